From an optimization exercise on the open Yosys and OpenROAD flow, aimed at small area and few clock cycles per item; shortcuts taken in it are not production practice.
RTL that was checked went through simulation tests only; none was proved equivalent to the original.
Order is by start time. A run may have started before the one above it ended, and the first run may already hold edits.
The series may have gaps, and a smaller design here may also do less where the tests do not look.
For run 2, only the layout was checked, not whether the RTL still works.

<file path="flow/config.mk">
export PLATFORM = sky130hd
export DESIGN_NAME = piecewise_linear_interpolator_core
export DESIGN_NICKNAME = piecewise_linear_interpolator_core
export VERILOG_FILES = /design/flow/design.v
export SDC_FILE = /design/flow/constraint.sdc
export NUM_CORES = 4
export LEC_CHECK = 0
export CAP_MARGIN = 20
export CORE_MARGIN = 2
export CORE_UTILIZATION = 40
export PLACE_DENSITY = 0.6
export SLEW_MARGIN = 20
</file>
<file path="flow/constraint.sdc">
create_clock -name core_clock -period 10.0 [get_ports {i_clk}]
set_input_delay 2.0000 -clock core_clock [delete_from_list [all_inputs] [get_ports {i_clk}]]
set_output_delay 2.0000 -clock core_clock [all_outputs]
set_load 0.01 [all_outputs]
</file>
<file path="flow/design.v">
`timescale 1ns / 1ps
package plc_pkg;
    localparam int MAX_POINTS_DEF  = 7;
    localparam int COORD_BITS_DEF  = 16;
    localparam int MIN_POINTS      = 2;
    localparam int SAMPLE_W   = 17;
    localparam int VALUE_W    = 32;
    localparam int SEG_W      = 3;
    localparam int PCOUNT_W   = 3;
    localparam int CFG_IDX_W  = 4;
    localparam int CFG_DATA_W = 32;
    localparam int PX_LSB     = 16;
    localparam logic [CFG_IDX_W-1:0] REG_POINT_COUNT = 4'd0;
    localparam logic [CFG_IDX_W-1:0] REG_POINT_BASE  = 4'd1;
    localparam logic [PCOUNT_W-1:0] PCOUNT_RESET = 3'd2;
    localparam logic signed [VALUE_W-1:0] VALUE_MAX = 32'sh7fff_ffff;
    localparam logic signed [VALUE_W-1:0] VALUE_MIN = 32'sh8000_0000;
    typedef struct packed {
        logic [SEG_W-1:0] seg;
        logic             bypass;   
        logic             zerr;
        logic             qneg;     
    } t_tag;
endpackage
`timescale 1ns / 1ps
module plc_regs #(
    parameter int MAX_POINTS = plc_pkg::MAX_POINTS_DEF,
    parameter int COORD_BITS = plc_pkg::COORD_BITS_DEF
) (
    input  logic                            i_clk,
    input  logic                            i_rst_n,
    input  logic                            i_cfg_valid,
    output logic                            o_cfg_ready,
    input  logic [plc_pkg::CFG_IDX_W-1:0]   i_cfg_index,
    input  logic [plc_pkg::CFG_DATA_W-1:0]  i_cfg_data,
    output logic [MAX_POINTS-1:0][COORD_BITS-1:0] o_px,
    output logic [MAX_POINTS-1:0][COORD_BITS-1:0] o_py,
    output logic [plc_pkg::PCOUNT_W-1:0]    o_n_use
);
    logic [plc_pkg::PCOUNT_W-1:0]          r_count;
    logic [MAX_POINTS-1:0][COORD_BITS-1:0] r_px;
    logic [MAX_POINTS-1:0][COORD_BITS-1:0] r_py;
    logic                         w_wr;
    assign o_cfg_ready = 1'b1;
    assign w_wr        = i_cfg_valid && o_cfg_ready;
    always_ff @(posedge i_clk) begin
        if (!i_rst_n) begin
            r_count <= plc_pkg::PCOUNT_RESET;
            for (int k = 0; k < MAX_POINTS; k++) begin
                r_px[k] <= COORD_BITS'(k == 1);
                r_py[k] <= COORD_BITS'(k == 1);
            end
        end else if (w_wr) begin
            if (i_cfg_index == plc_pkg::REG_POINT_COUNT) begin
                r_count <= i_cfg_data[plc_pkg::PCOUNT_W-1:0];
            end
            for (int k = 0; k < MAX_POINTS; k++) begin
                if (i_cfg_index == plc_pkg::CFG_IDX_W'(int'(plc_pkg::REG_POINT_BASE) + k)) begin
                    r_px[k] <= i_cfg_data[plc_pkg::PX_LSB +: COORD_BITS];
                    r_py[k] <= i_cfg_data[COORD_BITS-1:0];
                end
            end
        end
    end
    always_comb begin
        if (r_count < plc_pkg::PCOUNT_W'(plc_pkg::MIN_POINTS)) begin
            o_n_use = plc_pkg::PCOUNT_W'(plc_pkg::MIN_POINTS);
        end else if (r_count > plc_pkg::PCOUNT_W'(MAX_POINTS)) begin
            o_n_use = plc_pkg::PCOUNT_W'(MAX_POINTS);
        end else begin
            o_n_use = r_count;
        end
    end
    assign o_px = r_px;
    assign o_py = r_py;
endmodule
`timescale 1ns / 1ps
module plc_front #(
    parameter int MAX_POINTS = plc_pkg::MAX_POINTS_DEF,
    parameter int COORD_BITS = plc_pkg::COORD_BITS_DEF,
    localparam int DVD_W     = plc_pkg::SAMPLE_W - 1 + COORD_BITS,
    localparam int STAGES    = (DVD_W + 1) / 2,
    localparam int DVD_PW    = 2 * STAGES
) (
    input  logic                                i_clk,
    input  logic                                i_rst_n,
    input  logic                                i_valid,
    input  logic signed [plc_pkg::SAMPLE_W-1:0] i_sample_in,
    input  logic [MAX_POINTS-1:0][COORD_BITS-1:0] i_px,
    input  logic [MAX_POINTS-1:0][COORD_BITS-1:0] i_py,
    input  logic [plc_pkg::PCOUNT_W-1:0]        i_n_use,
    output logic                                o_valid,
    output plc_pkg::t_tag                       o_tag,
    output logic signed [COORD_BITS-1:0]        o_y0,
    output logic [DVD_PW-1:0]                   o_dvd,
    output logic [COORD_BITS-1:0]               o_dvs
);
    localparam int CB     = COORD_BITS;
    localparam int PI_W   = $clog2(MAX_POINTS);
    localparam int PROD_W = CB + 1 + plc_pkg::SAMPLE_W;
    logic                        r1_valid;
    logic signed [plc_pkg::SAMPLE_W-1:0]  r1_sample;
    logic [plc_pkg::SEG_W-1:0]            r1_seg;
    logic                        r1_neg;
    logic [plc_pkg::SEG_W-1:0]            n1_seg;
    always_comb begin
        logic stop;
        stop   = 1'b0;
        n1_seg = '0;
        for (int k = 1; k < MAX_POINTS - 1; k++) begin
            if (!stop && (k + 1 < int'(i_n_use))
                    && ($unsigned(i_sample_in) >= plc_pkg::SAMPLE_W'(i_px[k]))) begin
                n1_seg = plc_pkg::SEG_W'(k);
            end else begin
                stop = 1'b1;
            end
        end
        if (i_sample_in[plc_pkg::SAMPLE_W-1]) begin
            n1_seg = '0;
        end
    end
    always_ff @(posedge i_clk) begin
        if (!i_rst_n) begin
            r1_valid <= 1'b0;
        end else begin
            r1_valid <= i_valid;
        end
    end
    always_ff @(posedge i_clk) begin
        r1_sample <= i_sample_in;
        r1_seg    <= n1_seg;
        r1_neg    <= i_sample_in[plc_pkg::SAMPLE_W-1];
    end
    logic [PI_W-1:0]             w_sel;
    logic [PI_W-1:0]             w_sel_nx;
    logic [CB-1:0]               w_x0;
    logic [CB-1:0]               w_x1;
    logic signed [CB-1:0]        w_y0;
    logic signed [CB-1:0]        w_y1;
    logic signed [CB:0]          n2_dx;
    logic signed [CB:0]          n2_dy;
    logic signed [plc_pkg::SAMPLE_W-1:0]  n2_ds;
    plc_pkg::t_tag                        n2_tag;
    logic                        r2_valid;
    plc_pkg::t_tag                        r2_tag;
    logic signed [CB-1:0]        r2_y0;
    logic signed [CB:0]          r2_dx;
    logic signed [CB:0]          r2_dy;
    logic signed [plc_pkg::SAMPLE_W-1:0]  r2_ds;
    assign w_sel    = r1_seg[PI_W-1:0];
    assign w_sel_nx = w_sel + PI_W'(1);
    assign w_x0     = i_px[w_sel];
    assign w_x1     = i_px[w_sel_nx];
    assign w_y0     = i_py[w_sel];
    assign w_y1     = i_py[w_sel_nx];
    always_comb begin
        n2_dx = $signed({1'b0, w_x1}) - $signed({1'b0, w_x0});
        n2_dy = $signed({w_y1[CB-1], w_y1}) - $signed({w_y0[CB-1], w_y0});
        n2_ds = r1_sample - $signed(plc_pkg::SAMPLE_W'(w_x0));
        n2_tag.seg    = r1_seg;
        n2_tag.zerr   = !r1_neg && (n2_dx == '0);
        n2_tag.bypass = r1_neg || (n2_dx == '0);
        n2_tag.qneg   = 1'b0;
    end
    always_ff @(posedge i_clk) begin
        if (!i_rst_n) begin
            r2_valid <= 1'b0;
        end else begin
            r2_valid <= r1_valid;
        end
    end
    always_ff @(posedge i_clk) begin
        r2_tag <= n2_tag;
        r2_y0  <= w_y0;
        r2_dx  <= n2_dx;
        r2_dy  <= n2_dy;
        r2_ds  <= n2_ds;
    end
    logic                        r3_valid;
    plc_pkg::t_tag                        r3_tag;
    logic signed [CB-1:0]        r3_y0;
    logic signed [CB:0]          r3_dx;
    logic signed [PROD_W-1:0]    r3_prod;
    always_ff @(posedge i_clk) begin
        if (!i_rst_n) begin
            r3_valid <= 1'b0;
        end else begin
            r3_valid <= r2_valid;
        end
    end
    always_ff @(posedge i_clk) begin
        r3_tag  <= r2_tag;
        r3_y0   <= r2_y0;
        r3_dx   <= r2_dx;
        r3_prod <= r2_dy * r2_ds;
    end
    logic signed [PROD_W-1:0]    n4_pabs;
    logic signed [CB:0]          n4_dabs;
    plc_pkg::t_tag                        n4_tag;
    logic                        r4_valid;
    plc_pkg::t_tag                        r4_tag;
    logic signed [CB-1:0]        r4_y0;
    logic [DVD_PW-1:0]           r4_dvd;
    logic [CB-1:0]               r4_dvs;
    always_comb begin
        n4_pabs     = r3_prod[PROD_W-1] ? -r3_prod : r3_prod;
        n4_dabs     = r3_dx[CB] ? -r3_dx : r3_dx;
        n4_tag      = r3_tag;
        n4_tag.qneg = r3_prod[PROD_W-1] ^ r3_dx[CB];
    end
    always_ff @(posedge i_clk) begin
        if (!i_rst_n) begin
            r4_valid <= 1'b0;
        end else begin
            r4_valid <= r3_valid;
        end
    end
    always_ff @(posedge i_clk) begin
        r4_tag <= n4_tag;
        r4_y0  <= r3_y0;
        r4_dvd <= n4_pabs[DVD_PW-1:0];
        r4_dvs <= n4_dabs[CB-1:0];
    end
    assign o_valid = r4_valid;
    assign o_tag   = r4_tag;
    assign o_y0    = r4_y0;
    assign o_dvd   = r4_dvd;
    assign o_dvs   = r4_dvs;
endmodule
`timescale 1ns / 1ps
module plc_div #(
    parameter int COORD_BITS = plc_pkg::COORD_BITS_DEF,
    localparam int DVD_W     = plc_pkg::SAMPLE_W - 1 + COORD_BITS,
    localparam int STAGES    = (DVD_W + 1) / 2,
    localparam int DVD_PW    = 2 * STAGES
) (
    input  logic                          i_clk,
    input  logic                          i_rst_n,
    input  logic                          i_valid,
    input  plc_pkg::t_tag                 i_tag,
    input  logic signed [COORD_BITS-1:0]  i_y0,
    input  logic [DVD_PW-1:0]             i_dvd,
    input  logic [COORD_BITS-1:0]         i_dvs,
    output logic                          o_valid,
    output plc_pkg::t_tag                 o_tag,
    output logic signed [COORD_BITS-1:0]  o_y0,
    output logic [DVD_PW-1:0]             o_quo
);
    localparam int CB = COORD_BITS;
    function automatic logic [CB+DVD_PW-1:0] div_step2(
        input logic [CB-1:0]     rem,
        input logic [DVD_PW-1:0] quo,
        input logic [CB-1:0]     dvs
    );
        logic [CB:0]       sh;
        logic [CB-1:0]     rm;
        logic [DVD_PW-1:0] q;
        rm = rem;
        q  = quo;
        for (int i = 0; i < 2; i++) begin
            sh = {rm, q[DVD_PW-1]};
            q  = {q[DVD_PW-2:0], 1'b0};
            if (sh >= {1'b0, dvs}) begin
                sh   = sh - {1'b0, dvs};
                q[0] = 1'b1;
            end
            rm = sh[CB-1:0];
        end
        div_step2 = {rm, q};
    endfunction
    logic [STAGES-1:0]    a_valid;
    logic [STAGES-1:0][plc_pkg::SEG_W+2:0] a_tag;
    logic [STAGES-1:0][CB-1:0] a_y0;
    logic [STAGES-1:0][CB-1:0] a_rem;
    logic [STAGES-1:0][DVD_PW-1:0] a_quo;
    logic [STAGES-1:0][CB-1:0] a_dvs;
    logic [STAGES-1:0]    r_valid;
    logic [STAGES-1:0][plc_pkg::SEG_W+2:0] r_tag;
    logic [STAGES-1:0][CB-1:0] r_y0;
    logic [STAGES-1:0][CB-1:0] r_rem;
    logic [STAGES-1:0][DVD_PW-1:0] r_quo;
    logic [STAGES-1:0][CB-1:0] r_dvs;
    logic [STAGES-1:0][CB+DVD_PW-1:0] n_step;
    for (genvar g = 0; g < STAGES; g++) begin : g_stage
        if (g == 0) begin : g_first
            assign a_valid[g] = i_valid;
            assign a_tag[g]   = i_tag;
            assign a_y0[g]    = i_y0;
            assign a_rem[g]   = '0;
            assign a_quo[g]   = i_dvd;
            assign a_dvs[g]   = i_dvs;
        end else begin : g_next
            assign a_valid[g] = r_valid[g-1];
            assign a_tag[g]   = r_tag[g-1];
            assign a_y0[g]    = r_y0[g-1];
            assign a_rem[g]   = r_rem[g-1];
            assign a_quo[g]   = r_quo[g-1];
            assign a_dvs[g]   = r_dvs[g-1];
        end
        assign n_step[g] = div_step2(a_rem[g], a_quo[g], a_dvs[g]);
        always_ff @(posedge i_clk) begin
            if (!i_rst_n) begin
                r_valid[g] <= 1'b0;
            end else begin
                r_valid[g] <= a_valid[g];
            end
        end
        always_ff @(posedge i_clk) begin
            r_tag[g] <= a_tag[g];
            r_y0[g]  <= a_y0[g];
            r_dvs[g] <= a_dvs[g];
            r_rem[g] <= n_step[g][CB+DVD_PW-1:DVD_PW];
            r_quo[g] <= n_step[g][DVD_PW-1:0];
        end
    end
    assign o_valid = r_valid[STAGES-1];
    assign o_tag   = r_tag[STAGES-1];
    assign o_y0    = r_y0[STAGES-1];
    assign o_quo   = r_quo[STAGES-1];
endmodule
`timescale 1ns / 1ps
module piecewise_linear_interpolator_core #(
    parameter int MAX_POINTS = plc_pkg::MAX_POINTS_DEF,
    parameter int COORD_BITS = plc_pkg::COORD_BITS_DEF
) (
    input  logic                                i_clk,
    input  logic                                i_rst_n,
    input  logic                                start,
    output logic                                busy,
    input  logic signed [plc_pkg::SAMPLE_W-1:0] i_sample_in,
    output logic                                o_done,
    output logic signed [plc_pkg::VALUE_W-1:0]  o_curve_value,
    output logic [plc_pkg::SEG_W-1:0]           o_segment_index,
    output logic                                o_zero_width_error,
    output logic                                o_overflow_flag,
    input  logic                                i_cfg_valid,
    output logic                                o_cfg_ready,
    input  logic [plc_pkg::CFG_IDX_W-1:0]       i_cfg_index,
    input  logic [plc_pkg::CFG_DATA_W-1:0]      i_cfg_data
);
    localparam int CB      = COORD_BITS;
    localparam int DVD_W   = plc_pkg::SAMPLE_W - 1 + COORD_BITS;
    localparam int STAGES  = (DVD_W + 1) / 2;
    localparam int DVD_PW  = 2 * STAGES;
    localparam int SUM_W   = (DVD_PW + 2 > plc_pkg::VALUE_W + 1) ? DVD_PW + 2 : plc_pkg::VALUE_W + 1;
    localparam int LAT     = STAGES + 7;
    logic [MAX_POINTS-1:0][CB-1:0] w_px;
    logic [MAX_POINTS-1:0][CB-1:0] w_py;
    logic [plc_pkg::PCOUNT_W-1:0]    w_n_use;
    logic                   w_accept;
    logic                   f_valid;
    plc_pkg::t_tag                   f_tag;
    logic signed [CB-1:0]   f_y0;
    logic [DVD_PW-1:0]      f_dvd;
    logic [CB-1:0]          f_dvs;
    logic                   d_valid;
    plc_pkg::t_tag                   d_tag;
    logic signed [CB-1:0]   d_y0;
    logic [DVD_PW-1:0]      d_quo;
    logic                   r_busy;
    always_ff @(posedge i_clk) begin
        if (!i_rst_n) begin
            r_busy <= 1'b1;
        end else begin
            r_busy <= 1'b0;
        end
    end
    assign busy     = r_busy;
    assign w_accept = start && !busy;
    plc_regs #(
        .MAX_POINTS (MAX_POINTS),
        .COORD_BITS (COORD_BITS)
    ) u_regs (
        .i_clk       (i_clk),
        .i_rst_n     (i_rst_n),
        .i_cfg_valid (i_cfg_valid),
        .o_cfg_ready (o_cfg_ready),
        .i_cfg_index (i_cfg_index),
        .i_cfg_data  (i_cfg_data),
        .o_px        (w_px),
        .o_py        (w_py),
        .o_n_use     (w_n_use)
    );
    plc_front #(
        .MAX_POINTS (MAX_POINTS),
        .COORD_BITS (COORD_BITS)
    ) u_front (
        .i_clk       (i_clk),
        .i_rst_n     (i_rst_n),
        .i_valid     (w_accept),
        .i_sample_in (i_sample_in),
        .i_px        (w_px),
        .i_py        (w_py),
        .i_n_use     (w_n_use),
        .o_valid     (f_valid),
        .o_tag       (f_tag),
        .o_y0        (f_y0),
        .o_dvd       (f_dvd),
        .o_dvs       (f_dvs)
    );
    plc_div #(
        .COORD_BITS (COORD_BITS)
    ) u_div (
        .i_clk   (i_clk),
        .i_rst_n (i_rst_n),
        .i_valid (f_valid),
        .i_tag   (f_tag),
        .i_y0    (f_y0),
        .i_dvd   (f_dvd),
        .i_dvs   (f_dvs),
        .o_valid (d_valid),
        .o_tag   (d_tag),
        .o_y0    (d_y0),
        .o_quo   (d_quo)
    );
    logic                      r5_valid;
    plc_pkg::t_tag                      r5_tag;
    logic signed [CB-1:0]      r5_y0;
    logic signed [SUM_W-1:0]   r5_q;
    logic signed [SUM_W-1:0]   n5_qs;
    always_comb begin
        n5_qs = $signed(SUM_W'(d_quo));
        if (d_tag.bypass) begin
            n5_qs = '0;
        end else if (d_tag.qneg) begin
            n5_qs = -n5_qs;
        end
    end
    logic                      r6_valid;
    plc_pkg::t_tag                      r6_tag;
    logic signed [SUM_W-1:0]   r6_sum;
    logic                      r_done;
    logic signed [plc_pkg::VALUE_W-1:0] r_value;
    logic [plc_pkg::SEG_W-1:0]          r_seg;
    logic                      r_zerr;
    logic                      r_ovf;
    logic                      n_ovf;
    logic signed [plc_pkg::VALUE_W-1:0] n_value;
    always_comb begin
        n_ovf = (r6_sum[SUM_W-1:plc_pkg::VALUE_W-1] != '0) && (r6_sum[SUM_W-1:plc_pkg::VALUE_W-1] != '1);
        if (!n_ovf) begin
            n_value = r6_sum[plc_pkg::VALUE_W-1:0];
        end else if (r6_sum[SUM_W-1]) begin
            n_value = plc_pkg::VALUE_MIN;
        end else begin
            n_value = plc_pkg::VALUE_MAX;
        end
    end
    always_ff @(posedge i_clk) begin
        if (!i_rst_n) begin
            r5_valid <= 1'b0;
            r6_valid <= 1'b0;
            r_done   <= 1'b0;
        end else begin
            r5_valid <= d_valid;
            r6_valid <= r5_valid;
            r_done   <= r6_valid;
        end
    end
    always_ff @(posedge i_clk) begin
        r5_tag  <= d_tag;
        r5_y0   <= d_y0;
        r5_q    <= n5_qs;
        r6_tag  <= r5_tag;
        r6_sum  <= SUM_W'(r5_y0) + r5_q;
        r_value <= n_value;
        r_seg   <= r6_tag.seg;
        r_zerr  <= r6_tag.zerr;
        r_ovf   <= n_ovf;
    end
    assign o_done             = r_done;
    assign o_curve_value      = r_value;
    assign o_segment_index    = r_seg;
    assign o_zero_width_error = r_zerr;
    assign o_overflow_flag    = r_ovf;
endmodule
</file>
<file path="flow/run.sh">
#!/bin/bash
# synth_recipe.tcl (not shown) runs the flow's synth.tcl, then flattens the netlist and writes it again
# the make line also repeats each setting of config.mk as NAME=value (left out here)
make -C /OpenROAD-flow-scripts/flow DESIGN_CONFIG=/design/flow/config.mk WORK_HOME=/design/flow/orfs CLKGATE_MAP_FILE= SYNTH_SCRIPT=/design/flow/synth_recipe.tcl finish
</file>
==> run summary, run 1 <==
Mapped Cells 9311; Starting Density approximately 40%; max_cap viols 0; unrepaired setup endpoints after global routing no; Net count, final between 10k and 15k; CP Buf/Inv Count 3; Setup Buffers After CTS 0; vias per cell between 5 and 6; Startpoint Class register; main flop type after synthesis dfxtp_1; Filler cells 21.4k; initial antenna violation count 4; root buf cell clkbuf_16; Synth top cells by count dfxtp_1 (1957), nand2_1 (951), inv_1 (916); die span in y 483 microns; ranking of synthesized cells by area dfxtp_1 (43%), ha_1 (10%), fa_1 (7.2%); Seq cells post-synth 1957; asr flop ratio synth 0%; post_cts resized 0; Critical Path Stages 19; Longest Clk Path Bufs 3; Crit Path Max Fanout 17; post-route ant nets 0; gpl congestion 0.903; Final Max Tran Viols 0; Rows 175; Layout area overhead 12.6%; Worst slew margin 19.3%; largest net degree at the start of global routing between 100 and 150; Top Family by Delay on Critical Path adder cells; hold path depth 0; Worst Path Required 10.71 ns; slowest cell delay on critical path 0.89 ns; Achievable Freq 138 MHz; most common cell in the synthesized netlist dfxtp_1; CTS tree built; number of distinct library cells after synthesis 85; critical-path cell list nand2_1 > fa_1 > inv_1 > fa_1 > inv_1 > fa_1 > fa_1 > fa_1 > fa_1 > inv_1 > ha_1 > nand2_1 > or2_2 > o311ai_0 > a21oi_1 > nand2_1 > a31o_2 > a21oi_1 > xnor2_1; Setup CP Type reg2reg; Yosys top cell by area dfxtp_1; TritonRoute pass-1 iters 6; DP Cell Count 12.2k; total track usage 18.1%; via count between 60k and 70k; status finished clean; Post-synth EDFFs 0; Die Wd 483 microns; # IOs 97; first-pass GRT wire length 341000 microns; # setup viols final 0; routed len/inst 17.0 microns; Slew @ Worst Pin roughly 1.2 ns; core footprint 228000 sq um; Sink Count around 2.0k; post-place instance area 96000 sq um; Post-Layout Inst Area 103000 sq um; CTS Buf Count 203; Arr. time, crit path 7.96 ns; Worst R2R Path Depth 19; number of DRC markers in iteration 0 3636; DIE AREA 233000 sq um; setup TNS 0 ns; Synth warnings 4; area of the multi-input gates 48300 sq um; grt ovf 0; Layout Skew approximately 0.072 ns; Netlist Area Pre-Place 91700 sq um; Final Non-Filler Cells 12.6k; hold_buf cts 0; FF/Latch Area between 30000 and 40000 sq um; vias in the first global route 64.4k; H-tree depth 4; final hold vios 0; slowest CP cell fa_1; total routed wirelength 214000 microns; I/O Buffers 95; Avg Inst Size Synth between 9 and 10 sq um; Seq/Total Area, Yosys about 43%; Remaining DRCs 0; period utilisation layout 72.5%; worst-skew pair later-pin latency 0.85 ns; Syn Nets 10.4k; share of the synthesized area in the top cell type 42.7%; Worst-path clk slew roughly 0.07 ns; Setup crit end kind register; dpl hpwl about 160000 microns; share of cells above drive strength 1 under 10%; minimum clock period after layout just over 7 ns; Top cell by count, worst path fa_1; Worst Hold Class reg2reg
## worst reg2reg max path, stage by stage, from the launching register on
cell and delay (ns):
dfxtp_1 0.69, nand2_1 0.23, fa_1 0.62, inv_1 0.08
fa_1 0.89, inv_1 0.19, fa_1 0.55, fa_1 0.44
fa_1 0.52, fa_1 0.58, inv_1 0.05, ha_1 0.34
nand2_1 0.09, or2_2 0.29, o311ai_0 0.85, a21oi_1 0.22
nand2_1 0.14, a31o_2 0.15, a21oi_1 0.07, xnor2_1 0.12
## layout make-up
class | instances | share of cell area, %
diodes | 4 | 0.00969
clock buffers | 269 | 5.57
clock inverters | 105 | 1.51
inverters | 918 | 3.34
multi-input cells | 6192 | 46.7
flip-flops and latches | 1957 | 37.9
well taps | 3009 | 3.64
repair buffers | 140 | 1.27
## cells in the final DEF (no fill, tap or decap), drive strengths merged, types with 53 or more instances in the layout
master         count
o21ai            334
nand2b            72
nor2             568
and2             193
clkbuf           269
a21o             180
nand3             96
o21a              87
nor2b             95
nand4             93
clkdlybuf4s50     95
xor2             135
nand2            951
mux4              64
mux2             294
inv              930
xnor2            383
clkinv            53
a21oi            662
o31ai             55
ha               748
fa               330
mux2i            100
dfxtp           1957
nor3             118
## layer usage
layer	track usage [%]	share of wire, %
met1	22.6	44
met2	31.6	49
met3	2.60	4.0
met4	6.66	3.3
met5	0	0
## registers in the layout, indices dropped and copies added, names as in the netlist, 32 cells and up
signal           count
u_div.r_tag         96
r6_sum              34
u_div.r_dvs        240
u_front.r4_dvd      32
u_div.r_y0         256
u_regs.r_py        112
r5_q                34
u_regs.r_px        112
u_front.r3_prod     33
r_value             32
u_div.r_rem        240
u_div.r_quo        512
## cell families (layout without fill, tap and decap cells)
logic type	count (synthesis)	after routing	synth area share [%]
xor gates and xnor gates	518	518	4.95
other	1	5	0.00409
buffers and inverters	1162	1432	4.77
DFF	1957	1957	42.7
muxes	458	458	6.27
and+or+nand+nor	2406	2406	12.2
AOI/OAI and AO/OA	1731	1731	11.7
adders and majority gates	1078	1078	17.4
## through the flow
step | worst slack [ns] | hold WS (ns) | utilization, %
floorplan | 3.70 | 0.310 | -
global placement | 2.77 | 0.310 | 42.1
detailed placement | 2.71 | 0.312 | 42.1
finish | 2.75 | 0.283 | 45.4
global route | 2.13 | 0.289 | 45.4
CTS | 2.67 | 0.271 | 45.3
## worst paths after layout
check,endpoint,slack (ns),startpoint
setup / recovery,u_front.r3_prod[33]$_DFF_P_,2.75,u_front.r2_ds[6]$_DFF_P_
hold / removal,u_front.r3_y0[0]$_DFF_P_,0.28,u_front.r2_y0[0]$_DFF_P_
setup reg to reg,u_front.r3_prod[33]$_DFF_P_,2.75,u_front.r2_ds[6]$_DFF_P_
hold reg to reg,u_front.r3_y0[0]$_DFF_P_,0.28,u_front.r2_y0[0]$_DFF_P_
Testbench counts, summed over its fixed seeds: cycles 17,984, items 16,000.
Power of run 1 is left out: the tool's default activity adds up to more than one toggle a clock period on the data nets, which glitch-free logic cannot reach.
--- run 2: outline of the changes from run 1 ---
flow/design.v: 476 -> 2821 lines; modules unchanged: 0
  plc_regs: edited, 51 -> 30 lines
  plc_front: edited, 152 -> 91 lines
  plc_div: edited, 90 -> 2601 lines, shown in part
  piecewise_linear_interpolator_core: edited, 155 -> 84 lines
  code outside the modules changed too, not shown
==> module plc_regs as of run 2 <==
module plc_regs (
    input  logic                 i_clk,
    input  logic                 i_rst_n,
    input  logic                 i_cfg_valid,
    input  logic [3:0]           i_cfg_index,
    input  logic [31:0]          i_cfg_data,
    output logic [6:0][15:0]     o_px,
    output logic [6:0][15:0]     o_py,
    output logic [2:0]           o_count
);
    always_ff @(posedge i_clk) begin
        if (!i_rst_n) begin
            o_count <= plc_pkg::PCOUNT_RESET;
            for (int k = 0; k < 7; k++) begin
                o_px[k] <= 16'(k == 1);
                o_py[k] <= 16'(k == 1);
            end
        end else if (i_cfg_valid) begin
            if (i_cfg_index == 4'd0) begin
                o_count <= i_cfg_data[2:0];
            end
            for (int k = 0; k < 7; k++) begin
                if (i_cfg_index == 4'(k + 1)) begin
                    o_px[k] <= i_cfg_data[31:16];
                    o_py[k] <= i_cfg_data[15:0];
                end
            end
        end
    end
endmodule
==> module plc_front as of run 2 <==
module plc_front (
    input  logic               i_clk,
    input  logic               i_rst_n,
    input  logic               i_valid,
    input  logic signed [16:0] i_sample_in,
    input  logic [6:0][15:0]   i_px,
    input  logic [6:0][15:0]   i_py,
    input  logic [2:0]         i_count,
    output logic               o_valid,
    output logic [5:0]         o_tag,      
    output logic [31:0]        o_dvd,
    output logic [15:0]        o_dvs
);
    logic [5:1] n1_ge;
    logic [2:0] n1_seg;
    logic       n1_neg;
    always_comb begin
        n1_neg = i_sample_in[16];
        for (int k = 1; k <= 5; k++) begin
            n1_ge[k] = (i_sample_in[15:0] >= i_px[k]) && (i_count >= 3'(k + 2));
        end
        if (n1_neg || !n1_ge[1])      n1_seg = 3'd0;
        else if (!n1_ge[2])           n1_seg = 3'd1;
        else if (!n1_ge[3])           n1_seg = 3'd2;
        else if (!n1_ge[4])           n1_seg = 3'd3;
        else if (!n1_ge[5])           n1_seg = 3'd4;
        else                          n1_seg = 3'd5;
    end
    logic        r1_valid;
    logic        r1_neg;
    logic [15:0] r1_s;
    logic [2:0]  r1_seg;
    always_ff @(posedge i_clk) begin
        if (!i_rst_n) r1_valid <= 1'b0;
        else          r1_valid <= i_valid;
    end
    always_ff @(posedge i_clk) begin
        r1_neg <= n1_neg;
        r1_s   <= i_sample_in[15:0];
        r1_seg <= n1_seg;
    end
    logic [15:0] w_x0, w_x1, w_y0, w_y1;
    logic signed [16:0] n2_dx, n2_dy, n2_ds;
    logic        n2_zero;
    logic        n2_byp;
    logic [15:0] n2_adx, n2_ady, n2_ads;
    always_comb begin
        w_x0 = i_px[r1_seg];
        w_x1 = i_px[r1_seg + 3'd1];
        w_y0 = i_py[r1_seg];
        w_y1 = i_py[r1_seg + 3'd1];
        n2_dx = $signed({1'b0, w_x1}) - $signed({1'b0, w_x0});
        n2_ds = $signed({1'b0, r1_s}) - $signed({1'b0, w_x0});
        n2_dy = $signed({w_y1[15], w_y1}) - $signed({w_y0[15], w_y0});
        n2_zero = (w_x1 == w_x0);
        n2_byp  = r1_neg || n2_zero;
        n2_adx = n2_dx[16] ? 16'(-n2_dx) : n2_dx[15:0];
        n2_ads = n2_ds[16] ? 16'(-n2_ds) : n2_ds[15:0];
        n2_ady = n2_dy[16] ? 16'(-n2_dy) : n2_dy[15:0];
    end
    logic        r2_valid;
    logic [5:0]  r2_tag;
    logic [15:0] r2_a, r2_b, r2_d;
    always_ff @(posedge i_clk) begin
        if (!i_rst_n) r2_valid <= 1'b0;
        else          r2_valid <= r1_valid;
    end
    always_ff @(posedge i_clk) begin
        r2_tag <= {r1_seg, !r1_neg && n2_zero, n2_dx[16] ^ n2_ds[16] ^ n2_dy[16], 1'b0};
        r2_a   <= n2_byp ? 16'd0 : n2_ady;
        r2_b   <= n2_ads;
        r2_d   <= {n2_adx[15:1], n2_adx[0] | n2_zero};
    end
    logic        r3_valid;
    logic [5:0]  r3_tag;
    logic [31:0] r3_p;
    logic [15:0] r3_d;
    always_ff @(posedge i_clk) begin
        if (!i_rst_n) r3_valid <= 1'b0;
        else          r3_valid <= r2_valid;
    end
    always_ff @(posedge i_clk) begin
        r3_tag <= r2_tag;
        r3_p   <= r2_a * r2_b;
        r3_d   <= r2_d;
    end
    assign o_valid = r3_valid;
    assign o_tag   = r3_tag;
    assign o_dvd   = r3_p;
    assign o_dvs   = r3_d;
endmodule
==> module plc_div, changes in run 2, first 49 of 2690 lines <==
@@ -1,90 +1,2601 @@
-module plc_div #(
-    parameter int COORD_BITS = plc_pkg::COORD_BITS_DEF,
-    localparam int DVD_W     = plc_pkg::SAMPLE_W - 1 + COORD_BITS,
-    localparam int STAGES    = (DVD_W + 1) / 2,
-    localparam int DVD_PW    = 2 * STAGES
-) (
-    input  logic                          i_clk,
-    input  logic                          i_rst_n,
-    input  logic                          i_valid,
-    input  plc_pkg::t_tag                 i_tag,
-    input  logic signed [COORD_BITS-1:0]  i_y0,
-    input  logic [DVD_PW-1:0]             i_dvd,
-    input  logic [COORD_BITS-1:0]         i_dvs,
-    output logic                          o_valid,
-    output plc_pkg::t_tag                 o_tag,
-    output logic signed [COORD_BITS-1:0]  o_y0,
-    output logic [DVD_PW-1:0]             o_quo
+module plc_div (
+    input  logic        i_clk,
+    input  logic        i_rst_n,
+    input  logic        i_valid,
+    input  logic [5:0]  i_tag,
+    input  logic [31:0] i_dvd,
+    input  logic [15:0] i_dvs,
+    output logic        o_valid,
+    output logic [5:0]  o_tag,
+    output logic [31:0] o_quo
 );
-    localparam int CB = COORD_BITS;
-    function automatic logic [CB+DVD_PW-1:0] div_step2(
-        input logic [CB-1:0]     rem,
-        input logic [DVD_PW-1:0] quo,
-        input logic [CB-1:0]     dvs
-    );
-        logic [CB:0]       sh;
-        logic [CB-1:0]     rm;
-        logic [DVD_PW-1:0] q;
-        rm = rem;
-        q  = quo;
-        for (int i = 0; i < 2; i++) begin
-            sh = {rm, q[DVD_PW-1]};
-            q  = {q[DVD_PW-2:0], 1'b0};
-            if (sh >= {1'b0, dvs}) begin
-                sh   = sh - {1'b0, dvs};
-                q[0] = 1'b1;
-            end
-            rm = sh[CB-1:0];
-        end
==> module piecewise_linear_interpolator_core as of run 2 <==
module piecewise_linear_interpolator_core (
    input  logic                                i_clk,
    input  logic                                i_rst_n,
    input  logic                                start,
    output logic                                busy,
    input  logic signed [plc_pkg::SAMPLE_W-1:0] i_sample_in,
    output logic                                o_done,
    output logic signed [plc_pkg::VALUE_W-1:0]  o_curve_value,
    output logic [plc_pkg::SEG_W-1:0]           o_segment_index,
    output logic                                o_zero_width_error,
    output logic                                o_overflow_flag,
    input  logic                                i_cfg_valid,
    output logic                                o_cfg_ready,
    input  logic [plc_pkg::CFG_IDX_W-1:0]       i_cfg_index,
    input  logic [plc_pkg::CFG_DATA_W-1:0]      i_cfg_data
);
    logic [6:0][15:0] w_px;
    logic [6:0][15:0] w_py;
    logic [2:0]       w_count;
    logic             f_valid;
    logic [5:0]       f_tag;
    logic [31:0]      f_dvd;
    logic [15:0]      f_dvs;
    logic             d_valid;
    logic [5:0]       d_tag;
    logic [31:0]      d_quo;
    logic             r_busy;
    always_ff @(posedge i_clk) begin
        if (!i_rst_n) r_busy <= 1'b1;
        else          r_busy <= 1'b0;
    end
    assign busy        = r_busy;
    assign o_cfg_ready = 1'b1;
    plc_regs u_regs (
        .i_clk       (i_clk),
        .i_rst_n     (i_rst_n),
        .i_cfg_valid (i_cfg_valid),
        .i_cfg_index (i_cfg_index),
        .i_cfg_data  (i_cfg_data),
        .o_px        (w_px),
        .o_py        (w_py),
        .o_count     (w_count)
    );
    plc_front u_front (
        .i_clk       (i_clk),
        .i_rst_n     (i_rst_n),
        .i_valid     (start && !r_busy),
        .i_sample_in (i_sample_in),
        .i_px        (w_px),
        .i_py        (w_py),
        .i_count     (w_count),
        .o_valid     (f_valid),
        .o_tag       (f_tag),
        .o_dvd       (f_dvd),
        .o_dvs       (f_dvs)
    );
    plc_div u_div (
        .i_clk   (i_clk),
        .i_rst_n (i_rst_n),
        .i_valid (f_valid),
        .i_tag   (f_tag),
        .i_dvd   (f_dvd),
        .i_dvs   (f_dvs),
        .o_valid (d_valid),
        .o_tag   (d_tag),
        .o_quo   (d_quo)
    );
    logic [2:0]         w_seg;
    logic signed [15:0] w_y0;
    logic signed [33:0] w_sum;
    logic               w_ovf;
    always_comb begin
        w_seg = d_tag[5:3];
        w_y0  = w_py[w_seg];
        if (d_tag[1]) w_sum = 34'(w_y0) - $signed({2'b00, d_quo});
        else          w_sum = 34'(w_y0) + $signed({2'b00, d_quo});
        w_ovf = (w_sum[33:31] != 3'b000) && (w_sum[33:31] != 3'b111);
    end
    assign o_done             = d_valid;
    assign o_segment_index    = w_seg;
    assign o_zero_width_error = d_tag[2];
    assign o_overflow_flag    = w_ovf;
    assign o_curve_value      = !w_ovf ? w_sum[31:0] : (w_sum[33] ? 32'sh8000_0000 : 32'sh7fff_ffff);
endmodule
--- a/flow/config.mk
+++ b/flow/config.mk
@@ -7,2 +7,3 @@
 export LEC_CHECK = 0
+export ABC_AREA = 1
 export CAP_MARGIN = 20
==> run 2 against run 1 <==
Still clean. Register-to-register slack got worse by 1.8 ns. Flip-flop and latch count fell by 1096. Area after synthesis fell by 35%. Utilization decreased by 0.86 points. Routed wire length is 28% lower. First-iteration DRC count fell by 23%. Via count shrank 23%. Hold slack better by 0.033 ns. Maximum frequency down 22%. Cell area shrank 36%. Global-route usage increased by 2.0 points. Critical path type is now reg2out. Critical endpoint is now o_curve_value[28]. Highest routed layer unchanged.
==> run summary, run 2 <==
status finished clean (unchanged); Hold Startpoint u_div.p1_dvd[8]$_DFF_P_ (was u_front.r2_y0[0]$_DFF_P_); total routed wirelength 153000 microns (was 214000 microns); core footprint 148000 sq um (was 228000 sq um); H-tree depth 3 (was 4); Startpoint Class register (unchanged); largest net degree at the start of global routing 125 (was 132); I/O Buffers 95 (unchanged); Setup CP Type reg2out (was reg2reg); Worst Path Required 8.00 ns (was 10.71 ns); Netlist Area Pre-Place 59600 sq um (was 91700 sq um); period utilisation layout 92.8% (was 72.5%); final hold vios 0 (unchanged); Top Family by Delay on Critical Path compound AO/OA/AOI/OAI gates (was adder cells); Fin Hold WS 0.316 ns (was 0.283 ns); Yosys top cell by area dfxtp_1 (unchanged); via count 49.2k (was 63.8k); Post-synth EDFFs 0 (unchanged); critical-path cell list inv_1 > o21ai_0 > nand2_1 > o22ai_1 > ha_1 > inv_1 > fa_1 > nand3_1 > nand2_1 > a21boi_1 > o21ai_1 > a21oi_1 > o21ai_1 > a21boi_1 > o21ai_1 > xnor2_1 > nand2_1 > nand2_1 > o21ai_1 > clkdlybuf4s50_1 (was nand2_1 > fa_1 > inv_1 > fa_1 > inv_1 > fa_1 > fa_1 > fa_1 > fa_1 > inv_1 > ha_1 > nand2_1 > or2_2 > o311ai_0 > a21oi_1 > nand2_1 > a31o_2 > a21oi_1 > xnor2_1); launching point of the worst reg2reg path u_div.p3_dvs[0]$_DFF_P_ (was u_front.r2_ds[6]$_DFF_P_); DIE AREA 152000 sq um (was 233000 sq um); vias per cell 5.05 (was 5.06); CTS Buf Count 91 (was 203); Synth warnings 4 (unchanged); Worst slew margin 28.0% (was 19.3%); Avg Inst Size Synth 7.66 sq um (was 9.85 sq um); Worst Hold Path EP u_div.p2_dvd[8]$_DFF_P_ (was u_front.r3_y0[0]$_DFF_P_); gpl congestion 0.867 (was 0.903); slowest CP cell o21ai_1 (was fa_1); Rows 141 (was 175); most frequent cells in the layout nand2_1 (1520), inv_1 (1152), dfxtp_1 (855) (was dfxtp_1 (1954), nand2_1 (951), inv_1 (916)); main flop type after synthesis dfxtp_1 (unchanged); share of the synthesized area in the top cell type 28.9% (was 42.7%); Sink Count 861 (was 1957); TritonRoute pass-1 iters 7 (was 6); first-pass GRT wire length 251000 microns (was 341000 microns); initial antenna violation count 1 (was 4); ranking of synthesized cells by area dfxtp_1 (29%), ha_1 (13%), fa_1 (10%) (was dfxtp_1 (43%), ha_1 (10%), fa_1 (7.2%)); Seq/Total Area, Yosys 28.9% (was 42.7%); Die Wd 390 microns (was 483 microns); minimum clock period after layout 9.28 ns (was 7.25 ns); Critical R2R Capture u_div.p4_rem[2]$_DFF_P_ (was u_front.r3_prod[33]$_DFF_P_); # IOs 97 (unchanged); Starting Density 40.3% (about the same); Crit Path Max Fanout 32 (was 17); Syn Nets 8767 (was 10.4k); Slew @ Worst Pin 1.08 ns (was 1.19 ns); die span in y 390 microns (was 483 microns); most common cell in the synthesized netlist nand2_1 (was dfxtp_1); Worst Hold Class reg2reg (unchanged); Worst-path clk slew 0.07 ns (about the same); routed len/inst 15.8 microns (was 17.0 microns); Synth top cells by count nand2_1 (1525), inv_1 (1158), dfxtp_1 (861) (was dfxtp_1 (1957), nand2_1 (951), inv_1 (916)); hold_buf cts 0 (unchanged); asr flop ratio synth 0% (unchanged); worst-skew pair later-pin latency 0.73 ns (was 0.85 ns); hold path depth 0 (unchanged); post-route ant nets 0 (unchanged); max_cap viols 0 (unchanged); root buf cell clkbuf_16 (unchanged); total track usage 20.1% (was 18.1%); Seq cells post-synth 861 (was 1957); vias in the first global route 48.0k (was 64.4k); Achievable Freq 108 MHz (was 138 MHz); most common cell after layout, fill and taps aside nand2_1 (was dfxtp_1); number of DRC markers in iteration 0 2799 (was 3636); dpl hpwl 116000 microns (was 164000 microns); CTS tree built (unchanged); Worst R2R Path Depth 78 (was 19); slowest cell delay on critical path 0.78 ns (was 0.89 ns); # setup viols final 0 (unchanged); Net count, final 8716 (was 10.5k); Final Max Tran Viols 0 (unchanged); Longest Clk Path Bufs 3 (unchanged); share of cells above drive strength 1 5.79% (was 8.73%); Layout area overhead 10.3% (was 12.6%); CP Buf/Inv Count 3 (unchanged); number of distinct library cells after synthesis 78 (was 85); Setup crit end kind primary output (was register); Mapped Cells 7782 (was 9311); Remaining DRCs 0 (unchanged); grt ovf 0 (unchanged); Arr. time, crit path 7.28 ns (was 7.96 ns); Layout Skew 0.0560 ns (was 0.0721 ns); r2r setup slk 0.92 ns (was 2.75 ns)
[run 2: cell count changes in the layout (fill, tap and decap cells not counted), moves of 113 or more]
cell | before | now
o21ai_0 | 329 | 724
nand3_1 | 94 | 242
inv_1 | 916 | 1152
mux2_2 | 294 | 0
and2_1 | 193 | 4
nor2_1 | 565 | 362
nand2_1 | 951 | 1520
clkbuf_16 | 204 | 91
xnor2_1 | 383 | 138
dfxtp_1 | 1954 | 855
a21o_1 | 180 | 24
ha_1 | 747 | 624
[run 2: how the worst max path moves through the flow]
| stage | from | endpoint | slack [ns] | cells past startpoint |
|---|---|---|---|---|
| after floorplan | u_div.p3_dvs[0]$_DFF_P_ | u_div.p4_rem[11]$_DFF_P_ | 0.92 | 75 |
| after global placement | u_div.p3_dvs[0]$_DFF_P_ | u_div.p4_rem[13]$_DFF_P_ | 0.19 | 72 |
| after detailed placement | u_div.p3_dvs[0]$_DFF_P_ | u_div.p4_rem[0]$_DFF_P_ | -0.12 | 71 |
| after CTS | u_div.p3_dvs[0]$_DFF_P_ | u_div.p4_rem[0]$_DFF_P_ | 0.11 | 73 |
| after global routing | u_div.p3_dvs[0]$_DFF_P_ | u_div.p4_rem[0]$_DFF_P_ | -0.06 | 76 |
| final | u_div.o_tag[3]$_DFF_P_ | o_curve_value[28] | 0.72 | 20 |
[run 2: per-layer routing]
metal,part of all wire (%),global-route usage (%),up-vias
met5,0,0,-
met4,1.9,4.42,0
met3,4.3,2.16,173
met2,47,34.7,949
met1,47,27.1,23000
li1,-,-,25100
[run 2: what timing repair did]
item,4_1_cts,5_1_grt
gates resized for setup,3,50
gates cloned,0,3
pin swaps,0,9
endpoints found under the setup margin,17,68
setup buffers,0,11
[run 2: cell families (layout without fill, tap and decap cells)]
family / Yosys count / in the layout / synth area share, %
muxes: 10 / 10 / 0.168
xor gates and xnor gates: 326 / 326 / 4.79
adders and majority gates: 928 / 928 / 23.3
and+or+nand+nor: 2411 / 2412 / 17.2
other: 1 / 3 / 0.00629
buffers and inverters: 1477 / 1500 / 9.53
AOI/OAI and AO/OA: 1768 / 1768 / 16.1
DFF: 861 / 861 / 28.9
[run 2: area by class of cell]
| class | instances | area [sq um] |
|---|---|---|
| flip-flops and latches | 861 | 17200 |
| diodes | 2 | 5.00 |
| multi-input cells | 5445 | 36900 |
| fillers | 14700 | 82000 |
| clock inverters | 59 | 937 |
| inverters | 1184 | 4470 |
| repair inverters | 1 | 5.00 |
| well taps | 1930 | 2410 |
| repair buffers | 147 | 1360 |
| clock buffers | 109 | 2460 |
[run 2: through the flow]
| step | setup slack [ns] | TNS, ns | utilization [%] | area, sq um | cells |
|---|---|---|---|---|---|
| after global routing | -0.0565 | -0.313 | 44.5 | 65800 | 9737 |
| after CTS | 0.111 | 0 | 44.3 | 65500 | 9721 |
| after floorplan | 0.921 | 0 | - | 59600 | 7782 |
| final | 0.716 | 0 | 44.5 | 65800 | 9738 |
| after global placement | 0.186 | 0 | 42.0 | 62100 | 9553 |
| after detailed placement | -0.123 | -1.57 | 42.0 | 62100 | 9553 |
Power of run 2 is left out for the same reason.
==> inputs of run 3 (changes only) <==
--- a/flow/design.v
+++ b/flow/design.v
@@ -75,11 +75,6 @@
     logic [2:0]  r1_seg;
-    always_ff @(posedge i_clk) begin
-        if (!i_rst_n) r1_valid <= 1'b0;
-        else          r1_valid <= i_valid;
-    end
-    always_ff @(posedge i_clk) begin
-        r1_neg <= n1_neg;
-        r1_s   <= i_sample_in[15:0];
-        r1_seg <= n1_seg;
-    end
+    assign r1_valid = i_valid;
+    assign r1_neg   = n1_neg;
+    assign r1_s     = i_sample_in[15:0];
+    assign r1_seg   = n1_seg;
     logic [15:0] w_x0, w_x1, w_y0, w_y1;
@@ -116,19 +111,12 @@
     end
-    logic        r3_valid;
-    logic [5:0]  r3_tag;
-    logic [31:0] r3_p;
-    logic [15:0] r3_d;
-    always_ff @(posedge i_clk) begin
-        if (!i_rst_n) r3_valid <= 1'b0;
-        else          r3_valid <= r2_valid;
-    end
-    always_ff @(posedge i_clk) begin
-        r3_tag <= r2_tag;
-        r3_p   <= r2_a * r2_b;
-        r3_d   <= r2_d;
-    end
-    assign o_valid = r3_valid;
-    assign o_tag   = r3_tag;
-    assign o_dvd   = r3_p;
-    assign o_dvs   = r3_d;
+    logic [31:0] w_p;
+    plc_mul u_mul (
+        .i_a (r2_a),
+        .i_b (r2_b),
+        .o_p (w_p)
+    );
+    assign o_valid = r2_valid;
+    assign o_tag   = r2_tag;
+    assign o_dvd   = w_p;
+    assign o_dvs   = r2_d;
 endmodule
@@ -423,39 +411,6 @@
     assign r8_dvd = r7_dvd[23:0];
-    logic p2_valid;
-    logic [5:0] p2_tag;
-    logic [15:0] p2_dvs;
-    logic [7:0] p2_rem;
-    logic [7:0] p2_quo;
-    logic [23:0] p2_dvd;
-    always_ff @(posedge i_clk) begin
-        if (!i_rst_n) p2_valid <= 1'b0;
-        else p2_valid <= p1_valid;
-    end
-    always_ff @(posedge i_clk) begin
-        p2_tag <= p1_tag;
-        p2_dvs <= p1_dvs;
-        p2_rem <= r8_rem;
-        p2_quo <= r8_quo;
-        p2_dvd <= r8_dvd;
-    end
-    logic [15:1] s2_nz;
-    assign s2_nz[15] = p2_dvs[15];
-    assign s2_nz[14] = s2_nz[15] | p2_dvs[14];
-    assign s2_nz[13] = s2_nz[14] | p2_dvs[13];
-    assign s2_nz[12] = s2_nz[13] | p2_dvs[12];
-    assign s2_nz[11] = s2_nz[12] | p2_dvs[11];
-    assign s2_nz[10] = s2_nz[11] | p2_dvs[10];
-    assign s2_nz[9] = s2_nz[10] | p2_dvs[9];
-    assign s2_nz[8] = s2_nz[9] | p2_dvs[8];
-    assign s2_nz[7] = s2_nz[8] | p2_dvs[7];
-    assign s2_nz[6] = s2_nz[7] | p2_dvs[6];
-    assign s2_nz[5] = s2_nz[6] | p2_dvs[5];
-    assign s2_nz[4] = s2_nz[5] | p2_dvs[4];
-    assign s2_nz[3] = s2_nz[4] | p2_dvs[3];
-    assign s2_nz[2] = s2_nz[3] | p2_dvs[2];
-    assign s2_nz[1] = s2_nz[2] | p2_dvs[1];
     logic [8:0] r9_sh, r9_b, r9_df;
     logic r9_ge;
-    assign r9_sh = {p2_rem, p2_dvd[23]};
-    assign r9_b = p2_dvs[8:0];
+    assign r9_sh = {r8_rem, r8_dvd[23]};
+    assign r9_b = p1_dvs[8:0];
     logic [8:0] r9_g0, r9_p0;
@@ -498,3 +453,3 @@
     assign r9_df[8] = r9_sh[8] ^ r9_b[8] ^ r9_g_12;
-    assign r9_ge = ~r9_g_13 & ~s2_nz[9];
+    assign r9_ge = ~r9_g_13 & ~s1_nz[9];
     logic [8:0] r9_rem;
@@ -502,8 +457,41 @@
     logic [8:0] r9_quo;
-    assign r9_quo = {p2_quo, r9_ge};
+    assign r9_quo = {r8_quo, r9_ge};
     logic [22:0] r9_dvd;
-    assign r9_dvd = p2_dvd[22:0];
+    assign r9_dvd = r8_dvd[22:0];
+    logic p2_valid;
+    logic [5:0] p2_tag;
+    logic [15:0] p2_dvs;
+    logic [8:0] p2_rem;
+    logic [8:0] p2_quo;
+    logic [22:0] p2_dvd;
+    always_ff @(posedge i_clk) begin
+        if (!i_rst_n) p2_valid <= 1'b0;
+        else p2_valid <= p1_valid;
+    end
+    always_ff @(posedge i_clk) begin
+        p2_tag <= p1_tag;
+        p2_dvs <= p1_dvs;
+        p2_rem <= r9_rem;
+        p2_quo <= r9_quo;
+        p2_dvd <= r9_dvd;
+    end
+    logic [15:1] s2_nz;
+    assign s2_nz[15] = p2_dvs[15];
+    assign s2_nz[14] = s2_nz[15] | p2_dvs[14];
+    assign s2_nz[13] = s2_nz[14] | p2_dvs[13];
+    assign s2_nz[12] = s2_nz[13] | p2_dvs[12];
+    assign s2_nz[11] = s2_nz[12] | p2_dvs[11];
+    assign s2_nz[10] = s2_nz[11] | p2_dvs[10];
+    assign s2_nz[9] = s2_nz[10] | p2_dvs[9];
+    assign s2_nz[8] = s2_nz[9] | p2_dvs[8];
+    assign s2_nz[7] = s2_nz[8] | p2_dvs[7];
+    assign s2_nz[6] = s2_nz[7] | p2_dvs[6];
+    assign s2_nz[5] = s2_nz[6] | p2_dvs[5];
+    assign s2_nz[4] = s2_nz[5] | p2_dvs[4];
+    assign s2_nz[3] = s2_nz[4] | p2_dvs[3];
+    assign s2_nz[2] = s2_nz[3] | p2_dvs[2];
+    assign s2_nz[1] = s2_nz[2] | p2_dvs[1];
     logic [9:0] r10_sh, r10_b, r10_df;
     logic r10_ge;
-    assign r10_sh = {r9_rem, r9_dvd[22]};
+    assign r10_sh = {p2_rem, p2_dvd[22]};
     assign r10_b = p2_dvs[9:0];
@@ -556,5 +544,5 @@
     logic [9:0] r10_quo;
-    assign r10_quo = {r9_quo, r10_ge};
+    assign r10_quo = {p2_quo, r10_ge};
     logic [21:0] r10_dvd;
-    assign r10_dvd = r9_dvd[21:0];
+    assign r10_dvd = p2_dvd[21:0];
     logic [10:0] r11_sh, r11_b, r11_df;
@@ -684,39 +672,6 @@
     assign r12_dvd = r11_dvd[19:0];
-    logic p3_valid;
-    logic [5:0] p3_tag;
-    logic [15:0] p3_dvs;
-    logic [11:0] p3_rem;
-    logic [11:0] p3_quo;
-    logic [19:0] p3_dvd;
-    always_ff @(posedge i_clk) begin
-        if (!i_rst_n) p3_valid <= 1'b0;
-        else p3_valid <= p2_valid;
-    end
-    always_ff @(posedge i_clk) begin
-        p3_tag <= p2_tag;
-        p3_dvs <= p2_dvs;
-        p3_rem <= r12_rem;
-        p3_quo <= r12_quo;
-        p3_dvd <= r12_dvd;
-    end
-    logic [15:1] s3_nz;
-    assign s3_nz[15] = p3_dvs[15];
-    assign s3_nz[14] = s3_nz[15] | p3_dvs[14];
-    assign s3_nz[13] = s3_nz[14] | p3_dvs[13];
-    assign s3_nz[12] = s3_nz[13] | p3_dvs[12];
-    assign s3_nz[11] = s3_nz[12] | p3_dvs[11];
-    assign s3_nz[10] = s3_nz[11] | p3_dvs[10];
-    assign s3_nz[9] = s3_nz[10] | p3_dvs[9];
-    assign s3_nz[8] = s3_nz[9] | p3_dvs[8];
-    assign s3_nz[7] = s3_nz[8] | p3_dvs[7];
-    assign s3_nz[6] = s3_nz[7] | p3_dvs[6];
-    assign s3_nz[5] = s3_nz[6] | p3_dvs[5];
-    assign s3_nz[4] = s3_nz[5] | p3_dvs[4];
-    assign s3_nz[3] = s3_nz[4] | p3_dvs[3];
-    assign s3_nz[2] = s3_nz[3] | p3_dvs[2];
-    assign s3_nz[1] = s3_nz[2] | p3_dvs[1];
     logic [12:0] r13_sh, r13_b, r13_df;
     logic r13_ge;
-    assign r13_sh = {p3_rem, p3_dvd[19]};
-    assign r13_b = p3_dvs[12:0];
+    assign r13_sh = {r12_rem, r12_dvd[19]};
+    assign r13_b = p2_dvs[12:0];
     logic [12:0] r13_g0, r13_p0;
@@ -781,3 +736,3 @@
     assign r13_df[12] = r13_sh[12] ^ r13_b[12] ^ r13_g_21;
-    assign r13_ge = ~r13_g_22 & ~s3_nz[13];
+    assign r13_ge = ~r13_g_22 & ~s2_nz[13];
     logic [12:0] r13_rem;
@@ -785,5 +740,5 @@
     logic [12:0] r13_quo;
-    assign r13_quo = {p3_quo, r13_ge};
+    assign r13_quo = {r12_quo, r13_ge};
     logic [18:0] r13_dvd;
-    assign r13_dvd = p3_dvd[18:0];
+    assign r13_dvd = r12_dvd[18:0];
     logic [13:0] r14_sh, r14_b, r14_df;
@@ -791,3 +746,3 @@
     assign r14_sh = {r13_rem, r13_dvd[18]};
-    assign r14_b = p3_dvs[13:0];
+    assign r14_b = p2_dvs[13:0];
     logic [13:0] r14_g0, r14_p0;
@@ -859,3 +814,3 @@
     assign r14_df[13] = r14_sh[13] ^ r14_b[13] ^ r14_g_24;
-    assign r14_ge = ~r14_g_25 & ~s3_nz[14];
+    assign r14_ge = ~r14_g_25 & ~s2_nz[14];
     logic [13:0] r14_rem;
@@ -866,5 +821,38 @@
     assign r14_dvd = r13_dvd[17:0];
+    logic p3_valid;
+    logic [5:0] p3_tag;
+    logic [15:0] p3_dvs;
+    logic [13:0] p3_rem;
+    logic [13:0] p3_quo;
+    logic [17:0] p3_dvd;
+    always_ff @(posedge i_clk) begin
+        if (!i_rst_n) p3_valid <= 1'b0;
+        else p3_valid <= p2_valid;
+    end
+    always_ff @(posedge i_clk) begin
+        p3_tag <= p2_tag;
+        p3_dvs <= p2_dvs;
+        p3_rem <= r14_rem;
+        p3_quo <= r14_quo;
+        p3_dvd <= r14_dvd;
+    end
+    logic [15:1] s3_nz;
+    assign s3_nz[15] = p3_dvs[15];
+    assign s3_nz[14] = s3_nz[15] | p3_dvs[14];
+    assign s3_nz[13] = s3_nz[14] | p3_dvs[13];
+    assign s3_nz[12] = s3_nz[13] | p3_dvs[12];
+    assign s3_nz[11] = s3_nz[12] | p3_dvs[11];
+    assign s3_nz[10] = s3_nz[11] | p3_dvs[10];
+    assign s3_nz[9] = s3_nz[10] | p3_dvs[9];
+    assign s3_nz[8] = s3_nz[9] | p3_dvs[8];
+    assign s3_nz[7] = s3_nz[8] | p3_dvs[7];
+    assign s3_nz[6] = s3_nz[7] | p3_dvs[6];
+    assign s3_nz[5] = s3_nz[6] | p3_dvs[5];
+    assign s3_nz[4] = s3_nz[5] | p3_dvs[4];
+    assign s3_nz[3] = s3_nz[4] | p3_dvs[3];
+    assign s3_nz[2] = s3_nz[3] | p3_dvs[2];
+    assign s3_nz[1] = s3_nz[2] | p3_dvs[1];
     logic [14:0] r15_sh, r15_b, r15_df;
     logic r15_ge;
-    assign r15_sh = {r14_rem, r14_dvd[17]};
+    assign r15_sh = {p3_rem, p3_dvd[17]};
     assign r15_b = p3_dvs[14:0];
@@ -948,5 +936,5 @@
     logic [14:0] r15_quo;
-    assign r15_quo = {r14_quo, r15_ge};
+    assign r15_quo = {p3_quo, r15_ge};
     logic [16:0] r15_dvd;
-    assign r15_dvd = r14_dvd[16:0];
+    assign r15_dvd = p3_dvd[16:0];
     logic [15:0] r16_sh, r16_b, r16_df;
@@ -1045,39 +1033,6 @@
     assign r16_dvd = r15_dvd[15:0];
-    logic p4_valid;
-    logic [5:0] p4_tag;
-    logic [15:0] p4_dvs;
-    logic [15:0] p4_rem;
-    logic [15:0] p4_quo;
-    logic [15:0] p4_dvd;
-    always_ff @(posedge i_clk) begin
-        if (!i_rst_n) p4_valid <= 1'b0;
-        else p4_valid <= p3_valid;
-    end
-    always_ff @(posedge i_clk) begin
-        p4_tag <= p3_tag;
-        p4_dvs <= p3_dvs;
-        p4_rem <= r16_rem;
-        p4_quo <= r16_quo;
-        p4_dvd <= r16_dvd;
-    end
-    logic [15:1] s4_nz;
-    assign s4_nz[15] = p4_dvs[15];
-    assign s4_nz[14] = s4_nz[15] | p4_dvs[14];
-    assign s4_nz[13] = s4_nz[14] | p4_dvs[13];
-    assign s4_nz[12] = s4_nz[13] | p4_dvs[12];
-    assign s4_nz[11] = s4_nz[12] | p4_dvs[11];
-    assign s4_nz[10] = s4_nz[11] | p4_dvs[10];
-    assign s4_nz[9] = s4_nz[10] | p4_dvs[9];
-    assign s4_nz[8] = s4_nz[9] | p4_dvs[8];
-    assign s4_nz[7] = s4_nz[8] | p4_dvs[7];
-    assign s4_nz[6] = s4_nz[7] | p4_dvs[6];
-    assign s4_nz[5] = s4_nz[6] | p4_dvs[5];
-    assign s4_nz[4] = s4_nz[5] | p4_dvs[4];
-    assign s4_nz[3] = s4_nz[4] | p4_dvs[3];
-    assign s4_nz[2] = s4_nz[3] | p4_dvs[2];
-    assign s4_nz[1] = s4_nz[2] | p4_dvs[1];
     logic [16:0] r17_sh, r17_b, r17_df;
     logic r17_ge;
-    assign r17_sh = {p4_rem, p4_dvd[15]};
-    assign r17_b = {1'b0, p4_dvs};
+    assign r17_sh = {r16_rem, r16_dvd[15]};
+    assign r17_b = {1'b0, p3_dvs};
     logic [16:0] r17_g0, r17_p0;
@@ -1172,5 +1127,5 @@
     logic [16:0] r17_quo;
-    assign r17_quo = {p4_quo, r17_ge};
+    assign r17_quo = {r16_quo, r17_ge};
     logic [14:0] r17_dvd;
-    assign r17_dvd = p4_dvd[14:0];
+    assign r17_dvd = r16_dvd[14:0];
     logic [16:0] r18_sh, r18_b, r18_df;
@@ -1178,3 +1133,3 @@
     assign r18_sh = {r17_rem, r17_dvd[14]};
-    assign r18_b = {1'b0, p4_dvs};
+    assign r18_b = {1'b0, p3_dvs};
     logic [16:0] r18_g0, r18_p0;
@@ -1272,5 +1227,38 @@
     assign r18_dvd = r17_dvd[13:0];
+    logic p4_valid;
+    logic [5:0] p4_tag;
+    logic [15:0] p4_dvs;
+    logic [15:0] p4_rem;
+    logic [17:0] p4_quo;
+    logic [13:0] p4_dvd;
+    always_ff @(posedge i_clk) begin
+        if (!i_rst_n) p4_valid <= 1'b0;
+        else p4_valid <= p3_valid;
+    end
+    always_ff @(posedge i_clk) begin
+        p4_tag <= p3_tag;
+        p4_dvs <= p3_dvs;
+        p4_rem <= r18_rem;
+        p4_quo <= r18_quo;
+        p4_dvd <= r18_dvd;
+    end
+    logic [15:1] s4_nz;
+    assign s4_nz[15] = p4_dvs[15];
+    assign s4_nz[14] = s4_nz[15] | p4_dvs[14];
+    assign s4_nz[13] = s4_nz[14] | p4_dvs[13];
+    assign s4_nz[12] = s4_nz[13] | p4_dvs[12];
+    assign s4_nz[11] = s4_nz[12] | p4_dvs[11];
+    assign s4_nz[10] = s4_nz[11] | p4_dvs[10];
+    assign s4_nz[9] = s4_nz[10] | p4_dvs[9];
+    assign s4_nz[8] = s4_nz[9] | p4_dvs[8];
+    assign s4_nz[7] = s4_nz[8] | p4_dvs[7];
+    assign s4_nz[6] = s4_nz[7] | p4_dvs[6];
+    assign s4_nz[5] = s4_nz[6] | p4_dvs[5];
+    assign s4_nz[4] = s4_nz[5] | p4_dvs[4];
+    assign s4_nz[3] = s4_nz[4] | p4_dvs[3];
+    assign s4_nz[2] = s4_nz[3] | p4_dvs[2];
+    assign s4_nz[1] = s4_nz[2] | p4_dvs[1];
     logic [16:0] r19_sh, r19_b, r19_df;
     logic r19_ge;
-    assign r19_sh = {r18_rem, r18_dvd[13]};
+    assign r19_sh = {p4_rem, p4_dvd[13]};
     assign r19_b = {1'b0, p4_dvs};
@@ -1366,5 +1354,5 @@
     logic [18:0] r19_quo;
-    assign r19_quo = {r18_quo, r19_ge};
+    assign r19_quo = {p4_quo, r19_ge};
     logic [12:0] r19_dvd;
-    assign r19_dvd = r18_dvd[12:0];
+    assign r19_dvd = p4_dvd[12:0];
     logic [16:0] r20_sh, r20_b, r20_df;
@@ -1466,39 +1454,6 @@
     assign r20_dvd = r19_dvd[11:0];
-    logic p5_valid;
-    logic [5:0] p5_tag;
-    logic [15:0] p5_dvs;
-    logic [15:0] p5_rem;
-    logic [19:0] p5_quo;
-    logic [11:0] p5_dvd;
-    always_ff @(posedge i_clk) begin
-        if (!i_rst_n) p5_valid <= 1'b0;
-        else p5_valid <= p4_valid;
-    end
-    always_ff @(posedge i_clk) begin
-        p5_tag <= p4_tag;
-        p5_dvs <= p4_dvs;
-        p5_rem <= r20_rem;
-        p5_quo <= r20_quo;
-        p5_dvd <= r20_dvd;
-    end
-    logic [15:1] s5_nz;
-    assign s5_nz[15] = p5_dvs[15];
-    assign s5_nz[14] = s5_nz[15] | p5_dvs[14];
-    assign s5_nz[13] = s5_nz[14] | p5_dvs[13];
-    assign s5_nz[12] = s5_nz[13] | p5_dvs[12];
-    assign s5_nz[11] = s5_nz[12] | p5_dvs[11];
-    assign s5_nz[10] = s5_nz[11] | p5_dvs[10];
-    assign s5_nz[9] = s5_nz[10] | p5_dvs[9];
-    assign s5_nz[8] = s5_nz[9] | p5_dvs[8];
-    assign s5_nz[7] = s5_nz[8] | p5_dvs[7];
-    assign s5_nz[6] = s5_nz[7] | p5_dvs[6];
-    assign s5_nz[5] = s5_nz[6] | p5_dvs[5];
-    assign s5_nz[4] = s5_nz[5] | p5_dvs[4];
-    assign s5_nz[3] = s5_nz[4] | p5_dvs[3];
-    assign s5_nz[2] = s5_nz[3] | p5_dvs[2];
-    assign s5_nz[1] = s5_nz[2] | p5_dvs[1];
     logic [16:0] r21_sh, r21_b, r21_df;
     logic r21_ge;
-    assign r21_sh = {p5_rem, p5_dvd[11]};
-    assign r21_b = {1'b0, p5_dvs};
+    assign r21_sh = {r20_rem, r20_dvd[11]};
+    assign r21_b = {1'b0, p4_dvs};
     logic [16:0] r21_g0, r21_p0;
@@ -1593,5 +1548,5 @@
     logic [20:0] r21_quo;
-    assign r21_quo = {p5_quo, r21_ge};
+    assign r21_quo = {r20_quo, r21_ge};
     logic [10:0] r21_dvd;
-    assign r21_dvd = p5_dvd[10:0];
+    assign r21_dvd = r20_dvd[10:0];
     logic [16:0] r22_sh, r22_b, r22_df;
@@ -1599,3 +1554,3 @@
     assign r22_sh = {r21_rem, r21_dvd[10]};
-    assign r22_b = {1'b0, p5_dvs};
+    assign r22_b = {1'b0, p4_dvs};
     logic [16:0] r22_g0, r22_p0;
@@ -1693,5 +1648,38 @@
     assign r22_dvd = r21_dvd[9:0];
+    logic p5_valid;
+    logic [5:0] p5_tag;
+    logic [15:0] p5_dvs;
+    logic [15:0] p5_rem;
+    logic [21:0] p5_quo;
+    logic [9:0] p5_dvd;
+    always_ff @(posedge i_clk) begin
+        if (!i_rst_n) p5_valid <= 1'b0;
+        else p5_valid <= p4_valid;
+    end
+    always_ff @(posedge i_clk) begin
+        p5_tag <= p4_tag;
+        p5_dvs <= p4_dvs;
+        p5_rem <= r22_rem;
+        p5_quo <= r22_quo;
+        p5_dvd <= r22_dvd;
+    end
+    logic [15:1] s5_nz;
+    assign s5_nz[15] = p5_dvs[15];
+    assign s5_nz[14] = s5_nz[15] | p5_dvs[14];
+    assign s5_nz[13] = s5_nz[14] | p5_dvs[13];
+    assign s5_nz[12] = s5_nz[13] | p5_dvs[12];
+    assign s5_nz[11] = s5_nz[12] | p5_dvs[11];
+    assign s5_nz[10] = s5_nz[11] | p5_dvs[10];
+    assign s5_nz[9] = s5_nz[10] | p5_dvs[9];
+    assign s5_nz[8] = s5_nz[9] | p5_dvs[8];
+    assign s5_nz[7] = s5_nz[8] | p5_dvs[7];
+    assign s5_nz[6] = s5_nz[7] | p5_dvs[6];
+    assign s5_nz[5] = s5_nz[6] | p5_dvs[5];
+    assign s5_nz[4] = s5_nz[5] | p5_dvs[4];
+    assign s5_nz[3] = s5_nz[4] | p5_dvs[3];
+    assign s5_nz[2] = s5_nz[3] | p5_dvs[2];
+    assign s5_nz[1] = s5_nz[2] | p5_dvs[1];
     logic [16:0] r23_sh, r23_b, r23_df;
     logic r23_ge;
-    assign r23_sh = {r22_rem, r22_dvd[9]};
+    assign r23_sh = {p5_rem, p5_dvd[9]};
     assign r23_b = {1'b0, p5_dvs};
@@ -1787,5 +1775,5 @@
     logic [22:0] r23_quo;
-    assign r23_quo = {r22_quo, r23_ge};
+    assign r23_quo = {p5_quo, r23_ge};
     logic [8:0] r23_dvd;
-    assign r23_dvd = r22_dvd[8:0];
+    assign r23_dvd = p5_dvd[8:0];
     logic [16:0] r24_sh, r24_b, r24_df;
@@ -1887,39 +1875,6 @@
     assign r24_dvd = r23_dvd[7:0];
-    logic p6_valid;
-    logic [5:0] p6_tag;
-    logic [15:0] p6_dvs;
-    logic [15:0] p6_rem;
-    logic [23:0] p6_quo;
-    logic [7:0] p6_dvd;
-    always_ff @(posedge i_clk) begin
-        if (!i_rst_n) p6_valid <= 1'b0;
-        else p6_valid <= p5_valid;
-    end
-    always_ff @(posedge i_clk) begin
-        p6_tag <= p5_tag;
-        p6_dvs <= p5_dvs;
-        p6_rem <= r24_rem;
-        p6_quo <= r24_quo;
-        p6_dvd <= r24_dvd;
-    end
-    logic [15:1] s6_nz;
-    assign s6_nz[15] = p6_dvs[15];
-    assign s6_nz[14] = s6_nz[15] | p6_dvs[14];
-    assign s6_nz[13] = s6_nz[14] | p6_dvs[13];
-    assign s6_nz[12] = s6_nz[13] | p6_dvs[12];
-    assign s6_nz[11] = s6_nz[12] | p6_dvs[11];
-    assign s6_nz[10] = s6_nz[11] | p6_dvs[10];
-    assign s6_nz[9] = s6_nz[10] | p6_dvs[9];
-    assign s6_nz[8] = s6_nz[9] | p6_dvs[8];
-    assign s6_nz[7] = s6_nz[8] | p6_dvs[7];
-    assign s6_nz[6] = s6_nz[7] | p6_dvs[6];
-    assign s6_nz[5] = s6_nz[6] | p6_dvs[5];
-    assign s6_nz[4] = s6_nz[5] | p6_dvs[4];
-    assign s6_nz[3] = s6_nz[4] | p6_dvs[3];
-    assign s6_nz[2] = s6_nz[3] | p6_dvs[2];
-    assign s6_nz[1] = s6_nz[2] | p6_dvs[1];
     logic [16:0] r25_sh, r25_b, r25_df;
     logic r25_ge;
-    assign r25_sh = {p6_rem, p6_dvd[7]};
-    assign r25_b = {1'b0, p6_dvs};
+    assign r25_sh = {r24_rem, r24_dvd[7]};
+    assign r25_b = {1'b0, p5_dvs};
     logic [16:0] r25_g0, r25_p0;
@@ -2014,5 +1969,5 @@
     logic [24:0] r25_quo;
-    assign r25_quo = {p6_quo, r25_ge};
+    assign r25_quo = {r24_quo, r25_ge};
     logic [6:0] r25_dvd;
-    assign r25_dvd = p6_dvd[6:0];
+    assign r25_dvd = r24_dvd[6:0];
     logic [16:0] r26_sh, r26_b, r26_df;
@@ -2020,3 +1975,3 @@
     assign r26_sh = {r25_rem, r25_dvd[6]};
-    assign r26_b = {1'b0, p6_dvs};
+    assign r26_b = {1'b0, p5_dvs};
     logic [16:0] r26_g0, r26_p0;
@@ -2114,5 +2069,38 @@
     assign r26_dvd = r25_dvd[5:0];
+    logic p6_valid;
+    logic [5:0] p6_tag;
+    logic [15:0] p6_dvs;
+    logic [15:0] p6_rem;
+    logic [25:0] p6_quo;
+    logic [5:0] p6_dvd;
+    always_ff @(posedge i_clk) begin
+        if (!i_rst_n) p6_valid <= 1'b0;
+        else p6_valid <= p5_valid;
+    end
+    always_ff @(posedge i_clk) begin
+        p6_tag <= p5_tag;
+        p6_dvs <= p5_dvs;
+        p6_rem <= r26_rem;
+        p6_quo <= r26_quo;
+        p6_dvd <= r26_dvd;
+    end
+    logic [15:1] s6_nz;
+    assign s6_nz[15] = p6_dvs[15];
+    assign s6_nz[14] = s6_nz[15] | p6_dvs[14];
+    assign s6_nz[13] = s6_nz[14] | p6_dvs[13];
+    assign s6_nz[12] = s6_nz[13] | p6_dvs[12];
+    assign s6_nz[11] = s6_nz[12] | p6_dvs[11];
+    assign s6_nz[10] = s6_nz[11] | p6_dvs[10];
+    assign s6_nz[9] = s6_nz[10] | p6_dvs[9];
+    assign s6_nz[8] = s6_nz[9] | p6_dvs[8];
+    assign s6_nz[7] = s6_nz[8] | p6_dvs[7];
+    assign s6_nz[6] = s6_nz[7] | p6_dvs[6];
+    assign s6_nz[5] = s6_nz[6] | p6_dvs[5];
+    assign s6_nz[4] = s6_nz[5] | p6_dvs[4];
+    assign s6_nz[3] = s6_nz[4] | p6_dvs[3];
+    assign s6_nz[2] = s6_nz[3] | p6_dvs[2];
+    assign s6_nz[1] = s6_nz[2] | p6_dvs[1];
     logic [16:0] r27_sh, r27_b, r27_df;
     logic r27_ge;
-    assign r27_sh = {r26_rem, r26_dvd[5]};
+    assign r27_sh = {p6_rem, p6_dvd[5]};
     assign r27_b = {1'b0, p6_dvs};
@@ -2208,5 +2196,5 @@
     logic [26:0] r27_quo;
-    assign r27_quo = {r26_quo, r27_ge};
+    assign r27_quo = {p6_quo, r27_ge};
     logic [4:0] r27_dvd;
-    assign r27_dvd = r26_dvd[4:0];
+    assign r27_dvd = p6_dvd[4:0];
     logic [16:0] r28_sh, r28_b, r28_df;
@@ -2308,39 +2296,6 @@
     assign r28_dvd = r27_dvd[3:0];
-    logic p7_valid;
-    logic [5:0] p7_tag;
-    logic [15:0] p7_dvs;
-    logic [15:0] p7_rem;
-    logic [27:0] p7_quo;
-    logic [3:0] p7_dvd;
-    always_ff @(posedge i_clk) begin
-        if (!i_rst_n) p7_valid <= 1'b0;
-        else p7_valid <= p6_valid;
-    end
-    always_ff @(posedge i_clk) begin
-        p7_tag <= p6_tag;
-        p7_dvs <= p6_dvs;
-        p7_rem <= r28_rem;
-        p7_quo <= r28_quo;
-        p7_dvd <= r28_dvd;
-    end
-    logic [15:1] s7_nz;
-    assign s7_nz[15] = p7_dvs[15];
-    assign s7_nz[14] = s7_nz[15] | p7_dvs[14];
-    assign s7_nz[13] = s7_nz[14] | p7_dvs[13];
-    assign s7_nz[12] = s7_nz[13] | p7_dvs[12];
-    assign s7_nz[11] = s7_nz[12] | p7_dvs[11];
-    assign s7_nz[10] = s7_nz[11] | p7_dvs[10];
-    assign s7_nz[9] = s7_nz[10] | p7_dvs[9];
-    assign s7_nz[8] = s7_nz[9] | p7_dvs[8];
-    assign s7_nz[7] = s7_nz[8] | p7_dvs[7];
-    assign s7_nz[6] = s7_nz[7] | p7_dvs[6];
-    assign s7_nz[5] = s7_nz[6] | p7_dvs[5];
-    assign s7_nz[4] = s7_nz[5] | p7_dvs[4];
-    assign s7_nz[3] = s7_nz[4] | p7_dvs[3];
-    assign s7_nz[2] = s7_nz[3] | p7_dvs[2];
-    assign s7_nz[1] = s7_nz[2] | p7_dvs[1];
     logic [16:0] r29_sh, r29_b, r29_df;
     logic r29_ge;
-    assign r29_sh = {p7_rem, p7_dvd[3]};
-    assign r29_b = {1'b0, p7_dvs};
+    assign r29_sh = {r28_rem, r28_dvd[3]};
+    assign r29_b = {1'b0, p6_dvs};
     logic [16:0] r29_g0, r29_p0;
@@ -2435,5 +2390,5 @@
     logic [28:0] r29_quo;
-    assign r29_quo = {p7_quo, r29_ge};
+    assign r29_quo = {r28_quo, r29_ge};
     logic [2:0] r29_dvd;
-    assign r29_dvd = p7_dvd[2:0];
+    assign r29_dvd = r28_dvd[2:0];
     logic [16:0] r30_sh, r30_b, r30_df;
@@ -2441,3 +2396,3 @@
     assign r30_sh = {r29_rem, r29_dvd[2]};
-    assign r30_b = {1'b0, p7_dvs};
+    assign r30_b = {1'b0, p6_dvs};
     logic [16:0] r30_g0, r30_p0;
@@ -2535,5 +2490,38 @@
     assign r30_dvd = r29_dvd[1:0];
+    logic p7_valid;
+    logic [5:0] p7_tag;
+    logic [15:0] p7_dvs;
+    logic [15:0] p7_rem;
+    logic [29:0] p7_quo;
+    logic [1:0] p7_dvd;
+    always_ff @(posedge i_clk) begin
+        if (!i_rst_n) p7_valid <= 1'b0;
+        else p7_valid <= p6_valid;
+    end
+    always_ff @(posedge i_clk) begin
+        p7_tag <= p6_tag;
+        p7_dvs <= p6_dvs;
+        p7_rem <= r30_rem;
+        p7_quo <= r30_quo;
+        p7_dvd <= r30_dvd;
+    end
+    logic [15:1] s7_nz;
+    assign s7_nz[15] = p7_dvs[15];
+    assign s7_nz[14] = s7_nz[15] | p7_dvs[14];
+    assign s7_nz[13] = s7_nz[14] | p7_dvs[13];
+    assign s7_nz[12] = s7_nz[13] | p7_dvs[12];
+    assign s7_nz[11] = s7_nz[12] | p7_dvs[11];
+    assign s7_nz[10] = s7_nz[11] | p7_dvs[10];
+    assign s7_nz[9] = s7_nz[10] | p7_dvs[9];
+    assign s7_nz[8] = s7_nz[9] | p7_dvs[8];
+    assign s7_nz[7] = s7_nz[8] | p7_dvs[7];
+    assign s7_nz[6] = s7_nz[7] | p7_dvs[6];
+    assign s7_nz[5] = s7_nz[6] | p7_dvs[5];
+    assign s7_nz[4] = s7_nz[5] | p7_dvs[4];
+    assign s7_nz[3] = s7_nz[4] | p7_dvs[3];
+    assign s7_nz[2] = s7_nz[3] | p7_dvs[2];
+    assign s7_nz[1] = s7_nz[2] | p7_dvs[1];
     logic [16:0] r31_sh, r31_b, r31_df;
     logic r31_ge;
-    assign r31_sh = {r30_rem, r30_dvd[1]};
+    assign r31_sh = {p7_rem, p7_dvd[1]};
     assign r31_b = {1'b0, p7_dvs};
@@ -2629,5 +2617,5 @@
     logic [30:0] r31_quo;
-    assign r31_quo = {r30_quo, r31_ge};
+    assign r31_quo = {p7_quo, r31_ge};
     logic [0:0] r31_dvd;
-    assign r31_dvd = r30_dvd[0:0];
+    assign r31_dvd = p7_dvd[0:0];
     logic [16:0] r32_sh, r32_b, r32_df;
@@ -2727,10 +2715,492 @@
     assign r32_quo = {r31_quo, r32_ge};
-    always_ff @(posedge i_clk) begin
-        if (!i_rst_n) o_valid <= 1'b0;
-        else o_valid <= p7_valid;
-    end
-    always_ff @(posedge i_clk) begin
-        o_tag <= p7_tag;
-        o_quo <= r32_quo;
-    end
+    assign o_valid = p7_valid;
+    assign o_tag   = p7_tag;
+    assign o_quo   = r32_quo;
+endmodule
+module plc_mul (
+    input  logic [15:0] i_a,
+    input  logic [15:0] i_b,
+    output logic [31:0] o_p
+);
+    wire [17:0] bx = {2'b00, i_b};
+    wire [16:0] ax = {1'b0, i_a};
+    wire b0_0 = 1'b0;
+    wire b0_1 = bx[0];
+    wire b0_2 = bx[1];
+    wire one_0 = b0_0 ^ b0_1;
+    wire two_0 = (b0_2 & ~b0_1 & ~b0_0) | (~b0_2 & b0_1 & b0_0);
+    wire neg_0 = b0_2;
+    wire pp_0_0 = ((one_0 & ax[0]) | (two_0 & 1'b0)) ^ neg_0;
+    wire pp_0_1 = ((one_0 & ax[1]) | (two_0 & ax[0])) ^ neg_0;
+    wire pp_0_2 = ((one_0 & ax[2]) | (two_0 & ax[1])) ^ neg_0;
+    wire pp_0_3 = ((one_0 & ax[3]) | (two_0 & ax[2])) ^ neg_0;
+    wire pp_0_4 = ((one_0 & ax[4]) | (two_0 & ax[3])) ^ neg_0;
+    wire pp_0_5 = ((one_0 & ax[5]) | (two_0 & ax[4])) ^ neg_0;
+    wire pp_0_6 = ((one_0 & ax[6]) | (two_0 & ax[5])) ^ neg_0;
+    wire pp_0_7 = ((one_0 & ax[7]) | (two_0 & ax[6])) ^ neg_0;
+    wire pp_0_8 = ((one_0 & ax[8]) | (two_0 & ax[7])) ^ neg_0;
+    wire pp_0_9 = ((one_0 & ax[9]) | (two_0 & ax[8])) ^ neg_0;
+    wire pp_0_10 = ((one_0 & ax[10]) | (two_0 & ax[9])) ^ neg_0;
+    wire pp_0_11 = ((one_0 & ax[11]) | (two_0 & ax[10])) ^ neg_0;
+    wire pp_0_12 = ((one_0 & ax[12]) | (two_0 & ax[11])) ^ neg_0;
+    wire pp_0_13 = ((one_0 & ax[13]) | (two_0 & ax[12])) ^ neg_0;
+    wire pp_0_14 = ((one_0 & ax[14]) | (two_0 & ax[13])) ^ neg_0;
+    wire pp_0_15 = ((one_0 & ax[15]) | (two_0 & ax[14])) ^ neg_0;
+    wire pp_0_16 = ((one_0 & ax[16]) | (two_0 & ax[15])) ^ neg_0;
+    wire nn_0 = ~neg_0;
+    wire b1_0 = bx[1];
+    wire b1_1 = bx[2];
+    wire b1_2 = bx[3];
+    wire one_1 = b1_0 ^ b1_1;
+    wire two_1 = (b1_2 & ~b1_1 & ~b1_0) | (~b1_2 & b1_1 & b1_0);
+    wire neg_1 = b1_2;
+    wire pp_1_0 = ((one_1 & ax[0]) | (two_1 & 1'b0)) ^ neg_1;
+    wire pp_1_1 = ((one_1 & ax[1]) | (two_1 & ax[0])) ^ neg_1;
+    wire pp_1_2 = ((one_1 & ax[2]) | (two_1 & ax[1])) ^ neg_1;
+    wire pp_1_3 = ((one_1 & ax[3]) | (two_1 & ax[2])) ^ neg_1;
+    wire pp_1_4 = ((one_1 & ax[4]) | (two_1 & ax[3])) ^ neg_1;
+    wire pp_1_5 = ((one_1 & ax[5]) | (two_1 & ax[4])) ^ neg_1;
+    wire pp_1_6 = ((one_1 & ax[6]) | (two_1 & ax[5])) ^ neg_1;
+    wire pp_1_7 = ((one_1 & ax[7]) | (two_1 & ax[6])) ^ neg_1;
+    wire pp_1_8 = ((one_1 & ax[8]) | (two_1 & ax[7])) ^ neg_1;
+    wire pp_1_9 = ((one_1 & ax[9]) | (two_1 & ax[8])) ^ neg_1;
+    wire pp_1_10 = ((one_1 & ax[10]) | (two_1 & ax[9])) ^ neg_1;
+    wire pp_1_11 = ((one_1 & ax[11]) | (two_1 & ax[10])) ^ neg_1;
+    wire pp_1_12 = ((one_1 & ax[12]) | (two_1 & ax[11])) ^ neg_1;
+    wire pp_1_13 = ((one_1 & ax[13]) | (two_1 & ax[12])) ^ neg_1;
+    wire pp_1_14 = ((one_1 & ax[14]) | (two_1 & ax[13])) ^ neg_1;
+    wire pp_1_15 = ((one_1 & ax[15]) | (two_1 & ax[14])) ^ neg_1;
+    wire pp_1_16 = ((one_1 & ax[16]) | (two_1 & ax[15])) ^ neg_1;
+    wire nn_1 = ~neg_1;
+    wire b2_0 = bx[3];
+    wire b2_1 = bx[4];
+    wire b2_2 = bx[5];
+    wire one_2 = b2_0 ^ b2_1;
+    wire two_2 = (b2_2 & ~b2_1 & ~b2_0) | (~b2_2 & b2_1 & b2_0);
+    wire neg_2 = b2_2;
+    wire pp_2_0 = ((one_2 & ax[0]) | (two_2 & 1'b0)) ^ neg_2;
+    wire pp_2_1 = ((one_2 & ax[1]) | (two_2 & ax[0])) ^ neg_2;
+    wire pp_2_2 = ((one_2 & ax[2]) | (two_2 & ax[1])) ^ neg_2;
+    wire pp_2_3 = ((one_2 & ax[3]) | (two_2 & ax[2])) ^ neg_2;
+    wire pp_2_4 = ((one_2 & ax[4]) | (two_2 & ax[3])) ^ neg_2;
+    wire pp_2_5 = ((one_2 & ax[5]) | (two_2 & ax[4])) ^ neg_2;
+    wire pp_2_6 = ((one_2 & ax[6]) | (two_2 & ax[5])) ^ neg_2;
+    wire pp_2_7 = ((one_2 & ax[7]) | (two_2 & ax[6])) ^ neg_2;
+    wire pp_2_8 = ((one_2 & ax[8]) | (two_2 & ax[7])) ^ neg_2;
+    wire pp_2_9 = ((one_2 & ax[9]) | (two_2 & ax[8])) ^ neg_2;
+    wire pp_2_10 = ((one_2 & ax[10]) | (two_2 & ax[9])) ^ neg_2;
+    wire pp_2_11 = ((one_2 & ax[11]) | (two_2 & ax[10])) ^ neg_2;
+    wire pp_2_12 = ((one_2 & ax[12]) | (two_2 & ax[11])) ^ neg_2;
+    wire pp_2_13 = ((one_2 & ax[13]) | (two_2 & ax[12])) ^ neg_2;
+    wire pp_2_14 = ((one_2 & ax[14]) | (two_2 & ax[13])) ^ neg_2;
+    wire pp_2_15 = ((one_2 & ax[15]) | (two_2 & ax[14])) ^ neg_2;
+    wire pp_2_16 = ((one_2 & ax[16]) | (two_2 & ax[15])) ^ neg_2;
+    wire nn_2 = ~neg_2;
+    wire b3_0 = bx[5];
+    wire b3_1 = bx[6];
+    wire b3_2 = bx[7];
+    wire one_3 = b3_0 ^ b3_1;
+    wire two_3 = (b3_2 & ~b3_1 & ~b3_0) | (~b3_2 & b3_1 & b3_0);
+    wire neg_3 = b3_2;
+    wire pp_3_0 = ((one_3 & ax[0]) | (two_3 & 1'b0)) ^ neg_3;
+    wire pp_3_1 = ((one_3 & ax[1]) | (two_3 & ax[0])) ^ neg_3;
+    wire pp_3_2 = ((one_3 & ax[2]) | (two_3 & ax[1])) ^ neg_3;
+    wire pp_3_3 = ((one_3 & ax[3]) | (two_3 & ax[2])) ^ neg_3;
+    wire pp_3_4 = ((one_3 & ax[4]) | (two_3 & ax[3])) ^ neg_3;
+    wire pp_3_5 = ((one_3 & ax[5]) | (two_3 & ax[4])) ^ neg_3;
+    wire pp_3_6 = ((one_3 & ax[6]) | (two_3 & ax[5])) ^ neg_3;
+    wire pp_3_7 = ((one_3 & ax[7]) | (two_3 & ax[6])) ^ neg_3;
+    wire pp_3_8 = ((one_3 & ax[8]) | (two_3 & ax[7])) ^ neg_3;
+    wire pp_3_9 = ((one_3 & ax[9]) | (two_3 & ax[8])) ^ neg_3;
+    wire pp_3_10 = ((one_3 & ax[10]) | (two_3 & ax[9])) ^ neg_3;
+    wire pp_3_11 = ((one_3 & ax[11]) | (two_3 & ax[10])) ^ neg_3;
+    wire pp_3_12 = ((one_3 & ax[12]) | (two_3 & ax[11])) ^ neg_3;
+    wire pp_3_13 = ((one_3 & ax[13]) | (two_3 & ax[12])) ^ neg_3;
+    wire pp_3_14 = ((one_3 & ax[14]) | (two_3 & ax[13])) ^ neg_3;
+    wire pp_3_15 = ((one_3 & ax[15]) | (two_3 & ax[14])) ^ neg_3;
+    wire pp_3_16 = ((one_3 & ax[16]) | (two_3 & ax[15])) ^ neg_3;
+    wire nn_3 = ~neg_3;
+    wire b4_0 = bx[7];
+    wire b4_1 = bx[8];
+    wire b4_2 = bx[9];
+    wire one_4 = b4_0 ^ b4_1;
+    wire two_4 = (b4_2 & ~b4_1 & ~b4_0) | (~b4_2 & b4_1 & b4_0);
+    wire neg_4 = b4_2;
+    wire pp_4_0 = ((one_4 & ax[0]) | (two_4 & 1'b0)) ^ neg_4;
+    wire pp_4_1 = ((one_4 & ax[1]) | (two_4 & ax[0])) ^ neg_4;
+    wire pp_4_2 = ((one_4 & ax[2]) | (two_4 & ax[1])) ^ neg_4;
+    wire pp_4_3 = ((one_4 & ax[3]) | (two_4 & ax[2])) ^ neg_4;
+    wire pp_4_4 = ((one_4 & ax[4]) | (two_4 & ax[3])) ^ neg_4;
+    wire pp_4_5 = ((one_4 & ax[5]) | (two_4 & ax[4])) ^ neg_4;
+    wire pp_4_6 = ((one_4 & ax[6]) | (two_4 & ax[5])) ^ neg_4;
+    wire pp_4_7 = ((one_4 & ax[7]) | (two_4 & ax[6])) ^ neg_4;
+    wire pp_4_8 = ((one_4 & ax[8]) | (two_4 & ax[7])) ^ neg_4;
+    wire pp_4_9 = ((one_4 & ax[9]) | (two_4 & ax[8])) ^ neg_4;
+    wire pp_4_10 = ((one_4 & ax[10]) | (two_4 & ax[9])) ^ neg_4;
+    wire pp_4_11 = ((one_4 & ax[11]) | (two_4 & ax[10])) ^ neg_4;
+    wire pp_4_12 = ((one_4 & ax[12]) | (two_4 & ax[11])) ^ neg_4;
+    wire pp_4_13 = ((one_4 & ax[13]) | (two_4 & ax[12])) ^ neg_4;
+    wire pp_4_14 = ((one_4 & ax[14]) | (two_4 & ax[13])) ^ neg_4;
+    wire pp_4_15 = ((one_4 & ax[15]) | (two_4 & ax[14])) ^ neg_4;
+    wire pp_4_16 = ((one_4 & ax[16]) | (two_4 & ax[15])) ^ neg_4;
+    wire nn_4 = ~neg_4;
+    wire b5_0 = bx[9];
+    wire b5_1 = bx[10];
+    wire b5_2 = bx[11];
+    wire one_5 = b5_0 ^ b5_1;
+    wire two_5 = (b5_2 & ~b5_1 & ~b5_0) | (~b5_2 & b5_1 & b5_0);
+    wire neg_5 = b5_2;
+    wire pp_5_0 = ((one_5 & ax[0]) | (two_5 & 1'b0)) ^ neg_5;
+    wire pp_5_1 = ((one_5 & ax[1]) | (two_5 & ax[0])) ^ neg_5;
+    wire pp_5_2 = ((one_5 & ax[2]) | (two_5 & ax[1])) ^ neg_5;
+    wire pp_5_3 = ((one_5 & ax[3]) | (two_5 & ax[2])) ^ neg_5;
+    wire pp_5_4 = ((one_5 & ax[4]) | (two_5 & ax[3])) ^ neg_5;
+    wire pp_5_5 = ((one_5 & ax[5]) | (two_5 & ax[4])) ^ neg_5;
+    wire pp_5_6 = ((one_5 & ax[6]) | (two_5 & ax[5])) ^ neg_5;
+    wire pp_5_7 = ((one_5 & ax[7]) | (two_5 & ax[6])) ^ neg_5;
+    wire pp_5_8 = ((one_5 & ax[8]) | (two_5 & ax[7])) ^ neg_5;
+    wire pp_5_9 = ((one_5 & ax[9]) | (two_5 & ax[8])) ^ neg_5;
+    wire pp_5_10 = ((one_5 & ax[10]) | (two_5 & ax[9])) ^ neg_5;
+    wire pp_5_11 = ((one_5 & ax[11]) | (two_5 & ax[10])) ^ neg_5;
+    wire pp_5_12 = ((one_5 & ax[12]) | (two_5 & ax[11])) ^ neg_5;
+    wire pp_5_13 = ((one_5 & ax[13]) | (two_5 & ax[12])) ^ neg_5;
+    wire pp_5_14 = ((one_5 & ax[14]) | (two_5 & ax[13])) ^ neg_5;
+    wire pp_5_15 = ((one_5 & ax[15]) | (two_5 & ax[14])) ^ neg_5;
+    wire pp_5_16 = ((one_5 & ax[16]) | (two_5 & ax[15])) ^ neg_5;
+    wire nn_5 = ~neg_5;
+    wire b6_0 = bx[11];
+    wire b6_1 = bx[12];
+    wire b6_2 = bx[13];
+    wire one_6 = b6_0 ^ b6_1;
+    wire two_6 = (b6_2 & ~b6_1 & ~b6_0) | (~b6_2 & b6_1 & b6_0);
+    wire neg_6 = b6_2;
+    wire pp_6_0 = ((one_6 & ax[0]) | (two_6 & 1'b0)) ^ neg_6;
+    wire pp_6_1 = ((one_6 & ax[1]) | (two_6 & ax[0])) ^ neg_6;
+    wire pp_6_2 = ((one_6 & ax[2]) | (two_6 & ax[1])) ^ neg_6;
+    wire pp_6_3 = ((one_6 & ax[3]) | (two_6 & ax[2])) ^ neg_6;
+    wire pp_6_4 = ((one_6 & ax[4]) | (two_6 & ax[3])) ^ neg_6;
+    wire pp_6_5 = ((one_6 & ax[5]) | (two_6 & ax[4])) ^ neg_6;
+    wire pp_6_6 = ((one_6 & ax[6]) | (two_6 & ax[5])) ^ neg_6;
+    wire pp_6_7 = ((one_6 & ax[7]) | (two_6 & ax[6])) ^ neg_6;
+    wire pp_6_8 = ((one_6 & ax[8]) | (two_6 & ax[7])) ^ neg_6;
+    wire pp_6_9 = ((one_6 & ax[9]) | (two_6 & ax[8])) ^ neg_6;
+    wire pp_6_10 = ((one_6 & ax[10]) | (two_6 & ax[9])) ^ neg_6;
+    wire pp_6_11 = ((one_6 & ax[11]) | (two_6 & ax[10])) ^ neg_6;
+    wire pp_6_12 = ((one_6 & ax[12]) | (two_6 & ax[11])) ^ neg_6;
+    wire pp_6_13 = ((one_6 & ax[13]) | (two_6 & ax[12])) ^ neg_6;
+    wire pp_6_14 = ((one_6 & ax[14]) | (two_6 & ax[13])) ^ neg_6;
+    wire pp_6_15 = ((one_6 & ax[15]) | (two_6 & ax[14])) ^ neg_6;
+    wire pp_6_16 = ((one_6 & ax[16]) | (two_6 & ax[15])) ^ neg_6;
+    wire nn_6 = ~neg_6;
+    wire b7_0 = bx[13];
+    wire b7_1 = bx[14];
+    wire b7_2 = bx[15];
+    wire one_7 = b7_0 ^ b7_1;
+    wire two_7 = (b7_2 & ~b7_1 & ~b7_0) | (~b7_2 & b7_1 & b7_0);
+    wire neg_7 = b7_2;
+    wire pp_7_0 = ((one_7 & ax[0]) | (two_7 & 1'b0)) ^ neg_7;
+    wire pp_7_1 = ((one_7 & ax[1]) | (two_7 & ax[0])) ^ neg_7;
+    wire pp_7_2 = ((one_7 & ax[2]) | (two_7 & ax[1])) ^ neg_7;
+    wire pp_7_3 = ((one_7 & ax[3]) | (two_7 & ax[2])) ^ neg_7;
+    wire pp_7_4 = ((one_7 & ax[4]) | (two_7 & ax[3])) ^ neg_7;
+    wire pp_7_5 = ((one_7 & ax[5]) | (two_7 & ax[4])) ^ neg_7;
+    wire pp_7_6 = ((one_7 & ax[6]) | (two_7 & ax[5])) ^ neg_7;
+    wire pp_7_7 = ((one_7 & ax[7]) | (two_7 & ax[6])) ^ neg_7;
+    wire pp_7_8 = ((one_7 & ax[8]) | (two_7 & ax[7])) ^ neg_7;
+    wire pp_7_9 = ((one_7 & ax[9]) | (two_7 & ax[8])) ^ neg_7;
+    wire pp_7_10 = ((one_7 & ax[10]) | (two_7 & ax[9])) ^ neg_7;
+    wire pp_7_11 = ((one_7 & ax[11]) | (two_7 & ax[10])) ^ neg_7;
+    wire pp_7_12 = ((one_7 & ax[12]) | (two_7 & ax[11])) ^ neg_7;
+    wire pp_7_13 = ((one_7 & ax[13]) | (two_7 & ax[12])) ^ neg_7;
+    wire pp_7_14 = ((one_7 & ax[14]) | (two_7 & ax[13])) ^ neg_7;
+    wire pp_7_15 = ((one_7 & ax[15]) | (two_7 & ax[14])) ^ neg_7;
+    wire pp_7_16 = ((one_7 & ax[16]) | (two_7 & ax[15])) ^ neg_7;
+    wire nn_7 = ~neg_7;
+    wire pp_8_0 = i_b[15] & i_a[0];
+    wire pp_8_1 = i_b[15] & i_a[1];
+    wire pp_8_2 = i_b[15] & i_a[2];
+    wire pp_8_3 = i_b[15] & i_a[3];
+    wire pp_8_4 = i_b[15] & i_a[4];
+    wire pp_8_5 = i_b[15] & i_a[5];
+    wire pp_8_6 = i_b[15] & i_a[6];
+    wire pp_8_7 = i_b[15] & i_a[7];
+    wire pp_8_8 = i_b[15] & i_a[8];
+    wire pp_8_9 = i_b[15] & i_a[9];
+    wire pp_8_10 = i_b[15] & i_a[10];
+    wire pp_8_11 = i_b[15] & i_a[11];
+    wire pp_8_12 = i_b[15] & i_a[12];
+    wire pp_8_13 = i_b[15] & i_a[13];
+    wire pp_8_14 = i_b[15] & i_a[14];
+    wire pp_8_15 = i_b[15] & i_a[15];
+    wire hs_1 = nn_0 ^ pp_1_15;
+    wire hc_1 = nn_0 & pp_1_15;
+    wire hs_2 = pp_1_16 ^ pp_2_14;
+    wire hc_2 = pp_1_16 & pp_2_14;
+    wire hs_3 = pp_0_10 ^ pp_1_8;
+    wire hc_3 = pp_0_10 & pp_1_8;
+    wire hs_4 = pp_0_11 ^ pp_1_9;
+    wire hc_4 = pp_0_11 & pp_1_9;
+    wire fs_5 = pp_0_12 ^ pp_1_10 ^ pp_2_8;
+    wire fc_5 = (pp_0_12 & pp_1_10) | (pp_0_12 & pp_2_8) | (pp_1_10 & pp_2_8);
+    wire hs_6 = pp_3_6 ^ pp_4_4;
+    wire hc_6 = pp_3_6 & pp_4_4;
+    wire fs_7 = pp_0_13 ^ pp_1_11 ^ pp_2_9;
+    wire fc_7 = (pp_0_13 & pp_1_11) | (pp_0_13 & pp_2_9) | (pp_1_11 & pp_2_9);
+    wire hs_8 = pp_3_7 ^ pp_4_5;
+    wire hc_8 = pp_3_7 & pp_4_5;
+    wire fs_9 = pp_0_14 ^ pp_1_12 ^ pp_2_10;
+    wire fc_9 = (pp_0_14 & pp_1_12) | (pp_0_14 & pp_2_10) | (pp_1_12 & pp_2_10);
+    wire fs_10 = pp_3_8 ^ pp_4_6 ^ pp_5_4;
+    wire fc_10 = (pp_3_8 & pp_4_6) | (pp_3_8 & pp_5_4) | (pp_4_6 & pp_5_4);
+    wire hs_11 = pp_6_2 ^ pp_7_0;
+    wire hc_11 = pp_6_2 & pp_7_0;
+    wire fs_12 = pp_0_15 ^ pp_1_13 ^ pp_2_11;
+    wire fc_12 = (pp_0_15 & pp_1_13) | (pp_0_15 & pp_2_11) | (pp_1_13 & pp_2_11);
+    wire fs_13 = pp_3_9 ^ pp_4_7 ^ pp_5_5;
+    wire fc_13 = (pp_3_9 & pp_4_7) | (pp_3_9 & pp_5_5) | (pp_4_7 & pp_5_5);
+    wire hs_14 = pp_6_3 ^ pp_7_1;
+    wire hc_14 = pp_6_3 & pp_7_1;
+    wire fs_15 = pp_0_16 ^ pp_1_14 ^ pp_2_12;
+    wire fc_15 = (pp_0_16 & pp_1_14) | (pp_0_16 & pp_2_12) | (pp_1_14 & pp_2_12);
+    wire fs_16 = pp_3_10 ^ pp_4_8 ^ pp_5_6;
+    wire fc_16 = (pp_3_10 & pp_4_8) | (pp_3_10 & pp_5_6) | (pp_4_8 & pp_5_6);
+    wire fs_17 = pp_6_4 ^ pp_7_2 ^ pp_8_0;
+    wire fc_17 = (pp_6_4 & pp_7_2) | (pp_6_4 & pp_8_0) | (pp_7_2 & pp_8_0);
+    wire fs_18 = pp_2_13 ^ pp_3_11 ^ pp_4_9;
+    wire fc_18 = (pp_2_13 & pp_3_11) | (pp_2_13 & pp_4_9) | (pp_3_11 & pp_4_9);
+    wire fs_19 = pp_5_7 ^ pp_6_5 ^ pp_7_3;
+    wire fc_19 = (pp_5_7 & pp_6_5) | (pp_5_7 & pp_7_3) | (pp_6_5 & pp_7_3);
+    wire fs_20 = pp_8_1 ^ 1'b1 ^ hs_1;
+    wire fc_20 = (pp_8_1 & 1'b1) | (pp_8_1 & hs_1) | (1'b1 & hs_1);
+    wire fs_21 = pp_3_12 ^ pp_4_10 ^ pp_5_8;
+    wire fc_21 = (pp_3_12 & pp_4_10) | (pp_3_12 & pp_5_8) | (pp_4_10 & pp_5_8);
+    wire fs_22 = pp_6_6 ^ pp_7_4 ^ pp_8_2;
+    wire fc_22 = (pp_6_6 & pp_7_4) | (pp_6_6 & pp_8_2) | (pp_7_4 & pp_8_2);
+    wire fs_23 = 1'b1 ^ hs_2 ^ hc_1;
+    wire fc_23 = (1'b1 & hs_2) | (1'b1 & hc_1) | (hs_2 & hc_1);
+    wire fs_24 = nn_1 ^ pp_2_15 ^ pp_3_13;
+    wire fc_24 = (nn_1 & pp_2_15) | (nn_1 & pp_3_13) | (pp_2_15 & pp_3_13);
+    wire fs_25 = pp_4_11 ^ pp_5_9 ^ pp_6_7;
+    wire fc_25 = (pp_4_11 & pp_5_9) | (pp_4_11 & pp_6_7) | (pp_5_9 & pp_6_7);
+    wire fs_26 = pp_7_5 ^ pp_8_3 ^ hc_2;
+    wire fc_26 = (pp_7_5 & pp_8_3) | (pp_7_5 & hc_2) | (pp_8_3 & hc_2);
+    wire fs_27 = pp_2_16 ^ pp_3_14 ^ pp_4_12;
+    wire fc_27 = (pp_2_16 & pp_3_14) | (pp_2_16 & pp_4_12) | (pp_3_14 & pp_4_12);
+    wire fs_28 = pp_5_10 ^ pp_6_8 ^ pp_7_6;
+    wire fc_28 = (pp_5_10 & pp_6_8) | (pp_5_10 & pp_7_6) | (pp_6_8 & pp_7_6);
+    wire hs_29 = pp_8_4 ^ 1'b1;
+    wire hc_29 = pp_8_4 & 1'b1;
+    wire fs_30 = nn_2 ^ pp_3_15 ^ pp_4_13;
+    wire fc_30 = (nn_2 & pp_3_15) | (nn_2 & pp_4_13) | (pp_3_15 & pp_4_13);
+    wire fs_31 = pp_5_11 ^ pp_6_9 ^ pp_7_7;
+    wire fc_31 = (pp_5_11 & pp_6_9) | (pp_5_11 & pp_7_7) | (pp_6_9 & pp_7_7);
+    wire fs_32 = pp_3_16 ^ pp_4_14 ^ pp_5_12;
+    wire fc_32 = (pp_3_16 & pp_4_14) | (pp_3_16 & pp_5_12) | (pp_4_14 & pp_5_12);
+    wire hs_33 = pp_6_10 ^ pp_7_8;
+    wire hc_33 = pp_6_10 & pp_7_8;
+    wire fs_34 = nn_3 ^ pp_4_15 ^ pp_5_13;
+    wire fc_34 = (nn_3 & pp_4_15) | (nn_3 & pp_5_13) | (pp_4_15 & pp_5_13);
+    wire hs_35 = pp_4_16 ^ pp_5_14;
+    wire hc_35 = pp_4_16 & pp_5_14;
+    wire hs_36 = pp_0_6 ^ pp_1_4;
+    wire hc_36 = pp_0_6 & pp_1_4;
+    wire hs_37 = pp_0_7 ^ pp_1_5;
+    wire hc_37 = pp_0_7 & pp_1_5;
+    wire fs_38 = pp_0_8 ^ pp_1_6 ^ pp_2_4;
+    wire fc_38 = (pp_0_8 & pp_1_6) | (pp_0_8 & pp_2_4) | (pp_1_6 & pp_2_4);
+    wire hs_39 = pp_3_2 ^ pp_4_0;
+    wire hc_39 = pp_3_2 & pp_4_0;
+    wire fs_40 = pp_0_9 ^ pp_1_7 ^ pp_2_5;
+    wire fc_40 = (pp_0_9 & pp_1_7) | (pp_0_9 & pp_2_5) | (pp_1_7 & pp_2_5);
+    wire hs_41 = pp_3_3 ^ pp_4_1;
+    wire hc_41 = pp_3_3 & pp_4_1;
+    wire fs_42 = pp_2_6 ^ pp_3_4 ^ pp_4_2;
+    wire fc_42 = (pp_2_6 & pp_3_4) | (pp_2_6 & pp_4_2) | (pp_3_4 & pp_4_2);
+    wire fs_43 = pp_5_0 ^ neg_5 ^ hs_3;
+    wire fc_43 = (pp_5_0 & neg_5) | (pp_5_0 & hs_3) | (neg_5 & hs_3);
+    wire fs_44 = pp_2_7 ^ pp_3_5 ^ pp_4_3;
+    wire fc_44 = (pp_2_7 & pp_3_5) | (pp_2_7 & pp_4_3) | (pp_3_5 & pp_4_3);
+    wire fs_45 = pp_5_1 ^ hs_4 ^ hc_3;
+    wire fc_45 = (pp_5_1 & hs_4) | (pp_5_1 & hc_3) | (hs_4 & hc_3);
+    wire fs_46 = pp_5_2 ^ pp_6_0 ^ neg_6;
+    wire fc_46 = (pp_5_2 & pp_6_0) | (pp_5_2 & neg_6) | (pp_6_0 & neg_6);
+    wire fs_47 = fs_5 ^ hs_6 ^ hc_4;
+    wire fc_47 = (fs_5 & hs_6) | (fs_5 & hc_4) | (hs_6 & hc_4);
+    wire fs_48 = pp_5_3 ^ pp_6_1 ^ fs_7;
+    wire fc_48 = (pp_5_3 & pp_6_1) | (pp_5_3 & fs_7) | (pp_6_1 & fs_7);
+    wire fs_49 = hs_8 ^ fc_5 ^ hc_6;
+    wire fc_49 = (hs_8 & fc_5) | (hs_8 & hc_6) | (fc_5 & hc_6);
+    wire fs_50 = neg_7 ^ fs_9 ^ fs_10;
+    wire fc_50 = (neg_7 & fs_9) | (neg_7 & fs_10) | (fs_9 & fs_10);
+    wire fs_51 = hs_11 ^ fc_7 ^ hc_8;
+    wire fc_51 = (hs_11 & fc_7) | (hs_11 & hc_8) | (fc_7 & hc_8);
+    wire fs_52 = fs_12 ^ fs_13 ^ hs_14;
+    wire fc_52 = (fs_12 & fs_13) | (fs_12 & hs_14) | (fs_13 & hs_14);
+    wire fs_53 = fc_9 ^ fc_10 ^ hc_11;
+    wire fc_53 = (fc_9 & fc_10) | (fc_9 & hc_11) | (fc_10 & hc_11);
+    wire fs_54 = fs_15 ^ fs_16 ^ fs_17;
+    wire fc_54 = (fs_15 & fs_16) | (fs_15 & fs_17) | (fs_16 & fs_17);
+    wire fs_55 = fc_12 ^ fc_13 ^ hc_14;
+    wire fc_55 = (fc_12 & fc_13) | (fc_12 & hc_14) | (fc_13 & hc_14);
+    wire fs_56 = fs_18 ^ fs_19 ^ fs_20;
+    wire fc_56 = (fs_18 & fs_19) | (fs_18 & fs_20) | (fs_19 & fs_20);
+    wire fs_57 = fc_15 ^ fc_16 ^ fc_17;
+    wire fc_57 = (fc_15 & fc_16) | (fc_15 & fc_17) | (fc_16 & fc_17);
+    wire fs_58 = fs_21 ^ fs_22 ^ fs_23;
+    wire fc_58 = (fs_21 & fs_22) | (fs_21 & fs_23) | (fs_22 & fs_23);
+    wire fs_59 = fc_18 ^ fc_19 ^ fc_20;
+    wire fc_59 = (fc_18 & fc_19) | (fc_18 & fc_20) | (fc_19 & fc_20);
+    wire fs_60 = fs_24 ^ fs_25 ^ fs_26;
+    wire fc_60 = (fs_24 & fs_25) | (fs_24 & fs_26) | (fs_25 & fs_26);
+    wire fs_61 = fc_21 ^ fc_22 ^ fc_23;
+    wire fc_61 = (fc_21 & fc_22) | (fc_21 & fc_23) | (fc_22 & fc_23);
+    wire fs_62 = fs_27 ^ fs_28 ^ hs_29;
+    wire fc_62 = (fs_27 & fs_28) | (fs_27 & hs_29) | (fs_28 & hs_29);
+    wire fs_63 = fc_24 ^ fc_25 ^ fc_26;
+    wire fc_63 = (fc_24 & fc_25) | (fc_24 & fc_26) | (fc_25 & fc_26);
+    wire fs_64 = pp_8_5 ^ fs_30 ^ fs_31;
+    wire fc_64 = (pp_8_5 & fs_30) | (pp_8_5 & fs_31) | (fs_30 & fs_31);
+    wire fs_65 = fc_27 ^ fc_28 ^ hc_29;
+    wire fc_65 = (fc_27 & fc_28) | (fc_27 & hc_29) | (fc_28 & hc_29);
+    wire fs_66 = pp_8_6 ^ 1'b1 ^ fs_32;
+    wire fc_66 = (pp_8_6 & 1'b1) | (pp_8_6 & fs_32) | (1'b1 & fs_32);
+    wire fs_67 = hs_33 ^ fc_30 ^ fc_31;
+    wire fc_67 = (hs_33 & fc_30) | (hs_33 & fc_31) | (fc_30 & fc_31);
+    wire fs_68 = pp_6_11 ^ pp_7_9 ^ pp_8_7;
+    wire fc_68 = (pp_6_11 & pp_7_9) | (pp_6_11 & pp_8_7) | (pp_7_9 & pp_8_7);
+    wire fs_69 = fs_34 ^ fc_32 ^ hc_33;
+    wire fc_69 = (fs_34 & fc_32) | (fs_34 & hc_33) | (fc_32 & hc_33);
+    wire fs_70 = pp_6_12 ^ pp_7_10 ^ pp_8_8;
+    wire fc_70 = (pp_6_12 & pp_7_10) | (pp_6_12 & pp_8_8) | (pp_7_10 & pp_8_8);
+    wire fs_71 = 1'b1 ^ hs_35 ^ fc_34;
+    wire fc_71 = (1'b1 & hs_35) | (1'b1 & fc_34) | (hs_35 & fc_34);
+    wire fs_72 = nn_4 ^ pp_5_15 ^ pp_6_13;
+    wire fc_72 = (nn_4 & pp_5_15) | (nn_4 & pp_6_13) | (pp_5_15 & pp_6_13);
+    wire fs_73 = pp_7_11 ^ pp_8_9 ^ hc_35;
+    wire fc_73 = (pp_7_11 & pp_8_9) | (pp_7_11 & hc_35) | (pp_8_9 & hc_35);
+    wire fs_74 = pp_5_16 ^ pp_6_14 ^ pp_7_12;
+    wire fc_74 = (pp_5_16 & pp_6_14) | (pp_5_16 & pp_7_12) | (pp_6_14 & pp_7_12);
+    wire hs_75 = pp_8_10 ^ 1'b1;
+    wire hc_75 = pp_8_10 & 1'b1;
+    wire fs_76 = nn_5 ^ pp_6_15 ^ pp_7_13;
+    wire fc_76 = (nn_5 & pp_6_15) | (nn_5 & pp_7_13) | (pp_6_15 & pp_7_13);
+    wire hs_77 = pp_6_16 ^ pp_7_14;
+    wire hc_77 = pp_6_16 & pp_7_14;
+    wire hs_78 = pp_0_4 ^ pp_1_2;
+    wire hc_78 = pp_0_4 & pp_1_2;
+    wire hs_79 = pp_0_5 ^ pp_1_3;
+    wire hc_79 = pp_0_5 & pp_1_3;
+    wire fs_80 = pp_2_2 ^ pp_3_0 ^ neg_3;
+    wire fc_80 = (pp_2_2 & pp_3_0) | (pp_2_2 & neg_3) | (pp_3_0 & neg_3);
+    wire fs_81 = pp_2_3 ^ pp_3_1 ^ hs_37;
+    wire fc_81 = (pp_2_3 & pp_3_1) | (pp_2_3 & hs_37) | (pp_3_1 & hs_37);
+    wire fs_82 = neg_4 ^ fs_38 ^ hs_39;
+    wire fc_82 = (neg_4 & fs_38) | (neg_4 & hs_39) | (fs_38 & hs_39);
+    wire fs_83 = fs_40 ^ hs_41 ^ fc_38;
+    wire fc_83 = (fs_40 & hs_41) | (fs_40 & fc_38) | (hs_41 & fc_38);
+    wire fs_84 = fs_42 ^ fs_43 ^ fc_40;
+    wire fc_84 = (fs_42 & fs_43) | (fs_42 & fc_40) | (fs_43 & fc_40);
+    wire fs_85 = fs_44 ^ fs_45 ^ fc_42;
+    wire fc_85 = (fs_44 & fs_45) | (fs_44 & fc_42) | (fs_45 & fc_42);
+    wire fs_86 = fs_46 ^ fs_47 ^ fc_44;
+    wire fc_86 = (fs_46 & fs_47) | (fs_46 & fc_44) | (fs_47 & fc_44);
+    wire fs_87 = fs_48 ^ fs_49 ^ fc_46;
+    wire fc_87 = (fs_48 & fs_49) | (fs_48 & fc_46) | (fs_49 & fc_46);
+    wire fs_88 = fs_50 ^ fs_51 ^ fc_48;
+    wire fc_88 = (fs_50 & fs_51) | (fs_50 & fc_48) | (fs_51 & fc_48);
+    wire fs_89 = fs_52 ^ fs_53 ^ fc_50;
+    wire fc_89 = (fs_52 & fs_53) | (fs_52 & fc_50) | (fs_53 & fc_50);
+    wire fs_90 = fs_54 ^ fs_55 ^ fc_52;
+    wire fc_90 = (fs_54 & fs_55) | (fs_54 & fc_52) | (fs_55 & fc_52);
+    wire fs_91 = fs_56 ^ fs_57 ^ fc_54;
+    wire fc_91 = (fs_56 & fs_57) | (fs_56 & fc_54) | (fs_57 & fc_54);
+    wire fs_92 = fs_58 ^ fs_59 ^ fc_56;
+    wire fc_92 = (fs_58 & fs_59) | (fs_58 & fc_56) | (fs_59 & fc_56);
+    wire fs_93 = fs_60 ^ fs_61 ^ fc_58;
+    wire fc_93 = (fs_60 & fs_61) | (fs_60 & fc_58) | (fs_61 & fc_58);
+    wire fs_94 = fs_62 ^ fs_63 ^ fc_60;
+    wire fc_94 = (fs_62 & fs_63) | (fs_62 & fc_60) | (fs_63 & fc_60);
+    wire fs_95 = fs_64 ^ fs_65 ^ fc_62;
+    wire fc_95 = (fs_64 & fs_65) | (fs_64 & fc_62) | (fs_65 & fc_62);
+    wire fs_96 = fs_66 ^ fs_67 ^ fc_64;
+    wire fc_96 = (fs_66 & fs_67) | (fs_66 & fc_64) | (fs_67 & fc_64);
+    wire fs_97 = fs_68 ^ fs_69 ^ fc_66;
+    wire fc_97 = (fs_68 & fs_69) | (fs_68 & fc_66) | (fs_69 & fc_66);
+    wire fs_98 = fs_70 ^ fs_71 ^ fc_68;
+    wire fc_98 = (fs_70 & fs_71) | (fs_70 & fc_68) | (fs_71 & fc_68);
+    wire fs_99 = fs_72 ^ fs_73 ^ fc_70;
+    wire fc_99 = (fs_72 & fs_73) | (fs_72 & fc_70) | (fs_73 & fc_70);
+    wire fs_100 = fs_74 ^ hs_75 ^ fc_72;
+    wire fc_100 = (fs_74 & hs_75) | (fs_74 & fc_72) | (hs_75 & fc_72);
+    wire fs_101 = pp_8_11 ^ fs_76 ^ fc_74;
+    wire fc_101 = (pp_8_11 & fs_76) | (pp_8_11 & fc_74) | (fs_76 & fc_74);
+    wire fs_102 = pp_8_12 ^ 1'b1 ^ hs_77;
+    wire fc_102 = (pp_8_12 & 1'b1) | (pp_8_12 & hs_77) | (1'b1 & hs_77);
+    wire fs_103 = nn_6 ^ pp_7_15 ^ pp_8_13;
+    wire fc_103 = (nn_6 & pp_7_15) | (nn_6 & pp_8_13) | (pp_7_15 & pp_8_13);
+    wire hs_104 = pp_7_16 ^ pp_8_14;
+    wire hc_104 = pp_7_16 & pp_8_14;
+    wire hs_105 = pp_0_2 ^ pp_1_0;
+    wire hc_105 = pp_0_2 & pp_1_0;
+    wire hs_106 = pp_0_3 ^ pp_1_1;
+    wire hc_106 = pp_0_3 & pp_1_1;
+    wire fs_107 = pp_2_0 ^ neg_2 ^ hs_78;
+    wire fc_107 = (pp_2_0 & neg_2) | (pp_2_0 & hs_78) | (neg_2 & hs_78);
+    wire fs_108 = pp_2_1 ^ hs_79 ^ hc_78;
+    wire fc_108 = (pp_2_1 & hs_79) | (pp_2_1 & hc_78) | (hs_79 & hc_78);
+    wire fs_109 = hs_36 ^ fs_80 ^ hc_79;
+    wire fc_109 = (hs_36 & fs_80) | (hs_36 & hc_79) | (fs_80 & hc_79);
+    wire fs_110 = hc_36 ^ fs_81 ^ fc_80;
+    wire fc_110 = (hc_36 & fs_81) | (hc_36 & fc_80) | (fs_81 & fc_80);
+    wire fs_111 = hc_37 ^ fs_82 ^ fc_81;
+    wire fc_111 = (hc_37 & fs_82) | (hc_37 & fc_81) | (fs_82 & fc_81);
+    wire fs_112 = hc_39 ^ fs_83 ^ fc_82;
+    wire fc_112 = (hc_39 & fs_83) | (hc_39 & fc_82) | (fs_83 & fc_82);
+    wire fs_113 = hc_41 ^ fs_84 ^ fc_83;
+    wire fc_113 = (hc_41 & fs_84) | (hc_41 & fc_83) | (fs_84 & fc_83);
+    wire fs_114 = fc_43 ^ fs_85 ^ fc_84;
+    wire fc_114 = (fc_43 & fs_85) | (fc_43 & fc_84) | (fs_85 & fc_84);
+    wire fs_115 = fc_45 ^ fs_86 ^ fc_85;
+    wire fc_115 = (fc_45 & fs_86) | (fc_45 & fc_85) | (fs_86 & fc_85);
+    wire fs_116 = fc_47 ^ fs_87 ^ fc_86;
+    wire fc_116 = (fc_47 & fs_87) | (fc_47 & fc_86) | (fs_87 & fc_86);
+    wire fs_117 = fc_49 ^ fs_88 ^ fc_87;
+    wire fc_117 = (fc_49 & fs_88) | (fc_49 & fc_87) | (fs_88 & fc_87);
+    wire fs_118 = fc_51 ^ fs_89 ^ fc_88;
+    wire fc_118 = (fc_51 & fs_89) | (fc_51 & fc_88) | (fs_89 & fc_88);
+    wire fs_119 = fc_53 ^ fs_90 ^ fc_89;
+    wire fc_119 = (fc_53 & fs_90) | (fc_53 & fc_89) | (fs_90 & fc_89);
+    wire fs_120 = fc_55 ^ fs_91 ^ fc_90;
+    wire fc_120 = (fc_55 & fs_91) | (fc_55 & fc_90) | (fs_91 & fc_90);
+    wire fs_121 = fc_57 ^ fs_92 ^ fc_91;
+    wire fc_121 = (fc_57 & fs_92) | (fc_57 & fc_91) | (fs_92 & fc_91);
+    wire fs_122 = fc_59 ^ fs_93 ^ fc_92;
+    wire fc_122 = (fc_59 & fs_93) | (fc_59 & fc_92) | (fs_93 & fc_92);
+    wire fs_123 = fc_61 ^ fs_94 ^ fc_93;
+    wire fc_123 = (fc_61 & fs_94) | (fc_61 & fc_93) | (fs_94 & fc_93);
+    wire fs_124 = fc_63 ^ fs_95 ^ fc_94;
+    wire fc_124 = (fc_63 & fs_95) | (fc_63 & fc_94) | (fs_95 & fc_94);
+    wire fs_125 = fc_65 ^ fs_96 ^ fc_95;
+    wire fc_125 = (fc_65 & fs_96) | (fc_65 & fc_95) | (fs_96 & fc_95);
+    wire fs_126 = fc_67 ^ fs_97 ^ fc_96;
+    wire fc_126 = (fc_67 & fs_97) | (fc_67 & fc_96) | (fs_97 & fc_96);
+    wire fs_127 = fc_69 ^ fs_98 ^ fc_97;
+    wire fc_127 = (fc_69 & fs_98) | (fc_69 & fc_97) | (fs_98 & fc_97);
+    wire fs_128 = fc_71 ^ fs_99 ^ fc_98;
+    wire fc_128 = (fc_71 & fs_99) | (fc_71 & fc_98) | (fs_99 & fc_98);
+    wire fs_129 = fc_73 ^ fs_100 ^ fc_99;
+    wire fc_129 = (fc_73 & fs_100) | (fc_73 & fc_99) | (fs_100 & fc_99);
+    wire fs_130 = hc_75 ^ fs_101 ^ fc_100;
+    wire fc_130 = (hc_75 & fs_101) | (hc_75 & fc_100) | (fs_101 & fc_100);
+    wire fs_131 = fc_76 ^ fs_102 ^ fc_101;
+    wire fc_131 = (fc_76 & fs_102) | (fc_76 & fc_101) | (fs_102 & fc_101);
+    wire fs_132 = hc_77 ^ fs_103 ^ fc_102;
+    wire fc_132 = (hc_77 & fs_103) | (hc_77 & fc_102) | (fs_103 & fc_102);
+    wire fs_133 = 1'b1 ^ hs_104 ^ fc_103;
+    wire fc_133 = (1'b1 & hs_104) | (1'b1 & fc_103) | (hs_104 & fc_103);
+    wire fs_134 = nn_7 ^ pp_8_15 ^ hc_104;
+    wire fc_134 = (nn_7 & pp_8_15) | (nn_7 & hc_104) | (pp_8_15 & hc_104);
+    wire [31:0] sa = {fs_134, fs_133, fs_132, fs_131, fs_130, fs_129, fs_128, fs_127, fs_126, fs_125, fs_124, fs_123, fs_122, fs_121, fs_120, fs_119, fs_118, fs_117, fs_116, fs_115, fs_114, fs_113, fs_112, fs_111, fs_110, fs_109, fs_108, fs_107, hs_106, neg_1, pp_0_1, pp_0_0};
+    wire [31:0] sb = {fc_133, fc_132, fc_131, fc_130, fc_129, fc_128, fc_127, fc_126, fc_125, fc_124, fc_123, fc_122, fc_121, fc_120, fc_119, fc_118, fc_117, fc_116, fc_115, fc_114, fc_113, fc_112, fc_111, fc_110, fc_109, fc_108, fc_107, hc_106, hc_105, hs_105, 1'b0, neg_0};
+    assign o_p = sa + sb;
 endmodule
==> run 3 against run 2 <==
Largest cell class unchanged. Final cell count up 3.8%. Synthesized cell count increased by 4.1%. Cell area shrank 1.9%. Count of clock-buffer cells in the layout decreased by 8. Worst setup slack lost 0.13 ns. Critical path depth grew 28. Utilization hardly changed. Highest routed layer unchanged. Still clean on timing, DRC and antenna. Critical endpoint is now o_curve_value[24].
==> run summary, run 3 <==
status finished clean (unchanged); I/O Buffers 95 (unchanged); number of distinct library cells after synthesis 68 (was 78); via count 52.0k (was 49.2k); Startpoint Class register (unchanged); share of cells above drive strength 1 5.87% (was 5.79%); share of the synthesized area in the top cell type 25.8% (was 28.9%); Net count, final 8974 (was 8716); Top cell by count, worst path nand2_1; DIE AREA 149000 sq um (was 152000 sq um); routed len/inst 16.5 microns (was 15.8 microns); FF/Latch Area 15000 sq um (was 17200 sq um); Setup CP Type reg2out (unchanged); post-route ant nets 0 (unchanged); hold_buf cts 0 (unchanged); Worst-path clk slew 0.07 ns (about the same); Rows 140 (was 141); worst-skew pair later-pin latency 0.68 ns (was 0.73 ns); total track usage 22.2% (was 20.1%); Longest Clk Path Bufs 3 (unchanged); main flop type after synthesis dfxtp_1 (unchanged); most common cell in the synthesized netlist nand2_1 (unchanged); Synth top cells by count nand2_1 (1689), inv_1 (1255), dfxtp_1 (751) (was nand2_1 (1525), inv_1 (1158), dfxtp_1 (861)); minimum clock period after layout 9.41 ns (was 9.28 ns); Arr. time, crit path 7.41 ns (was 7.28 ns); Avg Inst Size Synth 7.19 sq um (was 7.66 sq um); Crit Path Max Fanout 8 (was 32); Syn Nets 8948 (was 8767); slowest CP cell fa_2 (was o21ai_1); largest net degree at the start of global routing 102 (was 125); Yosys top cell by area dfxtp_1 (unchanged); unrepaired setup endpoints after global routing yes; final hold vios 0 (unchanged); Slew @ Worst Pin 1.01 ns (was 1.08 ns); Filler cells 14.7k (about the same); # setup viols final 0 (unchanged); total routed wirelength 167000 microns (was 153000 microns); Seq cells post-synth 751 (was 861); Worst Path Required 8.00 ns (about the same); H-tree depth 3 (unchanged); Starting Density 40.2% (was 40.3%); slowest cell delay on critical path 0.40 ns (was 0.78 ns); Worst Hold Class reg2reg (unchanged); max_cap viols 0 (unchanged); Achievable Freq 106 MHz (was 108 MHz); number of DRC markers in iteration 0 3482 (was 2799); gpl congestion 0.918 (was 0.867); Worst slew margin 32.0% (was 28.0%); grt ovf 0 (unchanged); utilization after layout 44.5% (about the same); first-pass GRT wire length 267000 microns (was 251000 microns); most frequent cells in the layout nand2_1 (1680), inv_1 (1245), dfxtp_1 (747) (was nand2_1 (1520), inv_1 (1152), dfxtp_1 (855)); TritonRoute pass-1 iters 5 (was 7); CTS Buf Count 84 (was 91); Seq/Total Area, Yosys 25.8% (was 28.9%); period utilisation layout 94.1% (was 92.8%); Sink Count 751 (was 861); Layout Skew 0.0368 ns (was 0.0560 ns); asr flop ratio synth 0% (unchanged); Mapped Cells 8099 (was 7782); Netlist Area Pre-Place 58200 sq um (was 59600 sq um); Final Max Tran Viols 0 (unchanged); most common cell after layout, fill and taps aside nand2_1 (unchanged); Post-Layout Inst Area 64600 sq um (was 65800 sq um); dpl hpwl 128000 microns (was 116000 microns); initial antenna violation count 7 (was 1); area of the multi-input gates 37300 sq um (was 36900 sq um); vias in the first global route 49.3k (was 48.0k); ranking of synthesized cells by area dfxtp_1 (26%), ha_1 (12%), nand2_1 (11%) (was dfxtp_1 (29%), ha_1 (13%), fa_1 (10%)); Remaining DRCs 0 (unchanged); root buf cell clkbuf_16 (unchanged); post-place instance area 61000 sq um (was 62100 sq um); Fin Hold WS 0.309 ns (was 0.316 ns); Layout area overhead 10.9% (was 10.3%); Synth warnings 4 (unchanged); vias per cell 5.14 (was 5.05); Post-synth EDFFs 0 (unchanged); die span in y 386 microns (was 390 microns); Setup crit end kind primary output (unchanged); core footprint 145000 sq um (was 148000 sq um); Die Wd 386 microns (was 390 microns); CTS tree built (unchanged); # IOs 97 (unchanged)
run 3: changes by cell type after synthesis, sizes merged, moves of 115 or more:
cell	change
a21oi	-141
nand2	+134
nand3	+322
o21ai	-131
o22ai	+115
xor2	+149
run 3: final timing paths:
check / start / end / slack, ns / depth (start not counted)
max reg2reg: u_front.r2_b[7]$_DFF_P_ / u_div.p1_rem[1]$_DFF_P_ / 0.63 / 46
min: u_div.p3_dvd[5]$_DFF_P_ / u_div.p4_dvd[5]$_DFF_P_ / 0.31 / 0
max: u_div.p7_dvd[1]$_DFF_P_ / o_curve_value[24] / 0.59 / 48
min reg2reg: u_div.p3_dvd[5]$_DFF_P_ / u_div.p4_dvd[5]$_DFF_P_ / 0.31 / 0
run 3: metrics by stage:
step | setup slack (ns) | TNS (ns) | instances
floorplan | 0.881 | 0 | 8099
global placement | -0.0516 | -0.0565 | 9921
detailed placement | -0.0730 | -0.218 | 9921
CTS | 0.0162 | 0 | 10100
global route | -0.0613 | -0.231 | 10100
finish | 0.585 | 0 | 10100
run 3: critical path: cells and delay by family, from the launching register on:
family,cells,cell delay (ns)
AO/OA/AOI/OAI,9,1.17
XOR/XNOR,1,0.19
adder cells (fa/ha/maj),5,1.48
buffers and inverters,7,0.83
flip-flops,1,0.32
AND/OR/NAND/NOR,26,2.72
run 3: logic make-up after synthesis:
family                   share of synthesized area, %
flip-flops                                       25.8
XOR/XNOR                                         7.16
other                                         0.00644
adder cells (fa/ha/maj)                          19.8
multiplexers                                   0.0688
AND/OR/NAND/NOR                                  20.9
buffers and inverters                            10.6
AO/OA/AOI/OAI                                    15.7
run 3: timing repair:
action	4_1_cts	5_1_grt
resized for setup	27	108
pin swaps	4	24
endpoints found under the setup margin	39	66
cloned	1	5
setup buffers	4	24
run 3: final cells by class:
| type | count | area share [%] |
|---|---|---|
| Multi-Input combinational cell | 5779 | 57.8 |
| Sequential cell | 751 | 23.3 |
| Inverter | 1284 | 7.51 |
| Tap cell | 1917 | 3.72 |
| Clock buffer | 101 | 3.48 |
| Timing Repair Buffer | 221 | 3.15 |
| Clock inverter | 49 | 0.981 |
| Timing Repair inverter | 4 | 0.0388 |
| Antenna cell | 3 | 0.0116 |
run 3: layer usage:
layer	vias to the layer above	part of all wire (%)	wire length [microns]	track usage (%)
li1	26400	-	-	-
met1	24100	46	77000	29.9
met2	1243	47	77800	37.5
met3	248	4.6	7770	2.24
met4	0	2.7	4550	6.25
met5	-	0	0	0
Testbench counts for the RTL of run 3, summed over its fixed seeds: cycles 17,024, items 16,000.
Power of run 3 is left out for the same reason.
==> inputs of run 4 (changes only) <==
--- a/flow/config.mk
+++ b/flow/config.mk
@@ -10,4 +10,5 @@
 export CORE_MARGIN = 2
-export CORE_UTILIZATION = 40
-export PLACE_DENSITY = 0.6
+export CORE_UTILIZATION = 55
+export CTS_BUF_LIST = sky130_fd_sc_hd__clkbuf_8
+export PLACE_DENSITY = 0.7
 export SLEW_MARGIN = 20
==> run 4 against run 3 <==
Still clean on timing, DRC and antenna. Hold slack lost 0.020 ns. Die area shrank 27%. Via count grew 1.8%. Non-clock buffer count grew 20. Global-route usage grew 6.9 points. Highest routed layer is now met5.
==> run summary, run 4 <==
Top cell by count, worst path nand2_1 (unchanged); most common cell in the synthesized netlist nand2_1 (unchanged); Arr. time, crit path 7.73 ns (was 7.41 ns); share of the synthesized area in the top cell type 25.8% (unchanged); via count 52.9k (was 52.0k); die span in y 329 microns (was 386 microns); Final Non-Filler Cells 9682 (was 10.1k); Longest Clk Path Bufs 3 (unchanged); Avg Inst Size Synth 7.19 sq um (unchanged); asr flop ratio synth 0% (unchanged); Layout area overhead 9.83% (was 10.9%); Final Max Tran Viols 0 (unchanged); largest net degree at the start of global routing 133 (was 102); Place WS 0.152 ns (was -0.0730 ns); I/O Buffers 95 (unchanged); max_cap viols 0 (unchanged); Worst Path Required 8.00 ns (about the same); Netlist Area Pre-Place 58200 sq um (unchanged); most common cell after layout, fill and taps aside nand2_1 (unchanged); Setup crit end kind primary output (unchanged); final hold vios 0 (unchanged); share of cells above drive strength 1 7.36% (was 5.87%); setup TNS 0 ns (unchanged); CTS tree built (unchanged); core footprint 105000 sq um (was 145000 sq um); Crit Path Max Fanout 8 (unchanged); Setup CP Type reg2out (unchanged); Worst slew margin 27.5% (was 32.0%); slowest cell delay on critical path 0.35 ns (was 0.40 ns); number of distinct library cells after synthesis 68 (unchanged); grt ovf 0 (unchanged); CTS Buf Count 121 (was 84); Post-synth EDFFs 0 (unchanged); vias per cell 5.47 (was 5.14); Remaining DRCs 0 (unchanged); worst-skew pair later-pin latency 0.86 ns (was 0.68 ns); H-tree depth 3 (unchanged); DIE AREA 109000 sq um (was 149000 sq um); first-pass GRT wire length 257000 microns (was 267000 microns); total routed wirelength 161000 microns (was 167000 microns); minimum clock period after layout 9.73 ns (was 9.41 ns); Seq/Total Area, Yosys 25.8% (unchanged); Filler cells 9713 (was 14.7k); Net count, final 9031 (was 8974); Die Wd 329 microns (was 386 microns); Slew @ Worst Pin 1.09 ns (was 1.01 ns); Rows 119 (was 140); Yosys top cell by area dfxtp_1 (unchanged); slowest CP cell fa_2 (unchanged); # setup viols final 0 (unchanged); Startpoint Class register (unchanged); DP Cell Count 9376 (was 9921); vias in the first global route 49.5k (was 49.3k); total track usage 29.1% (was 22.2%); number of DRC markers in iteration 0 4121 (was 3482); Layout Skew 0.0888 ns (was 0.0368 ns); initial antenna violation count 4 (was 7); period utilisation layout 97.3% (was 94.1%); Synth top cells by count nand2_1 (1689), inv_1 (1255), dfxtp_1 (751) (unchanged); post-route ant nets 0 (unchanged); hold_buf cts 0 (unchanged); most frequent cells in the layout nand2_1 (1675), inv_1 (1267), dfxtp_1 (746) (was nand2_1 (1680), inv_1 (1245), dfxtp_1 (747)); Worst Hold Class reg2reg (unchanged); Fin Hold WS 0.289 ns (was 0.309 ns); Mapped Cells 8099 (unchanged); # IOs 97 (unchanged); Starting Density 55.4% (was 40.2%); Setup WS post-layout 0.267 ns (was 0.585 ns); status finished clean (unchanged); Syn Nets 8948 (unchanged); unrepaired setup endpoints after global routing yes (unchanged); main flop type after synthesis dfxtp_1 (unchanged); ranking of synthesized cells by area dfxtp_1 (26%), ha_1 (12%), nand2_1 (11%) (unchanged); dpl hpwl 121000 microns (was 128000 microns); Worst-path clk slew 0.07 ns (about the same); Synth warnings 4 (unchanged); Seq cells post-synth 751 (unchanged); root buf cell clkbuf_8 (was clkbuf_16); Sink Count 751 (unchanged); routed len/inst 16.6 microns (was 16.5 microns); gpl congestion 0.945 (was 0.918); TritonRoute pass-1 iters 7 (was 5); Achievable Freq 103 MHz (was 106 MHz)
==> run 4: cell counts after synthesis <==
No cell type changed its count.
==> run 4: final timing paths <==
kind	slack (ns)	endpoint	from	cells past startpoint
worst max-delay path	0.27	o_curve_value[30]	u_div.p7_dvd[1]$_DFF_P_	48
worst min-delay path	0.29	u_div.p3_dvd[5]$_DFF_P_	u_div.p2_dvd[5]$_DFF_P_	0
worst max register to register	0.58	u_div.p1_rem[1]$_DFF_P_	u_front.r2_b[9]$_DFF_P_	44
worst min register to register	0.29	u_div.p3_dvd[5]$_DFF_P_	u_div.p2_dvd[5]$_DFF_P_	0
==> run 4: kinds of logic after synthesis <==
kind of cell	share of synthesized area, %
fa+ha+maj	19.8
flops	25.8
mux	0.0688
simple gates	20.9
xor+xnor	7.16
buf+inv	10.6
other cells	0.00644
compound gates	15.7
==> run 4: through the flow <==
| stage | utilization [%] | instance area, sq um |
|---|---|---|
| 2_1_floorplan | - | 58200 |
| 3_3_place_gp | 57.3 | 60200 |
| 3_5_place_dp | 57.3 | 60200 |
| 4_1_cts | 60.1 | 63200 |
| 5_1_grt | 60.8 | 64000 |
| 6_report | 60.9 | 64000 |
==> run 4: cell type report <==
| type | instances | area, sq um | share of cell area (%) |
|---|---|---|---|
| clock inverter | 73 | 594 | 0.929 |
| sequential | 751 | 15000 | 23.5 |
| antenna | 7 | 17.5 | 0.0274 |
| multi-input combinational | 5782 | 37500 | 58.7 |
| timing repair inverter | 1 | 7.51 | 0.0117 |
| inverter | 1284 | 4840 | 7.57 |
| tap | 1391 | 1740 | 2.72 |
| clock buffer | 152 | 2090 | 3.27 |
| timing repair buffer | 241 | 2080 | 3.26 |
==> run 4: routing by layer <==
| layer | vias up | share of wire [%] | global-route usage (%) |
|---|---|---|---|
| met5 | - | 0.0081 | 0 |
| met1 | 24500 | 45 | 39.1 |
| met3 | 350 | 6.4 | 4.30 |
| li1 | 26500 | - | - |
| met2 | 1615 | 45 | 47.2 |
| met4 | 2 | 3.6 | 10.8 |
==> run 4: what timing repair did <==
action	CTS	global route
gates resized for setup	69	160
setup buffers	24	43
endpoints found under the hold margin	0	0
cloned	3	4
setup endpoints to repair	33	90
pin swaps	19	46
==> run 4: worst max-delay path, delay by kind of cell, from the launching register on <==
kind	cells	cell delay [ns]
AND/OR/NAND/NOR	18	2.27
buffers and inverters	11	1.16
flip-flops	1	0.33
adder cells (fa/ha/maj)	5	1.14
AO/OA/AOI/OAI	13	1.81
XOR/XNOR	1	0.16
Power of run 4 is left out for the same reason.
==> inputs of run 5 (changes only) <==
--- a/flow/design.v
+++ b/flow/design.v
@@ -22,18 +22,22 @@
 );
+    logic [31:0] w_data;     
+    logic [31:0] w_data1;    
+    logic [2:0]  w_cnt;
+    logic [7:0]  w_we;
+    always_comb begin
+        w_data  = i_rst_n ? i_cfg_data : 32'h0;
+        w_data1 = {w_data[31:17], w_data[16] | !i_rst_n, w_data[15:1], w_data[0] | !i_rst_n};
+        w_cnt   = i_rst_n ? i_cfg_data[2:0] : plc_pkg::PCOUNT_RESET;
+        for (int k = 0; k < 8; k++) begin
+            w_we[k] = !i_rst_n || (i_cfg_valid && i_cfg_index == 4'(k));
+        end
+    end
     always_ff @(posedge i_clk) begin
-        if (!i_rst_n) begin
-            o_count <= plc_pkg::PCOUNT_RESET;
-            for (int k = 0; k < 7; k++) begin
-                o_px[k] <= 16'(k == 1);
-                o_py[k] <= 16'(k == 1);
-            end
-        end else if (i_cfg_valid) begin
-            if (i_cfg_index == 4'd0) begin
-                o_count <= i_cfg_data[2:0];
-            end
-            for (int k = 0; k < 7; k++) begin
-                if (i_cfg_index == 4'(k + 1)) begin
-                    o_px[k] <= i_cfg_data[31:16];
-                    o_py[k] <= i_cfg_data[15:0];
-                end
+        if (w_we[0]) o_count <= w_cnt;
+    end
+    for (genvar k = 0; k < 7; k++) begin : g_pt
+        always_ff @(posedge i_clk) begin
+            if (w_we[k + 1]) begin
+                if (k == 1) {o_px[k], o_py[k]} <= w_data1;
+                else        {o_px[k], o_py[k]} <= w_data;
             end
@@ -80,2 +84,3 @@
     logic [15:0] w_x0, w_x1, w_y0, w_y1;
+    logic [5:0]  w_oh;
     logic signed [16:0] n2_dx, n2_dy, n2_ds;
@@ -85,6 +90,18 @@
     always_comb begin
-        w_x0 = i_px[r1_seg];
-        w_x1 = i_px[r1_seg + 3'd1];
-        w_y0 = i_py[r1_seg];
-        w_y1 = i_py[r1_seg + 3'd1];
+        w_oh[0] = n1_neg || !n1_ge[1];
+        w_oh[1] = !n1_neg && n1_ge[1] && !n1_ge[2];
+        w_oh[2] = !n1_neg && n1_ge[1] && n1_ge[2] && !n1_ge[3];
+        w_oh[3] = !n1_neg && n1_ge[1] && n1_ge[2] && n1_ge[3] && !n1_ge[4];
+        w_oh[4] = !n1_neg && n1_ge[1] && n1_ge[2] && n1_ge[3] && n1_ge[4] && !n1_ge[5];
+        w_oh[5] = !n1_neg && n1_ge[1] && n1_ge[2] && n1_ge[3] && n1_ge[4] && n1_ge[5];
+        w_x0 = '0;
+        w_x1 = '0;
+        w_y0 = '0;
+        w_y1 = '0;
+        for (int k = 0; k < 6; k++) begin
+            w_x0 = w_x0 | ({16{w_oh[k]}} & i_px[k]);
+            w_x1 = w_x1 | ({16{w_oh[k]}} & i_px[k + 1]);
+            w_y0 = w_y0 | ({16{w_oh[k]}} & i_py[k]);
+            w_y1 = w_y1 | ({16{w_oh[k]}} & i_py[k + 1]);
+        end
         n2_dx = $signed({1'b0, w_x1}) - $signed({1'b0, w_x0});
@@ -3280,5 +3297,7 @@
         w_seg = d_tag[5:3];
-        w_y0  = w_py[w_seg];
-        if (d_tag[1]) w_sum = 34'(w_y0) - $signed({2'b00, d_quo});
-        else          w_sum = 34'(w_y0) + $signed({2'b00, d_quo});
+        w_y0  = '0;
+        for (int k = 0; k < 6; k++) begin
+            w_y0 = w_y0 | ({16{w_seg == 3'(k)}} & w_py[k]);
+        end
+        w_sum = 34'(w_y0) + $signed({2'b00, d_quo} ^ {34{d_tag[1]}}) + 34'(d_tag[1]);
         w_ovf = (w_sum[33:31] != 3'b000) && (w_sum[33:31] != 3'b111);
--- a/flow/config.mk
+++ b/flow/config.mk
@@ -10,5 +10,4 @@
 export CORE_MARGIN = 2
-export CORE_UTILIZATION = 55
-export CTS_BUF_LIST = sky130_fd_sc_hd__clkbuf_8
-export PLACE_DENSITY = 0.7
+export CORE_UTILIZATION = 40
+export PLACE_DENSITY = 0.6
 export SLEW_MARGIN = 20
==> run 5 against run 4 <==
Die area grew 31%. Final cell count shrank 7.6%. Still clean on timing, DRC and antenna. Utilization shrank 16 points. Flip-flop and latch count is the same. Hold slack gained 0.031 ns. Sequential share of layout area grew 4.4 points. Routed wire length shrank 8.6%.
==> run summary, run 5 <==
Synth warnings 4 (unchanged); post-place instance area 58400 sq um (was 60200 sq um); Netlist Area Pre-Place 55500 sq um (was 58200 sq um); via count 45.3k (was 52.9k); CTS Buf Count 81 (was 121); number of distinct library cells after synthesis 79 (was 68); DIE AREA 142000 sq um (was 109000 sq um); Layout Skew 0.0280 ns (was 0.0888 ns); unrepaired setup endpoints after global routing yes (unchanged); Starting Density 40.4% (was 55.4%); most frequent cells in the layout nand2_1 (1625), inv_1 (1084), ha_1 (577) (was nand2_1 (1675), inv_1 (1267), dfxtp_1 (746)); Setup crit end kind primary output (unchanged); Arr. time, crit path 7.40 ns (was 7.73 ns); total routed wirelength 147000 microns (was 161000 microns); # IOs 97 (unchanged); total track usage 20.5% (was 29.1%); Final Max Tran Viols 0 (unchanged); TritonRoute pass-1 iters 6 (was 7); Post-synth EDFFs 227 (was 0); # diodes 0 (was 7); die span in y 376 microns (was 329 microns); asr flop ratio synth 0% (unchanged); Sink Count 751 (unchanged); routed len/inst 16.4 microns (was 16.6 microns); hold_buf cts 0 (unchanged); H-tree depth 3 (unchanged); most common cell in the synthesized netlist nand2_1 (unchanged); Worst-path clk slew 0.06 ns (was 0.07 ns); Rows 136 (was 119); first-pass GRT wire length 234000 microns (was 257000 microns); CTS tree built (unchanged); share of the synthesized area in the top cell type 18.9% (was 25.8%); Longest Clk Path Bufs 3 (unchanged); Startpoint Class register (unchanged); Die Wd 376 microns (was 329 microns); worst-skew pair later-pin latency 0.70 ns (was 0.86 ns); Seq/Total Area, Yosys 31.2% (was 25.8%); Worst Path Required 8.00 ns (about the same); largest net degree at the start of global routing 51 (was 133); grt ovf 0 (unchanged); max_cap viols 0 (unchanged); period utilisation layout 94.0% (was 97.3%); Achievable Freq 106 MHz (was 103 MHz); Net count, final 7929 (was 9031); vias in the first global route 43.8k (was 49.5k); vias per cell 5.07 (was 5.47); Syn Nets 7820 (was 8948); status finished clean (unchanged); minimum clock period after layout 9.40 ns (was 9.73 ns); share of cells above drive strength 1 7.26% (was 7.36%); dpl hpwl 113000 microns (was 121000 microns); Worst Hold Class reg2reg (unchanged); Seq cells post-synth 751 (unchanged); # setup viols final 0 (unchanged); Mapped Cells 6973 (was 8099); number of DRC markers in iteration 0 3282 (was 4121); I/O Buffers 95 (unchanged); post-route ant nets 0 (unchanged); Avg Inst Size Synth 7.96 sq um (was 7.19 sq um); Layout area overhead 12.0% (was 9.83%); core footprint 137000 sq um (was 105000 sq um); Worst slew margin 34.5% (was 27.5%); Remaining DRCs 0 (unchanged); Setup CP Type reg2out (unchanged); final hold vios 0 (unchanged); Synth top cells by count nand2_1 (1630), inv_1 (1089), ha_1 (577) (was nand2_1 (1689), inv_1 (1255), dfxtp_1 (751)); Top cell by count, worst path nand2_1 (unchanged); root buf cell clkbuf_16 (was clkbuf_8); Yosys top cell by area dfxtp_1 (unchanged); initial antenna violation count 0 (was 4); Slew @ Worst Pin 0.980 ns (was 1.09 ns); most common cell after layout, fill and taps aside nand2_1 (unchanged); slowest cell delay on critical path 0.52 ns (was 0.35 ns); ranking of synthesized cells by area dfxtp_1 (19%), ha_1 (13%), edfxtp_1 (12%) (was dfxtp_1 (26%), ha_1 (12%), nand2_1 (11%)); Crit Path Max Fanout 5 (was 8); main flop type after synthesis dfxtp_1 (unchanged); gpl congestion 0.909 (was 0.945); slowest CP cell clkdlybuf4s50_1 (was fa_2); Post-Layout Inst Area 62100 sq um (was 64000 sq um)
run 5: cell count changes after synthesis, moves of 31 or more:
cell,change
clkbuf_1,-68
nor2_1,-31
o211ai_1,-40
dfxtp_1,-227
o21ai_0,-327
nand3_1,-198
edfxtp_1,+227
nand2_1,-59
a21oi_1,-265
inv_1,-166
run 5: final timing paths:
path              slack, ns                  endpoint  cells after the start                      from
setup reg to reg       0.77   u_div.p1_rem[1]$_DFF_P_                     43   u_front.r2_b[9]$_DFF_P_
hold / removal         0.32  u_div.p7_quo[22]$_DFF_P_                      0  u_div.p6_quo[18]$_DFF_P_
setup / recovery       0.60         o_curve_value[23]                     44   u_div.p7_dvd[1]$_DFF_P_
hold reg to reg        0.32  u_div.p7_quo[22]$_DFF_P_                      0  u_div.p6_quo[18]$_DFF_P_
run 5: final cells by class:
type | count | area, sq um
clock inverter | 43 | 643
multi-input combinational | 4921 | 33400
clock buffer | 107 | 2270
sequential | 751 | 17300
fill | 13400 | 75400
tap | 1794 | 2240
inverter | 1121 | 4230
timing repair buffer | 206 | 2010
run 5: per-stage QoR:
step	setup WS (ns)	util, %	std cells	setup TNS, ns	hold slack (ns)
after global routing	-0.0817	45.2	8943	-0.267	0.324
after detailed placement	0.375	42.5	8743	0	0.312
after floorplan	1.05	-	6973	0	0.310
final	0.604	45.2	8943	0	0.321
after global placement	0.590	42.5	8743	0	0.310
after CTS	0.00874	44.6	8893	0	0.322
run 5: critical path, delay by kind of cell (launching register included):
kind | cells | cell delay (ns)
compound gates | 13 | 1.84
xor+xnor | 1 | 0.23
fa+ha+maj | 4 | 1.32
buf+inv | 5 | 0.90
flops | 1 | 0.32
simple gates | 21 | 2.07
run 5: per-layer routing:
| layer | track usage [%] | vias to the layer above | routed length [microns] |
|---|---|---|---|
| li1 | - | 22800 | - |
| met5 | 0 | - | 0 |
| met4 | 6.37 | 0 | 4380 |
| met2 | 33.9 | 1180 | 67300 |
| met1 | 27.8 | 21100 | 67000 |
| met3 | 2.79 | 229 | 8100 |
run 5: cells by family (layout without fill, tap and decap cells):
logic type / Yosys count / count (layout) / share of synthesized area (%)
fa+ha+maj: 790 / 790 / 20.7
mux: 7 / 7 / 0.126
xor+xnor: 472 / 472 / 7.46
compound gates: 1046 / 1047 / 11.1
flops: 751 / 751 / 31.2
buf+inv: 1304 / 1477 / 9.19
other cells: 1 / 1 / 0.00676
simple gates: 2602 / 2604 / 20.2
run 5: repair_timing:
item                                   in CTS  in global routing
endpoints found under the hold margin       0                  0
setup buffers                               0                 44
cloned                                      0                  6
setup endpoints to repair                  27                112
pin swaps                                   0                 16
gates resized for setup                     7                 92
Testbench counts for the RTL of run 5, summed over its fixed seeds: cycles 17,024, items 16,000.
Power of run 5 is left out for the same reason.
==> inputs of run 6 (changes only) <==
==> flow/flow/run.sh (new file) <==
#!/bin/bash
# Layout flow: the standard synthesis, then the combinational logic between the registers
# is mapped again by ABC with a delay-targeted script (registers, their names and cell types
# are kept as the standard synthesis made them), then the standard layout from floorplan on.
# Each tool's output goes to a log file of its own in the work folder.
set -euo pipefail
cd "$(dirname "$0")/.."
WORK=$(pwd)
R=$WORK/orfs/results/${FLOW_PLATFORM}/piecewise_linear_interpolator_core/base
LIB=$FLOW_HOME/platforms/${FLOW_PLATFORM}/lib/sky130_fd_sc_hd__tt_025C_1v80.lib
YOSYS=$(command -v yosys || echo "$FLOW_HOME/../tools/install/yosys/bin/yosys")

# 1. standard synthesis
bash standard.sh synth > "$WORK/flow_synth.log" 2>&1

# 2. remap the combinational logic
cp "$R/1_2_yosys.v" "$WORK/synth_standard.v"
SEQ=$(grep -o 'sky130_fd_sc_hd__[a-z0-9_]*' "$WORK/synth_standard.v" | sort -u \
      | grep -E '__(df|edf|sdf|dl|conb)' | tr '\n' ' ')
DU=$(sed -n 's/^ *\(sky130_fd_sc_hd__[a-z0-9_]*\).*$/-dont_use \1/p' "$WORK/flow/dont_use.txt" | tr '\n' ' ')
cat > "$WORK/remap.ys" <<EOT
read_liberty -ignore_miss_func $LIB
read_verilog -sv $WORK/synth_standard.v
hierarchy -top $FLOW_TOP
setattr -mod -set blackbox 1 $SEQ
flatten
hierarchy -top $FLOW_TOP
opt_clean -purge
abc -script $WORK/flow/remap.abc -liberty $LIB $DU
read_liberty -lib -ignore_redef $LIB
opt_clean -purge
setundef -zero
hilomap -singleton -hicell sky130_fd_sc_hd__conb_1 HI -locell sky130_fd_sc_hd__conb_1 LO
splitnets
opt_clean -purge
insbuf -buf sky130_fd_sc_hd__buf_4 A X
check -assert
tee -o $WORK/remap_stat.txt stat -liberty $LIB
write_verilog -noattr -nohex -nodec $WORK/synth_remapped.v
EOT
"$YOSYS" -l "$WORK/flow_remap.log" -q "$WORK/remap.ys" > /dev/null 2>&1
cp "$WORK/synth_remapped.v" "$R/1_2_yosys.v"
rm -f "$R/1_synth.odb" "$R/1_synth.sdc"

# 3. standard layout from the remapped netlist
bash standard.sh > "$WORK/flow_layout.log" 2>&1
test -f "$WORK/out/final.def"
==> flow/flow/dont_use.txt (new file) <==
sky130_fd_sc_hd__lpflow_bleeder_1
sky130_fd_sc_hd__lpflow_clkbufkapwr_1
sky130_fd_sc_hd__lpflow_clkbufkapwr_16
sky130_fd_sc_hd__lpflow_clkbufkapwr_2
sky130_fd_sc_hd__lpflow_clkbufkapwr_4
sky130_fd_sc_hd__lpflow_clkbufkapwr_8
sky130_fd_sc_hd__lpflow_clkinvkapwr_1
sky130_fd_sc_hd__lpflow_clkinvkapwr_16
sky130_fd_sc_hd__lpflow_clkinvkapwr_2
sky130_fd_sc_hd__lpflow_clkinvkapwr_4
sky130_fd_sc_hd__lpflow_clkinvkapwr_8
sky130_fd_sc_hd__lpflow_decapkapwr_12
sky130_fd_sc_hd__lpflow_decapkapwr_3
sky130_fd_sc_hd__lpflow_decapkapwr_4
sky130_fd_sc_hd__lpflow_decapkapwr_6
sky130_fd_sc_hd__lpflow_decapkapwr_8
sky130_fd_sc_hd__lpflow_inputiso0n_1
sky130_fd_sc_hd__lpflow_inputiso0p_1
sky130_fd_sc_hd__lpflow_inputiso1n_1
sky130_fd_sc_hd__lpflow_inputiso1p_1
sky130_fd_sc_hd__lpflow_inputisolatch_1
sky130_fd_sc_hd__lpflow_isobufsrc_1
sky130_fd_sc_hd__lpflow_isobufsrc_16
sky130_fd_sc_hd__lpflow_isobufsrc_2
sky130_fd_sc_hd__lpflow_isobufsrc_4
sky130_fd_sc_hd__lpflow_isobufsrc_8
sky130_fd_sc_hd__lpflow_isobufsrckapwr_16
sky130_fd_sc_hd__lpflow_lsbuf_lh_hl_isowell_tap_1
sky130_fd_sc_hd__lpflow_lsbuf_lh_hl_isowell_tap_2
sky130_fd_sc_hd__lpflow_lsbuf_lh_hl_isowell_tap_4
sky130_fd_sc_hd__lpflow_lsbuf_lh_isowell_4
sky130_fd_sc_hd__lpflow_lsbuf_lh_isowell_tap_1
sky130_fd_sc_hd__lpflow_lsbuf_lh_isowell_tap_2
sky130_fd_sc_hd__lpflow_lsbuf_lh_isowell_tap_4
sky130_fd_sc_hd__probe_p_8
sky130_fd_sc_hd__probec_p_8
==> flow/flow/remap.abc (new file) <==
strash
dch -f
map -D 8000
topo
stime -c
buffer -c
upsize -c
dnsize -c
==> flow/standard.sh (new file) <==
#!/bin/bash
# synth_recipe.tcl (not shown) runs the flow's synth.tcl, then flattens the netlist and writes it again
# the make line also repeats each setting of config.mk as NAME=value (left out here)
make -C /OpenROAD-flow-scripts/flow DESIGN_CONFIG=/design/flow/config.mk WORK_HOME=/design/flow/orfs CLKGATE_MAP_FILE= SYNTH_SCRIPT=/design/flow/synth_recipe.tcl "${@:-finish}"
removed: flow/run.sh
==> run 6 against run 5 <==
Utilization is 2.2 points higher. Critical path depth increased by 26. Critical path type is now reg2reg. Worst setup slack worse by 0.36 ns. Clock skew up 0.012 ns. Count of clock-buffer cells in the layout is the same. Hold slack lost 0.0065 ns. Synthesized cell count up 13%.
==> run summary, run 6 <==
status finished clean (unchanged); share of cells above drive strength 1 12.4% (was 7.26%); Worst slew margin 23.6% (was 34.5%); Crit Path Max Fanout 7 (was 5); Worst-path clk slew 0.06 ns (about the same); Starting Density 40.4% (about the same); post-route ant nets 0 (unchanged); Netlist Area Pre-Place 52500 sq um (was 55500 sq um); Die Wd 366 microns (was 376 microns); Rows 132 (was 136); final hold vios 0 (unchanged); total track usage 22.2% (was 20.5%); CP Buf/Inv Count 11 (was 5); period utilisation layout 97.6% (was 94.0%); Longest Clk Path Bufs 3 (unchanged); worst-skew pair later-pin latency 0.73 ns (was 0.70 ns); hold_buf cts 0 (unchanged); most common cell after layout, fill and taps aside nor2_1 (was nand2_1); Worst Path Required 10.57 ns (was 8.00 ns); Filler cells 12.9k (was 13.4k); # setup viols final 0 (unchanged); Layout area overhead 17.2% (was 12.0%); Avg Inst Size Synth 6.67 sq um (was 7.96 sq um); setup TNS 0 ns (unchanged); minimum clock period after layout 9.76 ns (was 9.40 ns); Remaining DRCs 0 (unchanged); total routed wirelength 160000 microns (was 147000 microns); max_cap viols 0 (unchanged); Syn Nets 7928 (was 7820); Final Max Tran Viols 0 (unchanged); core footprint 130000 sq um (was 137000 sq um); gpl congestion 0.923 (was 0.909); unrepaired setup endpoints after global routing yes (unchanged); CTS tree built (unchanged); die span in y 366 microns (was 376 microns); root buf cell clkbuf_16 (unchanged); grt ovf 0 (unchanged); Top Family by Delay on Critical Path compound AO/OA/AOI/OAI gates (was simple AND/OR/NAND/NOR gates); TritonRoute pass-1 iters 5 (was 6); # IOs 97 (unchanged); via count 51.0k (was 45.3k); number of DRC markers in iteration 0 3742 (was 3282); Worst Hold Class reg2reg (unchanged); Sink Count 751 (unchanged); initial antenna violation count 3 (was 0); Synth warnings 4 (unchanged); Top cell by count, worst path nand2_2 (was nand2_1); Setup CP Type reg2reg (was reg2out); slowest CP cell maj3_2 (was clkdlybuf4s50_1); Mapped Cells 7871 (was 6973); vias per cell 5.10 (was 5.07); I/O Buffers 95 (unchanged); Startpoint Class register (unchanged); first-pass GRT wire length 241000 microns (was 234000 microns); Achievable Freq 103 MHz (was 106 MHz); Layout Skew 0.0405 ns (was 0.0280 ns); Slew @ Worst Pin 1.15 ns (was 0.980 ns); vias in the first global route 46.5k (was 43.8k); slowest cell delay on critical path 0.38 ns (was 0.52 ns); most frequent cells in the layout nor2_1 (1627), inv_1 (1197), nand2_1 (1184) (was nand2_1 (1625), inv_1 (1084), ha_1 (577)); H-tree depth 3 (unchanged); Setup crit end kind register (was primary output); largest net degree at the start of global routing 43 (was 51); Arr. time, crit path 10.32 ns (was 7.40 ns); # diodes 0 (unchanged); routed len/inst 16.0 microns (was 16.4 microns); DIE AREA 134000 sq um (was 142000 sq um); Net count, final 8243 (was 7929); CTS Buf Count 84 (was 81); dpl hpwl 118000 microns (was 113000 microns)
==> run 6: final cells by class <==
type	count	area, sq um	share of cell area (%)
multi-input cells	5641	30400	49.4
clock buffers	107	2390	3.88
flip-flops and latches	751	17300	28.2
inverters	1294	4970	8.07
well taps	1742	2180	3.54
clock inverters	49	671	1.09
repair buffers	412	3610	5.87
repair inverters	2	16.3	0.0264
==> run 6: repair_timing <==
item,CTS,global route
gates cloned,0,14
endpoints found under the hold margin,0,0
setup buffers,3,144
setup endpoints to repair,32,131
pin swaps,6,124
resized for setup,18,366
==> run 6: worst register-to-register path: cells and delay by family (launching register included) <==
family | cells | cell delay, ns
buf+inv | 11 | 1.16
simple gates | 32 | 3.72
fa+ha+maj | 1 | 0.38
flops | 1 | 0.37
compound gates | 26 | 4.02
==> run 6: worst paths after layout <==
| kind | startpoint | endpoint | slack [ns] | depth (start not counted) |
|---|---|---|---|---|
| worst max-delay path | u_div.p4_dvs[0]$_DFF_P_ | u_div.p5_rem[10]$_DFF_P_ | 0.24 | 70 |
| worst max register to register | u_div.p4_dvs[0]$_DFF_P_ | u_div.p5_rem[10]$_DFF_P_ | 0.24 | 70 |
| worst min register to register | u_div.p5_dvd[3]$_DFF_P_ | u_div.p6_dvd[3]$_DFF_P_ | 0.31 | 0 |
| worst min-delay path | u_div.p5_dvd[3]$_DFF_P_ | u_div.p6_dvd[3]$_DFF_P_ | 0.31 | 0 |
==> run 6: metal layers <==
metal | up-vias | track usage (%) | part of all wire, %
met2 | 1469 | 38.0 | 47
li1 | 25900 | - | -
met4 | 0 | 10.5 | 4.3
met1 | 23300 | 27.6 | 43
met3 | 332 | 2.73 | 5.7
met5 | - | 0 | 0
==> run 6: through the flow <==
step	hold WS, ns	cell area [sq um]	instances	setup slack [ns]	util, %
CTS	0.311	59100	9840	0.00918	45.5
global placement	0.310	56000	9681	0.301	43.1
global route	0.316	61600	9998	-0.462	47.4
floorplan	0.310	52500	7871	1.63	-
finish	0.314	61600	9998	0.244	47.4
detailed placement	0.312	56000	9681	0.0690	43.1
Power of run 6 is left out for the same reason.
==> inputs of run 7 (changes only) <==
--- a/flow/flow/run.sh
+++ b/flow/flow/run.sh
@@ -45,3 +45,3 @@
 # 3. standard layout from the remapped netlist
-bash standard.sh > "$WORK/flow_layout.log" 2>&1
+bash standard.sh "BUFFER_PORTS_ARGS=-buffer_cell sky130_fd_sc_hd__buf_2" finish > "$WORK/flow_layout.log" 2>&1
 test -f "$WORK/out/final.def"
--- a/flow/config.mk
+++ b/flow/config.mk
@@ -11,2 +11,4 @@
 export CORE_UTILIZATION = 40
+export CTS_CLUSTER_DIAMETER = 100
+export CTS_CLUSTER_SIZE = 20
 export PLACE_DENSITY = 0.6
==> run 7 against run 6 <==
Global-route usage fell by 0.42 points. Cell area fell by 4.5%. Flip-flop and latch count did not move. First-iteration DRC count rose by 4.6%. Non-clock buffer count fell by 93. Routed wire length fell by 3.5%. Clock skew rose by 0.028 ns. Critical path depth did not move. Hold slack got worse by 0.0013 ns. Register-to-register slack improved by 0.07 ns. Die area did not move.
==> run summary, run 7 <==
routed len/inst 15.7 microns (was 16.0 microns); Avg Inst Size Synth 6.67 sq um (unchanged); Layout Skew 0.0682 ns (was 0.0405 ns); die span in y 366 microns (unchanged); slowest CP cell dfxtp_4 (was maj3_2); Post-Layout Inst Area 58800 sq um (was 61600 sq um); Achievable Freq 103 MHz (about the same); TritonRoute pass-1 iters 6 (was 5); unrepaired setup endpoints after global routing yes (unchanged); Slew @ Worst Pin 1.03 ns (was 1.15 ns); hold_buf cts 0 (unchanged); Syn Nets 7928 (unchanged); Crit Path Max Fanout 7 (unchanged); Worst Hold Class reg2reg (unchanged); Worst slew margin 31.1% (was 23.6%); worst-skew pair later-pin latency 0.71 ns (was 0.73 ns); Die Wd 366 microns (unchanged); CTS tree built (unchanged); FF/Latch Area 17300 sq um (about the same); Layout area overhead 11.9% (was 17.2%); largest net degree at the start of global routing 43 (unchanged); # setup viols final 0 (unchanged); H-tree depth 2 (was 3); total track usage 21.8% (was 22.2%); I/O Buffers 95 (unchanged); minimum clock period after layout 9.69 ns (was 9.76 ns); number of DRC markers in iteration 0 3916 (was 3742); Rows 132 (unchanged); Filler cells 13.2k (was 12.9k); Setup CP Type reg2reg (unchanged); first-pass GRT wire length 238000 microns (was 241000 microns); Net count, final 8115 (was 8243); most common cell after layout, fill and taps aside nor2_1 (unchanged); grt ovf 0 (unchanged); core footprint 130000 sq um (unchanged); max_cap viols 0 (unchanged); post-route ant nets 0 (unchanged); Startpoint Class register (unchanged); vias per cell 5.11 (was 5.10); Top cell by count, worst path o21ai_2 (was nand2_2); slowest cell delay on critical path 0.38 ns (about the same); Final Max Tran Viols 0 (unchanged); Synth warnings 4 (unchanged); share of cells above drive strength 1 11.2% (was 12.4%); initial antenna violation count 2 (was 3); Setup crit end kind register (unchanged); area of the multi-input gates 30400 sq um (about the same); Worst-path clk slew 0.08 ns (was 0.06 ns); gpl congestion 0.918 (was 0.923); dpl hpwl 117000 microns (was 118000 microns); Worst Path Required 10.54 ns (was 10.57 ns); via count 50.2k (was 51.0k); DP Cell Count 9636 (was 9681); Fin Hold WS 0.313 ns (was 0.314 ns); Final Non-Filler Cells 9828 (was 9998); Top Family by Delay on Critical Path compound AO/OA/AOI/OAI gates (unchanged); Remaining DRCs 0 (unchanged); Sink Count 751 (unchanged); status finished clean (unchanged); Longest Clk Path Bufs 3 (unchanged); period utilisation layout 96.9% (was 97.6%); utilization after layout 45.2% (was 47.4%); post-place instance area 55200 sq um (was 56000 sq um); total routed wirelength 155000 microns (was 160000 microns); final hold vios 0 (unchanged); vias in the first global route 45.7k (was 46.5k); DIE AREA 134000 sq um (unchanged); root buf cell clkbuf_16 (unchanged); Netlist Area Pre-Place 52500 sq um (unchanged); most frequent cells in the layout nor2_1 (1630), inv_1 (1204), nand2_1 (1194) (was nor2_1 (1627), inv_1 (1197), nand2_1 (1184)); Mapped Cells 7871 (unchanged); Arr. time, crit path 10.22 ns (was 10.32 ns); # IOs 97 (unchanged); Starting Density 40.4% (unchanged); CP Buf/Inv Count 11 (unchanged); # diodes 0 (unchanged); CTS Buf Count 50 (was 84)
[run 7: stage by stage]
step | TNS (ns) | setup slack, ns
2_1_floorplan | 0 | 1.63
3_3_place_gp | 0 | 0.171
3_5_place_dp | -0.0105 | -0.0105
4_1_cts | -0.0504 | -0.0504
5_1_grt | -10.65 | -0.391
6_report | 0 | 0.313
[run 7: final timing paths]
check                             end  cells past startpoint                      from  slack, ns
max          u_div.p5_rem[10]$_DFF_P_                     70   u_div.p4_dvs[0]$_DFF_P_       0.31
min          u_div.p7_quo[16]$_DFF_P_                      0  u_div.p6_quo[12]$_DFF_P_       0.31
max reg2reg  u_div.p5_rem[10]$_DFF_P_                     70   u_div.p4_dvs[0]$_DFF_P_       0.31
min reg2reg  u_div.p7_quo[16]$_DFF_P_                      0  u_div.p6_quo[12]$_DFF_P_       0.31
[run 7: final cells by class]
type	instances	area share (%)
timing repair buffer	319	3.99
tap	1742	3.71
sequential	751	29.5
clock inverter	14	0.375
clock buffer	66	2.25
multi-input combinational	5640	51.7
timing repair inverter	2	0.0213
inverter	1294	8.44
[run 7: metal layers]
layer / global-route usage, % / vias to the layer above / part of all wire (%)
met4: 8.14 / 0 / 3.8
met3: 2.34 / 315 / 5.3
met5: 0 / - / 0
met2: 37.9 / 1359 / 47
met1: 27.6 / 22900 / 43
li1: - / 25600 / -
[run 7: timing repair]
item,CTS,global route
setup buffers,1,102
gates resized for setup,16,285
pin swaps,2,96
cloned,0,8
endpoints found under the setup margin,34,130
Power of run 7 is left out for the same reason.
==> inputs of run 8 (changes only) <==
--- a/flow/flow/run.sh
+++ b/flow/flow/run.sh
@@ -45,3 +45,3 @@
 # 3. standard layout from the remapped netlist
-bash standard.sh "BUFFER_PORTS_ARGS=-buffer_cell sky130_fd_sc_hd__buf_2" finish > "$WORK/flow_layout.log" 2>&1
+bash standard.sh > "$WORK/flow_layout.log" 2>&1
 test -f "$WORK/out/final.def"
==> flow/flow/remap.abc (replaced) <==
strash
dch -f
map -D 6500
topo
stime -c
buffer -c
upsize -c
dnsize -c
==> run 8 against run 7 <==
Still clean. Hold slack hardly changed. Maximum frequency is 2.8% higher. Die area hardly changed. Global-route usage is 0.48 points higher. Count of clock-buffer cells in the layout is 1 lower. Final cell count is 1.0% lower. Sequential share of layout area is 0.38 points higher. Critical path depth is 14 lower. Routed wire length is 0.62% higher. Cell area is 1.4% lower.
==> run summary, run 8 <==
worst-skew pair later-pin latency 0.70 ns (was 0.71 ns); Slew @ Worst Pin 1.11 ns (was 1.03 ns); Filler cells 13.3k (was 13.2k); die span in y 366 microns (about the same); Rows 132 (unchanged); Synth warnings 4 (unchanged); most frequent cells in the layout nor2_1 (1568), nand2_1 (1319), inv_1 (1152) (was nor2_1 (1630), inv_1 (1204), nand2_1 (1194)); grt ovf 0 (unchanged); hold_buf cts 0 (unchanged); Top cell by count, worst path nand2_1 (was o21ai_2); DP Cell Count 9627 (was 9636); Netlist Area Pre-Place 52500 sq um (about the same); Layout Skew 0.0822 ns (was 0.0682 ns); Worst-path clk slew 0.08 ns (about the same); Final Non-Filler Cells 9730 (was 9828); Achievable Freq 106 MHz (was 103 MHz); period utilisation layout 94.3% (was 96.9%); gpl congestion 0.945 (was 0.918); via count 49.9k (was 50.2k); Worst Hold Class reg2reg (unchanged); I/O Buffers 95 (unchanged); slowest cell delay on critical path 0.34 ns (was 0.38 ns); post-route ant nets 0 (unchanged); Layout area overhead 10.3% (was 11.9%); H-tree depth 2 (unchanged); initial antenna violation count 4 (was 2); Crit Path Max Fanout 6 (was 7); most common cell after layout, fill and taps aside nor2_1 (unchanged); routed len/inst 16.0 microns (was 15.7 microns); total track usage 22.2% (was 21.8%); Avg Inst Size Synth 6.69 sq um (was 6.67 sq um); Die Wd 366 microns (about the same); global routing usage on met3 2.44% (was 2.34%); minimum clock period after layout 9.43 ns (was 9.69 ns); total routed wirelength 156000 microns (was 155000 microns); grt met2 use 38.7% (was 37.9%); vias in the first global route 46.0k (was 45.7k); Mapped Cells 7850 (was 7871); Remaining DRCs 0 (unchanged); share of cells above drive strength 1 7.54% (was 11.2%); slowest CP cell dfxtp_2 (was dfxtp_4); CTS Buf Count 48 (was 50); hold path depth 0 (unchanged); GR Util met1 28.4% (was 27.6%); Setup crit end kind primary output (was register); status finished clean (unchanged); FF/Latch Area 17300 sq um (about the same); grt peak-use layer met2 (unchanged); area of the multi-input gates 30200 sq um (was 30400 sq um); Fin Hold WS 0.313 ns (about the same); dpl hpwl 120000 microns (was 117000 microns); Final Max Tran Viols 0 (unchanged); Startpoint Class register (unchanged); Setup WS post-layout 0.572 ns (was 0.313 ns); DIE AREA 134000 sq um (about the same); max_cap viols 0 (unchanged); number of DRC markers in iteration 0 3786 (was 3916); # setup viols final 0 (unchanged); Worst R2R Path Depth 60 (was 70); root buf cell clkbuf_16 (unchanged); core footprint 130000 sq um (unchanged); TritonRoute pass-1 iters 9 (was 6); Sink Count 751 (unchanged); first-pass GRT wire length 243000 microns (was 238000 microns); Place WS 0.0580 ns (was -0.0105 ns); Setup CP Type reg2out (was reg2reg); Net count, final 8016 (was 8115); Starting Density 40.4% (about the same); # IOs 97 (unchanged); largest net degree at the start of global routing 43 (unchanged); CTS tree built (unchanged); Worst Path Required 8.00 ns (was 10.54 ns); Syn Nets 7907 (was 7928); Worst slew margin 24.0% (was 31.1%); final hold vios 0 (unchanged); Longest Clk Path Bufs 3 (unchanged); Arr. time, crit path 7.43 ns (was 10.22 ns); vias per cell 5.13 (was 5.11)
==> run 8: path summary, 6_finish.rpt <==
path                            start                  endpoint  slack [ns]
min reg2reg  u_div.p1_dvd[11]$_DFF_P_  u_div.p2_dvd[11]$_DFF_P_        0.31
max           u_div.p7_dvs[0]$_DFF_P_         o_curve_value[30]        0.57
min          u_div.p1_dvd[11]$_DFF_P_  u_div.p2_dvd[11]$_DFF_P_        0.31
max reg2reg   u_div.p3_dvs[2]$_DFF_P_  u_div.p4_rem[12]$_DFF_P_        0.89
==> run 8: routing by layer <==
layer	wire length [microns]	share of wire (%)
met5	0	0
met1	68100	44
met3	8520	5.5
met4	5440	3.5
met2	73400	47
==> run 8: area by class of cell <==
class	count	share of cell area, %
repair buffers	246	3.78
well taps	1742	3.76
inverters	1213	7.94
flip-flops and latches	751	29.9
diodes	1	0.00432
multi-input cells	5699	52.0
clock inverters	13	0.369
clock buffers	65	2.24
==> run 8: stage by stage <==
stage	util [%]	instance area (sq um)	TNS (ns)
after floorplan	-	52500	0
after global placement	42.9	55700	0
after detailed placement	42.9	55700	0
after CTS	44.1	57300	0
after global routing	44.6	58000	-0.597
final	44.6	58000	0
==> run 8: repair_timing <==
item / CTS / global route
gates resized for setup: 24 / 159
pin swaps: 6 / 35
endpoints found under the setup margin: 32 / 125
gates cloned: 0 / 2
setup buffers: 2 / 20
==> run 8: critical path: cells and delay by family (launching register included) <==
kind,cells,cell delay [ns]
buffers and inverters,9,1.06
flip-flops,1,0.34
AO/OA/AOI/OAI,22,2.85
AND/OR/NAND/NOR,25,2.49
Power of run 8 is left out for the same reason.
==> inputs of run 9 (changes only) <==
==> flow/flow/remap.abc (replaced) <==
strash
dc2
dch -f
map -D 6500
topo
stime -c
buffer -c
upsize -c
dnsize -c
strash
dc2
dch -f
map -D 6500
topo
stime -c
buffer -c
upsize -c
dnsize -c
==> run 9 against run 8 <==
The layout now fails its checks (negative setup slack). Non-clock buffer count increased by 78. Hold slack lost 0.0019 ns. Clock skew decreased by 0.024 ns. Utilization grew 0.13 points. Flip-flop and latch count unchanged. Critical endpoint is now o_curve_value[4]. Via count decreased by 6.0%. Routed wire length fell by 9.0%. Final cell count down 4.8%.
==> run summary, run 9 <==
area of the multi-input gates 30400 sq um (was 30200 sq um); vias in the first global route 43.3k (was 46.0k); share of cells above drive strength 1 12.5% (was 7.54%); Avg Inst Size Synth 7.13 sq um (was 6.69 sq um); slowest cell delay on critical path 0.36 ns (was 0.34 ns); gpl congestion 0.935 (was 0.945); hold_buf cts 0 (unchanged); Net count, final 7553 (was 8016); Crit Path Max Fanout 6 (unchanged); total routed wirelength 142000 microns (was 156000 microns); Post-Layout Inst Area 57800 sq um (was 58000 sq um); post-place instance area 55400 sq um (was 55700 sq um); minimum clock period after layout 10.90 ns (was 9.43 ns); Arr. time, crit path 8.90 ns (was 7.43 ns); Die Wd 365 microns (was 366 microns); Worst slew margin 27.3% (was 24.0%); Setup WS post-layout -0.902 ns (was 0.572 ns); slowest CP cell or3_4 (was dfxtp_2); die span in y 365 microns (was 366 microns); most common cell after layout, fill and taps aside nand2_1 (was nor2_1); final hold vios 0 (unchanged); unrepaired setup endpoints after global routing yes; I/O Buffers 95 (unchanged); first-pass GRT wire length 224000 microns (was 243000 microns); H-tree depth 2 (unchanged); Sink Count 751 (unchanged); Startpoint Class register (unchanged); Netlist Area Pre-Place 52100 sq um (was 52500 sq um); Worst Path Required 8.00 ns (about the same); initial antenna violation count 0 (was 4); CTS Buf Count 47 (was 48); routed len/inst 15.3 microns (was 16.0 microns); Synth warnings 4 (unchanged); root buf cell clkbuf_16 (unchanged); Syn Nets 7365 (was 7907); Setup crit end kind primary output (unchanged); Remaining DRCs 0 (unchanged); Worst Hold Class reg2reg (unchanged); DIE AREA 133000 sq um (was 134000 sq um); max_cap viols 0 (unchanged); Worst-path clk slew 0.08 ns (about the same); Filler cells 12.9k (was 13.3k); Mapped Cells 7308 (was 7850); number of DRC markers in iteration 0 3264 (was 3786); Setup CP Type reg2out (unchanged); Layout area overhead 11.1% (was 10.3%); CTS tree built (unchanged); FF/Latch Area 17300 sq um (about the same); core footprint 129000 sq um (was 130000 sq um); violated checks negative setup slack; status complete, but fails checks (was finished clean); vias per cell 5.06 (was 5.13); via count 46.9k (was 49.9k); worst-skew pair later-pin latency 0.70 ns (about the same); Slew @ Worst Pin 1.06 ns (was 1.11 ns); total track usage 20.6% (was 22.2%); Achievable Freq 91.7 MHz (was 106 MHz); # setup viols final 33 (was 0); post-route ant nets 0 (unchanged); Rows 132 (unchanged); TritonRoute pass-1 iters 6 (was 9); grt ovf 0 (unchanged); # IOs 97 (unchanged); period utilisation layout 109% (was 94.3%); Top cell by count, worst path nand2_2 (was nand2_1); # diodes 0 (was 1); Starting Density 40.3% (was 40.4%); Longest Clk Path Bufs 3 (unchanged); Final Max Tran Viols 0 (unchanged); dpl hpwl 108000 microns (was 120000 microns); largest net degree at the start of global routing 36 (was 43); most frequent cells in the layout nand2_1 (1787), inv_1 (908), nor2_1 (876) (was nor2_1 (1568), nand2_1 (1319), inv_1 (1152)); Layout Skew 0.0581 ns (was 0.0822 ns)
## run 9: metal layers
| metal | routed length (microns) | global-route usage [%] |
|---|---|---|
| met5 | 0 | 0 |
| met4 | 5480 | 6.94 |
| met3 | 6690 | 2.08 |
| met2 | 67400 | 36.5 |
| met1 | 61900 | 26.0 |
## run 9: area by class of cell
cell class                 instances  area share, %
inverter                         958           6.36
clock buffer                      62           2.15
timing repair buffer             324           4.82
tap                             1742           3.77
sequential                       751           29.9
multi-input combinational       5414           52.5
clock inverter                    16          0.463
## run 9: worst max-delay path, delay by kind of cell, from the launching register on
| kind | cells | cell delay (ns) |
|---|---|---|
| DFF | 1 | 0.34 |
| AOI/OAI and AO/OA | 30 | 4.41 |
| and+or+nand+nor | 29 | 2.73 |
| buffers and inverters | 6 | 0.73 |
## run 9: path summary, 6_finish.rpt
| kind | cells past startpoint | to | from | slack (ns) |
|---|---|---|---|---|
| max | 65 | o_curve_value[4] | u_div.p7_rem[0]$_DFF_P_ | -0.90 |
| min | 0 | u_div.p7_quo[7]$_DFF_P_ | u_div.p6_quo[3]$_DFF_P_ | 0.31 |
| max reg2reg | 68 | u_div.p4_rem[8]$_DFF_P_ | u_div.p3_dvs[0]$_DFF_P_ | 0.94 |
| min reg2reg | 0 | u_div.p7_quo[7]$_DFF_P_ | u_div.p6_quo[3]$_DFF_P_ | 0.31 |
## run 9: stage by stage
step	TNS [ns]	instances	hold slack, ns	setup slack, ns	utilization [%]
floorplan	0	7308	0.310	0.706	-
global placement	-21.05	9116	0.310	-0.693	42.8
detailed placement	-21.89	9116	0.312	-0.743	42.8
CTS	-25.77	9231	0.317	-0.916	44.3
global route	-47.23	9267	0.322	-1.53	44.7
finish	-26.59	9267	0.311	-0.902	44.7
## run 9: repair_timing
action | 4_1_cts | 5_1_grt
setup endpoints to repair | 33 | 111
pin swaps | 10 | 19
gates cloned | 2 | 6
resized for setup | 175 | 61
setup buffers | 35 | 31
Power of run 9 is left out for the same reason.
==> inputs of run 10 (changes only) <==
--- a/flow/flow/run.sh
+++ b/flow/flow/run.sh
@@ -19,2 +19,3 @@
       | grep -E '__(df|edf|sdf|dl|conb)' | tr '\n' ' ')
+STOP=$(for c in $SEQ; do printf -- "-%s[Q,Q_N,D,DE,CLK,CLK_N,RESET_B,SET_B,SCD,SCE,HI,LO,GATE]:" "$c"; done | sed 's/:$//')
 DU=$(sed -n 's/^ *\(sky130_fd_sc_hd__[a-z0-9_]*\).*$/-dont_use \1/p' "$WORK/flow/dont_use.txt" | tr '\n' ' ')
@@ -25,3 +26,9 @@
 setattr -mod -set blackbox 1 $SEQ
+# the logic that feeds the output ports keeps the standard synthesis's mapping: ABC does not
+# see the output delay, so only the logic between registers is mapped again
+select -set outcone o:* %ci*:$STOP
+setattr -set keep_hierarchy 1 @outcone t:sky130_fd_sc_hd__* %i
+select -clear
 flatten
+setattr -mod -set blackbox 1 sky130_fd_sc_hd__*
 hierarchy -top $FLOW_TOP
==> run 10 against run 9 <==
The run now finishes clean. Cell area increased by 0.66%. Utilization increased by 0.064 points. Routed wire length increased by 7.3%. Die area increased by 0.85%. Maximum frequency increased by 16%. Global-route usage increased by 0.92 points. Critical path depth decreased by 21. Largest cell class unchanged.
==> run summary, run 10 <==
Netlist Area Pre-Place 52500 sq um (was 52100 sq um); Crit Path Max Fanout 5 (was 6); Mapped Cells 7261 (was 7308); Starting Density 40.4% (was 40.3%); Rows 132 (unchanged); root buf cell clkbuf_16 (unchanged); Worst slew margin 26.6% (was 27.3%); gpl congestion 0.962 (was 0.935); Syn Nets 7385 (was 7365); most frequent cells in the layout nand2_1 (1707), inv_1 (864), nor2_1 (783) (was nand2_1 (1787), inv_1 (908), nor2_1 (876)); routed len/inst 16.5 microns (was 15.3 microns); # setup viols final 0 (was 33); utilization after layout 44.8% (was 44.7%); minimum clock period after layout 9.39 ns (was 10.90 ns); Achievable Freq 106 MHz (was 91.7 MHz); number of DRC markers in iteration 0 3506 (was 3264); post-route ant nets 0 (unchanged); Remaining DRCs 0 (unchanged); Arr. time, crit path 7.39 ns (was 8.90 ns); Layout area overhead 10.9% (was 11.1%); Final Max Tran Viols 0 (unchanged); Critical R2R Capture u_div.p4_rem[15]$_DFF_P_ (was u_div.p4_rem[8]$_DFF_P_); Layout Skew 0.0779 ns (was 0.0581 ns); Worst Path Required 8.00 ns (about the same); Setup crit end kind primary output (unchanged); Setup CP Type reg2out (unchanged); initial antenna violation count 3 (was 0); core footprint 130000 sq um (was 129000 sq um); Synth warnings 4 (unchanged); total routed wirelength 152000 microns (was 142000 microns); hold_buf cts 0 (unchanged); Startpoint Class register (unchanged); TritonRoute pass-1 iters 6 (unchanged); CTS Buf Count 47 (unchanged); Sink Count 751 (unchanged); grt ovf 0 (unchanged); CP Buf/Inv Count 5 (was 6); Avg Inst Size Synth 7.23 sq um (was 7.13 sq um); vias per cell 5.19 (was 5.06); Worst R2R Path Depth 64 (was 68); via count 47.8k (was 46.9k); DIE AREA 134000 sq um (was 133000 sq um); total track usage 21.5% (was 20.6%); Longest Clk Path Bufs 3 (unchanged); Net count, final 7553 (unchanged); Top cell by count, worst path nand2_1 (was nand2_2); slowest cell delay on critical path 0.55 ns (was 0.36 ns); Worst-path clk slew 0.09 ns (was 0.08 ns); vias in the first global route 43.8k (was 43.3k); Post-Layout Inst Area 58200 sq um (was 57800 sq um); post-place instance area 55800 sq um (was 55400 sq um); hold path depth 0 (unchanged); final hold vios 0 (unchanged); CTS tree built (unchanged); status finished clean (was complete, but fails checks); Die Wd 366 microns (was 365 microns); Hold Startpoint u_div.p3_tag[1]$_DFF_P_ (was u_div.p6_quo[3]$_DFF_P_); # IOs 97 (unchanged); Slew @ Worst Pin 1.09 ns (was 1.06 ns); Worst Hold Class reg2reg (unchanged); Top Family by Delay on Critical Path simple AND/OR/NAND/NOR gates (was compound AO/OA/AOI/OAI gates); dpl hpwl 118000 microns (was 108000 microns); r2r setup slk 0.92 ns (was 0.94 ns); H-tree depth 2 (unchanged); period utilisation layout 93.9% (was 109%); largest net degree at the start of global routing 34 (was 36); slowest CP cell clkdlybuf4s50_1 (was or3_4); worst-skew pair later-pin latency 0.71 ns (was 0.70 ns); share of cells above drive strength 1 11.5% (was 12.5%); die span in y 366 microns (was 365 microns); Worst Hold Path EP u_div.p4_tag[1]$_DFF_P_ (was u_div.p7_quo[7]$_DFF_P_); launching point of the worst reg2reg path u_div.p3_dvs[0]$_DFF_P_ (unchanged); first-pass GRT wire length 236000 microns (was 224000 microns); max_cap viols 0 (unchanged); most common cell after layout, fill and taps aside nand2_1 (unchanged); I/O Buffers 95 (unchanged)
[run 10: layout make-up]
class,instances,area (sq um)
inverters,922,3500
well taps,1742,2180
diodes,1,2.50
repair buffers,274,2590
flip-flops and latches,751,17300
clock inverters,12,206
clock buffers,66,1280
multi-input cells,5433,31100
fillers,13100,71800
[run 10: worst register-to-register path: cells and delay by family, from the launching register on]
| family | cells | cell delay, ns |
|---|---|---|
| simple gates | 38 | 3.99 |
| flops | 1 | 0.53 |
| compound gates | 22 | 3.73 |
| buf+inv | 4 | 0.70 |
[run 10: repair_timing]
action	4_1_cts	5_1_grt
setup endpoints to repair	32	123
setup buffers	0	39
pin swaps	0	29
cloned	0	8
gates resized for setup	2	100
[run 10: worst max-delay path by stage]
stage                                        from                     endpoint  slack [ns]  depth (start not counted)
after floorplan                    i_sample_in[3]     u_front.r2_b[15]$_DFF_P_        1.17                         57
after global placement             i_sample_in[1]  u_front.r2_a[15]$_SDFF_PP0_       -0.28                         66
after detailed placement           i_sample_in[1]  u_front.r2_a[15]$_SDFF_PP0_       -0.27                         66
after CTS                 u_div.p7_dvd[1]$_DFF_P_            o_curve_value[26]        0.07                         41
after global routing      u_div.p4_dvs[0]$_DFF_P_      u_div.p5_rem[1]$_DFF_P_       -0.06                         71
final                     u_div.p7_dvd[1]$_DFF_P_            o_curve_value[27]        0.61                         44
[run 10: through the flow]
stage	worst slack, ns	hold slack (ns)	std cells	TNS (ns)
floorplan	1.17	0.310	7261	0
global placement	-0.281	0.309	9075	-0.860
detailed placement	-0.271	0.312	9075	-0.788
CTS	0.0745	0.292	9153	0
global route	-0.0637	0.298	9200	-1.00
finish	0.607	0.287	9201	0
[run 10: per-layer routing]
metal	global-route usage (%)	vias up	part of all wire, %
li1	-	24300	-
met1	28.2	21900	44
met2	37.3	1294	47
met3	2.40	254	5.6
met4	5.78	2	2.7
met5	0	-	0.012
Power of run 10 is left out for the same reason.
==> inputs of run 11 (changes only) <==
--- a/flow/flow/remap.abc
+++ b/flow/flow/remap.abc
@@ -18 +18,10 @@
 dnsize -c
+strash
+dc2
+dch -f
+map -D 6500
+topo
+stime -c
+buffer -c
+upsize -c
+dnsize -c
==> run 11 against run 10 <==
Register-to-register slack hardly changed. Via count down 1.0%. Utilization fell by 0.37 points. Routed wire length down 1.8%. Critical path depth down 1. Sequential share of layout area fell by 0.071 points. Area after synthesis grew 0.63%. Critical path type unchanged.
==> run summary, run 11 <==
status finished clean (unchanged); vias in the first global route 43.5k (was 43.8k); Syn Nets 7325 (was 7385); Die Wd 367 microns (was 366 microns); area of the multi-input gates 31500 sq um (was 31100 sq um); Arr. time, crit path 7.43 ns (was 7.39 ns); Place WS -0.261 ns (was -0.271 ns); Worst-path clk slew 0.09 ns (about the same); period utilisation layout 94.3% (was 93.9%); Fin Hold WS 0.297 ns (was 0.287 ns); number of DRC markers in iteration 0 3463 (was 3506); initial antenna violation count 0 (was 3); CTS Buf Count 47 (unchanged); final hold vios 0 (unchanged); global routing usage on met3 2.27% (was 2.40%); Filler cells 13.1k (about the same); Synth warnings 4 (unchanged); CTS tree built (unchanged); Setup CP Type reg2out (unchanged); Layout area overhead 10.4% (was 10.9%); Setup WS post-layout 0.567 ns (was 0.607 ns); slowest cell delay on critical path 0.55 ns (about the same); Crit. Startpoint u_div.p7_dvd[1]$_DFF_P_ (unchanged); Net count, final 7514 (was 7553); root buf cell clkbuf_16 (unchanged); Sink Count 751 (unchanged); Hold Startpoint u_front.r2_tag[1]$_DFF_P_ (was u_div.p3_tag[1]$_DFF_P_); share of cells above drive strength 1 12.2% (was 11.5%); routed len/inst 16.3 microns (was 16.5 microns); largest net degree at the start of global routing 42 (was 34); Layout Skew 0.0740 ns (was 0.0779 ns); Achievable Freq 106 MHz (about the same); minimum clock period after layout 9.43 ns (was 9.39 ns); Crit Path Max Fanout 8 (was 5); GR Util met1 28.0% (was 28.2%); DIE AREA 135000 sq um (was 134000 sq um); Slew @ Worst Pin 1.02 ns (was 1.09 ns); first-pass GRT wire length 234000 microns (was 236000 microns); Top Family by Delay on Critical Path simple AND/OR/NAND/NOR gates (unchanged); total routed wirelength 149000 microns (was 152000 microns); most common cell after layout, fill and taps aside nand2_1 (unchanged); Final Max Tran Viols 0 (unchanged); I/O Buffers 95 (unchanged); grt peak-use layer met2 (unchanged); Setup crit end kind primary output (unchanged); Worst Hold Class reg2reg (unchanged); gpl congestion 0.943 (was 0.962); Worst slew margin 31.2% (was 26.6%); core footprint 131000 sq um (was 130000 sq um); total track usage 21.3% (was 21.5%); dpl hpwl 118000 microns (about the same); die span in y 367 microns (was 366 microns); slowest CP cell clkdlybuf4s50_1 (unchanged); Final Non-Filler Cells 9170 (was 9201); DP Cell Count 9069 (was 9075); H-tree depth 2 (unchanged); CP Buf/Inv Count 4 (was 5); utilization after layout 44.4% (was 44.8%); post-route ant nets 0 (unchanged); Remaining DRCs 0 (unchanged); grt ovf 0 (unchanged); Rows 133 (was 132); vias per cell 5.16 (was 5.19); Worst Path Required 8.00 ns (about the same); Avg Inst Size Synth 7.34 sq um (was 7.23 sq um); Mapped Cells 7201 (was 7261); max_cap viols 0 (unchanged); grt met2 use 37.0% (was 37.3%); # IOs 97 (unchanged); TritonRoute pass-1 iters 6 (unchanged); Netlist Area Pre-Place 52800 sq um (was 52500 sq um); Startpoint Class register (unchanged); Starting Density 40.3% (was 40.4%); # setup viols final 0 (unchanged); Longest Clk Path Bufs 3 (unchanged); Top cell by count, worst path nand2_1 (unchanged); worst-skew pair later-pin latency 0.69 ns (was 0.71 ns); FF/Latch Area 17300 sq um (about the same); most frequent cells in the layout nand2_1 (1748), inv_1 (818), nor2_1 (739) (was nand2_1 (1707), inv_1 (864), nor2_1 (783)); via count 47.3k (was 47.8k); launching point of the worst reg2reg path u_div.p2_dvd[22]$_DFF_P_ (was u_div.p3_dvs[0]$_DFF_P_)
## run 11: worst paths after layout
check | depth (start not counted) | to | slack, ns
max | 43 | o_curve_value[28] | 0.57
min | 0 | u_div.p1_tag[1]$_DFF_P_ | 0.30
min reg2reg | 0 | u_div.p1_tag[1]$_DFF_P_ | 0.30
max reg2reg | 67 | u_div.p3_rem[8]$_DFF_P_ | 0.93
## run 11: area by class of cell
| class | instances | area share (%) |
|---|---|---|
| sequential | 751 | 29.7 |
| clock inverter | 12 | 0.287 |
| inverter | 876 | 5.86 |
| tap | 1755 | 3.76 |
| antenna | 1 | 0.00429 |
| multi-input combinational | 5424 | 53.9 |
| clock buffer | 61 | 2.14 |
| timing repair buffer | 290 | 4.31 |
## run 11: through the flow
stage | setup TNS [ns] | area [sq um]
finish | 0 | 58300
global route | -0.0154 | 58300
detailed placement | -0.438 | 56400
floorplan | 0 | 52800
CTS | 0 | 57900
global placement | -0.201 | 56400
## run 11: routing by layer
layer | wire length [microns] | share of wire (%)
met5 | 0 | 0
met4 | 3890 | 2.6
met3 | 6860 | 4.6
met2 | 71200 | 48
met1 | 67100 | 45
## run 11: repair_timing
action                                  4_1_cts  5_1_grt
hold endpoints to repair                      0        0
endpoints found under the setup margin       32      119
gates resized for setup                       4       72
hold buffers                                  0        0
gates cloned                                  0        2
setup buffers                                 0       25
pin swaps                                     0       20
Power of run 11 is left out for the same reason.
==> inputs of run 12 (changes only) <==
--- a/flow/flow/run.sh
+++ b/flow/flow/run.sh
@@ -19,3 +19,2 @@
       | grep -E '__(df|edf|sdf|dl|conb)' | tr '\n' ' ')
-STOP=$(for c in $SEQ; do printf -- "-%s[Q,Q_N,D,DE,CLK,CLK_N,RESET_B,SET_B,SCD,SCE,HI,LO,GATE]:" "$c"; done | sed 's/:$//')
 DU=$(sed -n 's/^ *\(sky130_fd_sc_hd__[a-z0-9_]*\).*$/-dont_use \1/p' "$WORK/flow/dont_use.txt" | tr '\n' ' ')
@@ -26,9 +25,3 @@
 setattr -mod -set blackbox 1 $SEQ
-# the logic that feeds the output ports keeps the standard synthesis's mapping: ABC does not
-# see the output delay, so only the logic between registers is mapped again
-select -set outcone o:* %ci*:$STOP
-setattr -set keep_hierarchy 1 @outcone t:sky130_fd_sc_hd__* %i
-select -clear
 flatten
-setattr -mod -set blackbox 1 sky130_fd_sc_hd__*
 hierarchy -top $FLOW_TOP
@@ -52,3 +45,3 @@
 # 3. standard layout from the remapped netlist
-bash standard.sh > "$WORK/flow_layout.log" 2>&1
+bash standard.sh "BUFFER_PORTS_ARGS=-buffer_cell sky130_fd_sc_hd__buf_2" finish > "$WORK/flow_layout.log" 2>&1
 test -f "$WORK/out/final.def"
==> flow/flow/remap.abc (replaced) <==
strash
dch -f
map -D 6500
topo
stime -c
buffer -c
upsize -c
dnsize -c
--- a/flow/config.mk
+++ b/flow/config.mk
@@ -12,3 +12,3 @@
 export CTS_CLUSTER_DIAMETER = 100
-export CTS_CLUSTER_SIZE = 20
+export CTS_CLUSTER_SIZE = 24
 export PLACE_DENSITY = 0.6
==> run 12 against run 11 <==
Non-clock buffer count shrank 64. Die area shrank 0.58%. Area after synthesis shrank 0.59%. Worst setup slack lost 0.060 ns. Synthesized cell count grew 9.0%. Flip-flop and latch count is the same. Routed wire length grew 2.3%. Count of clock-buffer cells in the layout shrank 6. Global-route usage grew 0.43 points. Register-to-register slack is essentially flat. Still clean on timing, DRC and antenna. Final cell count grew 5.8%. Utilization shrank 0.34 points.
==> run summary, run 12 <==
Filler cells 13.3k (was 13.1k); Layout area overhead 9.07% (was 10.4%); post-route ant nets 0 (unchanged); root buf cell clkbuf_16 (unchanged); Worst-path clk slew 0.09 ns (about the same); Final Max Tran Viols 0 (unchanged); gpl congestion 0.916 (was 0.943); most common cell after layout, fill and taps aside nor2_1 (was nand2_1); Fin Hold WS 0.308 ns (was 0.297 ns); core footprint 130000 sq um (was 131000 sq um); hold path depth 0 (unchanged); Achievable Freq 105 MHz (was 106 MHz); Crit Path Max Fanout 7 (was 8); Arr. time, crit path 7.49 ns (was 7.43 ns); Critical Path Stages 53 (was 43); Setup CP Type reg2out (unchanged); # setup viols final 0 (unchanged); initial antenna violation count 4 (was 0); slowest CP cell a311oi_1 (was clkdlybuf4s50_1); Sink Count 751 (unchanged); Avg Inst Size Synth 6.69 sq um (was 7.34 sq um); DP Cell Count 9598 (was 9069); dpl hpwl 116000 microns (was 118000 microns); Mapped Cells 7850 (was 7201); largest net degree at the start of global routing 43 (was 42); Synth warnings 4 (unchanged); Net count, final 7993 (was 7514); most frequent cells in the layout nor2_1 (1568), nand2_1 (1318), inv_1 (1152) (was nand2_1 (1748), inv_1 (818), nor2_1 (739)); Longest Clk Path Bufs 3 (unchanged); Top cell by count, worst path nand2_1 (unchanged); Rows 132 (was 133); hold_buf cts 0 (unchanged); Die Wd 366 microns (was 367 microns); Worst Path Required 8.00 ns (about the same); post-place instance area 55000 sq um (was 56400 sq um); Setup crit end kind primary output (unchanged); CP Buf/Inv Count 6 (was 4); CTS Buf Count 42 (was 47); vias in the first global route 45.6k (was 43.5k); Worst Hold Class reg2reg (unchanged); final hold vios 0 (unchanged); worst-skew pair later-pin latency 0.69 ns (about the same); Starting Density 40.4% (was 40.3%); period utilisation layout 94.9% (was 94.3%); Netlist Area Pre-Place 52500 sq um (was 52800 sq um); Setup WS post-layout 0.507 ns (was 0.567 ns); Syn Nets 7907 (was 7325); first-pass GRT wire length 239000 microns (was 234000 microns); minimum clock period after layout 9.49 ns (was 9.43 ns); Worst R2R Path Depth 56 (was 67); total routed wirelength 153000 microns (was 149000 microns); Final Non-Filler Cells 9706 (was 9170); Worst slew margin 28.7% (was 31.2%); DIE AREA 134000 sq um (was 135000 sq um); die span in y 366 microns (was 367 microns); Startpoint Class register (unchanged); max_cap viols 0 (unchanged); Post-Layout Inst Area 57300 sq um (was 58300 sq um); # IOs 97 (unchanged); Slew @ Worst Pin 1.06 ns (was 1.02 ns); total track usage 21.8% (was 21.3%); grt ovf 0 (unchanged); I/O Buffers 95 (unchanged); CTS tree built (unchanged); Top Family by Delay on Critical Path compound AO/OA/AOI/OAI gates (was simple AND/OR/NAND/NOR gates); slowest cell delay on critical path 0.60 ns (was 0.55 ns); Remaining DRCs 0 (unchanged); routed len/inst 15.7 microns (was 16.3 microns); Layout Skew 0.0703 ns (was 0.0740 ns); status finished clean (unchanged); via count 49.6k (was 47.3k); Place WS 0.182 ns (was -0.261 ns); share of cells above drive strength 1 8.57% (was 12.2%); H-tree depth 2 (unchanged); number of DRC markers in iteration 0 3315 (was 3463); vias per cell 5.12 (was 5.16); TritonRoute pass-1 iters 9 (was 6)
==> run 12: what timing repair did <==
item,in CTS,in global routing
setup endpoints to repair,32,126
setup buffers,1,30
cloned,0,5
gates resized for setup,12,135
pin swaps,3,43
==> run 12: per-layer routing <==
| metal | GRT usage, % | wire (microns) | vias up |
|---|---|---|---|
| li1 | - | - | 25500 |
| met1 | 27.5 | 65900 | 22500 |
| met2 | 37.6 | 72000 | 1343 |
| met3 | 3.25 | 9410 | 305 |
| met4 | 7.64 | 5260 | 0 |
| met5 | 0 | 0 | - |
==> run 12: final timing paths <==
kind | start | to | slack [ns]
setup / recovery | u_div.p7_dvs[0]$_DFF_P_ | o_curve_value[30] | 0.51
hold / removal | u_div.p1_dvd[13]$_DFF_P_ | u_div.p2_dvd[13]$_DFF_P_ | 0.31
setup reg to reg | u_div.p3_dvs[1]$_DFF_P_ | u_div.p4_rem[5]$_DFF_P_ | 0.92
hold reg to reg | u_div.p1_dvd[13]$_DFF_P_ | u_div.p2_dvd[13]$_DFF_P_ | 0.31
==> run 12: layout make-up <==
class	instances	area [sq um]	share of cell area (%)
inverter	1213	4600	8.02
multi-input combinational	5702	30300	52.8
clock inverter	15	256	0.448
timing repair buffer	226	1510	2.64
tap	1742	2180	3.80
antenna	2	5.00	0.00873
sequential	751	17300	30.2
clock buffer	55	1150	2.01
==> run 12: through the flow <==
stage | utilization [%] | setup TNS (ns)
after global routing | 44.1 | -0.215
after floorplan | - | 0
after CTS | 43.5 | 0
after global placement | 42.3 | 0
final | 44.1 | 0
after detailed placement | 42.3 | 0
==> run 12: worst reg2reg max path: cells and delay by family (launching register included) <==
kind | cells | cell delay (ns)
AND/OR/NAND/NOR | 25 | 3.08
AO/OA/AOI/OAI | 26 | 4.54
buffers and inverters | 5 | 0.88
flip-flops | 1 | 0.48
Power of run 12 is left out for the same reason.

[what the ideal ports hide]
The results above use ideal ports. As a check the final layouts listed here were re-extracted and re-timed, cells and wires unchanged.
Step 1 assumes that a clkbuf_16 drives the clock port and a buf_2 every other input.
Step 2 times the ports against the registers' clock, not the clock port: input delays grow and output delays shrink by t, the midpoint of the rising clock arrivals with the driver on.
Three values: ideal, step 1, step 2; two values: the first two.
| run | t, ns | setup slack, ns | worst register clock-pin slew, ns |
|---|---|---|---|
| run 1 | 0.910 | 2.752 / 2.752 / 2.752 | 0.07 / 0.07 |
| run 2 | 0.770 | 0.716 / 0.644 / 0.915 | 0.07 / 0.07 |
| run 3 | 0.730 | 0.585 / 0.514 / 0.632 | 0.07 / 0.07 |
| run 4 | 0.879 | 0.267 / 0.196 / 0.576 | 0.09 / 0.09 |
| run 5 | 0.755 | 0.604 / 0.531 / 0.773 | 0.07 / 0.07 |
| run 6 | 0.776 | 0.244 / 0.244 / 0.136 | 0.07 / 0.07 |
| run 7 | 0.744 | 0.313 / 0.313 / 0.313 | 0.09 / 0.09 |
| run 8 | 0.736 | 0.572 / 0.499 / 0.572 | 0.09 / 0.09 |
| run 9 | 0.741 | -0.902 / -0.974 / -0.233 | 0.09 / 0.09 |
| run 10 | 0.746 | 0.607 / 0.531 / 0.092 | 0.09 / 0.09 |
| run 11 | 0.725 | 0.567 / 0.496 / -0.030 | 0.09 / 0.09 |
| run 12 | 0.730 | 0.507 / 0.429 / 0.769 | 0.10 / 0.10 |
Met with ideal ports but missed after step 2: setup timing in run 11. For run 11, which loses most, drivers alone change the setup slack by -0.071 ns; drivers and shift together by -0.597 ns.
